This design comes from an exercise in tuning for small area, a short achievable clock period and few clock cycles on the open sky130 flow, not from production work.
RTL that was checked went through simulation tests only; none was proved equivalent to the original.
The runs stand in the order in which they began. Some may have run side by side, so a run need not build on the results above it, and the first need not be the original design.
Not every run is shown, and edits may drop behaviour that the tests do not exercise.
For runs 5 and 8, only the layout was checked, not whether the RTL still works.

===== flow/config.mk =====
export PLATFORM = sky130hd
export DESIGN_NAME = hough_top
export DESIGN_NICKNAME = hough_top
export VERILOG_FILES = /design/flow/design.v
export SDC_FILE = /design/flow/constraint.sdc
export NUM_CORES = 4
export LEC_CHECK = 0
export CAP_MARGIN = 20
export CORE_MARGIN = 2
export CORE_UTILIZATION = 40
export SLEW_MARGIN = 20

===== flow/constraint.sdc =====
create_clock -name core_clock -period 8.0 [get_ports {clk}]
set_input_delay 1.6000 -clock core_clock [delete_from_list [all_inputs] [get_ports {clk}]]
set_output_delay 1.6000 -clock core_clock [all_outputs]
set_load 0.01 [all_outputs]

===== flow/design.v =====
package hough_pkg;
   localparam int IMG_DIM         = 10;    
   localparam int MAX_EDGES       = 32;    
   localparam int NUM_RAD_BINS    = 16;    
   localparam int MIN_RADIUS      = 1;
   localparam int MAX_RADIUS      = 6;
   localparam int X_VOTE_MIN      = 2;     
   localparam int Y_VOTE_MIN      = 1;
   localparam int DEFAULT_CENT_LO = 4;     
   localparam int DEFAULT_CENT_HI = 5;
   typedef logic [3:0] coord_t;       
   typedef logic [9:0] row_t;         
   typedef logic [9:0] cent_mask_t;   
   typedef logic [7:0] vote_t;        
   typedef logic [5:0] edge_cnt_t;    
   typedef logic [4:0] edge_idx_t;
   typedef logic [7:0] dist_sq_t;     
   typedef logic [3:0] radius_t;
   typedef logic [5:0] rad_cnt_t;
   typedef logic [7:0] rad_mask_t;    
   localparam coord_t LAST_COORD = coord_t'(IMG_DIM - 1);
   localparam logic [6*(MAX_RADIUS+1)-1:0] RAD_THRESH = {
      6'd13, 6'd12, 6'd10, 6'd8, 6'd4, 6'd4, 6'd0
   };
   typedef struct packed {
      coord_t x;   
      coord_t y;   
   } edge_pt_t;
   typedef struct packed {
      cent_mask_t x_mask;
      cent_mask_t y_mask;
   } cand_t;
   typedef struct packed {
      coord_t    x;
      coord_t    y;
      rad_mask_t rad_mask;
      logic      last;   
   } result_t;
   typedef enum logic [2:0] {
      LOAD, SCAN, PAIR_X, PAIR_Y, MASK, WAIT
   } voter_state_e;
   typedef enum logic [2:0] {
      IDLE, NEXT_CENT, FEED, DRAIN, JUDGE, EMIT
   } rad_state_e;
endpackage
`timescale 1ns/1ps
module center_voter (
   input  logic                 clk,
   input  logic                 i_rst_n,
   input  logic                 i_row_valid,
   input  hough_pkg::row_t      i_row,
   output logic                 o_row_ready,
   output hough_pkg::edge_pt_t  o_pt_wr,
   output logic                 o_pt_we,
   output hough_pkg::cand_t     o_cand,
   output logic                 o_cand_valid,
   input  logic                 i_frame_done
);
   hough_pkg::voter_state_e state;
   hough_pkg::row_t   img   [hough_pkg::IMG_DIM];
   hough_pkg::vote_t  x_acc [hough_pkg::IMG_DIM];
   hough_pkg::vote_t  y_acc [hough_pkg::IMG_DIM];
   hough_pkg::coord_t ln;   
   hough_pkg::coord_t pa;   
   hough_pkg::coord_t pb;   
   logic                  row_take;
   logic                  bit_a;
   logic                  bit_b;
   logic [4:0]            pair_sum;
   hough_pkg::coord_t     mid;
   logic                  pair_last;
   hough_pkg::cent_mask_t x_mask_c;
   hough_pkg::cent_mask_t y_mask_c;
   assign o_row_ready = (state == hough_pkg::LOAD);
   assign row_take    = i_row_valid && o_row_ready;
   always_comb begin
      if (state == hough_pkg::PAIR_X) begin
         bit_a = img[ln][pa];
         bit_b = img[ln][pb];
      end else begin
         bit_a = img[pa][ln];
         bit_b = img[pb][ln];
      end
   end
   assign pair_sum  = {1'b0, pa} + {1'b0, pb};
   assign mid       = pair_sum[4:1];   
   assign pair_last = (ln == hough_pkg::LAST_COORD) && (pb == hough_pkg::LAST_COORD) &&
                      (pa == hough_pkg::LAST_COORD - 4'd1);
   always_comb begin
      for (int c = 0; c < hough_pkg::IMG_DIM; c++) begin
         x_mask_c[c] = x_acc[c] > hough_pkg::vote_t'(hough_pkg::X_VOTE_MIN);
         y_mask_c[c] = y_acc[c] > hough_pkg::vote_t'(hough_pkg::Y_VOTE_MIN);
      end
      if (x_mask_c == '0) begin   
         x_mask_c[hough_pkg::DEFAULT_CENT_LO] = 1'b1;
         x_mask_c[hough_pkg::DEFAULT_CENT_HI] = 1'b1;
      end
      if (y_mask_c == '0) begin
         y_mask_c[hough_pkg::DEFAULT_CENT_LO] = 1'b1;
         y_mask_c[hough_pkg::DEFAULT_CENT_HI] = 1'b1;
      end
   end
   always_ff @(posedge clk or negedge i_rst_n) begin
      if (!i_rst_n) begin
         state        <= hough_pkg::LOAD;
         ln           <= '0;
         pa           <= '0;
         pb           <= '0;
         o_pt_we      <= 1'b0;
         o_cand_valid <= 1'b0;
      end else begin
         o_pt_we      <= 1'b0;
         o_cand_valid <= 1'b0;
         case (state)
            hough_pkg::LOAD: if (row_take) begin
               ln <= ln + 1'b1;
               if (ln == hough_pkg::LAST_COORD) begin
                  state <= hough_pkg::SCAN;
                  ln    <= '0;
                  pb    <= '0;
               end
            end
            hough_pkg::SCAN: begin
               o_pt_we <= img[ln][pb];   
               pb      <= pb + 1'b1;
               if (pb == hough_pkg::LAST_COORD) begin
                  pb <= '0;
                  ln <= ln + 1'b1;
                  if (ln == hough_pkg::LAST_COORD) begin
                     state <= hough_pkg::PAIR_X;
                     ln    <= '0;
                     pa    <= '0;
                     pb    <= 4'd1;
                  end
               end
            end
            hough_pkg::PAIR_X, hough_pkg::PAIR_Y: begin
               if (pb != hough_pkg::LAST_COORD) begin
                  pb <= pb + 1'b1;
               end else if (pa == hough_pkg::LAST_COORD - 4'd1) begin
                  ln <= ln + 1'b1;   
                  pa <= '0;
                  pb <= 4'd1;
               end else begin
                  pa <= pa + 1'b1;
                  pb <= pa + 4'd2;
               end
               if (pair_last) begin
                  state <= (state == hough_pkg::PAIR_X) ? hough_pkg::PAIR_Y : hough_pkg::MASK;
                  ln    <= '0;
                  pa    <= '0;
                  pb    <= 4'd1;
               end
            end
            hough_pkg::MASK: begin
               o_cand_valid <= 1'b1;
               state        <= hough_pkg::WAIT;
            end
            default: if (i_frame_done) begin   
               state <= hough_pkg::LOAD;
               ln    <= '0;
            end
         endcase
      end
   end
   always_ff @(posedge clk) begin
      if (row_take) img[ln] <= i_row;
      if (row_take && ln == hough_pkg::LAST_COORD) begin
         for (int c = 0; c < hough_pkg::IMG_DIM; c++) begin
            x_acc[c] <= '0;
            y_acc[c] <= '0;
         end
      end else if (bit_a && bit_b) begin
         if (state == hough_pkg::PAIR_X) x_acc[mid] <= x_acc[mid] + 1'b1;
         if (state == hough_pkg::PAIR_Y) y_acc[mid] <= y_acc[mid] + 1'b1;
      end
      if (state == hough_pkg::SCAN) begin
         o_pt_wr.x <= pb;
         o_pt_wr.y <= ln;
      end
      if (state == hough_pkg::MASK) begin
         o_cand.x_mask <= x_mask_c;
         o_cand.y_mask <= y_mask_c;
      end
   end
endmodule
`timescale 1ns/1ps
module edge_point_store (
   input  logic                 clk,
   input  logic                 i_rst_n,
   input  hough_pkg::edge_pt_t  i_pt_wr,
   input  logic                 i_pt_we,
   input  logic                 i_clear,
   input  hough_pkg::edge_idx_t i_rd_idx,
   output hough_pkg::edge_pt_t  o_rd_pt,
   output hough_pkg::edge_cnt_t o_count
);
   logic [7:0]           mem [hough_pkg::MAX_EDGES];   
   hough_pkg::edge_cnt_t count;
   logic                 wr_ok;
   assign wr_ok   = i_pt_we && (count < hough_pkg::edge_cnt_t'(hough_pkg::MAX_EDGES));
   assign o_count = count;
   always_ff @(posedge clk or negedge i_rst_n) begin
      if (!i_rst_n) begin
         count <= '0;
      end else if (i_clear) begin
         count <= '0;   
      end else if (wr_ok) begin
         count <= count + 1'b1;
      end
   end
   always_ff @(posedge clk) begin
      if (wr_ok) mem[count[4:0]] <= i_pt_wr;
      o_rd_pt <= mem[i_rd_idx];   
   end
endmodule
`timescale 1ns/1ps
module isqrt_pipe (
   input  logic                clk,
   input  logic                i_rst_n,
   input  logic                i_dsq_valid,
   input  hough_pkg::dist_sq_t i_dsq,
   output logic                o_root_valid,
   output hough_pkg::radius_t  o_root
);
   logic [3:0]          vld_q;
   logic [7:0]          rem_q  [4];
   hough_pkg::radius_t  root_q [4];
   hough_pkg::dist_sq_t dsq_q  [4];   
   function automatic logic [11:0] sqrt_step(input logic [7:0]         rem,
                                             input hough_pkg::radius_t root,
                                             input logic [1:0]         pair);
      logic [7:0] rem_sh;
      logic [7:0] trial;
      rem_sh = {rem[5:0], pair};
      trial  = {2'b00, root, 2'b01};
      if (rem_sh >= trial) sqrt_step = {rem_sh - trial, root[2:0], 1'b1};
      else                 sqrt_step = {rem_sh, root[2:0], 1'b0};
   endfunction
   always_ff @(posedge clk or negedge i_rst_n) begin
      if (!i_rst_n) vld_q <= '0;
      else          vld_q <= {vld_q[2:0], i_dsq_valid};
   end
   always_ff @(posedge clk) begin
      {rem_q[0], root_q[0]} <= sqrt_step(8'd0, 4'd0, i_dsq[7:6]);
      dsq_q[0]              <= i_dsq;
      for (int s = 1; s < 4; s++) begin
         {rem_q[s], root_q[s]} <= sqrt_step(rem_q[s-1], root_q[s-1], dsq_q[s-1][7-2*s -: 2]);
         dsq_q[s]              <= dsq_q[s-1];
      end
   end
   assign o_root_valid = vld_q[3];
   assign o_root       = root_q[3];
endmodule
`timescale 1ns/1ps
module radius_voter (
   input  logic                 clk,
   input  logic                 i_rst_n,
   input  hough_pkg::cand_t     i_cand,
   input  logic                 i_cand_valid,
   output hough_pkg::edge_idx_t o_rd_idx,
   input  hough_pkg::edge_pt_t  i_rd_pt,
   input  hough_pkg::edge_cnt_t i_count,
   output logic                 o_dsq_valid,
   output hough_pkg::dist_sq_t  o_dsq,
   input  logic                 i_root_valid,
   input  hough_pkg::radius_t   i_root,
   output logic                 o_res_valid,
   output hough_pkg::result_t   o_res,
   input  logic                 i_res_ready,
   output logic                 o_frame_done,
   output logic                 o_clear
);
   hough_pkg::rad_state_e state;
   hough_pkg::cent_mask_t x_mask;
   hough_pkg::cent_mask_t y_mask;
   hough_pkg::coord_t     cx;
   hough_pkg::coord_t     cy;
   hough_pkg::edge_cnt_t  n_pts;   
   hough_pkg::edge_cnt_t  idx;     
   hough_pkg::edge_cnt_t  got;     
   logic                  rd_pend;
   logic                  done_q;
   hough_pkg::rad_cnt_t   hist [hough_pkg::NUM_RAD_BINS];
   hough_pkg::result_t    res_q;
   hough_pkg::coord_t     nxt_cx;
   hough_pkg::coord_t     nxt_cy;
   logic                  is_cent;
   logic                  is_last;
   hough_pkg::dist_sq_t   dx;
   hough_pkg::dist_sq_t   dy;
   hough_pkg::rad_mask_t  rad_mask;
   assign nxt_cy  = (cy == hough_pkg::LAST_COORD) ? 4'd0 : cy + 1'b1;
   assign nxt_cx  = (cy == hough_pkg::LAST_COORD) ? cx + 1'b1 : cx;
   assign is_cent = x_mask[cx] && y_mask[cy];
   assign is_last = ((x_mask >> (5'(cx) + 5'd1)) == '0) &&
                    ((y_mask >> (5'(cy) + 5'd1)) == '0);
   assign dx          = {4'd0, (cx > i_rd_pt.x) ? cx - i_rd_pt.x : i_rd_pt.x - cx};
   assign dy          = {4'd0, (cy > i_rd_pt.y) ? cy - i_rd_pt.y : i_rd_pt.y - cy};
   assign o_dsq       = dx * dx + dy * dy;
   assign o_dsq_valid = rd_pend;
   assign o_rd_idx    = idx[4:0];
   always_comb begin
      rad_mask = '0;
      for (int r = hough_pkg::MIN_RADIUS; r <= hough_pkg::MAX_RADIUS; r++) begin
         rad_mask[r] = hist[r] >= hough_pkg::RAD_THRESH[6*r +: 6];
      end
   end
   always_ff @(posedge clk or negedge i_rst_n) begin
      if (!i_rst_n) begin
         state   <= hough_pkg::IDLE;
         x_mask  <= '0;
         y_mask  <= '0;
         cx      <= '0;
         cy      <= '0;
         n_pts   <= '0;
         idx     <= '0;
         got     <= '0;
         rd_pend <= 1'b0;
         done_q  <= 1'b0;
      end else begin
         rd_pend <= 1'b0;
         done_q  <= 1'b0;
         if (i_root_valid) got <= got + 1'b1;
         case (state)
            hough_pkg::IDLE: if (i_cand_valid) begin
               x_mask <= i_cand.x_mask;
               y_mask <= i_cand.y_mask;
               n_pts  <= i_count;   
               cx     <= '0;
               cy     <= '0;
               state  <= hough_pkg::NEXT_CENT;
            end
            hough_pkg::NEXT_CENT: begin
               if (is_cent) begin
                  idx   <= '0;
                  got   <= '0;
                  state <= hough_pkg::FEED;
               end else begin
                  cx <= nxt_cx;
                  cy <= nxt_cy;
               end
            end
            hough_pkg::FEED: begin
               if (idx == n_pts) begin
                  state <= hough_pkg::DRAIN;
               end else begin
                  rd_pend <= 1'b1;
                  idx     <= idx + 1'b1;
               end
            end
            hough_pkg::DRAIN: if (got == n_pts) state <= hough_pkg::JUDGE;
            hough_pkg::JUDGE: state <= hough_pkg::EMIT;
            default: if (i_res_ready) begin   
               if (res_q.last) begin
                  done_q <= 1'b1;
                  state  <= hough_pkg::IDLE;
               end else begin
                  cx    <= nxt_cx;
                  cy    <= nxt_cy;
                  state <= hough_pkg::NEXT_CENT;
               end
            end
         endcase
      end
   end
   always_ff @(posedge clk) begin
      if (state == hough_pkg::NEXT_CENT && is_cent) begin
         for (int b = 0; b < hough_pkg::NUM_RAD_BINS; b++) hist[b] <= '0;
      end else if (i_root_valid) begin
         hist[i_root] <= hist[i_root] + 1'b1;
      end
      if (state == hough_pkg::JUDGE) begin
         res_q.x        <= cx;
         res_q.y        <= cy;
         res_q.rad_mask <= rad_mask;
         res_q.last     <= is_last;
      end
   end
   assign o_res_valid  = (state == hough_pkg::EMIT);
   assign o_res        = res_q;
   assign o_frame_done = done_q;
   assign o_clear      = done_q;   
endmodule
`timescale 1ns/1ps
module hough_top (
   input  logic                clk,
   input  logic                i_rst_n,
   input  logic                i_row_valid,
   input  hough_pkg::row_t     i_row,
   output logic                o_row_ready,
   output logic                o_res_valid,
   output hough_pkg::result_t  o_res,
   input  logic                i_res_ready
);
   hough_pkg::edge_pt_t  pt_wr;
   logic                 pt_we;
   hough_pkg::cand_t     cand;
   logic                 cand_valid;
   logic                 frame_done;
   logic                 clear;
   hough_pkg::edge_idx_t rd_idx;
   hough_pkg::edge_pt_t  rd_pt;
   hough_pkg::edge_cnt_t count;
   logic                 dsq_valid;
   hough_pkg::dist_sq_t  dsq;
   logic                 root_valid;
   hough_pkg::radius_t   root;
   center_voter u_center_voter (
      .clk          (clk),
      .i_rst_n      (i_rst_n),
      .i_row_valid  (i_row_valid),
      .i_row        (i_row),
      .o_row_ready  (o_row_ready),
      .o_pt_wr      (pt_wr),
      .o_pt_we      (pt_we),
      .o_cand       (cand),
      .o_cand_valid (cand_valid),
      .i_frame_done (frame_done)
   );
   edge_point_store u_edge_point_store (
      .clk      (clk),
      .i_rst_n  (i_rst_n),
      .i_pt_wr  (pt_wr),
      .i_pt_we  (pt_we),
      .i_clear  (clear),
      .i_rd_idx (rd_idx),
      .o_rd_pt  (rd_pt),
      .o_count  (count)
   );
   isqrt_pipe u_isqrt_pipe (
      .clk          (clk),
      .i_rst_n      (i_rst_n),
      .i_dsq_valid  (dsq_valid),
      .i_dsq        (dsq),
      .o_root_valid (root_valid),
      .o_root       (root)
   );
   radius_voter u_radius_voter (
      .clk          (clk),
      .i_rst_n      (i_rst_n),
      .i_cand       (cand),
      .i_cand_valid (cand_valid),
      .o_rd_idx     (rd_idx),
      .i_rd_pt      (rd_pt),
      .i_count      (count),
      .o_dsq_valid  (dsq_valid),
      .o_dsq        (dsq),
      .i_root_valid (root_valid),
      .i_root       (root),
      .o_res_valid  (o_res_valid),
      .o_res        (o_res),
      .i_res_ready  (i_res_ready),
      .o_frame_done (frame_done),
      .o_clear      (clear)
   );
endmodule

===== flow/run.sh =====
#!/bin/bash
# synth_recipe.tcl (not shown) runs the flow's synth.tcl, then flattens the netlist and writes it again
# the make line also repeats each setting of config.mk as NAME=value (left out here)
make -C /OpenROAD-flow-scripts/flow DESIGN_CONFIG=/design/flow/config.mk WORK_HOME=/design/flow/orfs CLKGATE_MAP_FILE= SYNTH_SCRIPT=/design/flow/synth_recipe.tcl finish

==> flow_summary_export.csv, run 1 <==
group,metric,value,unit
clock_network,cts.path.max_buffers,3,
sta,slew_headroom,25.7,%
setup_path,critPathCapture,"u_isqrt_pipe.rem_q[0][0]",
run,max_cap_violations,0,
synth,synthFlopType,"edfxtp_1",
drt,wirelength,101000,um
sta,period_needed,6.30,ns
synth,synth.top_cell.area_share,55.0,%
setup_path,setup.worst_path.start,"u_radius_voter.cx[0]",
sta,hold-worst-slack,0.307,ns
sta,max_freq,0.159,GHz
setup_path,reg2reg_from,"u_radius_voter.cx[0]",
drt,detail-route-antenna-nets,0,
sta,worst_slew_pin_slew,1.11,ns
sta,hold_viol,0,
synth,synth_area_leader_cell,"edfxtp_1",
synth,ys_types,92,
clock_network,clock-sinks,874,
setup_path,critPathLaunchType,"flop",
synth,synth_edf_count,751,
sta,grt_setup_unrepaired,"no",
placed_design,dp_cells,4134,
run_status,status,"finished clean",
clock_network,cts_tree,"built",
floorplanning,die_y,324,um
clock_network,numCtsBuffers,93,
synth,synth-xor-area-share,1.37,%
floorplanning,die_w,324,um
setup_path,required,8.53,ns
floorplanning,rows,117,
global_routing,first_global_vias,25200,
floorplanning,ios,33,
global_routing,grt_busiest_layer,"met2",
global_routing,grt_overflow_total,0,
cells_and_area,instances_no_fill,4315,
floorplanning,core-area,0.102,mm^2
drt,drtIter0Drc,2734,
sta,post-route-period-util,78.7,%
synth,yosys.area_share.simple,9.93,%
setup_path,crit_path_end_kind,"flop",
synth,synthMuxAreaShare,15.1,%
synth,ys_top_cells_by_count,"751 x edfxtp_1, 318 x nor2_1, 202 x mux4_2",
drt,num_vias,25000,
sta,fin_setup_tns,0,ns
floorplanning,design.die.area,0.105,mm^2
sta,setup_viol,0,
synth,synthTopCellsByArea,"edfxtp_1 55%, mux4_2 11%, dfrtp_1 4.8%",
synth,ys_seq_area_share,62.0,%
global_routing,grt_util_met2,32.4,%
global_routing,grt_pass1_wl,155000,um
setup_path,crit_fanout,13,
worst_hold_path,hold_class,"reg2reg",
synth,synth_comb_area_leader,"multiplexers",
setup_path,rrSetupSlack,1.70,ns
drt,firstDrtPassIters,6,
drt,drc,0,
drt,via_per_inst,5.80,
clock_network,hold_buffers,0,
synth,synth_seq_cells,874,
synth,avgSynthCellArea,14.3,um^2
placed_design,dp_hpwl,66900,um
clock_network,path_clk_slew,0.06,ns
synth,synth_compound_area_share,5.87,%
global_routing,antenna_found_initial,0,
drt,wl_per_cell,23.4,um
sta,slew_violations,0,
synth,syn_area,0.0410,mm^2
setup_path,rr_worst_depth,25,
global_routing,grtUsageTotal,19.3,%
setup_path,criticalPathCategory,"reg2reg",
clock_network,htreeDepth,3,
synth,synth_adder_area_share,2.81,%
synth,synthCells,2870,
clock_network,cts_resized,0,
cells_and_area,drive_gt1_share,17.5,%
global_routing,met1_usage,25.9,%
floorplanning,start_util,40.3,%
synth,yosys_warnings,7,
synth,post-synth-top-count-cell,"edfxtp_1",
placed_design,port_buffers,30,
clock_network,clk_latency,0.67,ns
cells_and_area,antennaDiodeCount,0,
clock_network,cts-root-buf,"clkbuf_16",
global_routing,grt_start_max_net_pins,71,
sta,fin_worst_skew,0.0306,ns
global_routing,grtUsageMet3,3.17,%
setup_path,r2r_end,"u_isqrt_pipe.rem_q[0][0]",
cells_and_area,area_growth,11.5,%
synth,async_flop_share,8.92,%
cells_and_area,layout.nets,2966,
placed_design,gp_congestion,0.895,
setup_path,worstPathArrival,6.83,ns
clock_network,cts_setup_buffers,0,
through the flow:
step / area (um^2) / setup WS (ns) / util (%)
floorplan: 41000 / 2.22 / -
global route: 45700 / 1.25 / 44.9
detailed placement: 42600 / 1.73 / 41.8
finish: 45700 / 1.70 / 44.9
CTS: 45600 / 1.69 / 44.8
global placement: 42600 / 1.98 / 41.8
cells in the final DEF, fill, tap and decap left out, types with 65 or more instances in the layout:
master	count
mux4_2	202
clkbuf_16	95
nor3_1	102
dfrtp_1	73
nand2_1	154
mux2_2	79
inv_1	90
nand3_1	68
a21oi_1	76
ha_1	65
mux2i_1	74
o21ai_0	85
edfxtp_1	751
nor2_1	317
critical path, cell delays in order, from the launching register on:
cell     delay (ns)
dfrtp_1        0.63
inv_1          0.18
ha_1           0.22
inv_1          0.10
fa_1           0.22
a21o_1         0.13
a21oi_1        0.06
a41oi_1        0.38
mux2i_1        0.28
xor2_1         0.36
inv_1          0.12
nand2_1        0.12
fa_1           0.44
fa_1           0.50
inv_1          0.06
fa_1           0.50
fa_1           0.55
ha_1           0.17
inv_1          0.06
fa_1           0.40
inv_1          0.07
a21o_1         0.10
a21oi_1        0.07
xnor2_1        0.13
xnor2_1        0.25
nor2b_1        0.08
flip-flops by register name (all words and copies together), names as in the netlist, 10 cells and up:
register / cells
u_isqrt_pipe.dsq_q: 12
u_isqrt_pipe.rem_q: 15
u_isqrt_pipe.root_q: 10
u_center_voter.img: 100
u_radius_voter.hist: 96
u_radius_voter.res_q: 15
u_center_voter.x_acc: 128
u_radius_voter.x_mask: 10
u_center_voter.y_acc: 128
u_edge_point_store.mem: 256
u_radius_voter.y_mask: 10
u_center_voter.o_cand: 20
kinds of logic (layout without fill, tap and decap cells):
kind of cell | after synthesis | after routing
AO/OA/AOI/OAI | 365 | 365
XOR/XNOR | 59 | 59
adder cells (fa/ha/maj) | 82 | 82
buffers and inverters | 276 | 351
flip-flops | 874 | 874
multiplexers | 355 | 355
other | 1 | 3
AND/OR/NAND/NOR | 858 | 858
final cells by class:
type,count,area [um^2]
clock inverters,45,480
well taps,1368,1710
clock buffers,127,2530
repair buffers,86,791
flip-flops and latches,874,25400
multi-input cells,1722,14400
fillers,8885,56000
inverters,93,349
per-layer routing:
metal / up-vias / part of all wire, % / wire length [um]
li1: 11100 / - / -
met1: 12700 / 41 / 41200
met2: 1023 / 49 / 49700
met3: 195 / 6.9 / 6980
met4: 0 / 3.0 / 3000
met5: - / 0 / 0
worst min-delay path by stage:
stage,start,slack [ns],to,cells after the start
finish,u_isqrt_pipe.dsq_q[1][1],0.31,u_isqrt_pipe.dsq_q[2][1],0
global route,u_isqrt_pipe.dsq_q[1][1],0.32,u_isqrt_pipe.dsq_q[2][1],0
CTS,u_isqrt_pipe.dsq_q[1][1],0.31,u_isqrt_pipe.dsq_q[2][1],0
detailed placement,u_isqrt_pipe.dsq_q[0][3],0.31,u_isqrt_pipe.dsq_q[1][3],0
global placement,u_isqrt_pipe.dsq_q[0][3],0.31,u_isqrt_pipe.dsq_q[1][3],0
floorplan,u_isqrt_pipe.dsq_q[0][0],0.31,u_isqrt_pipe.dsq_q[1][0],0
Testbench counts, summed over its fixed seeds: cycles 212,226.
Power of run 1 is not shown: the default activity estimate is doubtful for this run.
==> inputs of run 2 (changes only) <==
==> flow/design.v (replaced) <==
package hough_pkg;
   localparam int IMG_DIM         = 10;    
   localparam int MAX_EDGES       = 32;    
   localparam int NUM_RAD_BINS    = 16;    
   localparam int MIN_RADIUS      = 1;
   localparam int MAX_RADIUS      = 6;
   localparam int X_VOTE_MIN      = 2;     
   localparam int Y_VOTE_MIN      = 1;
   localparam int DEFAULT_CENT_LO = 4;     
   localparam int DEFAULT_CENT_HI = 5;
   typedef logic [3:0] coord_t;       
   typedef logic [9:0] row_t;         
   typedef logic [9:0] cent_mask_t;   
   typedef logic [7:0] vote_t;        
   typedef logic [5:0] edge_cnt_t;    
   typedef logic [4:0] edge_idx_t;
   typedef logic [7:0] dist_sq_t;     
   typedef logic [3:0] radius_t;
   typedef logic [5:0] rad_cnt_t;
   typedef logic [7:0] rad_mask_t;    
   localparam coord_t LAST_COORD = coord_t'(IMG_DIM - 1);
   localparam logic [6*(MAX_RADIUS+1)-1:0] RAD_THRESH = {
      6'd13, 6'd12, 6'd10, 6'd8, 6'd4, 6'd4, 6'd0
   };
   typedef struct packed {
      coord_t x;   
      coord_t y;   
   } edge_pt_t;
   typedef struct packed {
      cent_mask_t x_mask;
      cent_mask_t y_mask;
   } cand_t;
   typedef struct packed {
      coord_t    x;
      coord_t    y;
      rad_mask_t rad_mask;
      logic      last;   
   } result_t;
   typedef enum logic [2:0] {
      LOAD, SCAN, PAIR_X, PAIR_Y, MASK, WAIT
   } voter_state_e;
   typedef enum logic [2:0] {
      IDLE, NEXT_CENT, FEED, DRAIN, JUDGE, EMIT
   } rad_state_e;
endpackage
`timescale 1ns/1ps
module radius_voter (
   input  logic [99:0] i_img,    
   input  logic [9:1]  i_u,      
   input  logic [9:1]  i_v,      
   output logic [6:1]  o_mask
);
   wire [9:1] u = i_u;
   wire [9:1] v = i_v;
   wire r1_t0 = i_img[1] & v[1];
   wire r1_t1 = i_img[9] & ~v[9];
   wire r1_t2 = i_img[10] & u[1];
   wire r1_t3 = i_img[11] & ((u[1] & v[1]));
   wire r1_t4 = i_img[19] & ((u[1] & ~v[9]));
   wire r1_t5 = i_img[90] & ~u[9];
   wire r1_t6 = i_img[91] & ((~u[9] & v[1]));
   wire r1_t7 = i_img[99] & ((~u[9] & ~v[9]));
   wire r1_s1 = r1_t0 ^ r1_t1 ^ r1_t2;
   wire r1_c2 = (r1_t0 & r1_t1) | (r1_t0 & r1_t2) | (r1_t1 & r1_t2);
   wire r1_s3 = r1_t3 ^ r1_t4 ^ r1_t5;
   wire r1_c4 = (r1_t3 & r1_t4) | (r1_t3 & r1_t5) | (r1_t4 & r1_t5);
   wire r1_s5 = r1_s1 ^ r1_s3 ^ r1_t6;
   wire r1_c6 = (r1_s1 & r1_s3) | (r1_s1 & r1_t6) | (r1_s3 & r1_t6);
   wire r1_s7 = r1_c6 ^ r1_c2 ^ r1_c4;
   wire r1_c8 = (r1_c6 & r1_c2) | (r1_c6 & r1_c4) | (r1_c2 & r1_c4);
   wire [3:0] r1_sum = {1'b0, r1_c8, r1_s7, r1_s5} + {1'b0, 1'b0, 1'b0, r1_t7};
   assign o_mask[1] = r1_sum >= 4'd4;
   wire r2_t0 = i_img[2] & v[2];
   wire r2_t1 = i_img[8] & ~v[8];
   wire r2_t2 = i_img[12] & ((u[1] & v[2]));
   wire r2_t3 = i_img[18] & ((u[1] & ~v[8]));
   wire r2_t4 = i_img[20] & u[2];
   wire r2_t5 = i_img[21] & ((u[2] & v[1]));
   wire r2_t6 = i_img[22] & ((u[2] & v[2]));
   wire r2_t7 = i_img[28] & ((u[2] & ~v[8]));
   wire r2_t8 = i_img[29] & ((u[2] & ~v[9]));
   wire r2_t9 = i_img[80] & ~u[8];
   wire r2_t10 = i_img[81] & ((~u[8] & v[1]));
   wire r2_t11 = i_img[82] & ((~u[8] & v[2]));
   wire r2_t12 = i_img[88] & ((~u[8] & ~v[8]));
   wire r2_t13 = i_img[89] & ((~u[8] & ~v[9]));
   wire r2_t14 = i_img[92] & ((~u[9] & v[2]));
   wire r2_t15 = i_img[98] & ((~u[9] & ~v[8]));
   wire r2_s1 = r2_t0 ^ r2_t1 ^ r2_t2;
   wire r2_c2 = (r2_t0 & r2_t1) | (r2_t0 & r2_t2) | (r2_t1 & r2_t2);
   wire r2_s3 = r2_t3 ^ r2_t4 ^ r2_t5;
   wire r2_c4 = (r2_t3 & r2_t4) | (r2_t3 & r2_t5) | (r2_t4 & r2_t5);
   wire r2_s5 = r2_t6 ^ r2_t7 ^ r2_t8;
   wire r2_c6 = (r2_t6 & r2_t7) | (r2_t6 & r2_t8) | (r2_t7 & r2_t8);
   wire r2_s7 = r2_t9 ^ r2_t10 ^ r2_t11;
   wire r2_c8 = (r2_t9 & r2_t10) | (r2_t9 & r2_t11) | (r2_t10 & r2_t11);
   wire r2_s9 = r2_t12 ^ r2_t13 ^ r2_t14;
   wire r2_c10 = (r2_t12 & r2_t13) | (r2_t12 & r2_t14) | (r2_t13 & r2_t14);
   wire r2_s11 = r2_s1 ^ r2_s3 ^ r2_s5;
   wire r2_c12 = (r2_s1 & r2_s3) | (r2_s1 & r2_s5) | (r2_s3 & r2_s5);
   wire r2_s13 = r2_s7 ^ r2_s9 ^ r2_t15;
   wire r2_c14 = (r2_s7 & r2_s9) | (r2_s7 & r2_t15) | (r2_s9 & r2_t15);
   wire r2_s15 = r2_c2 ^ r2_c4 ^ r2_c6;
   wire r2_c16 = (r2_c2 & r2_c4) | (r2_c2 & r2_c6) | (r2_c4 & r2_c6);
   wire r2_s17 = r2_c12 ^ r2_c14 ^ r2_s15;
   wire r2_c18 = (r2_c12 & r2_c14) | (r2_c12 & r2_s15) | (r2_c14 & r2_s15);
   wire r2_s19 = r2_s17 ^ r2_c8 ^ r2_c10;
   wire r2_c20 = (r2_s17 & r2_c8) | (r2_s17 & r2_c10) | (r2_c8 & r2_c10);
   wire r2_s21 = r2_c20 ^ r2_c18 ^ r2_c16;
   wire r2_c22 = (r2_c20 & r2_c18) | (r2_c20 & r2_c16) | (r2_c18 & r2_c16);
   wire [4:0] r2_sum = {1'b0, r2_c22, r2_s21, r2_s19, r2_s11} + {1'b0, 1'b0, 1'b0, 1'b0, r2_s13};
   assign o_mask[2] = r2_sum >= 5'd4;
   wire r3_t0 = i_img[3] & v[3];
   wire r3_t1 = i_img[7] & ~v[7];
   wire r3_t2 = i_img[13] & ((u[1] & v[3]));
   wire r3_t3 = i_img[17] & ((u[1] & ~v[7]));
   wire r3_t4 = i_img[23] & ((u[2] & v[3]));
   wire r3_t5 = i_img[27] & ((u[2] & ~v[7]));
   wire r3_t6 = i_img[30] & u[3];
   wire r3_t7 = i_img[31] & ((u[3] & v[1]));
   wire r3_t8 = i_img[32] & ((u[3] & v[2]));
   wire r3_t9 = i_img[38] & ((u[3] & ~v[8]));
   wire r3_t10 = i_img[39] & ((u[3] & ~v[9]));
   wire r3_t11 = i_img[70] & ~u[7];
   wire r3_t12 = i_img[71] & ((~u[7] & v[1]));
   wire r3_t13 = i_img[72] & ((~u[7] & v[2]));
   wire r3_t14 = i_img[78] & ((~u[7] & ~v[8]));
   wire r3_t15 = i_img[79] & ((~u[7] & ~v[9]));
   wire r3_t16 = i_img[83] & ((~u[8] & v[3]));
   wire r3_t17 = i_img[87] & ((~u[8] & ~v[7]));
   wire r3_t18 = i_img[93] & ((~u[9] & v[3]));
   wire r3_t19 = i_img[97] & ((~u[9] & ~v[7]));
   wire r3_s1 = r3_t0 ^ r3_t1 ^ r3_t2;
   wire r3_c2 = (r3_t0 & r3_t1) | (r3_t0 & r3_t2) | (r3_t1 & r3_t2);
   wire r3_s3 = r3_t3 ^ r3_t4 ^ r3_t5;
   wire r3_c4 = (r3_t3 & r3_t4) | (r3_t3 & r3_t5) | (r3_t4 & r3_t5);
   wire r3_s5 = r3_t6 ^ r3_t7 ^ r3_t8;
   wire r3_c6 = (r3_t6 & r3_t7) | (r3_t6 & r3_t8) | (r3_t7 & r3_t8);
   wire r3_s7 = r3_t9 ^ r3_t10 ^ r3_t11;
   wire r3_c8 = (r3_t9 & r3_t10) | (r3_t9 & r3_t11) | (r3_t10 & r3_t11);
   wire r3_s9 = r3_t12 ^ r3_t13 ^ r3_t14;
   wire r3_c10 = (r3_t12 & r3_t13) | (r3_t12 & r3_t14) | (r3_t13 & r3_t14);
   wire r3_s11 = r3_t15 ^ r3_t16 ^ r3_t17;
   wire r3_c12 = (r3_t15 & r3_t16) | (r3_t15 & r3_t17) | (r3_t16 & r3_t17);
   wire r3_s13 = r3_s1 ^ r3_s3 ^ r3_s5;
   wire r3_c14 = (r3_s1 & r3_s3) | (r3_s1 & r3_s5) | (r3_s3 & r3_s5);
   wire r3_s15 = r3_s7 ^ r3_s9 ^ r3_s11;
   wire r3_c16 = (r3_s7 & r3_s9) | (r3_s7 & r3_s11) | (r3_s9 & r3_s11);
   wire r3_s17 = r3_c2 ^ r3_c4 ^ r3_c6;
   wire r3_c18 = (r3_c2 & r3_c4) | (r3_c2 & r3_c6) | (r3_c4 & r3_c6);
   wire r3_s19 = r3_c8 ^ r3_c10 ^ r3_c12;
   wire r3_c20 = (r3_c8 & r3_c10) | (r3_c8 & r3_c12) | (r3_c10 & r3_c12);
   wire r3_s21 = r3_s13 ^ r3_s15 ^ r3_t18;
   wire r3_c22 = (r3_s13 & r3_s15) | (r3_s13 & r3_t18) | (r3_s15 & r3_t18);
   wire r3_s23 = r3_c14 ^ r3_c16 ^ r3_s17;
   wire r3_c24 = (r3_c14 & r3_c16) | (r3_c14 & r3_s17) | (r3_c16 & r3_s17);
   wire r3_s25 = r3_c22 ^ r3_s23 ^ r3_s19;
   wire r3_c26 = (r3_c22 & r3_s23) | (r3_c22 & r3_s19) | (r3_s23 & r3_s19);
   wire r3_s27 = r3_c24 ^ r3_c18 ^ r3_c20;
   wire r3_c28 = (r3_c24 & r3_c18) | (r3_c24 & r3_c20) | (r3_c18 & r3_c20);
   wire [4:0] r3_sum = {1'b0, r3_c28, r3_c26, r3_s25, r3_s21} + {1'b0, 1'b0, r3_s27, 1'b0, r3_t19};
   assign o_mask[3] = r3_sum >= 5'd8;
   wire r4_t0 = i_img[4] & v[4];
   wire r4_t1 = i_img[6] & ~v[6];
   wire r4_t2 = i_img[14] & ((u[1] & v[4]));
   wire r4_t3 = i_img[16] & ((u[1] & ~v[6]));
   wire r4_t4 = i_img[24] & ((u[2] & v[4]));
   wire r4_t5 = i_img[26] & ((u[2] & ~v[6]));
   wire r4_t6 = i_img[33] & ((u[3] & v[3]));
   wire r4_t7 = i_img[37] & ((u[3] & ~v[7]));
   wire r4_t8 = i_img[40] & u[4];
   wire r4_t9 = i_img[41] & ((u[4] & v[1]));
   wire r4_t10 = i_img[42] & ((u[4] & v[2]));
   wire r4_t11 = i_img[48] & ((u[4] & ~v[8]));
   wire r4_t12 = i_img[49] & ((u[4] & ~v[9]));
   wire r4_t13 = i_img[60] & ~u[6];
   wire r4_t14 = i_img[61] & ((~u[6] & v[1]));
   wire r4_t15 = i_img[62] & ((~u[6] & v[2]));
   wire r4_t16 = i_img[68] & ((~u[6] & ~v[8]));
   wire r4_t17 = i_img[69] & ((~u[6] & ~v[9]));
   wire r4_t18 = i_img[73] & ((~u[7] & v[3]));
   wire r4_t19 = i_img[77] & ((~u[7] & ~v[7]));
   wire r4_t20 = i_img[84] & ((~u[8] & v[4]));
   wire r4_t21 = i_img[86] & ((~u[8] & ~v[6]));
   wire r4_t22 = i_img[94] & ((~u[9] & v[4]));
   wire r4_t23 = i_img[96] & ((~u[9] & ~v[6]));
   wire r4_s1 = r4_t0 ^ r4_t1 ^ r4_t2;
   wire r4_c2 = (r4_t0 & r4_t1) | (r4_t0 & r4_t2) | (r4_t1 & r4_t2);
   wire r4_s3 = r4_t3 ^ r4_t4 ^ r4_t5;
   wire r4_c4 = (r4_t3 & r4_t4) | (r4_t3 & r4_t5) | (r4_t4 & r4_t5);
   wire r4_s5 = r4_t6 ^ r4_t7 ^ r4_t8;
   wire r4_c6 = (r4_t6 & r4_t7) | (r4_t6 & r4_t8) | (r4_t7 & r4_t8);
   wire r4_s7 = r4_t9 ^ r4_t10 ^ r4_t11;
   wire r4_c8 = (r4_t9 & r4_t10) | (r4_t9 & r4_t11) | (r4_t10 & r4_t11);
   wire r4_s9 = r4_t12 ^ r4_t13 ^ r4_t14;
   wire r4_c10 = (r4_t12 & r4_t13) | (r4_t12 & r4_t14) | (r4_t13 & r4_t14);
   wire r4_s11 = r4_t15 ^ r4_t16 ^ r4_t17;
   wire r4_c12 = (r4_t15 & r4_t16) | (r4_t15 & r4_t17) | (r4_t16 & r4_t17);
   wire r4_s13 = r4_t18 ^ r4_t19 ^ r4_t20;
   wire r4_c14 = (r4_t18 & r4_t19) | (r4_t18 & r4_t20) | (r4_t19 & r4_t20);
   wire r4_s15 = r4_t21 ^ r4_t22 ^ r4_t23;
   wire r4_c16 = (r4_t21 & r4_t22) | (r4_t21 & r4_t23) | (r4_t22 & r4_t23);
   wire r4_s17 = r4_s1 ^ r4_s3 ^ r4_s5;
   wire r4_c18 = (r4_s1 & r4_s3) | (r4_s1 & r4_s5) | (r4_s3 & r4_s5);
   wire r4_s19 = r4_s7 ^ r4_s9 ^ r4_s11;
   wire r4_c20 = (r4_s7 & r4_s9) | (r4_s7 & r4_s11) | (r4_s9 & r4_s11);
   wire r4_s21 = r4_c2 ^ r4_c4 ^ r4_c6;
   wire r4_c22 = (r4_c2 & r4_c4) | (r4_c2 & r4_c6) | (r4_c4 & r4_c6);
   wire r4_s23 = r4_c8 ^ r4_c10 ^ r4_c12;
   wire r4_c24 = (r4_c8 & r4_c10) | (r4_c8 & r4_c12) | (r4_c10 & r4_c12);
   wire r4_s25 = r4_s17 ^ r4_s19 ^ r4_s13;
   wire r4_c26 = (r4_s17 & r4_s19) | (r4_s17 & r4_s13) | (r4_s19 & r4_s13);
   wire r4_s27 = r4_c18 ^ r4_c20 ^ r4_s21;
   wire r4_c28 = (r4_c18 & r4_c20) | (r4_c18 & r4_s21) | (r4_c20 & r4_s21);
   wire r4_s29 = r4_s23 ^ r4_c14 ^ r4_c16;
   wire r4_c30 = (r4_s23 & r4_c14) | (r4_s23 & r4_c16) | (r4_c14 & r4_c16);
   wire r4_s31 = r4_c26 ^ r4_s27 ^ r4_s29;
   wire r4_c32 = (r4_c26 & r4_s27) | (r4_c26 & r4_s29) | (r4_s27 & r4_s29);
   wire r4_s33 = r4_c28 ^ r4_c30 ^ r4_c22;
   wire r4_c34 = (r4_c28 & r4_c30) | (r4_c28 & r4_c22) | (r4_c30 & r4_c22);
   wire r4_s35 = r4_c32 ^ r4_s33 ^ r4_c24;
   wire r4_c36 = (r4_c32 & r4_s33) | (r4_c32 & r4_c24) | (r4_s33 & r4_c24);
   wire [4:0] r4_sum = {1'b0, r4_c36, r4_s35, r4_s31, r4_s25} + {1'b0, r4_c34, 1'b0, 1'b0, r4_s15};
   assign o_mask[4] = r4_sum >= 5'd10;
   wire r5_t0 = i_img[5];
   wire r5_t1 = i_img[15] & u[1];
   wire r5_t2 = i_img[25] & u[2];
   wire r5_t3 = i_img[34] & ((u[3] & v[4]));
   wire r5_t4 = i_img[35] & u[3];
   wire r5_t5 = i_img[36] & ((u[3] & ~v[6]));
   wire r5_t6 = i_img[43] & ((u[4] & v[3]));
   wire r5_t7 = i_img[44] & ((u[4] & v[4]));
   wire r5_t8 = i_img[46] & ((u[4] & ~v[6]));
   wire r5_t9 = i_img[47] & ((u[4] & ~v[7]));
   wire r5_t10 = i_img[50];
   wire r5_t11 = i_img[51] & v[1];
   wire r5_t12 = i_img[52] & v[2];
   wire r5_t13 = i_img[53] & v[3];
   wire r5_t14 = i_img[57] & ~v[7];
   wire r5_t15 = i_img[58] & ~v[8];
   wire r5_t16 = i_img[59] & ~v[9];
   wire r5_t17 = i_img[63] & ((~u[6] & v[3]));
   wire r5_t18 = i_img[64] & ((~u[6] & v[4]));
   wire r5_t19 = i_img[66] & ((~u[6] & ~v[6]));
   wire r5_t20 = i_img[67] & ((~u[6] & ~v[7]));
   wire r5_t21 = i_img[74] & ((~u[7] & v[4]));
   wire r5_t22 = i_img[75] & ~u[7];
   wire r5_t23 = i_img[76] & ((~u[7] & ~v[6]));
   wire r5_t24 = i_img[85] & ~u[8];
   wire r5_t25 = i_img[95] & ~u[9];
   wire r5_s1 = r5_t0 ^ r5_t1 ^ r5_t2;
   wire r5_c2 = (r5_t0 & r5_t1) | (r5_t0 & r5_t2) | (r5_t1 & r5_t2);
   wire r5_s3 = r5_t3 ^ r5_t4 ^ r5_t5;
   wire r5_c4 = (r5_t3 & r5_t4) | (r5_t3 & r5_t5) | (r5_t4 & r5_t5);
   wire r5_s5 = r5_t6 ^ r5_t7 ^ r5_t8;
   wire r5_c6 = (r5_t6 & r5_t7) | (r5_t6 & r5_t8) | (r5_t7 & r5_t8);
   wire r5_s7 = r5_t9 ^ r5_t10 ^ r5_t11;
   wire r5_c8 = (r5_t9 & r5_t10) | (r5_t9 & r5_t11) | (r5_t10 & r5_t11);
   wire r5_s9 = r5_t12 ^ r5_t13 ^ r5_t14;
   wire r5_c10 = (r5_t12 & r5_t13) | (r5_t12 & r5_t14) | (r5_t13 & r5_t14);
   wire r5_s11 = r5_t15 ^ r5_t16 ^ r5_t17;
   wire r5_c12 = (r5_t15 & r5_t16) | (r5_t15 & r5_t17) | (r5_t16 & r5_t17);
   wire r5_s13 = r5_t18 ^ r5_t19 ^ r5_t20;
   wire r5_c14 = (r5_t18 & r5_t19) | (r5_t18 & r5_t20) | (r5_t19 & r5_t20);
   wire r5_s15 = r5_t21 ^ r5_t22 ^ r5_t23;
   wire r5_c16 = (r5_t21 & r5_t22) | (r5_t21 & r5_t23) | (r5_t22 & r5_t23);
   wire r5_s17 = r5_s1 ^ r5_s3 ^ r5_s5;
   wire r5_c18 = (r5_s1 & r5_s3) | (r5_s1 & r5_s5) | (r5_s3 & r5_s5);
   wire r5_s19 = r5_s7 ^ r5_s9 ^ r5_s11;
   wire r5_c20 = (r5_s7 & r5_s9) | (r5_s7 & r5_s11) | (r5_s9 & r5_s11);
   wire r5_s21 = r5_s13 ^ r5_s15 ^ r5_t24;
   wire r5_c22 = (r5_s13 & r5_s15) | (r5_s13 & r5_t24) | (r5_s15 & r5_t24);
   wire r5_s23 = r5_c2 ^ r5_c4 ^ r5_c6;
   wire r5_c24 = (r5_c2 & r5_c4) | (r5_c2 & r5_c6) | (r5_c4 & r5_c6);
   wire r5_s25 = r5_c8 ^ r5_c10 ^ r5_c12;
   wire r5_c26 = (r5_c8 & r5_c10) | (r5_c8 & r5_c12) | (r5_c10 & r5_c12);
   wire r5_s27 = r5_s17 ^ r5_s19 ^ r5_s21;
   wire r5_c28 = (r5_s17 & r5_s19) | (r5_s17 & r5_s21) | (r5_s19 & r5_s21);
   wire r5_s29 = r5_c18 ^ r5_c20 ^ r5_c22;
   wire r5_c30 = (r5_c18 & r5_c20) | (r5_c18 & r5_c22) | (r5_c20 & r5_c22);
   wire r5_s31 = r5_s23 ^ r5_s25 ^ r5_c14;
   wire r5_c32 = (r5_s23 & r5_s25) | (r5_s23 & r5_c14) | (r5_s25 & r5_c14);
   wire r5_s33 = r5_c28 ^ r5_s29 ^ r5_s31;
   wire r5_c34 = (r5_c28 & r5_s29) | (r5_c28 & r5_s31) | (r5_s29 & r5_s31);
   wire r5_s35 = r5_c30 ^ r5_c32 ^ r5_c24;
   wire r5_c36 = (r5_c30 & r5_c32) | (r5_c30 & r5_c24) | (r5_c32 & r5_c24);
   wire r5_s37 = r5_c34 ^ r5_s35 ^ r5_c26;
   wire r5_c38 = (r5_c34 & r5_s35) | (r5_c34 & r5_c26) | (r5_s35 & r5_c26);
   wire [4:0] r5_sum = {1'b0, r5_c38, r5_s37, r5_s33, r5_s27} + {1'b0, r5_c36, 1'b0, r5_c16, r5_t25};
   assign o_mask[5] = r5_sum >= 5'd12;
   wire r6_t0 = i_img[4] & ~v[4];
   wire r6_t1 = i_img[6] & v[6];
   wire r6_t2 = i_img[14] & ((u[1] & ~v[4]));
   wire r6_t3 = i_img[16] & ((u[1] & v[6]));
   wire r6_t4 = i_img[24] & ((u[2] & ~v[4]));
   wire r6_t5 = i_img[26] & ((u[2] & v[6]));
   wire r6_t6 = i_img[34] & ((u[3] & ~v[4]));
   wire r6_t7 = i_img[36] & ((u[3] & v[6]));
   wire r6_t8 = i_img[40] & ~u[4];
   wire r6_t9 = i_img[41] & ((~u[4] & v[1]));
   wire r6_t10 = i_img[42] & ((~u[4] & v[2]));
   wire r6_t11 = i_img[43] & ((~u[4] & v[3]));
   wire r6_t12 = i_img[45] & u[4];
   wire r6_t13 = i_img[47] & ((~u[4] & ~v[7]));
   wire r6_t14 = i_img[48] & ((~u[4] & ~v[8]));
   wire r6_t15 = i_img[49] & ((~u[4] & ~v[9]));
   wire r6_t16 = i_img[54] & v[4];
   wire r6_t17 = i_img[56] & ~v[6];
   wire r6_t18 = i_img[60] & u[6];
   wire r6_t19 = i_img[61] & ((u[6] & v[1]));
   wire r6_t20 = i_img[62] & ((u[6] & v[2]));
   wire r6_t21 = i_img[63] & ((u[6] & v[3]));
   wire r6_t22 = i_img[65] & ~u[6];
   wire r6_t23 = i_img[67] & ((u[6] & ~v[7]));
   wire r6_t24 = i_img[68] & ((u[6] & ~v[8]));
   wire r6_t25 = i_img[69] & ((u[6] & ~v[9]));
   wire r6_t26 = i_img[74] & ((~u[7] & ~v[4]));
   wire r6_t27 = i_img[76] & ((~u[7] & v[6]));
   wire r6_t28 = i_img[84] & ((~u[8] & ~v[4]));
   wire r6_t29 = i_img[86] & ((~u[8] & v[6]));
   wire r6_t30 = i_img[94] & ((~u[9] & ~v[4]));
   wire r6_t31 = i_img[96] & ((~u[9] & v[6]));
   wire r6_s1 = r6_t0 ^ r6_t1 ^ r6_t2;
   wire r6_c2 = (r6_t0 & r6_t1) | (r6_t0 & r6_t2) | (r6_t1 & r6_t2);
   wire r6_s3 = r6_t3 ^ r6_t4 ^ r6_t5;
   wire r6_c4 = (r6_t3 & r6_t4) | (r6_t3 & r6_t5) | (r6_t4 & r6_t5);
   wire r6_s5 = r6_t6 ^ r6_t7 ^ r6_t8;
   wire r6_c6 = (r6_t6 & r6_t7) | (r6_t6 & r6_t8) | (r6_t7 & r6_t8);
   wire r6_s7 = r6_t9 ^ r6_t10 ^ r6_t11;
   wire r6_c8 = (r6_t9 & r6_t10) | (r6_t9 & r6_t11) | (r6_t10 & r6_t11);
   wire r6_s9 = r6_t12 ^ r6_t13 ^ r6_t14;
   wire r6_c10 = (r6_t12 & r6_t13) | (r6_t12 & r6_t14) | (r6_t13 & r6_t14);
   wire r6_s11 = r6_t15 ^ r6_t16 ^ r6_t17;
   wire r6_c12 = (r6_t15 & r6_t16) | (r6_t15 & r6_t17) | (r6_t16 & r6_t17);
   wire r6_s13 = r6_t18 ^ r6_t19 ^ r6_t20;
   wire r6_c14 = (r6_t18 & r6_t19) | (r6_t18 & r6_t20) | (r6_t19 & r6_t20);
   wire r6_s15 = r6_t21 ^ r6_t22 ^ r6_t23;
   wire r6_c16 = (r6_t21 & r6_t22) | (r6_t21 & r6_t23) | (r6_t22 & r6_t23);
   wire r6_s17 = r6_t24 ^ r6_t25 ^ r6_t26;
   wire r6_c18 = (r6_t24 & r6_t25) | (r6_t24 & r6_t26) | (r6_t25 & r6_t26);
   wire r6_s19 = r6_t27 ^ r6_t28 ^ r6_t29;
   wire r6_c20 = (r6_t27 & r6_t28) | (r6_t27 & r6_t29) | (r6_t28 & r6_t29);
   wire r6_s21 = r6_s1 ^ r6_s3 ^ r6_s5;
   wire r6_c22 = (r6_s1 & r6_s3) | (r6_s1 & r6_s5) | (r6_s3 & r6_s5);
   wire r6_s23 = r6_s7 ^ r6_s9 ^ r6_s11;
   wire r6_c24 = (r6_s7 & r6_s9) | (r6_s7 & r6_s11) | (r6_s9 & r6_s11);
   wire r6_s25 = r6_s13 ^ r6_s15 ^ r6_s17;
   wire r6_c26 = (r6_s13 & r6_s15) | (r6_s13 & r6_s17) | (r6_s15 & r6_s17);
   wire r6_s27 = r6_s19 ^ r6_t30 ^ r6_t31;
   wire r6_c28 = (r6_s19 & r6_t30) | (r6_s19 & r6_t31) | (r6_t30 & r6_t31);
   wire r6_s29 = r6_c2 ^ r6_c4 ^ r6_c6;
   wire r6_c30 = (r6_c2 & r6_c4) | (r6_c2 & r6_c6) | (r6_c4 & r6_c6);
   wire r6_s31 = r6_c8 ^ r6_c10 ^ r6_c12;
   wire r6_c32 = (r6_c8 & r6_c10) | (r6_c8 & r6_c12) | (r6_c10 & r6_c12);
   wire r6_s33 = r6_c14 ^ r6_c16 ^ r6_c18;
   wire r6_c34 = (r6_c14 & r6_c16) | (r6_c14 & r6_c18) | (r6_c16 & r6_c18);
   wire r6_s35 = r6_s21 ^ r6_s23 ^ r6_s25;
   wire r6_c36 = (r6_s21 & r6_s23) | (r6_s21 & r6_s25) | (r6_s23 & r6_s25);
   wire r6_s37 = r6_c22 ^ r6_c24 ^ r6_c26;
   wire r6_c38 = (r6_c22 & r6_c24) | (r6_c22 & r6_c26) | (r6_c24 & r6_c26);
   wire r6_s39 = r6_c28 ^ r6_s29 ^ r6_s31;
   wire r6_c40 = (r6_c28 & r6_s29) | (r6_c28 & r6_s31) | (r6_s29 & r6_s31);
   wire r6_s41 = r6_c30 ^ r6_c32 ^ r6_c34;
   wire r6_c42 = (r6_c30 & r6_c32) | (r6_c30 & r6_c34) | (r6_c32 & r6_c34);
   wire r6_s43 = r6_c36 ^ r6_s37 ^ r6_s39;
   wire r6_c44 = (r6_c36 & r6_s37) | (r6_c36 & r6_s39) | (r6_s37 & r6_s39);
   wire r6_s45 = r6_c38 ^ r6_c40 ^ r6_s41;
   wire r6_c46 = (r6_c38 & r6_c40) | (r6_c38 & r6_s41) | (r6_c40 & r6_s41);
   wire r6_s47 = r6_s43 ^ r6_s33 ^ r6_c20;
   wire r6_c48 = (r6_s43 & r6_s33) | (r6_s43 & r6_c20) | (r6_s33 & r6_c20);
   wire r6_s49 = r6_c48 ^ r6_c44 ^ r6_s45;
   wire r6_c50 = (r6_c48 & r6_c44) | (r6_c48 & r6_s45) | (r6_c44 & r6_s45);
   wire r6_s51 = r6_c50 ^ r6_c46 ^ r6_c42;
   wire r6_c52 = (r6_c50 & r6_c46) | (r6_c50 & r6_c42) | (r6_c46 & r6_c42);
   wire [5:0] r6_sum = {1'b0, r6_c52, r6_s51, r6_s49, r6_s47, r6_s35} + {1'b0, 1'b0, 1'b0, 1'b0, 1'b0, r6_s27};
   assign o_mask[6] = r6_sum >= 6'd13;
endmodule
`timescale 1ns/1ps
module hough_top (
   input  logic                clk,
   input  logic                i_rst_n,
   input  logic                i_row_valid,
   input  hough_pkg::row_t     i_row,
   output logic                o_row_ready,
   output logic                o_res_valid,
   output hough_pkg::result_t  o_res,
   input  logic                i_res_ready
);
   logic [9:0] a_q [10];      
   logic [3:0] rcnt_q;        
   logic       afull_q;       
   logic       vld1_q;        
   logic [3:0] vrow_q;        
   logic       bvalid_q;      
   logic       take;
   logic       xfer;
   assign o_row_ready = !afull_q || !bvalid_q;
   assign take        = i_row_valid && o_row_ready;
   assign xfer        = afull_q && !bvalid_q;
   always_ff @(posedge clk or negedge i_rst_n) begin
      if (!i_rst_n) begin
         rcnt_q  <= '0;
         afull_q <= 1'b0;
         vld1_q  <= 1'b0;
      end else begin
         vld1_q <= take;
         if (xfer) begin
            rcnt_q  <= take ? 4'd1 : 4'd0;
            afull_q <= 1'b0;
         end else if (take) begin
            rcnt_q  <= rcnt_q + 4'd1;
            afull_q <= (rcnt_q == 4'd9);
         end
      end
   end
   always_ff @(posedge clk) begin
      if (take) begin
         vrow_q <= xfer ? 4'd0 : rcnt_q;
         for (int i = 0; i < 9; i++) a_q[i] <= a_q[i+1];
         a_q[9] <= i_row;
      end
   end
   logic [1:0] xv_q [10];     
   logic [1:0] yv_q [1:9];    
   logic [1:0] xinc [10];
   logic [1:0] yinc [1:5];
   logic       first;
   function automatic logic ge2(input logic [9:0] m);
      logic seen;
      ge2  = 1'b0;
      seen = 1'b0;
      for (int k = 0; k < 10; k++) begin
         ge2  = ge2 | (seen & m[k]);
         seen = seen | m[k];
      end
   endfunction
   assign first = (vrow_q == 4'd0);
   logic [3:0] xn;
   always_comb begin
      for (int c = 0; c < 10; c++) begin
         xn = '0;
         for (int a = 0; a < 9; a++)
            for (int b = a + 1; b < 10; b++)
               if (((a + b) >> 1) == c) xn = xn + {3'd0, a_q[9][a] & a_q[9][b]};
         xinc[c] = (xn > 4'd3) ? 2'd3 : xn[1:0];
      end
   end
   logic [9:0] m1, m2;
   logic       any1, any2;
   always_comb begin
      for (int e = 1; e <= 5; e++) begin
         m1   = (vrow_q >= 4'(2*e-1)) ? (a_q[9] & a_q[9-(2*e-1)]) : 10'd0;
         m2   = (e < 5 && vrow_q >= 4'(2*e)) ? (a_q[9] & a_q[(9-2*e) < 0 ? 0 : 9-2*e]) : 10'd0;
         any1 = |m1;
         any2 = |m2;
         yinc[e] = (ge2(m1) || ge2(m2) || (any1 && any2)) ? 2'd2 : {1'b0, any1 | any2};
      end
   end
   logic [1:0] xv_n [10];
   logic [1:0] yv_n [1:9];
   logic [2:0] vs;
   always_comb begin
      for (int c = 0; c < 10; c++) begin
         vs      = (first ? 3'd0 : {1'b0, xv_q[c]}) + {1'b0, xinc[c]};
         xv_n[c] = (vs > 3'd3) ? 2'd3 : vs[1:0];
      end
      for (int e = 1; e <= 9; e++) begin
         if (first || e == 1) vs = 3'd0;
         else                 vs = {1'b0, yv_q[e-1]};
         if (e <= 5) vs = vs + {1'b0, yinc[e]};
         yv_n[e] = (vs > 3'd2) ? 2'd2 : vs[1:0];
      end
   end
   always_ff @(posedge clk) begin
      if (vld1_q) begin
         for (int c = 0; c < 10; c++) xv_q[c] <= xv_n[c];
         for (int e = 1; e <= 9; e++)  yv_q[e] <= yv_n[e];
      end
   end
   logic [5:0] pcnt_q;        
   logic [3:0] prow_q;        
   logic [9:0] pcol_q;        
   logic [5:0] pcnt_n;
   logic [3:0] prow_n;
   logic [9:0] pcol_n;
   logic [5:0] pbefore;
   logic [5:0] proom;
   logic [3:0] pre;
   logic [5:0] pafter;
   logic       pcross;
   logic [9:0] kc;
   always_comb begin
      pbefore = first ? 6'd0 : pcnt_q;
      proom   = 6'd32 - pbefore;
      pre    = '0;
      for (int j = 0; j < 10; j++) begin
         pre   = pre + {3'd0, a_q[9][j]};
         kc[j] = {2'd0, pre} <= proom;
      end
      pafter  = pbefore + {2'd0, pre};
      pcross  = (pbefore < 6'd32) && (pafter >= 6'd32);
      pcnt_n = pcnt_q;
      prow_n = prow_q;
      pcol_n = pcol_q;
      if (vld1_q) begin
         pcnt_n = pcross ? 6'd32 : (pafter > 6'd32 ? 6'd32 : pafter);
         if (first) prow_n = 4'd15;
         if (pcross) begin
            prow_n = vrow_q;
            pcol_n = kc;
         end
      end
   end
   always_ff @(posedge clk) begin
      pcnt_q <= pcnt_n;
      prow_q <= prow_n;
      pcol_q <= pcol_n;
   end
   logic [9:0] b_q [10];
   logic       mpend_q;       
   logic       bmv_q;         
   logic       used_q;        
   logic [9:0] bxm_q;         
   logic [9:0] bym_q;         
   logic [3:0] bcx_q;
   logic [3:0] bcy_q;
   logic [9:0] xm_c;
   logic [9:0] ym_c;
   logic       xstep;
   logic       ystep;
   logic       bready;
   logic       sload;
   always_comb begin
      for (int c = 0; c < 10; c++) xm_c[c] = (xv_q[c] == 2'd3);
      for (int c = 0; c < 9; c++)  ym_c[c] = (yv_q[9-c] == 2'd2);
      ym_c[9] = 1'b0;
      if (xm_c == '0) xm_c = 10'h030;
      if (ym_c == '0) ym_c = 10'h030;
   end
   assign xstep  = bvalid_q && bmv_q && (!bxm_q[0] || used_q);
   assign ystep  = bvalid_q && bmv_q && !bym_q[0];
   assign bready = bvalid_q && bmv_q && bxm_q[0] && bym_q[0] && !used_q;
   always_ff @(posedge clk or negedge i_rst_n) begin
      if (!i_rst_n) begin
         bvalid_q <= 1'b0;
         mpend_q  <= 1'b0;
         bmv_q    <= 1'b0;
         used_q   <= 1'b0;
      end else begin
         mpend_q <= xfer;
         if (xfer) begin
            bvalid_q <= 1'b1;
            bmv_q    <= 1'b0;
            used_q   <= 1'b0;
         end else begin
            if (mpend_q) bmv_q <= 1'b1;
            if (sload) begin
               if (bxm_q[9:1] == '0) bvalid_q <= 1'b0;
               else                  used_q   <= 1'b1;
            end else if (xstep) begin
               used_q <= 1'b0;
            end
         end
      end
   end
   always_ff @(posedge clk) begin
      if (xfer) begin
         bcx_q <= '0;
         bcy_q <= '0;
         for (int i = 0; i < 10; i++)
            for (int j = 0; j < 10; j++)
               b_q[i][j] <= a_q[i][j] &
                            ((4'(i) < prow_n) || ((4'(i) == prow_n) && pcol_n[j]));
      end else begin
         if (mpend_q) begin
            bxm_q <= xm_c;
            bym_q <= ym_c;
         end
         if (xstep) begin
            bcx_q <= bcx_q + 4'd1;
            bxm_q <= bxm_q >> 1;
         end
         if (ystep) begin
            bcy_q <= bcy_q + 4'd1;
            bym_q <= bym_q >> 1;
         end
         if (xstep || ystep)
            for (int i = 0; i < 10; i++)
               for (int j = 0; j < 10; j++)
                  b_q[i][j] <= b_q[(i + (ystep ? 1 : 0)) % 10][(j + (xstep ? 1 : 0)) % 10];
      end
   end
   logic [9:0] s_q [10];
   logic       svalid_q;
   logic [9:0] sym_q;         
   logic [3:0] scx_q;
   logic [3:0] scy_q;
   logic       slastx_q;      
   logic       sfinal;
   logic       stall;
   logic       adv;
   logic [99:0] s_flat;
   logic [9:1] u;
   logic [9:1] v;
   logic [6:1] rmask;
   assign stall  = o_res_valid && !i_res_ready;
   assign adv    = !stall;
   assign sfinal = (sym_q[9:1] == '0);
   assign sload  = bready && (!svalid_q || (sfinal && adv));
   always_ff @(posedge clk or negedge i_rst_n) begin
      if (!i_rst_n) begin
         svalid_q <= 1'b0;
      end else begin
         if (sload)                       svalid_q <= 1'b1;
         else if (svalid_q && adv && sfinal) svalid_q <= 1'b0;
      end
   end
   always_ff @(posedge clk) begin
      if (sload) begin
         for (int i = 0; i < 10; i++) s_q[i] <= b_q[i];
         sym_q    <= bym_q;
         scx_q    <= bcx_q;
         scy_q    <= bcy_q;
         slastx_q <= (bxm_q[9:1] == '0);
      end else if (svalid_q && adv) begin
         for (int i = 0; i < 10; i++) s_q[i] <= s_q[(i + 1) % 10];
         sym_q <= sym_q >> 1;
         scy_q <= scy_q + 4'd1;
      end
   end
   always_comb begin
      for (int i = 0; i < 10; i++)
         for (int j = 0; j < 10; j++) s_flat[10*i + j] = s_q[i][j];
      for (int k = 1; k < 10; k++) begin
         u[k] = ({1'b0, scy_q} + 5'(k)) <= 5'd9;
         v[k] = ({1'b0, scx_q} + 5'(k)) <= 5'd9;
      end
   end
   radius_voter u_judge (
      .i_img  (s_flat),
      .i_u    (u),
      .i_v    (v),
      .o_mask (rmask)
   );
   always_ff @(posedge clk or negedge i_rst_n) begin
      if (!i_rst_n) o_res_valid <= 1'b0;
      else if (adv) o_res_valid <= svalid_q && sym_q[0];
   end
   always_ff @(posedge clk) begin
      if (adv) begin
         o_res.x        <= scx_q;
         o_res.y        <= scy_q;
         o_res.rad_mask <= {1'b0, rmask, 1'b0};
         o_res.last     <= slastx_q && sfinal;
      end
   end
endmodule
==> run 2 against run 1 <==
Effect of this change: synthesized cell count is 15% lower; area after synthesis down 33%; critical endpoint is now b_q[2][8]; flip-flop and latch count is 440 lower; still clean on timing, DRC and antenna; worst setup slack worse by 1.0 ns.
==> flow_summary_export.csv, run 2 <==
group,metric,value,unit
run_status,status,"finished clean",
synth,synthCells,2427,
clock_network,cts_setup_buffers,0,
worst_hold_path,min_from,"sym_q[0]",
sta,max_freq,0.137,GHz
synth,synth.top_cell.area_share,43.6,%
cells_and_area,final_cell_mix,"400 x edfxtp_1, 256 x nand2_1, 184 x inv_1",
placed_design,port_buffers,30,
global_routing,grt_start_max_net_pins,103,
placed_design,placed_area,0.0288,mm^2
setup_path,crit_fanout,14,
placed_design,gp_congestion,0.925,
cells_and_area,layout.nets,2695,
worst_hold_path,hold_class,"reg2reg",
floorplanning,rows,96,
setup_path,required,8.34,ns
cells_and_area,multi_input_area,0.0136,mm^2
sta,period_needed,7.32,ns
run,max_cap_violations,0,
clock_network,numCtsBuffers,51,
setup_path,critPathTopFamily,"adder cells",
drt,firstDrtPassIters,7,
global_routing,grt_overflow_total,0,
floorplanning,core-area,0.0683,mm^2
sta,fin_setup_tns,0,ns
clock_network,cts-root-buf,"clkbuf_16",
synth,synthTopCellsByArea,"edfxtp_1 44%, fa_1 9.3%, ha_1 5.5%",
setup_path,critPathLaunchType,"flop",
cells_and_area,area_growth,10.8,%
placed_design,dp_cells,3260,
synth,synthFlopType,"edfxtp_1",
drt,wirelength,81600,um
cells_and_area,mostFrequentLayoutCell,"edfxtp_1",
worst_hold_path,whs_endpoint,"o_res_valid",
sta,setup_viol,0,
cells_and_area,antennaDiodeCount,0,
worst_hold_path,min_path_cells,2,
clock_network,path_clk_slew,0.05,ns
placed_design,dp_hpwl,59900,um
floorplanning,die_y,266,um
setup_path,rr_worst_depth,20,
global_routing,antenna_found_initial,4,
sta,slew_headroom,16.2,%
clock_network,hold_buffers,0,
drt,drtIter0Drc,2167,
synth,ys_seq_area_share,46.3,%
setup_path,cp_cell_sequence,"fa_1 > ha_1 > fa_1 > ha_1 > ha_1 > ha_1 > ha_1 > ha_1 > a21oi_1 > a31oi_1 > xor2_1 > ha_1 > a21oi_2 > o32a_1 > a21boi_2 > o22ai_2 > inv_2 > nor2_1 > nor2_1 > a31o_2",
global_routing,first_global_vias,19900,
drt,via_per_inst,5.95,
setup_path,worstPathArrival,7.67,ns
clock_network,cts.path.max_buffers,3,
cells_and_area,instances_no_fill,3353,
setup_path,crit_path_end_kind,"flop",
floorplanning,die_w,266,um
sta,worst_slew_pin_slew,1.25,ns
setup_path,critical_path.most_common_cell,"ha_1",
synth,synth_seq_cells,434,
synth,ys_types,82,
synth,async_flop_share,2.76,%
cells_and_area,drive_gt1_share,13.8,%
cells_and_area,design_area,0.0305,mm^2
drt,drc,0,
synth,avgSynthCellArea,11.3,um^2
synth,synth_area_leader_cell,"edfxtp_1",
synth,yosys_warnings,10,
synth,ys_top_cells_by_count,"400 x edfxtp_1, 257 x nand2_1, 184 x inv_1",
floorplanning,ios,33,
setup_path,criticalPathCategory,"reg2reg",
cells_and_area,final_util,44.6,%
synth,synth_edf_count,400,
setup_path,r2r_end,"b_q[2][8]",
clock_network,clk_latency,0.60,ns
global_routing,grtUsageTotal,22.9,%
cells_and_area,fillers,6302,
setup_path,critPathBufInv,1,
clock_network,cts_tree,"built",
setup_path,critPathMaxStageDelay,0.58,ns
sta,slew_violations,0,
global_routing,grt_pass1_wl,123000,um
floorplanning,start_util,40.3,%
setup_path,reg2reg_from,"a_q[9][0]",
sta,hold_viol,0,
floorplanning,design.die.area,0.0709,mm^2
sta,fin_worst_skew,0.0189,ns
drt,detail-route-antenna-nets,0,
setup_path,cp_slowest_cell,"nor2_1",
setup_path,rrSetupSlack,0.68,ns
clock_network,clock-sinks,434,
synth,syn_area,0.0275,mm^2
clock_network,htreeDepth,2,
drt,wl_per_cell,24.3,um
sta,grt_setup_unrepaired,"no",
drt,num_vias,19900,
clock_network,cts_resized,0,
sta,post-route-period-util,91.5,%
cells_and_area,regArea,0.0128,mm^2
synth,post-synth-top-count-cell,"edfxtp_1",
[run 2: logic make-up after synthesis]
group           count (synthesis)  share of synthesized area [%]
compound gates                509                           12.7
xor+xnor                       38                           1.26
fa+ha+maj                     258                           15.1
buf+inv                       311                           4.40
flops                         434                           46.3
mux                           216                           8.35
other cells                     1                         0.0136
simple gates                  660                           11.8
[run 2: per-stage QoR]
stage,hold slack [ns],setup slack [ns]
floorplan,0.427,1.83
global placement,0.442,0.959
detailed placement,0.450,0.765
CTS,0.465,0.750
global route,0.483,0.347
finish,0.456,0.678
[run 2: how the worst max path moves through the flow]
stage                         start   endpoint  slack, ns  cells after the start
after floorplan           a_q[9][2]  b_q[5][0]       1.83                     19
after global placement    a_q[9][0]  b_q[9][7]       0.96                     20
after detailed placement  a_q[9][0]  b_q[9][8]       0.76                     19
after CTS                 a_q[9][0]  b_q[9][8]       0.75                     19
after global routing      a_q[9][0]  b_q[2][6]       0.35                     21
final                     a_q[9][0]  b_q[2][8]       0.68                     20
[run 2: worst min-delay path: stages (launching register included)]
cell and delay [ns]:
edfxtp_1 0.32, nand2_1 0.05, nand2_1 0.05
[run 2: layout make-up]
class	instances	share of cell area, %
inverters	188	2.31
repair buffers	73	2.04
well taps	882	3.62
clock buffers	62	4.46
flip-flops and latches	434	41.8
multi-input cells	1683	44.7
clock inverters	31	0.993
[run 2: layer usage]
layer	part of all wire (%)	vias up	track usage, %
li1	-	8887	-
met1	43	10100	31.4
met2	46	840	36.6
met3	7.4	155	3.62
met4	3.6	2	8.44
met5	0.018	-	0
Testbench counts for the RTL of run 2, summed over its fixed seeds: cycles 2,855.
Power of run 2 is not shown: the default activity estimate is doubtful for this run.
==> inputs of run 3 (changes only) <==
==> flow/design.v (replaced) <==
package hough_pkg;
   localparam int IMG_DIM         = 10;    
   localparam int MAX_EDGES       = 32;    
   localparam int NUM_RAD_BINS    = 16;    
   localparam int MIN_RADIUS      = 1;
   localparam int MAX_RADIUS      = 6;
   localparam int X_VOTE_MIN      = 2;     
   localparam int Y_VOTE_MIN      = 1;
   localparam int DEFAULT_CENT_LO = 4;     
   localparam int DEFAULT_CENT_HI = 5;
   typedef logic [3:0] coord_t;       
   typedef logic [9:0] row_t;         
   typedef logic [9:0] cent_mask_t;   
   typedef logic [7:0] vote_t;        
   typedef logic [5:0] edge_cnt_t;    
   typedef logic [4:0] edge_idx_t;
   typedef logic [7:0] dist_sq_t;     
   typedef logic [3:0] radius_t;
   typedef logic [5:0] rad_cnt_t;
   typedef logic [7:0] rad_mask_t;    
   localparam coord_t LAST_COORD = coord_t'(IMG_DIM - 1);
   localparam logic [6*(MAX_RADIUS+1)-1:0] RAD_THRESH = {
      6'd13, 6'd12, 6'd10, 6'd8, 6'd4, 6'd4, 6'd0
   };
   typedef struct packed {
      coord_t x;   
      coord_t y;   
   } edge_pt_t;
   typedef struct packed {
      cent_mask_t x_mask;
      cent_mask_t y_mask;
   } cand_t;
   typedef struct packed {
      coord_t    x;
      coord_t    y;
      rad_mask_t rad_mask;
      logic      last;   
   } result_t;
   typedef enum logic [2:0] {
      LOAD, SCAN, PAIR_X, PAIR_Y, MASK, WAIT
   } voter_state_e;
   typedef enum logic [2:0] {
      IDLE, NEXT_CENT, FEED, DRAIN, JUDGE, EMIT
   } rad_state_e;
endpackage
`timescale 1ns/1ps
module radius_voter (
   input  logic        clk,
   input  logic        i_en,     
   input  logic [99:0] i_img,    
   input  logic [9:1]  i_u,      
   input  logic [9:1]  i_v,      
   output logic [6:1]  o_mask    
);
   wire [9:1] u = i_u;
   wire [9:1] v = i_v;
   wire r1g0_t0 = i_img[1] & v[1];
   wire r1g0_t1 = i_img[9] & ~v[9];
   wire r1g0_t2 = i_img[10] & u[1];
   wire r1g0_t3 = i_img[11] & ((u[1] & v[1]));
   wire r1g0_s1 = r1g0_t0 ^ r1g0_t1 ^ r1g0_t2;
   wire r1g0_c2 = (r1g0_t0 & r1g0_t1) | (r1g0_t0 & r1g0_t2) | (r1g0_t1 & r1g0_t2);
   wire [2:0] r1g0_n = {1'b0, r1g0_c2, r1g0_s1} + {1'b0, 1'b0, r1g0_t3};
   logic [2:0] r1g0_q;
   wire r1g1_t0 = i_img[19] & ((u[1] & ~v[9]));
   wire r1g1_t1 = i_img[90] & ~u[9];
   wire r1g1_t2 = i_img[91] & ((~u[9] & v[1]));
   wire r1g1_t3 = i_img[99] & ((~u[9] & ~v[9]));
   wire r1g1_s1 = r1g1_t0 ^ r1g1_t1 ^ r1g1_t2;
   wire r1g1_c2 = (r1g1_t0 & r1g1_t1) | (r1g1_t0 & r1g1_t2) | (r1g1_t1 & r1g1_t2);
   wire [2:0] r1g1_n = {1'b0, r1g1_c2, r1g1_s1} + {1'b0, 1'b0, r1g1_t3};
   logic [2:0] r1g1_q;
   wire [3:0] r1_sum = {1'b0, r1g0_q[2], r1g0_q[1], r1g0_q[0]} + {1'b0, r1g1_q[2], r1g1_q[1], r1g1_q[0]};
   assign o_mask[1] = r1_sum >= 4'd4;
   wire r2g0_t0 = i_img[2] & v[2];
   wire r2g0_t1 = i_img[8] & ~v[8];
   wire r2g0_t2 = i_img[12] & ((u[1] & v[2]));
   wire r2g0_t3 = i_img[18] & ((u[1] & ~v[8]));
   wire r2g0_t4 = i_img[20] & u[2];
   wire r2g0_t5 = i_img[21] & ((u[2] & v[1]));
   wire r2g0_s1 = r2g0_t0 ^ r2g0_t1 ^ r2g0_t2;
   wire r2g0_c2 = (r2g0_t0 & r2g0_t1) | (r2g0_t0 & r2g0_t2) | (r2g0_t1 & r2g0_t2);
   wire r2g0_s3 = r2g0_t3 ^ r2g0_t4 ^ r2g0_t5;
   wire r2g0_c4 = (r2g0_t3 & r2g0_t4) | (r2g0_t3 & r2g0_t5) | (r2g0_t4 & r2g0_t5);
   wire [2:0] r2g0_n = {1'b0, r2g0_c2, r2g0_s1} + {1'b0, r2g0_c4, r2g0_s3};
   logic [2:0] r2g0_q;
   wire r2g1_t0 = i_img[22] & ((u[2] & v[2]));
   wire r2g1_t1 = i_img[28] & ((u[2] & ~v[8]));
   wire r2g1_t2 = i_img[29] & ((u[2] & ~v[9]));
   wire r2g1_t3 = i_img[80] & ~u[8];
   wire r2g1_t4 = i_img[81] & ((~u[8] & v[1]));
   wire r2g1_s1 = r2g1_t0 ^ r2g1_t1 ^ r2g1_t2;
   wire r2g1_c2 = (r2g1_t0 & r2g1_t1) | (r2g1_t0 & r2g1_t2) | (r2g1_t1 & r2g1_t2);
   wire r2g1_s3 = r2g1_s1 ^ r2g1_t3 ^ r2g1_t4;
   wire r2g1_c4 = (r2g1_s1 & r2g1_t3) | (r2g1_s1 & r2g1_t4) | (r2g1_t3 & r2g1_t4);
   wire [2:0] r2g1_n = {1'b0, r2g1_c4, r2g1_s3} + {1'b0, r2g1_c2, 1'b0};
   logic [2:0] r2g1_q;
   wire r2g2_t0 = i_img[82] & ((~u[8] & v[2]));
   wire r2g2_t1 = i_img[88] & ((~u[8] & ~v[8]));
   wire r2g2_t2 = i_img[89] & ((~u[8] & ~v[9]));
   wire r2g2_t3 = i_img[92] & ((~u[9] & v[2]));
   wire r2g2_t4 = i_img[98] & ((~u[9] & ~v[8]));
   wire r2g2_s1 = r2g2_t0 ^ r2g2_t1 ^ r2g2_t2;
   wire r2g2_c2 = (r2g2_t0 & r2g2_t1) | (r2g2_t0 & r2g2_t2) | (r2g2_t1 & r2g2_t2);
   wire r2g2_s3 = r2g2_s1 ^ r2g2_t3 ^ r2g2_t4;
   wire r2g2_c4 = (r2g2_s1 & r2g2_t3) | (r2g2_s1 & r2g2_t4) | (r2g2_t3 & r2g2_t4);
   wire [2:0] r2g2_n = {1'b0, r2g2_c4, r2g2_s3} + {1'b0, r2g2_c2, 1'b0};
   logic [2:0] r2g2_q;
   wire r2z_s1 = r2g0_q[0] ^ r2g1_q[0] ^ r2g2_q[0];
   wire r2z_c2 = (r2g0_q[0] & r2g1_q[0]) | (r2g0_q[0] & r2g2_q[0]) | (r2g1_q[0] & r2g2_q[0]);
   wire r2z_s3 = r2g0_q[1] ^ r2g1_q[1] ^ r2g2_q[1];
   wire r2z_c4 = (r2g0_q[1] & r2g1_q[1]) | (r2g0_q[1] & r2g2_q[1]) | (r2g1_q[1] & r2g2_q[1]);
   wire r2z_s5 = r2g0_q[2] ^ r2g1_q[2] ^ r2g2_q[2];
   wire r2z_c6 = (r2g0_q[2] & r2g1_q[2]) | (r2g0_q[2] & r2g2_q[2]) | (r2g1_q[2] & r2g2_q[2]);
   wire [4:0] r2_sum = {1'b0, r2z_c6, r2z_c4, r2z_c2, r2z_s1} + {1'b0, 1'b0, r2z_s5, r2z_s3, 1'b0};
   assign o_mask[2] = r2_sum >= 5'd4;
   wire r3g0_t0 = i_img[3] & v[3];
   wire r3g0_t1 = i_img[7] & ~v[7];
   wire r3g0_t2 = i_img[13] & ((u[1] & v[3]));
   wire r3g0_t3 = i_img[17] & ((u[1] & ~v[7]));
   wire r3g0_t4 = i_img[23] & ((u[2] & v[3]));
   wire r3g0_t5 = i_img[27] & ((u[2] & ~v[7]));
   wire r3g0_t6 = i_img[30] & u[3];
   wire r3g0_s1 = r3g0_t0 ^ r3g0_t1 ^ r3g0_t2;
   wire r3g0_c2 = (r3g0_t0 & r3g0_t1) | (r3g0_t0 & r3g0_t2) | (r3g0_t1 & r3g0_t2);
   wire r3g0_s3 = r3g0_t3 ^ r3g0_t4 ^ r3g0_t5;
   wire r3g0_c4 = (r3g0_t3 & r3g0_t4) | (r3g0_t3 & r3g0_t5) | (r3g0_t4 & r3g0_t5);
   wire r3g0_s5 = r3g0_s1 ^ r3g0_s3 ^ r3g0_t6;
   wire r3g0_c6 = (r3g0_s1 & r3g0_s3) | (r3g0_s1 & r3g0_t6) | (r3g0_s3 & r3g0_t6);
   wire r3g0_s7 = r3g0_c6 ^ r3g0_c2 ^ r3g0_c4;
   wire r3g0_c8 = (r3g0_c6 & r3g0_c2) | (r3g0_c6 & r3g0_c4) | (r3g0_c2 & r3g0_c4);
   wire [3:0] r3g0_n = {1'b0, r3g0_c8, r3g0_s7, r3g0_s5} + {1'b0, 1'b0, 1'b0, 1'b0};
   logic [2:0] r3g0_q;
   wire r3g1_t0 = i_img[31] & ((u[3] & v[1]));
   wire r3g1_t1 = i_img[32] & ((u[3] & v[2]));
   wire r3g1_t2 = i_img[38] & ((u[3] & ~v[8]));
   wire r3g1_t3 = i_img[39] & ((u[3] & ~v[9]));
   wire r3g1_t4 = i_img[70] & ~u[7];
   wire r3g1_t5 = i_img[71] & ((~u[7] & v[1]));
   wire r3g1_t6 = i_img[72] & ((~u[7] & v[2]));
   wire r3g1_s1 = r3g1_t0 ^ r3g1_t1 ^ r3g1_t2;
   wire r3g1_c2 = (r3g1_t0 & r3g1_t1) | (r3g1_t0 & r3g1_t2) | (r3g1_t1 & r3g1_t2);
   wire r3g1_s3 = r3g1_t3 ^ r3g1_t4 ^ r3g1_t5;
   wire r3g1_c4 = (r3g1_t3 & r3g1_t4) | (r3g1_t3 & r3g1_t5) | (r3g1_t4 & r3g1_t5);
   wire r3g1_s5 = r3g1_s1 ^ r3g1_s3 ^ r3g1_t6;
   wire r3g1_c6 = (r3g1_s1 & r3g1_s3) | (r3g1_s1 & r3g1_t6) | (r3g1_s3 & r3g1_t6);
   wire r3g1_s7 = r3g1_c6 ^ r3g1_c2 ^ r3g1_c4;
   wire r3g1_c8 = (r3g1_c6 & r3g1_c2) | (r3g1_c6 & r3g1_c4) | (r3g1_c2 & r3g1_c4);
   wire [3:0] r3g1_n = {1'b0, r3g1_c8, r3g1_s7, r3g1_s5} + {1'b0, 1'b0, 1'b0, 1'b0};
   logic [2:0] r3g1_q;
   wire r3g2_t0 = i_img[78] & ((~u[7] & ~v[8]));
   wire r3g2_t1 = i_img[79] & ((~u[7] & ~v[9]));
   wire r3g2_t2 = i_img[83] & ((~u[8] & v[3]));
   wire r3g2_t3 = i_img[87] & ((~u[8] & ~v[7]));
   wire r3g2_t4 = i_img[93] & ((~u[9] & v[3]));
   wire r3g2_t5 = i_img[97] & ((~u[9] & ~v[7]));
   wire r3g2_s1 = r3g2_t0 ^ r3g2_t1 ^ r3g2_t2;
   wire r3g2_c2 = (r3g2_t0 & r3g2_t1) | (r3g2_t0 & r3g2_t2) | (r3g2_t1 & r3g2_t2);
   wire r3g2_s3 = r3g2_t3 ^ r3g2_t4 ^ r3g2_t5;
   wire r3g2_c4 = (r3g2_t3 & r3g2_t4) | (r3g2_t3 & r3g2_t5) | (r3g2_t4 & r3g2_t5);
   wire [2:0] r3g2_n = {1'b0, r3g2_c2, r3g2_s1} + {1'b0, r3g2_c4, r3g2_s3};
   logic [2:0] r3g2_q;
   wire r3z_s1 = r3g0_q[0] ^ r3g1_q[0] ^ r3g2_q[0];
   wire r3z_c2 = (r3g0_q[0] & r3g1_q[0]) | (r3g0_q[0] & r3g2_q[0]) | (r3g1_q[0] & r3g2_q[0]);
   wire r3z_s3 = r3g0_q[1] ^ r3g1_q[1] ^ r3g2_q[1];
   wire r3z_c4 = (r3g0_q[1] & r3g1_q[1]) | (r3g0_q[1] & r3g2_q[1]) | (r3g1_q[1] & r3g2_q[1]);
   wire r3z_s5 = r3g0_q[2] ^ r3g1_q[2] ^ r3g2_q[2];
   wire r3z_c6 = (r3g0_q[2] & r3g1_q[2]) | (r3g0_q[2] & r3g2_q[2]) | (r3g1_q[2] & r3g2_q[2]);
   wire [4:0] r3_sum = {1'b0, r3z_c6, r3z_c4, r3z_c2, r3z_s1} + {1'b0, 1'b0, r3z_s5, r3z_s3, 1'b0};
   assign o_mask[3] = r3_sum >= 5'd8;
   wire r4g0_t0 = i_img[4] & v[4];
   wire r4g0_t1 = i_img[6] & ~v[6];
   wire r4g0_t2 = i_img[14] & ((u[1] & v[4]));
   wire r4g0_t3 = i_img[16] & ((u[1] & ~v[6]));
   wire r4g0_t4 = i_img[24] & ((u[2] & v[4]));
   wire r4g0_t5 = i_img[26] & ((u[2] & ~v[6]));
   wire r4g0_s1 = r4g0_t0 ^ r4g0_t1 ^ r4g0_t2;
   wire r4g0_c2 = (r4g0_t0 & r4g0_t1) | (r4g0_t0 & r4g0_t2) | (r4g0_t1 & r4g0_t2);
   wire r4g0_s3 = r4g0_t3 ^ r4g0_t4 ^ r4g0_t5;
   wire r4g0_c4 = (r4g0_t3 & r4g0_t4) | (r4g0_t3 & r4g0_t5) | (r4g0_t4 & r4g0_t5);
   wire [2:0] r4g0_n = {1'b0, r4g0_c2, r4g0_s1} + {1'b0, r4g0_c4, r4g0_s3};
   logic [2:0] r4g0_q;
   wire r4g1_t0 = i_img[33] & ((u[3] & v[3]));
   wire r4g1_t1 = i_img[37] & ((u[3] & ~v[7]));
   wire r4g1_t2 = i_img[40] & u[4];
   wire r4g1_t3 = i_img[41] & ((u[4] & v[1]));
   wire r4g1_t4 = i_img[42] & ((u[4] & v[2]));
   wire r4g1_t5 = i_img[48] & ((u[4] & ~v[8]));
   wire r4g1_s1 = r4g1_t0 ^ r4g1_t1 ^ r4g1_t2;
   wire r4g1_c2 = (r4g1_t0 & r4g1_t1) | (r4g1_t0 & r4g1_t2) | (r4g1_t1 & r4g1_t2);
   wire r4g1_s3 = r4g1_t3 ^ r4g1_t4 ^ r4g1_t5;
   wire r4g1_c4 = (r4g1_t3 & r4g1_t4) | (r4g1_t3 & r4g1_t5) | (r4g1_t4 & r4g1_t5);
   wire [2:0] r4g1_n = {1'b0, r4g1_c2, r4g1_s1} + {1'b0, r4g1_c4, r4g1_s3};
   logic [2:0] r4g1_q;
   wire r4g2_t0 = i_img[49] & ((u[4] & ~v[9]));
   wire r4g2_t1 = i_img[60] & ~u[6];
   wire r4g2_t2 = i_img[61] & ((~u[6] & v[1]));
   wire r4g2_t3 = i_img[62] & ((~u[6] & v[2]));
   wire r4g2_t4 = i_img[68] & ((~u[6] & ~v[8]));
   wire r4g2_t5 = i_img[69] & ((~u[6] & ~v[9]));
   wire r4g2_s1 = r4g2_t0 ^ r4g2_t1 ^ r4g2_t2;
   wire r4g2_c2 = (r4g2_t0 & r4g2_t1) | (r4g2_t0 & r4g2_t2) | (r4g2_t1 & r4g2_t2);
   wire r4g2_s3 = r4g2_t3 ^ r4g2_t4 ^ r4g2_t5;
   wire r4g2_c4 = (r4g2_t3 & r4g2_t4) | (r4g2_t3 & r4g2_t5) | (r4g2_t4 & r4g2_t5);
   wire [2:0] r4g2_n = {1'b0, r4g2_c2, r4g2_s1} + {1'b0, r4g2_c4, r4g2_s3};
   logic [2:0] r4g2_q;
   wire r4g3_t0 = i_img[73] & ((~u[7] & v[3]));
   wire r4g3_t1 = i_img[77] & ((~u[7] & ~v[7]));
   wire r4g3_t2 = i_img[84] & ((~u[8] & v[4]));
   wire r4g3_t3 = i_img[86] & ((~u[8] & ~v[6]));
   wire r4g3_t4 = i_img[94] & ((~u[9] & v[4]));
   wire r4g3_t5 = i_img[96] & ((~u[9] & ~v[6]));
   wire r4g3_s1 = r4g3_t0 ^ r4g3_t1 ^ r4g3_t2;
   wire r4g3_c2 = (r4g3_t0 & r4g3_t1) | (r4g3_t0 & r4g3_t2) | (r4g3_t1 & r4g3_t2);
   wire r4g3_s3 = r4g3_t3 ^ r4g3_t4 ^ r4g3_t5;
   wire r4g3_c4 = (r4g3_t3 & r4g3_t4) | (r4g3_t3 & r4g3_t5) | (r4g3_t4 & r4g3_t5);
   wire [2:0] r4g3_n = {1'b0, r4g3_c2, r4g3_s1} + {1'b0, r4g3_c4, r4g3_s3};
   logic [2:0] r4g3_q;
   wire r4z_s1 = r4g0_q[0] ^ r4g1_q[0] ^ r4g2_q[0];
   wire r4z_c2 = (r4g0_q[0] & r4g1_q[0]) | (r4g0_q[0] & r4g2_q[0]) | (r4g1_q[0] & r4g2_q[0]);
   wire r4z_s3 = r4g0_q[1] ^ r4g1_q[1] ^ r4g2_q[1];
   wire r4z_c4 = (r4g0_q[1] & r4g1_q[1]) | (r4g0_q[1] & r4g2_q[1]) | (r4g1_q[1] & r4g2_q[1]);
   wire r4z_s5 = r4g0_q[2] ^ r4g1_q[2] ^ r4g2_q[2];
   wire r4z_c6 = (r4g0_q[2] & r4g1_q[2]) | (r4g0_q[2] & r4g2_q[2]) | (r4g1_q[2] & r4g2_q[2]);
   wire r4z_s7 = r4z_c2 ^ r4z_s3 ^ r4g3_q[1];
   wire r4z_c8 = (r4z_c2 & r4z_s3) | (r4z_c2 & r4g3_q[1]) | (r4z_s3 & r4g3_q[1]);
   wire r4z_s9 = r4z_c4 ^ r4z_s5 ^ r4g3_q[2];
   wire r4z_c10 = (r4z_c4 & r4z_s5) | (r4z_c4 & r4g3_q[2]) | (r4z_s5 & r4g3_q[2]);
   wire [4:0] r4_sum = {1'b0, r4z_c10, r4z_c8, r4z_s7, r4z_s1} + {1'b0, r4z_c6, r4z_s9, 1'b0, r4g3_q[0]};
   assign o_mask[4] = r4_sum >= 5'd10;
   wire r5g0_t0 = i_img[5];
   wire r5g0_t1 = i_img[15] & u[1];
   wire r5g0_t2 = i_img[25] & u[2];
   wire r5g0_t3 = i_img[34] & ((u[3] & v[4]));
   wire r5g0_t4 = i_img[35] & u[3];
   wire r5g0_t5 = i_img[36] & ((u[3] & ~v[6]));
   wire r5g0_t6 = i_img[43] & ((u[4] & v[3]));
   wire r5g0_s1 = r5g0_t0 ^ r5g0_t1 ^ r5g0_t2;
   wire r5g0_c2 = (r5g0_t0 & r5g0_t1) | (r5g0_t0 & r5g0_t2) | (r5g0_t1 & r5g0_t2);
   wire r5g0_s3 = r5g0_t3 ^ r5g0_t4 ^ r5g0_t5;
   wire r5g0_c4 = (r5g0_t3 & r5g0_t4) | (r5g0_t3 & r5g0_t5) | (r5g0_t4 & r5g0_t5);
   wire r5g0_s5 = r5g0_s1 ^ r5g0_s3 ^ r5g0_t6;
   wire r5g0_c6 = (r5g0_s1 & r5g0_s3) | (r5g0_s1 & r5g0_t6) | (r5g0_s3 & r5g0_t6);
   wire r5g0_s7 = r5g0_c6 ^ r5g0_c2 ^ r5g0_c4;
   wire r5g0_c8 = (r5g0_c6 & r5g0_c2) | (r5g0_c6 & r5g0_c4) | (r5g0_c2 & r5g0_c4);
   wire [3:0] r5g0_n = {1'b0, r5g0_c8, r5g0_s7, r5g0_s5} + {1'b0, 1'b0, 1'b0, 1'b0};
   logic [2:0] r5g0_q;
   wire r5g1_t0 = i_img[44] & ((u[4] & v[4]));
   wire r5g1_t1 = i_img[46] & ((u[4] & ~v[6]));
   wire r5g1_t2 = i_img[47] & ((u[4] & ~v[7]));
   wire r5g1_t3 = i_img[50];
   wire r5g1_t4 = i_img[51] & v[1];
   wire r5g1_t5 = i_img[52] & v[2];
   wire r5g1_t6 = i_img[53] & v[3];
   wire r5g1_s1 = r5g1_t0 ^ r5g1_t1 ^ r5g1_t2;
   wire r5g1_c2 = (r5g1_t0 & r5g1_t1) | (r5g1_t0 & r5g1_t2) | (r5g1_t1 & r5g1_t2);
   wire r5g1_s3 = r5g1_t3 ^ r5g1_t4 ^ r5g1_t5;
   wire r5g1_c4 = (r5g1_t3 & r5g1_t4) | (r5g1_t3 & r5g1_t5) | (r5g1_t4 & r5g1_t5);
   wire r5g1_s5 = r5g1_s1 ^ r5g1_s3 ^ r5g1_t6;
   wire r5g1_c6 = (r5g1_s1 & r5g1_s3) | (r5g1_s1 & r5g1_t6) | (r5g1_s3 & r5g1_t6);
   wire r5g1_s7 = r5g1_c6 ^ r5g1_c2 ^ r5g1_c4;
   wire r5g1_c8 = (r5g1_c6 & r5g1_c2) | (r5g1_c6 & r5g1_c4) | (r5g1_c2 & r5g1_c4);
   wire [3:0] r5g1_n = {1'b0, r5g1_c8, r5g1_s7, r5g1_s5} + {1'b0, 1'b0, 1'b0, 1'b0};
   logic [2:0] r5g1_q;
   wire r5g2_t0 = i_img[57] & ~v[7];
   wire r5g2_t1 = i_img[58] & ~v[8];
   wire r5g2_t2 = i_img[59] & ~v[9];
   wire r5g2_t3 = i_img[63] & ((~u[6] & v[3]));
   wire r5g2_t4 = i_img[64] & ((~u[6] & v[4]));
   wire r5g2_t5 = i_img[66] & ((~u[6] & ~v[6]));
   wire r5g2_s1 = r5g2_t0 ^ r5g2_t1 ^ r5g2_t2;
   wire r5g2_c2 = (r5g2_t0 & r5g2_t1) | (r5g2_t0 & r5g2_t2) | (r5g2_t1 & r5g2_t2);
   wire r5g2_s3 = r5g2_t3 ^ r5g2_t4 ^ r5g2_t5;
   wire r5g2_c4 = (r5g2_t3 & r5g2_t4) | (r5g2_t3 & r5g2_t5) | (r5g2_t4 & r5g2_t5);
   wire [2:0] r5g2_n = {1'b0, r5g2_c2, r5g2_s1} + {1'b0, r5g2_c4, r5g2_s3};
   logic [2:0] r5g2_q;
   wire r5g3_t0 = i_img[67] & ((~u[6] & ~v[7]));
   wire r5g3_t1 = i_img[74] & ((~u[7] & v[4]));
   wire r5g3_t2 = i_img[75] & ~u[7];
   wire r5g3_t3 = i_img[76] & ((~u[7] & ~v[6]));
   wire r5g3_t4 = i_img[85] & ~u[8];
   wire r5g3_t5 = i_img[95] & ~u[9];
   wire r5g3_s1 = r5g3_t0 ^ r5g3_t1 ^ r5g3_t2;
   wire r5g3_c2 = (r5g3_t0 & r5g3_t1) | (r5g3_t0 & r5g3_t2) | (r5g3_t1 & r5g3_t2);
   wire r5g3_s3 = r5g3_t3 ^ r5g3_t4 ^ r5g3_t5;
   wire r5g3_c4 = (r5g3_t3 & r5g3_t4) | (r5g3_t3 & r5g3_t5) | (r5g3_t4 & r5g3_t5);
   wire [2:0] r5g3_n = {1'b0, r5g3_c2, r5g3_s1} + {1'b0, r5g3_c4, r5g3_s3};
   logic [2:0] r5g3_q;
   wire r5z_s1 = r5g0_q[0] ^ r5g1_q[0] ^ r5g2_q[0];
   wire r5z_c2 = (r5g0_q[0] & r5g1_q[0]) | (r5g0_q[0] & r5g2_q[0]) | (r5g1_q[0] & r5g2_q[0]);
   wire r5z_s3 = r5g0_q[1] ^ r5g1_q[1] ^ r5g2_q[1];
   wire r5z_c4 = (r5g0_q[1] & r5g1_q[1]) | (r5g0_q[1] & r5g2_q[1]) | (r5g1_q[1] & r5g2_q[1]);
   wire r5z_s5 = r5g0_q[2] ^ r5g1_q[2] ^ r5g2_q[2];
   wire r5z_c6 = (r5g0_q[2] & r5g1_q[2]) | (r5g0_q[2] & r5g2_q[2]) | (r5g1_q[2] & r5g2_q[2]);
   wire r5z_s7 = r5z_c2 ^ r5z_s3 ^ r5g3_q[1];
   wire r5z_c8 = (r5z_c2 & r5z_s3) | (r5z_c2 & r5g3_q[1]) | (r5z_s3 & r5g3_q[1]);
   wire r5z_s9 = r5z_c4 ^ r5z_s5 ^ r5g3_q[2];
   wire r5z_c10 = (r5z_c4 & r5z_s5) | (r5z_c4 & r5g3_q[2]) | (r5z_s5 & r5g3_q[2]);
   wire [4:0] r5_sum = {1'b0, r5z_c10, r5z_c8, r5z_s7, r5z_s1} + {1'b0, r5z_c6, r5z_s9, 1'b0, r5g3_q[0]};
   assign o_mask[5] = r5_sum >= 5'd12;
   wire r6g0_t0 = i_img[4] & ~v[4];
   wire r6g0_t1 = i_img[6] & v[6];
   wire r6g0_t2 = i_img[14] & ((u[1] & ~v[4]));
   wire r6g0_t3 = i_img[16] & ((u[1] & v[6]));
   wire r6g0_t4 = i_img[24] & ((u[2] & ~v[4]));
   wire r6g0_t5 = i_img[26] & ((u[2] & v[6]));
   wire r6g0_t6 = i_img[34] & ((u[3] & ~v[4]));
   wire r6g0_s1 = r6g0_t0 ^ r6g0_t1 ^ r6g0_t2;
   wire r6g0_c2 = (r6g0_t0 & r6g0_t1) | (r6g0_t0 & r6g0_t2) | (r6g0_t1 & r6g0_t2);
   wire r6g0_s3 = r6g0_t3 ^ r6g0_t4 ^ r6g0_t5;
   wire r6g0_c4 = (r6g0_t3 & r6g0_t4) | (r6g0_t3 & r6g0_t5) | (r6g0_t4 & r6g0_t5);
   wire r6g0_s5 = r6g0_s1 ^ r6g0_s3 ^ r6g0_t6;
   wire r6g0_c6 = (r6g0_s1 & r6g0_s3) | (r6g0_s1 & r6g0_t6) | (r6g0_s3 & r6g0_t6);
   wire r6g0_s7 = r6g0_c6 ^ r6g0_c2 ^ r6g0_c4;
   wire r6g0_c8 = (r6g0_c6 & r6g0_c2) | (r6g0_c6 & r6g0_c4) | (r6g0_c2 & r6g0_c4);
   wire [3:0] r6g0_n = {1'b0, r6g0_c8, r6g0_s7, r6g0_s5} + {1'b0, 1'b0, 1'b0, 1'b0};
   logic [2:0] r6g0_q;
   wire r6g1_t0 = i_img[36] & ((u[3] & v[6]));
   wire r6g1_t1 = i_img[40] & ~u[4];
   wire r6g1_t2 = i_img[41] & ((~u[4] & v[1]));
   wire r6g1_t3 = i_img[42] & ((~u[4] & v[2]));
   wire r6g1_t4 = i_img[43] & ((~u[4] & v[3]));
   wire r6g1_t5 = i_img[45] & u[4];
   wire r6g1_t6 = i_img[47] & ((~u[4] & ~v[7]));
   wire r6g1_s1 = r6g1_t0 ^ r6g1_t1 ^ r6g1_t2;
   wire r6g1_c2 = (r6g1_t0 & r6g1_t1) | (r6g1_t0 & r6g1_t2) | (r6g1_t1 & r6g1_t2);
   wire r6g1_s3 = r6g1_t3 ^ r6g1_t4 ^ r6g1_t5;
   wire r6g1_c4 = (r6g1_t3 & r6g1_t4) | (r6g1_t3 & r6g1_t5) | (r6g1_t4 & r6g1_t5);
   wire r6g1_s5 = r6g1_s1 ^ r6g1_s3 ^ r6g1_t6;
   wire r6g1_c6 = (r6g1_s1 & r6g1_s3) | (r6g1_s1 & r6g1_t6) | (r6g1_s3 & r6g1_t6);
   wire r6g1_s7 = r6g1_c6 ^ r6g1_c2 ^ r6g1_c4;
   wire r6g1_c8 = (r6g1_c6 & r6g1_c2) | (r6g1_c6 & r6g1_c4) | (r6g1_c2 & r6g1_c4);
   wire [3:0] r6g1_n = {1'b0, r6g1_c8, r6g1_s7, r6g1_s5} + {1'b0, 1'b0, 1'b0, 1'b0};
   logic [2:0] r6g1_q;
   wire r6g2_t0 = i_img[48] & ((~u[4] & ~v[8]));
   wire r6g2_t1 = i_img[49] & ((~u[4] & ~v[9]));
   wire r6g2_t2 = i_img[54] & v[4];
   wire r6g2_t3 = i_img[56] & ~v[6];
   wire r6g2_t4 = i_img[60] & u[6];
   wire r6g2_t5 = i_img[61] & ((u[6] & v[1]));
   wire r6g2_s1 = r6g2_t0 ^ r6g2_t1 ^ r6g2_t2;
   wire r6g2_c2 = (r6g2_t0 & r6g2_t1) | (r6g2_t0 & r6g2_t2) | (r6g2_t1 & r6g2_t2);
   wire r6g2_s3 = r6g2_t3 ^ r6g2_t4 ^ r6g2_t5;
   wire r6g2_c4 = (r6g2_t3 & r6g2_t4) | (r6g2_t3 & r6g2_t5) | (r6g2_t4 & r6g2_t5);
   wire [2:0] r6g2_n = {1'b0, r6g2_c2, r6g2_s1} + {1'b0, r6g2_c4, r6g2_s3};
   logic [2:0] r6g2_q;
   wire r6g3_t0 = i_img[62] & ((u[6] & v[2]));
   wire r6g3_t1 = i_img[63] & ((u[6] & v[3]));
   wire r6g3_t2 = i_img[65] & ~u[6];
   wire r6g3_t3 = i_img[67] & ((u[6] & ~v[7]));
   wire r6g3_t4 = i_img[68] & ((u[6] & ~v[8]));
   wire r6g3_t5 = i_img[69] & ((u[6] & ~v[9]));
   wire r6g3_s1 = r6g3_t0 ^ r6g3_t1 ^ r6g3_t2;
   wire r6g3_c2 = (r6g3_t0 & r6g3_t1) | (r6g3_t0 & r6g3_t2) | (r6g3_t1 & r6g3_t2);
   wire r6g3_s3 = r6g3_t3 ^ r6g3_t4 ^ r6g3_t5;
   wire r6g3_c4 = (r6g3_t3 & r6g3_t4) | (r6g3_t3 & r6g3_t5) | (r6g3_t4 & r6g3_t5);
   wire [2:0] r6g3_n = {1'b0, r6g3_c2, r6g3_s1} + {1'b0, r6g3_c4, r6g3_s3};
   logic [2:0] r6g3_q;
   wire r6g4_t0 = i_img[74] & ((~u[7] & ~v[4]));
   wire r6g4_t1 = i_img[76] & ((~u[7] & v[6]));
   wire r6g4_t2 = i_img[84] & ((~u[8] & ~v[4]));
   wire r6g4_t3 = i_img[86] & ((~u[8] & v[6]));
   wire r6g4_t4 = i_img[94] & ((~u[9] & ~v[4]));
   wire r6g4_t5 = i_img[96] & ((~u[9] & v[6]));
   wire r6g4_s1 = r6g4_t0 ^ r6g4_t1 ^ r6g4_t2;
   wire r6g4_c2 = (r6g4_t0 & r6g4_t1) | (r6g4_t0 & r6g4_t2) | (r6g4_t1 & r6g4_t2);
   wire r6g4_s3 = r6g4_t3 ^ r6g4_t4 ^ r6g4_t5;
   wire r6g4_c4 = (r6g4_t3 & r6g4_t4) | (r6g4_t3 & r6g4_t5) | (r6g4_t4 & r6g4_t5);
   wire [2:0] r6g4_n = {1'b0, r6g4_c2, r6g4_s1} + {1'b0, r6g4_c4, r6g4_s3};
   logic [2:0] r6g4_q;
   wire r6z_s1 = r6g0_q[0] ^ r6g1_q[0] ^ r6g2_q[0];
   wire r6z_c2 = (r6g0_q[0] & r6g1_q[0]) | (r6g0_q[0] & r6g2_q[0]) | (r6g1_q[0] & r6g2_q[0]);
   wire r6z_s3 = r6g0_q[1] ^ r6g1_q[1] ^ r6g2_q[1];
   wire r6z_c4 = (r6g0_q[1] & r6g1_q[1]) | (r6g0_q[1] & r6g2_q[1]) | (r6g1_q[1] & r6g2_q[1]);
   wire r6z_s5 = r6g0_q[2] ^ r6g1_q[2] ^ r6g2_q[2];
   wire r6z_c6 = (r6g0_q[2] & r6g1_q[2]) | (r6g0_q[2] & r6g2_q[2]) | (r6g1_q[2] & r6g2_q[2]);
   wire r6z_s7 = r6z_s1 ^ r6g3_q[0] ^ r6g4_q[0];
   wire r6z_c8 = (r6z_s1 & r6g3_q[0]) | (r6z_s1 & r6g4_q[0]) | (r6g3_q[0] & r6g4_q[0]);
   wire r6z_s9 = r6z_c2 ^ r6z_s3 ^ r6g3_q[1];
   wire r6z_c10 = (r6z_c2 & r6z_s3) | (r6z_c2 & r6g3_q[1]) | (r6z_s3 & r6g3_q[1]);
   wire r6z_s11 = r6z_c4 ^ r6z_s5 ^ r6g3_q[2];
   wire r6z_c12 = (r6z_c4 & r6z_s5) | (r6z_c4 & r6g3_q[2]) | (r6z_s5 & r6g3_q[2]);
   wire r6z_s13 = r6z_c8 ^ r6z_s9 ^ r6g4_q[1];
   wire r6z_c14 = (r6z_c8 & r6z_s9) | (r6z_c8 & r6g4_q[1]) | (r6z_s9 & r6g4_q[1]);
   wire r6z_s15 = r6z_c10 ^ r6z_s11 ^ r6g4_q[2];
   wire r6z_c16 = (r6z_c10 & r6z_s11) | (r6z_c10 & r6g4_q[2]) | (r6z_s11 & r6g4_q[2]);
   wire r6z_s17 = r6z_c16 ^ r6z_c12 ^ r6z_c6;
   wire r6z_c18 = (r6z_c16 & r6z_c12) | (r6z_c16 & r6z_c6) | (r6z_c12 & r6z_c6);
   wire [5:0] r6_sum = {1'b0, r6z_c18, r6z_s17, r6z_c14, r6z_s13, r6z_s7} + {1'b0, 1'b0, 1'b0, r6z_s15, 1'b0, 1'b0};
   assign o_mask[6] = r6_sum >= 6'd13;
   always_ff @(posedge clk) begin
      if (i_en) begin
         r1g0_q <= r1g0_n[2:0];
         r1g1_q <= r1g1_n[2:0];
         r2g0_q <= r2g0_n[2:0];
         r2g1_q <= r2g1_n[2:0];
         r2g2_q <= r2g2_n[2:0];
         r3g0_q <= r3g0_n[2:0];
         r3g1_q <= r3g1_n[2:0];
         r3g2_q <= r3g2_n[2:0];
         r4g0_q <= r4g0_n[2:0];
         r4g1_q <= r4g1_n[2:0];
         r4g2_q <= r4g2_n[2:0];
         r4g3_q <= r4g3_n[2:0];
         r5g0_q <= r5g0_n[2:0];
         r5g1_q <= r5g1_n[2:0];
         r5g2_q <= r5g2_n[2:0];
         r5g3_q <= r5g3_n[2:0];
         r6g0_q <= r6g0_n[2:0];
         r6g1_q <= r6g1_n[2:0];
         r6g2_q <= r6g2_n[2:0];
         r6g3_q <= r6g3_n[2:0];
         r6g4_q <= r6g4_n[2:0];
      end
   end
endmodule
`timescale 1ns/1ps
module hough_top (
   input  logic                clk,
   input  logic                i_rst_n,
   input  logic                i_row_valid,
   input  hough_pkg::row_t     i_row,
   output logic                o_row_ready,
   output logic                o_res_valid,
   output hough_pkg::result_t  o_res,
   input  logic                i_res_ready
);
   logic [9:0] a_q [10];      
   logic [3:0] rcnt_q;        
   logic       afull_q;       
   logic       vld1_q;        
   logic [3:0] vrow_q;        
   logic       bvalid_q;      
   logic       take;
   logic       xfer;
   assign xfer        = afull_q && !vld1_q && !bvalid_q;
   assign o_row_ready = !afull_q || xfer;
   assign take        = i_row_valid && o_row_ready;
   always_ff @(posedge clk or negedge i_rst_n) begin
      if (!i_rst_n) begin
         rcnt_q  <= '0;
         afull_q <= 1'b0;
         vld1_q  <= 1'b0;
      end else begin
         vld1_q <= take;
         if (xfer) begin
            rcnt_q  <= take ? 4'd1 : 4'd0;
            afull_q <= 1'b0;
         end else if (take) begin
            rcnt_q  <= rcnt_q + 4'd1;
            afull_q <= (rcnt_q == 4'd9);
         end
      end
   end
   always_ff @(posedge clk) begin
      if (take) begin
         vrow_q <= xfer ? 4'd0 : rcnt_q;
         for (int i = 0; i < 9; i++) a_q[i] <= a_q[i+1];
         a_q[9] <= i_row;
      end
   end
   logic [1:0] xv_q [10];     
   logic [1:0] yv_q [1:9];    
   logic [1:0] xinc [10];
   logic [1:0] yinc [1:5];
   logic       first;
   function automatic logic ge2(input logic [9:0] m);
      logic seen;
      ge2  = 1'b0;
      seen = 1'b0;
      for (int k = 0; k < 10; k++) begin
         ge2  = ge2 | (seen & m[k]);
         seen = seen | m[k];
      end
   endfunction
   assign first = (vrow_q == 4'd0);
   logic [3:0] xn;
   always_comb begin
      for (int c = 0; c < 10; c++) begin
         xn = '0;
         for (int a = 0; a < 9; a++)
            for (int b = a + 1; b < 10; b++)
               if (((a + b) >> 1) == c) xn = xn + {3'd0, a_q[9][a] & a_q[9][b]};
         xinc[c] = (xn > 4'd3) ? 2'd3 : xn[1:0];
      end
   end
   logic [9:0] m1, m2;
   logic       any1, any2;
   always_comb begin
      for (int e = 1; e <= 5; e++) begin
         m1   = (vrow_q >= 4'(2*e-1)) ? (a_q[9] & a_q[9-(2*e-1)]) : 10'd0;
         m2   = (e < 5 && vrow_q >= 4'(2*e)) ? (a_q[9] & a_q[(9-2*e) < 0 ? 0 : 9-2*e]) : 10'd0;
         any1 = |m1;
         any2 = |m2;
         yinc[e] = (ge2(m1) || ge2(m2) || (any1 && any2)) ? 2'd2 : {1'b0, any1 | any2};
      end
   end
   logic [1:0] xv_n [10];
   logic [1:0] yv_n [1:9];
   logic [2:0] vs;
   always_comb begin
      for (int c = 0; c < 10; c++) begin
         vs      = (first ? 3'd0 : {1'b0, xv_q[c]}) + {1'b0, xinc[c]};
         xv_n[c] = (vs > 3'd3) ? 2'd3 : vs[1:0];
      end
      for (int e = 1; e <= 9; e++) begin
         if (first || e == 1) vs = 3'd0;
         else                 vs = {1'b0, yv_q[e-1]};
         if (e <= 5) vs = vs + {1'b0, yinc[e]};
         yv_n[e] = (vs > 3'd2) ? 2'd2 : vs[1:0];
      end
   end
   always_ff @(posedge clk) begin
      if (vld1_q) begin
         for (int c = 0; c < 10; c++) xv_q[c] <= xv_n[c];
         for (int e = 1; e <= 9; e++)  yv_q[e] <= yv_n[e];
      end
   end
   logic [5:0] pcnt_q;        
   logic [3:0] prow_q;        
   logic [9:0] pcol_q;        
   logic [5:0] pcnt_n;
   logic [3:0] prow_n;
   logic [9:0] pcol_n;
   logic [5:0] pbefore;
   logic [5:0] proom;
   logic [3:0] pre;
   logic [5:0] pafter;
   logic       pcross;
   logic [9:0] kc;
   always_comb begin
      pbefore = first ? 6'd0 : pcnt_q;
      proom   = 6'd32 - pbefore;
      pre    = '0;
      for (int j = 0; j < 10; j++) begin
         pre   = pre + {3'd0, a_q[9][j]};
         kc[j] = {2'd0, pre} <= proom;
      end
      pafter  = pbefore + {2'd0, pre};
      pcross  = (pbefore < 6'd32) && (pafter >= 6'd32);
      pcnt_n = pcnt_q;
      prow_n = prow_q;
      pcol_n = pcol_q;
      if (vld1_q) begin
         pcnt_n = pcross ? 6'd32 : (pafter > 6'd32 ? 6'd32 : pafter);
         if (first) prow_n = 4'd15;
         if (pcross) begin
            prow_n = vrow_q;
            pcol_n = kc;
         end
      end
   end
   always_ff @(posedge clk) begin
      pcnt_q <= pcnt_n;
      prow_q <= prow_n;
      pcol_q <= pcol_n;
   end
   logic [9:0] b_q [10];
   logic       mpend_q;       
   logic       bmv_q;         
   logic       used_q;        
   logic [9:0] bxm_q;         
   logic [9:0] bym_q;         
   logic [3:0] bcx_q;
   logic [3:0] bcy_q;
   logic [9:0] xm_c;
   logic [9:0] ym_c;
   logic       xstep;
   logic       ystep;
   logic       bready;
   logic       sload;
   always_comb begin
      for (int c = 0; c < 10; c++) xm_c[c] = (xv_q[c] == 2'd3);
      for (int c = 0; c < 9; c++)  ym_c[c] = (yv_q[9-c] == 2'd2);
      ym_c[9] = 1'b0;
      if (xm_c == '0) xm_c = 10'h030;
      if (ym_c == '0) ym_c = 10'h030;
   end
   assign xstep  = bvalid_q && bmv_q && (!bxm_q[0] || used_q);
   assign ystep  = bvalid_q && bmv_q && !bym_q[0];
   assign bready = bvalid_q && bmv_q && bxm_q[0] && bym_q[0] && !used_q;
   always_ff @(posedge clk or negedge i_rst_n) begin
      if (!i_rst_n) begin
         bvalid_q <= 1'b0;
         mpend_q  <= 1'b0;
         bmv_q    <= 1'b0;
         used_q   <= 1'b0;
      end else begin
         mpend_q <= xfer;
         if (xfer) begin
            bvalid_q <= 1'b1;
            bmv_q    <= 1'b0;
            used_q   <= 1'b0;
         end else begin
            if (mpend_q) bmv_q <= 1'b1;
            if (sload) begin
               if (bxm_q[9:1] == '0) bvalid_q <= 1'b0;
               else                  used_q   <= 1'b1;
            end else if (xstep) begin
               used_q <= 1'b0;
            end
         end
      end
   end
   always_ff @(posedge clk) begin
      if (xfer) begin
         bcx_q <= '0;
         bcy_q <= '0;
         for (int i = 0; i < 10; i++)
            for (int j = 0; j < 10; j++)
               b_q[i][j] <= a_q[i][j] &    
                            ((4'(i) < prow_q) || ((4'(i) == prow_q) && pcol_q[j]));
      end else begin
         if (mpend_q) begin
            bxm_q <= xm_c;
            bym_q <= ym_c;
         end
         if (xstep) begin
            bcx_q <= bcx_q + 4'd1;
            bxm_q <= bxm_q >> 1;
         end
         if (ystep) begin
            bcy_q <= bcy_q + 4'd1;
            bym_q <= bym_q >> 1;
         end
         if (xstep || ystep)
            for (int i = 0; i < 10; i++)
               for (int j = 0; j < 10; j++)
                  b_q[i][j] <= b_q[(i + (ystep ? 1 : 0)) % 10][(j + (xstep ? 1 : 0)) % 10];
      end
   end
   logic [9:0] s_q [10];
   logic       svalid_q;
   logic [9:0] sym_q;         
   logic [3:0] scx_q;
   logic [3:0] scy_q;
   logic       slastx_q;      
   logic       sfinal;
   logic       stall;
   logic       adv;
   logic [99:0] s_flat;
   logic [9:1] u;
   logic [9:1] v;
   logic [6:1] rmask;
   assign stall  = o_res_valid && !i_res_ready;
   assign adv    = !stall;
   assign sfinal = (sym_q[9:1] == '0);
   assign sload  = bready && (!svalid_q || (sfinal && adv));
   always_ff @(posedge clk or negedge i_rst_n) begin
      if (!i_rst_n) begin
         svalid_q <= 1'b0;
      end else begin
         if (sload)                       svalid_q <= 1'b1;
         else if (svalid_q && adv && sfinal) svalid_q <= 1'b0;
      end
   end
   always_ff @(posedge clk) begin
      if (sload) begin
         for (int i = 0; i < 10; i++) s_q[i] <= b_q[i];
         sym_q    <= bym_q;
         scx_q    <= bcx_q;
         scy_q    <= bcy_q;
         slastx_q <= (bxm_q[9:1] == '0);
      end else if (svalid_q && adv) begin
         for (int i = 0; i < 10; i++) s_q[i] <= s_q[(i + 1) % 10];
         sym_q <= sym_q >> 1;
         scy_q <= scy_q + 4'd1;
      end
   end
   always_comb begin
      for (int i = 0; i < 10; i++)
         for (int j = 0; j < 10; j++) s_flat[10*i + j] = s_q[i][j];
      for (int k = 1; k < 10; k++) begin
         u[k] = ({1'b0, scy_q} + 5'(k)) <= 5'd9;
         v[k] = ({1'b0, scx_q} + 5'(k)) <= 5'd9;
      end
   end
   radius_voter u_judge (
      .clk    (clk),
      .i_en   (adv),
      .i_img  (s_flat),
      .i_u    (u),
      .i_v    (v),
      .o_mask (rmask)
   );
   logic       pvalid_q;
   logic [3:0] pcx_q;
   logic [3:0] pcy_q;
   logic       plast_q;
   always_ff @(posedge clk or negedge i_rst_n) begin
      if (!i_rst_n) begin
         pvalid_q    <= 1'b0;
         o_res_valid <= 1'b0;
      end else if (adv) begin
         pvalid_q    <= svalid_q && sym_q[0];
         o_res_valid <= pvalid_q;
      end
   end
   always_ff @(posedge clk) begin
      if (adv) begin
         pcx_q          <= scx_q;
         pcy_q          <= scy_q;
         plast_q        <= slastx_q && sfinal;
         o_res.x        <= pcx_q;
         o_res.y        <= pcy_q;
         o_res.rad_mask <= {1'b0, rmask, 1'b0};
         o_res.last     <= plast_q;
      end
   end
endmodule
--- a/flow/config.mk
+++ b/flow/config.mk
@@ -6,6 +6,8 @@
 export NUM_CORES = 4
 export LEC_CHECK = 0
+export ABC_CLOCK_PERIOD_IN_PS = 3000
 export CAP_MARGIN = 20
 export CORE_MARGIN = 2
-export CORE_UTILIZATION = 40
+export CORE_UTILIZATION = 60
+export SETUP_SLACK_MARGIN = 5
 export SLEW_MARGIN = 20
==> run 3 against run 2 <==
Effect of this change: area after synthesis grew 8.5%; critical path depth did not move; flip-flop and latch count rose by 73; via count is 18% higher; core utilization rose by 32 points; first-iteration DRC count up 42%; count of clock-buffer cells in the layout up 9; clock skew down 0.0015 ns; routed wire length grew 18%; critical path type unchanged.
==> flow_summary_export.csv, run 3 <==
group,metric,value,unit
synth,avgSynthCellArea,11.0,um^2
floorplanning,rows,81,
setup_path,cp_slowest_cell,"edfxtp_1",
run_status,status,"finished clean",
cells_and_area,multi_input_area,0.0163,mm^2
drt,met1_length,36400,um
drt,detail-route-antenna-nets,0,
drt,drc,0,
cells_and_area,drive_gt1_share,26.4,%
sta,slew_violations,0,
clock_network,clk_latency,0.61,ns
synth,synth_edf_count,486,
drt,wirelength,96500,um
placed_design,dp_hpwl,59000,um
synth,synth.top_cell.area_share,48.9,%
clock_network,htreeDepth,2,
setup_path,cp_cell_sequence,"buf_12 > inv_8 > fa_1 > inv_2 > ha_4 > ha_4 > ha_4 > ha_4 > ha_4 > ha_4 > ha_4 > xnor3_2 > nand3_2 > xor3_2 > ha_4 > nor2b_4 > o21ai_2 > xor2_2 > a311oi_2 > nor2b_1",
drt,wl_met3,7940,um
global_routing,grt_overflow_total,0,
synth,ys_top_cells_by_count,"596 x nand2_1, 486 x edfxtp_1, 156 x inv_1",
synth,synth_seq_cells,507,
drt,via_per_inst,6.46,
drt,drtIter0Drc,3070,
setup_path,criticalPathCategory,"reg2reg",
setup_path,critPathMaxStageDelay,0.44,ns
floorplanning,ios,33,
drt,firstDrtPassIters,8,
floorplanning,die_y,227,um
worst_hold_path,min_from,"pcx_q[2]",
clock_network,clock-sinks,507,
drt,wl_per_cell,26.5,um
setup_path,critPathCapture,"pcnt_q[0]",
global_routing,antenna_found_initial,0,
cells_and_area,layout.nets,3222,
cells_and_area,fillers,3103,
placed_design,port_buffers,30,
synth,synth_area_leader_cell,"edfxtp_1",
sta,post-route-period-util,60.9,%
placed_design,dp_cells,3311,
synth,synthCells,2725,
floorplanning,core-area,0.0491,mm^2
setup_path,crit_fanout,3,
sta,hold_viol,0,
setup_path,setup.worst_path.start,"a_q[9][1]",
global_routing,first_global_vias,22700,
cells_and_area,antennaDiodeCount,0,
clock_network,cts.path.max_buffers,3,
floorplanning,die_w,227,um
synth,async_flop_share,2.56,%
floorplanning,start_util,60.9,%
sta,fin_setup_tns,0,ns
setup_path,critical_path.most_common_cell,"ha_4",
setup_path,crit_path_end_kind,"flop",
synth,ys_seq_area_share,50.5,%
synth,syn_area,0.0299,mm^2
sta,setup_viol,0,
setup_path,worstPathArrival,5.23,ns
sta,max_freq,0.205,GHz
placed_design,gp_congestion,0.956,
setup_path,rrSetupSlack,3.13,ns
synth,yosys_warnings,11,
global_routing,grt_start_max_net_pins,97,
synth,ys_types,75,
sta,grt_setup_unrepaired,"yes",
clock_network,cts_tree,"built",
drt,num_vias,23500,
synth,synthFlopType,"edfxtp_1",
drt,routed-wl-met2,45200,um
sta,worst_slew_pin_slew,1.08,ns
clock_network,numCtsBuffers,53,
drt,top_layer,"met4",
cells_and_area,final_cell_mix,"545 x nand2_1, 486 x edfxtp_1, 154 x buf_4",
global_routing,grt_pass1_wl,137000,um
cells_and_area,instances_no_fill,3643,
cells_and_area,mostFrequentLayoutCell,"nand2_1",
cells_and_area,regArea,0.0151,mm^2
sta,fin_worst_skew,0.0174,ns
setup_path,r2r_end,"pcnt_q[0]",
setup_path,rr_worst_depth,20,
sta,period_needed,4.87,ns
synth,post-synth-top-count-cell,"nand2_1",
setup_path,reg2reg_from,"a_q[9][1]",
global_routing,grtUsageTotal,35.8,%
floorplanning,design.die.area,0.0516,mm^2
worst_hold_path,hold_class,"reg2reg",
sta,slew_headroom,27.3,%
synth,synthTopCellsByArea,"edfxtp_1 49%, fa_1 8.3%, nand2_1 7.5%",
clock_network,path_clk_slew,0.06,ns
run,max_cap_violations,0,
clock_network,cts-root-buf,"clkbuf_16",
setup_path,required,8.36,ns
setup_path,critPathLaunchType,"flop",
cells_and_area,area_growth,25.9,%
==> run 3: cell count changes after synthesis, sizes merged, moves of 68 or more <==
cell,change
o22ai,-94
mux2,-105
nand2,+338
a31o,-70
o221ai,+74
nand3,+68
edfxtp,+86
==> run 3: kinds of logic after synthesis <==
kind of cell / after synthesis / synth area share, %
AO/OA/AOI/OAI: 421 / 9.96
XOR/XNOR: 42 / 1.43
adder cells (fa/ha/maj): 279 / 14.7
buffers and inverters: 301 / 3.81
flip-flops: 507 / 50.5
multiplexers: 104 / 3.52
other: 1 / 0.0126
AND/OR/NAND/NOR: 1070 / 16.0
==> run 3: layer usage <==
| metal | global-route usage [%] | up-vias |
|---|---|---|
| met3 | 4.83 | 344 |
| met2 | 57.7 | 1331 |
| met5 | 0 | - |
| met4 | 19.4 | 0 |
| met1 | 47.4 | 11700 |
| li1 | - | 10200 |
==> run 3: area by class of cell <==
type	instances	share of cell area, %
inverters	160	1.81
well taps	664	2.21
clock buffers	71	3.81
flip-flops and latches	507	40.1
repair inverters	3	0.0832
multi-input cells	1924	43.3
repair buffers	290	8.04
clock inverters	24	0.579
==> run 3: worst min-delay path by stage <==
stage                     cells after the start  slack [ns]         to
after detailed placement                      0        0.41   o_res[9]
after CTS                                     0        0.42   o_res[9]
after floorplan                               0        0.40   o_res[0]
after global placement                        0        0.40   o_res[9]
after global routing                          0        0.44  o_res[15]
final                                         0        0.43  o_res[15]
==> run 3: per-stage QoR <==
step | worst slack (ns) | utilization, % | cell area [um^2] | hold slack (ns)
4_1_cts | 3.10 | 73.9 | 36200 | 0.424
3_3_place_gp | 2.38 | 64.6 | 31700 | 0.403
3_5_place_dp | 2.23 | 64.6 | 31700 | 0.409
5_1_grt | 2.98 | 76.7 | 37600 | 0.440
2_1_floorplan | 3.12 | - | 31300 | 0.400
6_report | 3.13 | 76.7 | 37600 | 0.427
==> run 3: what timing repair did <==
item / 4_1_cts / 5_1_grt
hold buffers: 0 / 0
resized for setup: 305 / 180
endpoints found under the hold margin: 0 / 0
setup buffers: 158 / 63
endpoints found under the setup margin: 703 / 450
pin swaps: 137 / 137
cloned: 13 / 3
==> run 3: critical path, delay by kind of cell, from the launching register on <==
family | cells | cell delay [ns]
simple gates | 3 | 0.34
compound gates | 2 | 0.32
buf+inv | 3 | 0.31
xor+xnor | 3 | 0.88
flops | 1 | 0.44
fa+ha+maj | 9 | 2.32
Testbench counts for the RTL of run 3, summed over its fixed seeds: cycles 2,909.
Power of run 3 is not shown: the default activity estimate is doubtful for this run.
==> inputs of run 4 (changes only) <==
--- a/flow/design.v
+++ b/flow/design.v
@@ -462,51 +462,64 @@
    logic [1:0] xv_q [10];     
    logic [1:0] yv_q [1:9];    
-   logic [1:0] xinc [10];
+   logic [2:0] xinc [10];
    logic [1:0] yinc [1:5];
    logic       first;
-   function automatic logic ge2(input logic [9:0] m);
-      logic seen;
-      ge2  = 1'b0;
-      seen = 1'b0;
-      for (int k = 0; k < 10; k++) begin
-         ge2  = ge2 | (seen & m[k]);
-         seen = seen | m[k];
-      end
+   function automatic logic [2:0] tadd(input logic [2:0] a, input logic [2:0] b);
+      tadd[0] = a[0] | b[0];
+      tadd[1] = a[1] | b[1] | (a[0] & b[0]);
+      tadd[2] = a[2] | b[2] | (a[1] & b[0]) | (a[0] & b[1]);
+   endfunction
+   function automatic logic [2:0] tcnt10(input logic [9:0] m);
+      logic [2:0] l1 [5];
+      logic [2:0] l2 [3];
+      for (int k = 0; k < 5; k++)
+         l1[k] = {1'b0, m[2*k] & m[2*k+1], m[2*k] | m[2*k+1]};
+      l2[0] = tadd(l1[0], l1[1]);
+      l2[1] = tadd(l1[2], l1[3]);
+      l2[2] = l1[4];
+      tcnt10 = tadd(tadd(l2[0], l2[1]), l2[2]);
    endfunction
    assign first = (vrow_q == 4'd0);
-   logic [3:0] xn;
+   logic [9:0] xpairs [10];
    always_comb begin
+      int n;
       for (int c = 0; c < 10; c++) begin
-         xn = '0;
+         xpairs[c] = '0;
+         n = 0;
          for (int a = 0; a < 9; a++)
             for (int b = a + 1; b < 10; b++)
-               if (((a + b) >> 1) == c) xn = xn + {3'd0, a_q[9][a] & a_q[9][b]};
-         xinc[c] = (xn > 4'd3) ? 2'd3 : xn[1:0];
+               if (((a + b) >> 1) == c) begin
+                  xpairs[c][n] = a_q[9][a] & a_q[9][b];
+                  n = n + 1;
+               end
+         xinc[c] = tcnt10(xpairs[c]);
       end
    end
-   logic [9:0] m1, m2;
-   logic       any1, any2;
+   logic [2:0] ym1, ym2;
    always_comb begin
       for (int e = 1; e <= 5; e++) begin
-         m1   = (vrow_q >= 4'(2*e-1)) ? (a_q[9] & a_q[9-(2*e-1)]) : 10'd0;
-         m2   = (e < 5 && vrow_q >= 4'(2*e)) ? (a_q[9] & a_q[(9-2*e) < 0 ? 0 : 9-2*e]) : 10'd0;
-         any1 = |m1;
-         any2 = |m2;
-         yinc[e] = (ge2(m1) || ge2(m2) || (any1 && any2)) ? 2'd2 : {1'b0, any1 | any2};
+         ym1 = (vrow_q >= 4'(2*e-1)) ? tcnt10(a_q[9] & a_q[9-(2*e-1)]) : 3'd0;
+         ym2 = (e < 5 && vrow_q >= 4'(2*e)) ? tcnt10(a_q[9] & a_q[(9-2*e) < 0 ? 0 : 9-2*e]) : 3'd0;
+         yinc[e] = tadd(ym1, ym2);
       end
    end
    logic [1:0] xv_n [10];
    logic [1:0] yv_n [1:9];
-   logic [2:0] vs;
+   logic [2:0] xo, xs_;
+   logic [1:0] yo;
    always_comb begin
       for (int c = 0; c < 10; c++) begin
-         vs      = (first ? 3'd0 : {1'b0, xv_q[c]}) + {1'b0, xinc[c]};
-         xv_n[c] = (vs > 3'd3) ? 2'd3 : vs[1:0];
+         xo      = first ? 3'd0 : {xv_q[c] == 2'd3, xv_q[c][1], xv_q[c] != 2'd0};
+         xs_     = tadd(xo, xinc[c]);
+         xv_n[c] = {xs_[1], xs_[2] | (xs_[0] & !xs_[1])};
       end
       for (int e = 1; e <= 9; e++) begin
-         if (first || e == 1) vs = 3'd0;
-         else                 vs = {1'b0, yv_q[e-1]};
-         if (e <= 5) vs = vs + {1'b0, yinc[e]};
-         yv_n[e] = (vs > 3'd2) ? 2'd2 : vs[1:0];
+         yo = (first || e == 1) ? 2'd0 : yv_q[e-1];
+         if (e <= 5) begin
+            yv_n[e][0] = yo[0] | yinc[e][0];
+            yv_n[e][1] = yo[1] | yinc[e][1] | (yo[0] & yinc[e][0]);
+         end else begin
+            yv_n[e] = yo;
+         end
       end
    end
@@ -517,43 +530,32 @@
       end
    end
-   logic [5:0] pcnt_q;        
+   logic [5:0] room_q;        
    logic [3:0] prow_q;        
    logic [9:0] pcol_q;        
-   logic [5:0] pcnt_n;
-   logic [3:0] prow_n;
-   logic [9:0] pcol_n;
-   logic [5:0] pbefore;
    logic [5:0] proom;
-   logic [3:0] pre;
-   logic [5:0] pafter;
+   logic [3:0] pre [10];      
+   logic [3:0] pop;
    logic       pcross;
    logic [9:0] kc;
    always_comb begin
-      pbefore = first ? 6'd0 : pcnt_q;
-      proom   = 6'd32 - pbefore;
-      pre    = '0;
+      proom = first ? 6'd32 : room_q;
       for (int j = 0; j < 10; j++) begin
-         pre   = pre + {3'd0, a_q[9][j]};
-         kc[j] = {2'd0, pre} <= proom;
+         pre[j] = '0;
+         for (int k = 0; k <= j; k++) pre[j] = pre[j] + {3'd0, a_q[9][k]};
+         kc[j] = {2'd0, pre[j]} <= proom;
       end
-      pafter  = pbefore + {2'd0, pre};
-      pcross  = (pbefore < 6'd32) && (pafter >= 6'd32);
-      pcnt_n = pcnt_q;
-      prow_n = prow_q;
-      pcol_n = pcol_q;
+      pop    = pre[9];
+      pcross = (proom != 6'd0) && ({2'd0, pop} >= proom);
+   end
+   always_ff @(posedge clk) begin
       if (vld1_q) begin
-         pcnt_n = pcross ? 6'd32 : (pafter > 6'd32 ? 6'd32 : pafter);
-         if (first) prow_n = 4'd15;
+         room_q <= pcross ? 6'd0 : proom - {2'd0, pop};
+         if (first) prow_q <= 4'd15;
          if (pcross) begin
-            prow_n = vrow_q;
-            pcol_n = kc;
+            prow_q <= vrow_q;
+            pcol_q <= kc;
          end
       end
    end
-   always_ff @(posedge clk) begin
-      pcnt_q <= pcnt_n;
-      prow_q <= prow_n;
-      pcol_q <= pcol_n;
-   end
    logic [9:0] b_q [10];
    logic       mpend_q;       
@@ -572,5 +574,5 @@
    always_comb begin
       for (int c = 0; c < 10; c++) xm_c[c] = (xv_q[c] == 2'd3);
-      for (int c = 0; c < 9; c++)  ym_c[c] = (yv_q[9-c] == 2'd2);
+      for (int c = 0; c < 9; c++)  ym_c[c] = yv_q[9-c][1];
       ym_c[9] = 1'b0;
       if (xm_c == '0) xm_c = 10'h030;
@@ -637,4 +639,5 @@
    logic       slastx_q;      
    logic       sfinal;
+   logic       kvalid_q;      
    logic       stall;
    logic       adv;
@@ -643,5 +646,5 @@
    logic [9:1] v;
    logic [6:1] rmask;
-   assign stall  = o_res_valid && !i_res_ready;
+   assign stall  = kvalid_q;
    assign adv    = !stall;
    assign sfinal = (sym_q[9:1] == '0);
@@ -688,23 +691,34 @@
    logic [3:0] pcy_q;
    logic       plast_q;
+   hough_pkg::result_t pres;
+   hough_pkg::result_t kres_q;
+   logic               offer;
+   logic               ofree;
+   assign pres  = {pcx_q, pcy_q, 1'b0, rmask, 1'b0, plast_q};
+   assign offer = pvalid_q && adv;
+   assign ofree = !o_res_valid || i_res_ready;
    always_ff @(posedge clk or negedge i_rst_n) begin
       if (!i_rst_n) begin
          pvalid_q    <= 1'b0;
          o_res_valid <= 1'b0;
-      end else if (adv) begin
-         pvalid_q    <= svalid_q && sym_q[0];
-         o_res_valid <= pvalid_q;
+         kvalid_q    <= 1'b0;
+      end else begin
+         if (adv) pvalid_q <= svalid_q && sym_q[0];
+         if (ofree) begin
+            o_res_valid <= kvalid_q || offer;
+            kvalid_q    <= 1'b0;
+         end else if (offer) begin
+            kvalid_q    <= 1'b1;
+         end
       end
    end
    always_ff @(posedge clk) begin
       if (adv) begin
-         pcx_q          <= scx_q;
-         pcy_q          <= scy_q;
-         plast_q        <= slastx_q && sfinal;
-         o_res.x        <= pcx_q;
-         o_res.y        <= pcy_q;
-         o_res.rad_mask <= {1'b0, rmask, 1'b0};
-         o_res.last     <= plast_q;
+         pcx_q   <= scx_q;
+         pcy_q   <= scy_q;
+         plast_q <= slastx_q && sfinal;
       end
+      if (ofree) o_res  <= kvalid_q ? kres_q : pres;
+      if (!kvalid_q) kres_q <= pres;
    end
 endmodule
==> run 4 against run 3 <==
Effect of this change: synthesized cell count shrank 2.4%; fmax decreased by 2.0%; worst hold slack better by 0.024 ns; cell count decreased by 5.8%; die area shrank 2.2%; routed wire length decreased by 7.2%; count of clock-buffer cells in the layout rose by 6; clock skew up 0.011 ns; critical path depth down 2; area after synthesis shrank 2.3%; highest routed layer unchanged; critical endpoint is now pcol_q[3].
==> flow_summary_export.csv, run 4 <==
group,metric,value,unit
floorplanning,design.die.area,0.0504,mm^2
drt,via_per_inst,6.56,
cells_and_area,fillers,3198,
clock_network,cts-root-buf,"clkbuf_16",
setup_path,critPathLaunchType,"flop",
setup_path,reg2reg_from,"a_q[9][1]",
cells_and_area,final_cell_mix,"535 x nand2_1, 483 x edfxtp_1, 132 x nand3_1",
drt,wl_per_cell,26.1,um
synth,ys_seq_area_share,52.6,%
worst_hold_path,min_path_cells,2,
run,max_cap_violations,0,
drt,detail-route-antenna-nets,0,
placed_design,port_buffers,32,
setup_path,required,8.32,ns
clock_network,cts.path.max_buffers,3,
synth,avgSynthCellArea,11.0,um^2
clock_network,path_clk_slew,0.06,ns
synth,ys_types,73,
worst_hold_path,hold_class,"reg2reg",
global_routing,grt_overflow_total,0,
drt,wirelength,89500,um
cells_and_area,multi_input_area,0.0145,mm^2
clock_network,cts_tree,"built",
setup_path,rrSetupSlack,3.03,ns
sta,hold_viol,0,
cells_and_area,area_growth,20.1,%
synth,post-synth-top-count-cell,"nand2_1",
synth,async_flop_share,2.68,%
setup_path,crit_fanout,7,
setup_path,crit_path_end_kind,"flop",
global_routing,grt_pass1_wl,133000,um
synth,ys_top_cells_by_count,"560 x nand2_1, 483 x edfxtp_1, 168 x nand3_1",
clock_network,hold_buffers,0,
worst_hold_path,min_from,"kres_q[7]",
synth,synth_edf_count,483,
floorplanning,die_w,225,um
global_routing,grt_start_max_net_pins,101,
run_status,status,"finished clean",
floorplanning,core-area,0.0478,mm^2
global_routing,antenna_found_initial,0,
cells_and_area,regArea,0.0154,mm^2
floorplanning,ios,33,
global_routing,first_global_vias,22400,
synth,synth.top_cell.area_share,49.7,%
clock_network,htreeDepth,2,
sta,worst_slew_pin_slew,1.06,ns
drt,num_vias,22500,
setup_path,criticalPathCategory,"reg2reg",
sta,slew_headroom,29.5,%
synth,syn_area,0.0292,mm^2
sta,post-route-period-util,62.1,%
synth,synth_area_leader_cell,"edfxtp_1",
cells_and_area,mostFrequentLayoutCell,"nand2_1",
sta,fin_setup_tns,0,ns
setup_path,rr_worst_depth,18,
worst_hold_path,whs_endpoint,"kres_q[7]",
drt,drc,0,
synth,synthFlopType,"edfxtp_1",
sta,period_needed,4.97,ns
setup_path,worstPathArrival,5.29,ns
cells_and_area,layout.nets,2984,
synth,synthTopCellsByArea,"edfxtp_1 50%, nand2_1 7.2%, fa_1 6.4%",
sta,slew_violations,0,
sta,grt_setup_unrepaired,"yes",
floorplanning,die_y,225,um
clock_network,clock-sinks,522,
synth,synthCells,2660,
cells_and_area,antennaDiodeCount,0,
drt,firstDrtPassIters,8,
clock_network,numCtsBuffers,55,
sta,max_freq,0.201,GHz
setup_path,r2r_end,"pcol_q[3]",
drt,drtIter0Drc,2459,
floorplanning,start_util,61.0,%
placed_design,dp_hpwl,58300,um
floorplanning,rows,80,
synth,synth_seq_cells,522,
global_routing,grtUsageTotal,34.9,%
sta,setup_viol,0,
synth,yosys_warnings,53,
sta,fin_worst_skew,0.0282,ns
cells_and_area,drive_gt1_share,18.7,%
placed_design,gp_congestion,1.01,
clock_network,clk_latency,0.63,ns
-- run 4: changes by cell type after synthesis, moves of 10 or more --
cell | previous run | this run
o21ai_0 | 73 | 87
clkbuf_1 | 125 | 135
dfxtp_1 | 8 | 25
nand3_1 | 147 | 168
fa_1 | 124 | 93
ha_1 | 145 | 108
nand2_1 | 596 | 560
o211ai_1 | 39 | 51
nand2b_1 | 32 | 18
and2_1 | 72 | 43
a22oi_1 | 30 | 47
a31oi_1 | 18 | 29
inv_1 | 156 | 124
-- run 4: cells by family after synthesis --
kind of cell | Yosys count | synth area share, %
AO/OA/AOI/OAI | 477 | 11.5
adder cells (fa/ha/maj) | 217 | 11.6
multiplexers | 116 | 4.05
AND/OR/NAND/NOR | 1006 | 15.2
buffers and inverters | 278 | 3.60
XOR/XNOR | 44 | 1.43
flip-flops | 522 | 52.6
-- run 4: stage by stage --
stage | hold slack, ns | cell area (um^2) | cells | worst slack, ns | util, %
5_1_grt | 0.486 | 35000 | 3430 | 2.85 | 73.2
3_5_place_dp | 0.447 | 30600 | 3196 | 2.41 | 64.0
6_report | 0.451 | 35000 | 3430 | 3.03 | 73.2
4_1_cts | 0.456 | 34300 | 3407 | 3.06 | 71.7
3_3_place_gp | 0.435 | 30600 | 3196 | 2.62 | 64.0
2_1_floorplan | 0.424 | 29900 | 2660 | 3.29 | -
-- run 4: how the worst max path moves through the flow --
| stage | from | end | slack (ns) |
|---|---|---|---|
| 6_report | a_q[9][1] | pcol_q[3] | 3.03 |
| 5_1_grt | a_q[9][1] | prow_q[2] | 2.85 |
| 4_1_cts | a_q[9][1] | prow_q[0] | 3.06 |
| 3_5_place_dp | a_q[9][1] | pcol_q[3] | 2.41 |
| 3_3_place_gp | a_q[9][1] | pcol_q[2] | 2.62 |
| 2_1_floorplan | a_q[9][0] | pcol_q[0] | 3.29 |
-- run 4: worst max-delay path, stage by stage (launching register included) --
cell	delay, ns
edfxtp_1	0.44
buf_12	0.16
fa_2	0.61
ha_4	0.23
ha_4	0.30
ha_4	0.21
ha_4	0.29
ha_4	0.15
mux2_4	0.31
a22oi_4	0.19
xnor2_4	0.13
maj3_2	0.32
a21oi_2	0.14
xnor2_1	0.14
ha_1	0.30
o21ai_2	0.09
nand2b_1	0.14
a21oi_4	0.30
and2_4	0.23
-- run 4: repair_timing --
item                                    CTS  global route
pin swaps                                96            66
endpoints found under the setup margin  398           295
setup buffers                           101            22
gates cloned                              7             1
resized for setup                       194            93
-- run 4: cell type report --
| class | count | area share, % |
|---|---|---|
| repair buffers | 198 | 5.77 |
| clock inverters | 26 | 0.986 |
| inverters | 128 | 1.47 |
| flip-flops and latches | 522 | 43.8 |
| well taps | 615 | 2.20 |
| clock buffers | 77 | 4.46 |
| multi-input cells | 1863 | 41.3 |
| repair inverters | 1 | 0.0143 |
-- run 4: metal layers --
layer | part of all wire (%) | vias to the layer above | global-route usage [%] | wire (um)
li1 | - | 9916 | - | -
met5 | 0 | - | 0 | 0
met4 | 5.5 | 0 | 16.7 | 4970
met2 | 48 | 1224 | 58.3 | 43300
met1 | 38 | 11100 | 45.2 | 34300
met3 | 7.7 | 305 | 5.13 | 6920
Testbench counts for the RTL of run 4, summed over its fixed seeds: cycles 2,909.
Power of run 4 is not shown: the default activity estimate is doubtful for this run.
==> inputs of run 5 (changes only) <==
--- a/flow/design.v
+++ b/flow/design.v
@@ -434,5 +434,5 @@
    logic       take;
    logic       xfer;
-   assign xfer        = afull_q && !vld1_q && !bvalid_q;
+   assign xfer        = afull_q && !bvalid_q;
    assign o_row_ready = !afull_q || xfer;
    assign take        = i_row_valid && o_row_ready;
@@ -560,4 +560,5 @@
    logic [9:0] b_q [10];
    logic       mpend_q;       
+   logic       fix9_q;        
    logic       bmv_q;         
    logic       used_q;        
@@ -606,4 +607,5 @@
    end
    always_ff @(posedge clk) begin
+      fix9_q <= vld1_q && pcross;
       if (xfer) begin
          bcx_q <= '0;
@@ -617,4 +619,6 @@
             bxm_q <= xm_c;
             bym_q <= ym_c;
+            if (fix9_q)
+               for (int j = 0; j < 10; j++) b_q[9][j] <= b_q[9][j] & pcol_q[j];
          end
          if (xstep) begin
@@ -643,6 +647,6 @@
    logic       adv;
    logic [99:0] s_flat;
-   logic [9:1] u;
-   logic [9:1] v;
+   logic [9:1] u;             
+   logic [9:1] v;             
    logic [6:1] rmask;
    assign stall  = kvalid_q;
@@ -663,4 +667,8 @@
          sym_q    <= bym_q;
          scx_q    <= bcx_q;
+         for (int k = 1; k < 10; k++) begin
+            u[k] <= ({1'b0, bcy_q} + 5'(k)) <= 5'd9;
+            v[k] <= ({1'b0, bcx_q} + 5'(k)) <= 5'd9;
+         end
          scy_q    <= bcy_q;
          slastx_q <= (bxm_q[9:1] == '0);
@@ -669,4 +677,5 @@
          sym_q <= sym_q >> 1;
          scy_q <= scy_q + 4'd1;
+         u     <= {1'b0, u[9:2]};
       end
    end
@@ -674,8 +683,4 @@
       for (int i = 0; i < 10; i++)
          for (int j = 0; j < 10; j++) s_flat[10*i + j] = s_q[i][j];
-      for (int k = 1; k < 10; k++) begin
-         u[k] = ({1'b0, scy_q} + 5'(k)) <= 5'd9;
-         v[k] = ({1'b0, scx_q} + 5'(k)) <= 5'd9;
-      end
    end
    radius_voter u_judge (
--- a/flow/config.mk
+++ b/flow/config.mk
@@ -6,8 +6,6 @@
 export NUM_CORES = 4
 export LEC_CHECK = 0
-export ABC_CLOCK_PERIOD_IN_PS = 3000
 export CAP_MARGIN = 20
 export CORE_MARGIN = 2
-export CORE_UTILIZATION = 60
-export SETUP_SLACK_MARGIN = 5
+export CORE_UTILIZATION = 50
 export SLEW_MARGIN = 20
==> run 5 against run 4 <==
Effect of this change: clock skew fell by 0.0020 ns; critical path depth fell by 2; die area rose by 24%; cell count rose by 3.2%; via count fell by 3.1%; final area fell by 5.9%; flip-flop and latch count rose by 18; core utilization fell by 18 points; routed wire length fell by 4.8%; first-iteration DRC count fell by 4.5%; fmax fell by 24%; synthesized cell count rose by 3.8%; critical path type unchanged.
==> flow_summary_export.csv, run 5 <==
group,metric,value,unit
sta,max_freq,0.153,GHz
synth,synth_compound_area_share,12.8,%
worst_hold_path,whs_endpoint,"pcx_q[1]",
setup_path,reg2reg_from,"a_q[9][0]",
cells_and_area,mostFrequentLayoutCell,"nand2_1",
clock_network,numCtsBuffers,59,
synth,synth_edf_count,500,
sta,fin_worst_skew,0.0262,ns
sta,worst_slew_pin_slew,1.09,ns
clock_network,cts_tree,"built",
worst_hold_path,min_path_cells,0,
synth,syn_area,0.0303,mm^2
sta,hold_viol,0,
synth,synthMuxAreaShare,3.51,%
synth,ys_seq_area_share,52.4,%
drt,routed-wl-met2,40400,um
setup_path,r2r_end,"pcol_q[1]",
setup_path,rr_worst_depth,16,
drt,wirelength,85300,um
setup_path,critPathLaunchType,"flop",
cells_and_area,drive_gt1_share,5.36,%
clock_network,cts-root-buf,"clkbuf_16",
synth,synth_comb_area_leader,"simple AND/OR/NAND/NOR gates",
global_routing,grt_start_max_net_pins,98,
drt,via_per_inst,6.16,
synth,synth_adder_area_share,11.1,%
clock_network,path_clk_slew,0.06,ns
placed_design,port_buffers,32,
cells_and_area,final_cell_mix,"598 x nand2_1, 500 x edfxtp_1, 120 x nor2_1",
synth,avgSynthCellArea,11.0,um^2
global_routing,grtUsageTotal,27.2,%
drt,firstDrtPassIters,6,
floorplanning,rows,90,
global_routing,first_global_vias,21700,
synth,synth-xor-area-share,1.11,%
synth,synth_area_leader_cell,"edfxtp_1",
clock_network,clock-sinks,540,
setup_path,criticalPathCategory,"reg2reg",
floorplanning,die_y,250,um
setup_path,required,8.25,ns
synth,async_flop_share,2.59,%
floorplanning,ios,33,
synth,synthCells,2760,
cells_and_area,layout.nets,2932,
placed_design,gp_congestion,0.895,
floorplanning,core-area,0.0601,mm^2
cells_and_area,multi_input_area,0.0134,mm^2
synth,post-synth-top-count-cell,"nand2_1",
drt,wl_per_cell,24.1,um
drt,detail-route-antenna-nets,0,
sta,slew_headroom,27.5,%
floorplanning,die_w,250,um
sta,period_needed,6.52,ns
worst_hold_path,min_from,"scx_q[1]",
cells_and_area,fillers,5154,
drt,drtIter0Drc,2348,
sta,grt_setup_unrepaired,"no",
clock_network,cts_resized,0,
clock_network,cts_setup_buffers,0,
placed_design,dp_hpwl,60900,um
global_routing,grt_overflow_total,0,
run,max_cap_violations,0,
synth,yosys.area_share.simple,15.4,%
cells_and_area,antennaDiodeCount,0,
clock_network,hold_buffers,0,
run_status,status,"finished clean",
setup_path,crit_fanout,24,
drt,top_layer,"met4",
global_routing,antenna_found_initial,0,
drt,met1_length,36500,um
synth,ys_types,81,
sta,setup_viol,0,
drt,drc,0,
drt,wl_met3,5070,um
worst_hold_path,hold_class,"reg2reg",
synth,synth_seq_cells,540,
synth,synthFlopType,"edfxtp_1",
floorplanning,design.die.area,0.0627,mm^2
synth,yosys_warnings,53,
drt,num_vias,21800,
setup_path,crit_path_end_kind,"flop",
clock_network,cts.path.max_buffers,3,
cells_and_area,regArea,0.0159,mm^2
synth,synth.top_cell.area_share,49.5,%
floorplanning,start_util,50.5,%
setup_path,rrSetupSlack,1.48,ns
clock_network,clk_latency,0.63,ns
synth,synthTopCellsByArea,"edfxtp_1 49%, nand2_1 7.4%, fa_1 6.1%",
global_routing,grt_pass1_wl,131000,um
synth,ys_top_cells_by_count,"599 x nand2_1, 500 x edfxtp_1, 122 x nor2_1",
sta,fin_setup_tns,0,ns
clock_network,htreeDepth,2,
sta,post-route-period-util,81.5,%
cells_and_area,area_growth,8.67,%
setup_path,worstPathArrival,6.77,ns
sta,slew_violations,0,
[run 5: worst max path at each step]
| stage | from | to | cells past startpoint |
|---|---|---|---|
| 2_1_floorplan | kvalid_q | s_q[0][0] | 8 |
| 3_3_place_gp | a_q[9][0] | pcol_q[5] | 16 |
| 3_5_place_dp | a_q[9][0] | pcol_q[5] | 16 |
| 4_1_cts | a_q[9][0] | pcol_q[3] | 16 |
| 5_1_grt | a_q[9][0] | pcol_q[2] | 16 |
| 6_report | a_q[9][0] | pcol_q[1] | 16 |
[run 5: area by class of cell]
type | instances | share of cell area (%)
clock buffer | 85 | 4.96
clock inverter | 25 | 0.452
inverter | 105 | 1.21
multi-input combinational | 1943 | 40.6
sequential | 540 | 48.2
tap | 782 | 2.97
timing repair buffer | 61 | 1.63
[run 5: routing by layer]
layer  GRT usage (%)  vias up
met1            37.2    10800
li1                -    10000
met5               0        -
met3            3.16      192
met4            9.96        0
met2            44.9      825
[run 5: critical path, stage by stage (launching register included)]
cell      delay, ns
edfxtp_1       1.01
fa_1           0.58
ha_1           0.25
fa_1           0.52
ha_1           0.37
ha_1           0.36
ha_1           0.35
ha_1           0.37
ha_1           0.36
ha_1           0.22
xnor2_1        0.17
ha_1           0.29
nor2b_1        0.17
o21ai_0        0.25
nand2b_1       0.13
a21oi_1        0.17
and2_1         0.56
[run 5: cells by family (layout without fill, tap and decap cells)]
kind of cell,after synthesis,count (layout)
xor+xnor,33,33
buf+inv,277,276
fa+ha+maj,215,215
mux,105,105
compound gates,555,555
simple gates,1035,1035
flops,540,540
[run 5: metrics by stage]
step	hold slack, ns	util, %	setup slack, ns	std cells	area [um^2]
after floorplan	0.400	-	2.24	2760	30300
after global placement	0.401	51.9	1.68	3431	31200
after detailed placement	0.405	51.9	1.52	3431	31200
after CTS	0.418	54.8	1.48	3541	33000
after global routing	0.429	54.8	1.12	3541	33000
final	0.418	54.8	1.48	3541	33000
Power of run 5 is not shown: the default activity estimate is doubtful for this run.
==> inputs of run 6 (changes only) <==
--- a/flow/design.v
+++ b/flow/design.v
@@ -71,6 +71,7 @@
    wire [2:0] r1g1_n = {1'b0, r1g1_c2, r1g1_s1} + {1'b0, 1'b0, r1g1_t3};
    logic [2:0] r1g1_q;
-   wire [3:0] r1_sum = {1'b0, r1g0_q[2], r1g0_q[1], r1g0_q[0]} + {1'b0, r1g1_q[2], r1g1_q[1], r1g1_q[0]};
-   assign o_mask[1] = r1_sum >= 4'd4;
+   wire r1z_s1 = r1g0_q[2] ^ r1g1_q[2] ^ 1'b1;
+   wire r1z_c2 = (r1g0_q[2] & r1g1_q[2]) | (r1g0_q[2] & 1'b1) | (r1g1_q[2] & 1'b1);
+   assign o_mask[1] = ((1'b1 & 1'b0) | ((1'b1 | 1'b0) & ((1'b1 & 1'b0) | ((1'b1 | 1'b0) & ((r1z_c2 & 1'b1) | ((r1z_c2 | 1'b1) & ((r1z_s1 & 1'b0) | ((r1z_s1 | 1'b0) & ((r1g0_q[1] & r1g1_q[1]) | ((r1g0_q[1] | r1g1_q[1]) & ((r1g0_q[0] & r1g1_q[0]) | ((r1g0_q[0] | r1g1_q[0]) & 1'b0))))))))))));
    wire r2g0_t0 = i_img[2] & v[2];
    wire r2g0_t1 = i_img[8] & ~v[8];
@@ -113,6 +114,9 @@
    wire r2z_s5 = r2g0_q[2] ^ r2g1_q[2] ^ r2g2_q[2];
    wire r2z_c6 = (r2g0_q[2] & r2g1_q[2]) | (r2g0_q[2] & r2g2_q[2]) | (r2g1_q[2] & r2g2_q[2]);
-   wire [4:0] r2_sum = {1'b0, r2z_c6, r2z_c4, r2z_c2, r2z_s1} + {1'b0, 1'b0, r2z_s5, r2z_s3, 1'b0};
-   assign o_mask[2] = r2_sum >= 5'd4;
+   wire r2z_s7 = r2z_c4 ^ r2z_s5 ^ 1'b1;
+   wire r2z_c8 = (r2z_c4 & r2z_s5) | (r2z_c4 & 1'b1) | (r2z_s5 & 1'b1);
+   wire r2z_s9 = r2z_c8 ^ r2z_c6 ^ 1'b1;
+   wire r2z_c10 = (r2z_c8 & r2z_c6) | (r2z_c8 & 1'b1) | (r2z_c6 & 1'b1);
+   assign o_mask[2] = ((1'b1 & 1'b0) | ((1'b1 | 1'b0) & ((r2z_c10 & 1'b1) | ((r2z_c10 | 1'b1) & ((r2z_s9 & 1'b0) | ((r2z_s9 | 1'b0) & ((r2z_s7 & 1'b0) | ((r2z_s7 | 1'b0) & ((r2z_c2 & r2z_s3) | ((r2z_c2 | r2z_s3) & ((r2z_s1 & 1'b0) | ((r2z_s1 | 1'b0) & 1'b0))))))))))));
    wire r3g0_t0 = i_img[3] & v[3];
    wire r3g0_t1 = i_img[7] & ~v[7];
@@ -167,6 +171,5 @@
    wire r3z_s5 = r3g0_q[2] ^ r3g1_q[2] ^ r3g2_q[2];
    wire r3z_c6 = (r3g0_q[2] & r3g1_q[2]) | (r3g0_q[2] & r3g2_q[2]) | (r3g1_q[2] & r3g2_q[2]);
-   wire [4:0] r3_sum = {1'b0, r3z_c6, r3z_c4, r3z_c2, r3z_s1} + {1'b0, 1'b0, r3z_s5, r3z_s3, 1'b0};
-   assign o_mask[3] = r3_sum >= 5'd8;
+   assign o_mask[3] = ((1'b1 & 1'b0) | ((1'b1 | 1'b0) & ((1'b1 & 1'b0) | ((1'b1 | 1'b0) & ((r3z_c6 & 1'b1) | ((r3z_c6 | 1'b1) & ((r3z_c4 & r3z_s5) | ((r3z_c4 | r3z_s5) & ((r3z_c2 & r3z_s3) | ((r3z_c2 | r3z_s3) & ((r3z_s1 & 1'b0) | ((r3z_s1 | 1'b0) & 1'b0))))))))))));
    wire r4g0_t0 = i_img[4] & v[4];
    wire r4g0_t1 = i_img[6] & ~v[6];
@@ -227,6 +230,9 @@
    wire r4z_s9 = r4z_c4 ^ r4z_s5 ^ r4g3_q[2];
    wire r4z_c10 = (r4z_c4 & r4z_s5) | (r4z_c4 & r4g3_q[2]) | (r4z_s5 & r4g3_q[2]);
-   wire [4:0] r4_sum = {1'b0, r4z_c10, r4z_c8, r4z_s7, r4z_s1} + {1'b0, r4z_c6, r4z_s9, 1'b0, r4g3_q[0]};
-   assign o_mask[4] = r4_sum >= 5'd10;
+   wire r4z_s11 = r4z_c8 ^ r4z_s9 ^ 1'b1;
+   wire r4z_c12 = (r4z_c8 & r4z_s9) | (r4z_c8 & 1'b1) | (r4z_s9 & 1'b1);
+   wire r4z_s13 = r4z_c12 ^ r4z_c10 ^ r4z_c6;
+   wire r4z_c14 = (r4z_c12 & r4z_c10) | (r4z_c12 & r4z_c6) | (r4z_c10 & r4z_c6);
+   assign o_mask[4] = ((1'b1 & 1'b0) | ((1'b1 | 1'b0) & ((r4z_c14 & 1'b1) | ((r4z_c14 | 1'b1) & ((r4z_s13 & 1'b0) | ((r4z_s13 | 1'b0) & ((r4z_s11 & 1'b0) | ((r4z_s11 | 1'b0) & ((r4z_s7 & 1'b1) | ((r4z_s7 | 1'b1) & ((r4z_s1 & r4g3_q[0]) | ((r4z_s1 | r4g3_q[0]) & 1'b0))))))))))));
    wire r5g0_t0 = i_img[5];
    wire r5g0_t1 = i_img[15] & u[1];
@@ -297,6 +303,9 @@
    wire r5z_s9 = r5z_c4 ^ r5z_s5 ^ r5g3_q[2];
    wire r5z_c10 = (r5z_c4 & r5z_s5) | (r5z_c4 & r5g3_q[2]) | (r5z_s5 & r5g3_q[2]);
-   wire [4:0] r5_sum = {1'b0, r5z_c10, r5z_c8, r5z_s7, r5z_s1} + {1'b0, r5z_c6, r5z_s9, 1'b0, r5g3_q[0]};
-   assign o_mask[5] = r5_sum >= 5'd12;
+   wire r5z_s11 = r5z_c8 ^ r5z_s9 ^ 1'b1;
+   wire r5z_c12 = (r5z_c8 & r5z_s9) | (r5z_c8 & 1'b1) | (r5z_s9 & 1'b1);
+   wire r5z_s13 = r5z_c12 ^ r5z_c10 ^ r5z_c6;
+   wire r5z_c14 = (r5z_c12 & r5z_c10) | (r5z_c12 & r5z_c6) | (r5z_c10 & r5z_c6);
+   assign o_mask[5] = ((1'b1 & 1'b0) | ((1'b1 | 1'b0) & ((r5z_c14 & 1'b1) | ((r5z_c14 | 1'b1) & ((r5z_s13 & 1'b0) | ((r5z_s13 | 1'b0) & ((r5z_s11 & 1'b0) | ((r5z_s11 | 1'b0) & ((r5z_s7 & 1'b0) | ((r5z_s7 | 1'b0) & ((r5z_s1 & r5g3_q[0]) | ((r5z_s1 | r5g3_q[0]) & 1'b0))))))))))));
    wire r6g0_t0 = i_img[4] & ~v[4];
    wire r6g0_t1 = i_img[6] & v[6];
@@ -371,22 +380,21 @@
    wire r6z_s1 = r6g0_q[0] ^ r6g1_q[0] ^ r6g2_q[0];
    wire r6z_c2 = (r6g0_q[0] & r6g1_q[0]) | (r6g0_q[0] & r6g2_q[0]) | (r6g1_q[0] & r6g2_q[0]);
-   wire r6z_s3 = r6g0_q[1] ^ r6g1_q[1] ^ r6g2_q[1];
-   wire r6z_c4 = (r6g0_q[1] & r6g1_q[1]) | (r6g0_q[1] & r6g2_q[1]) | (r6g1_q[1] & r6g2_q[1]);
-   wire r6z_s5 = r6g0_q[2] ^ r6g1_q[2] ^ r6g2_q[2];
-   wire r6z_c6 = (r6g0_q[2] & r6g1_q[2]) | (r6g0_q[2] & r6g2_q[2]) | (r6g1_q[2] & r6g2_q[2]);
-   wire r6z_s7 = r6z_s1 ^ r6g3_q[0] ^ r6g4_q[0];
-   wire r6z_c8 = (r6z_s1 & r6g3_q[0]) | (r6z_s1 & r6g4_q[0]) | (r6g3_q[0] & r6g4_q[0]);
-   wire r6z_s9 = r6z_c2 ^ r6z_s3 ^ r6g3_q[1];
-   wire r6z_c10 = (r6z_c2 & r6z_s3) | (r6z_c2 & r6g3_q[1]) | (r6z_s3 & r6g3_q[1]);
-   wire r6z_s11 = r6z_c4 ^ r6z_s5 ^ r6g3_q[2];
-   wire r6z_c12 = (r6z_c4 & r6z_s5) | (r6z_c4 & r6g3_q[2]) | (r6z_s5 & r6g3_q[2]);
-   wire r6z_s13 = r6z_c8 ^ r6z_s9 ^ r6g4_q[1];
-   wire r6z_c14 = (r6z_c8 & r6z_s9) | (r6z_c8 & r6g4_q[1]) | (r6z_s9 & r6g4_q[1]);
-   wire r6z_s15 = r6z_c10 ^ r6z_s11 ^ r6g4_q[2];
-   wire r6z_c16 = (r6z_c10 & r6z_s11) | (r6z_c10 & r6g4_q[2]) | (r6z_s11 & r6g4_q[2]);
-   wire r6z_s17 = r6z_c16 ^ r6z_c12 ^ r6z_c6;
-   wire r6z_c18 = (r6z_c16 & r6z_c12) | (r6z_c16 & r6z_c6) | (r6z_c12 & r6z_c6);
-   wire [5:0] r6_sum = {1'b0, r6z_c18, r6z_s17, r6z_c14, r6z_s13, r6z_s7} + {1'b0, 1'b0, 1'b0, r6z_s15, 1'b0, 1'b0};
-   assign o_mask[6] = r6_sum >= 6'd13;
+   wire r6z_s3 = r6g3_q[0] ^ r6g4_q[0] ^ 1'b1;
+   wire r6z_c4 = (r6g3_q[0] & r6g4_q[0]) | (r6g3_q[0] & 1'b1) | (r6g4_q[0] & 1'b1);
+   wire r6z_s5 = r6g0_q[1] ^ r6g1_q[1] ^ r6g2_q[1];
+   wire r6z_c6 = (r6g0_q[1] & r6g1_q[1]) | (r6g0_q[1] & r6g2_q[1]) | (r6g1_q[1] & r6g2_q[1]);
+   wire r6z_s7 = r6g3_q[1] ^ r6g4_q[1] ^ 1'b1;
+   wire r6z_c8 = (r6g3_q[1] & r6g4_q[1]) | (r6g3_q[1] & 1'b1) | (r6g4_q[1] & 1'b1);
+   wire r6z_s9 = r6g0_q[2] ^ r6g1_q[2] ^ r6g2_q[2];
+   wire r6z_c10 = (r6g0_q[2] & r6g1_q[2]) | (r6g0_q[2] & r6g2_q[2]) | (r6g1_q[2] & r6g2_q[2]);
+   wire r6z_s11 = r6z_c2 ^ r6z_c4 ^ r6z_s5;
+   wire r6z_c12 = (r6z_c2 & r6z_c4) | (r6z_c2 & r6z_s5) | (r6z_c4 & r6z_s5);
+   wire r6z_s13 = r6z_c6 ^ r6z_c8 ^ r6z_s9;
+   wire r6z_c14 = (r6z_c6 & r6z_c8) | (r6z_c6 & r6z_s9) | (r6z_c8 & r6z_s9);
+   wire r6z_s15 = r6z_c12 ^ r6z_s13 ^ r6g3_q[2];
+   wire r6z_c16 = (r6z_c12 & r6z_s13) | (r6z_c12 & r6g3_q[2]) | (r6z_s13 & r6g3_q[2]);
+   wire r6z_s17 = r6z_c16 ^ r6z_c14 ^ r6z_c10;
+   wire r6z_c18 = (r6z_c16 & r6z_c14) | (r6z_c16 & r6z_c10) | (r6z_c14 & r6z_c10);
+   assign o_mask[6] = ((1'b1 & 1'b0) | ((1'b1 | 1'b0) & ((r6z_c18 & 1'b1) | ((r6z_c18 | 1'b1) & ((r6z_s17 & 1'b0) | ((r6z_s17 | 1'b0) & ((r6z_s15 & r6g4_q[2]) | ((r6z_s15 | r6g4_q[2]) & ((r6z_s11 & r6z_s7) | ((r6z_s11 | r6z_s7) & ((r6z_s1 & r6z_s3) | ((r6z_s1 | r6z_s3) & 1'b0))))))))))));
    always_ff @(posedge clk) begin
       if (i_en) begin
@@ -435,5 +443,5 @@
    logic       xfer;
    assign xfer        = afull_q && !bvalid_q;
-   assign o_row_ready = !afull_q || xfer;
+   assign o_row_ready = !afull_q || !bvalid_q;
    assign take        = i_row_valid && o_row_ready;
    always_ff @(posedge clk or negedge i_rst_n) begin
@@ -530,35 +538,81 @@
       end
    end
+   logic       v2_q;          
+   logic       v2first_q;     
+   logic [3:0] v2row_q;       
+   logic [9:0] r2_q;          
+   logic [3:0] pop_q;         
    logic [5:0] room_q;        
    logic [3:0] prow_q;        
    logic [9:0] pcol_q;        
+   logic       cutok_q;       
+   logic [3:0] pop1;
    logic [5:0] proom;
-   logic [3:0] pre [10];      
-   logic [3:0] pop;
+   logic [5:0] pleft;         
    logic       pcross;
+   logic [2:0] plo [5];       
+   logic [2:0] phi [5];       
+   logic [3:0] r4;            
+   logic [4:0] rhi;           
    logic [9:0] kc;
+   function automatic logic [3:0] pop10(input logic [9:0] b);
+      logic s0, c0, s1, c1, s2, c2, t0, d0, u1, f1, e0, g1, h;
+      s0 = b[0] ^ b[1] ^ b[2];  c0 = (b[0] & b[1]) | (b[0] & b[2]) | (b[1] & b[2]);
+      s1 = b[3] ^ b[4] ^ b[5];  c1 = (b[3] & b[4]) | (b[3] & b[5]) | (b[4] & b[5]);
+      s2 = b[6] ^ b[7] ^ b[8];  c2 = (b[6] & b[7]) | (b[6] & b[8]) | (b[7] & b[8]);
+      t0 = s0 ^ s1 ^ s2;        d0 = (s0 & s1) | (s0 & s2) | (s1 & s2);
+      pop10[0] = t0 ^ b[9];     e0 = t0 & b[9];
+      u1 = c0 ^ c1 ^ c2;        f1 = (c0 & c1) | (c0 & c2) | (c1 & c2);
+      pop10[1] = u1 ^ d0 ^ e0;  g1 = (u1 & d0) | (u1 & e0) | (d0 & e0);
+      pop10[2] = f1 ^ g1;       h  = f1 & g1;
+      pop10[3] = h;
+   endfunction
+   assign pop1 = pop10(a_q[9]);
    always_comb begin
-      proom = first ? 6'd32 : room_q;
-      for (int j = 0; j < 10; j++) begin
-         pre[j] = '0;
-         for (int k = 0; k <= j; k++) pre[j] = pre[j] + {3'd0, a_q[9][k]};
-         kc[j] = {2'd0, pre[j]} <= proom;
+      proom  = v2first_q ? 6'd32 : room_q;
+      pleft  = proom - {2'd0, pop_q};
+      pcross = (proom != 6'd0) && ({2'd0, pop_q} >= proom);
+      for (int j = 0; j < 5; j++) begin
+         plo[j] = '0;
+         phi[j] = '0;
+         for (int k = 0; k <= j; k++) begin
+            plo[j] = plo[j] + {2'd0, r2_q[k]};
+            phi[j] = phi[j] + {2'd0, r2_q[5+k]};
+         end
+      end
+      r4  = (proom > 6'd15) ? 4'd15 : proom[3:0];
+      rhi = {1'b0, r4} - {2'd0, plo[4]};
+      for (int j = 0; j < 5; j++) begin
+         kc[j]   = {1'b0, plo[j]} <= r4;
+         kc[5+j] = !rhi[4] && ({2'd0, phi[j]} <= rhi);
       end
-      pop    = pre[9];
-      pcross = (proom != 6'd0) && ({2'd0, pop} >= proom);
+   end
+   always_ff @(posedge clk or negedge i_rst_n) begin
+      if (!i_rst_n) v2_q <= 1'b0;
+      else          v2_q <= vld1_q;
    end
    always_ff @(posedge clk) begin
       if (vld1_q) begin
-         room_q <= pcross ? 6'd0 : proom - {2'd0, pop};
-         if (first) prow_q <= 4'd15;
+         v2first_q <= first;
+         v2row_q   <= vrow_q;
+         r2_q      <= a_q[9];
+         pop_q     <= pop1;
+      end
+      if (v2_q) begin
+         room_q <= pcross ? 6'd0 : pleft;
+         if (v2first_q) prow_q <= 4'd15;
          if (pcross) begin
-            prow_q <= vrow_q;
+            prow_q <= v2row_q;
             pcol_q <= kc;
          end
+         if (v2first_q)                                        cutok_q <= 1'b0;
+         else if (v2row_q == 4'd9)                             cutok_q <= 1'b1;
+         else if (v2row_q == 4'd8 && !pcross && pleft > 6'd10) cutok_q <= 1'b1;
+         else if (v2row_q == 4'd7 && !pcross && pleft > 6'd20) cutok_q <= 1'b1;
       end
    end
    logic [9:0] b_q [10];
    logic       mpend_q;       
-   logic       fix9_q;        
+   logic       cutpend_q;     
    logic       bmv_q;         
    logic       used_q;        
@@ -580,15 +634,18 @@
       if (ym_c == '0) ym_c = 10'h030;
    end
-   assign xstep  = bvalid_q && bmv_q && (!bxm_q[0] || used_q);
-   assign ystep  = bvalid_q && bmv_q && !bym_q[0];
-   assign bready = bvalid_q && bmv_q && bxm_q[0] && bym_q[0] && !used_q;
+   assign xstep  = bvalid_q && bmv_q && !cutpend_q && (!bxm_q[0] || used_q);
+   assign ystep  = bvalid_q && bmv_q && !cutpend_q && !bym_q[0];
+   assign bready = bvalid_q && bmv_q && !cutpend_q && bxm_q[0] && bym_q[0] && !used_q;
    always_ff @(posedge clk or negedge i_rst_n) begin
       if (!i_rst_n) begin
          bvalid_q <= 1'b0;
          mpend_q  <= 1'b0;
+         cutpend_q <= 1'b0;
          bmv_q    <= 1'b0;
          used_q   <= 1'b0;
       end else begin
          mpend_q <= xfer;
+         if (xfer) cutpend_q <= !cutok_q;
+         else      cutpend_q <= cutpend_q && !cutok_q;
          if (xfer) begin
             bvalid_q <= 1'b1;
@@ -607,5 +664,4 @@
    end
    always_ff @(posedge clk) begin
-      fix9_q <= vld1_q && pcross;
       if (xfer) begin
          bcx_q <= '0;
@@ -619,7 +675,10 @@
             bxm_q <= xm_c;
             bym_q <= ym_c;
-            if (fix9_q)
-               for (int j = 0; j < 10; j++) b_q[9][j] <= b_q[9][j] & pcol_q[j];
          end
+         if (cutpend_q)
+            for (int i = 8; i < 10; i++)
+               for (int j = 0; j < 10; j++)
+                  b_q[i][j] <= b_q[i][j] &
+                               ((4'(i) < prow_q) || ((4'(i) == prow_q) && pcol_q[j]));
          if (xstep) begin
             bcx_q <= bcx_q + 4'd1;
@@ -643,4 +702,5 @@
    logic       slastx_q;      
    logic       sfinal;
+   logic       sfinal_q;      
    logic       kvalid_q;      
    logic       stall;
@@ -652,5 +712,5 @@
    assign stall  = kvalid_q;
    assign adv    = !stall;
-   assign sfinal = (sym_q[9:1] == '0);
+   assign sfinal = sfinal_q;
    assign sload  = bready && (!svalid_q || (sfinal && adv));
    always_ff @(posedge clk or negedge i_rst_n) begin
@@ -666,4 +726,5 @@
          for (int i = 0; i < 10; i++) s_q[i] <= b_q[i];
          sym_q    <= bym_q;
+         sfinal_q <= (bym_q[9:1] == '0);
          scx_q    <= bcx_q;
          for (int k = 1; k < 10; k++) begin
@@ -675,5 +736,6 @@
       end else if (svalid_q && adv) begin
          for (int i = 0; i < 10; i++) s_q[i] <= s_q[(i + 1) % 10];
-         sym_q <= sym_q >> 1;
+         sym_q    <= sym_q >> 1;
+         sfinal_q <= (sym_q[9:2] == '0);
          scy_q <= scy_q + 4'd1;
          u     <= {1'b0, u[9:2]};
--- a/flow/config.mk
+++ b/flow/config.mk
@@ -6,6 +6,8 @@
 export NUM_CORES = 4
 export LEC_CHECK = 0
+export ABC_CLOCK_PERIOD_IN_PS = 3200
 export CAP_MARGIN = 20
 export CORE_MARGIN = 2
-export CORE_UTILIZATION = 50
+export CORE_UTILIZATION = 55
+export SETUP_SLACK_MARGIN = 4.8
 export SLEW_MARGIN = 20
==> run 6 against run 5 <==
Effect of this change: via count is 3.1% higher; register-to-register slack improved by 2.9 ns; still clean on timing, DRC and antenna; core utilization grew 5.9 points; routed wire length up 1.9%; clock skew fell by 0.0058 ns; critical endpoint is now pcol_q[6].
==> flow_summary_export.csv, run 6 <==
group,metric,value,unit
drt,firstDrtPassIters,6,
synth,avgSynthCellArea,11.0,um^2
cells_and_area,area_growth,9.68,%
synth,yosys_warnings,54,
clock_network,cts.path.max_buffers,3,
floorplanning,rows,87,
worst_hold_path,hold_class,"reg2reg",
setup_path,criticalPathCategory,"reg2reg",
floorplanning,ios,33,
synth,async_flop_share,2.85,%
synth,synth.top_cell.area_share,50.4,%
sta,grt_setup_unrepaired,"yes",
cells_and_area,layout.nets,2998,
run,max_cap_violations,0,
sta,setup_viol,0,
global_routing,grt_pass1_wl,131000,um
setup_path,worstPathArrival,3.94,ns
cells_and_area,mostFrequentLayoutCell,"nand2_1",
global_routing,antenna_found_initial,0,
cells_and_area,drive_gt1_share,7.37,%
synth,syn_area,0.0311,mm^2
sta,worst_slew_pin_slew,0.987,ns
clock_network,cts_tree,"built",
clock_network,clock-sinks,562,
setup_path,crit_path_end_kind,"flop",
run_status,status,"finished clean",
clock_network,cts-root-buf,"clkbuf_16",
sta,post-route-period-util,44.8,%
drt,via_per_inst,6.26,
clock_network,path_clk_slew,0.06,ns
setup_path,crit_fanout,4,
synth,synthCells,2823,
clock_network,clk_latency,0.63,ns
cells_and_area,antennaDiodeCount,0,
setup_path,critPathLaunchType,"flop",
drt,drc,0,
floorplanning,die_w,242,um
global_routing,first_global_vias,21600,
sta,hold_viol,0,
setup_path,rrSetupSlack,4.42,ns
global_routing,grt_overflow_total,0,
sta,fin_worst_skew,0.0204,ns
setup_path,required,8.35,ns
sta,slew_headroom,34.2,%
sta,max_freq,0.279,GHz
synth,synthFlopType,"edfxtp_1",
global_routing,grtUsageTotal,29.2,%
cells_and_area,fillers,4638,
drt,num_vias,22500,
floorplanning,core-area,0.0561,mm^2
cells_and_area,multi_input_area,0.0135,mm^2
synth,synthTopCellsByArea,"edfxtp_1 50%, nand2_1 6.7%, fa_1 6.3%",
drt,detail-route-antenna-nets,0,
sta,period_needed,3.58,ns
placed_design,dp_hpwl,61400,um
synth,post-synth-top-count-cell,"nand2_1",
synth,ys_top_cells_by_count,"555 x nand2_1, 521 x edfxtp_1, 148 x inv_1",
clock_network,numCtsBuffers,60,
synth,ys_seq_area_share,53.3,%
synth,synth_seq_cells,562,
floorplanning,design.die.area,0.0584,mm^2
synth,ys_types,84,
global_routing,grt_start_max_net_pins,102,
floorplanning,die_y,242,um
sta,fin_setup_tns,0,ns
drt,wirelength,86900,um
cells_and_area,final_cell_mix,"552 x nand2_1, 521 x edfxtp_1, 142 x inv_1",
floorplanning,start_util,55.4,%
clock_network,htreeDepth,2,
drt,drtIter0Drc,2501,
drt,wl_per_cell,24.2,um
synth,synth_edf_count,521,
placed_design,gp_congestion,0.936,
sta,slew_violations,0,
cells_and_area,regArea,0.0165,mm^2
placed_design,port_buffers,32,
synth,synth_area_leader_cell,"edfxtp_1",
-- run 6: cells by family (layout without fill, tap and decap cells) --
family | Yosys count | in the layout | share of synthesized area [%]
buf+inv | 325 | 335 | 4.11
mux | 99 | 99 | 3.24
flops | 562 | 562 | 53.3
compound gates | 603 | 605 | 13.0
simple gates | 994 | 994 | 14.7
xor+xnor | 25 | 25 | 0.705
fa+ha+maj | 215 | 215 | 10.9
-- run 6: metal layers --
metal | wire, um | part of all wire, % | vias to the layer above | GRT usage, %
li1 | - | - | 10200 | -
met1 | 36800 | 42 | 11100 | 42.0
met2 | 40300 | 46 | 1041 | 46.0
met3 | 7300 | 8.4 | 174 | 4.71
met4 | 2520 | 2.9 | 0 | 8.79
met5 | 0 | 0 | - | 0
-- run 6: critical path, stage by stage (launching register included) --
cell,delay (ns)
edfxtp_1,0.43
fa_1,0.58
ha_2,0.18
fa_2,0.46
ha_4,0.28
inv_2,0.04
fa_1,0.51
inv_2,0.09
buf_4,0.14
buf_6,0.11
ha_4,0.25
a21oi_1,0.05
a21oi_1,0.11
a21oi_1,0.09
-- run 6: worst paths after layout --
| kind | start | to | cells past startpoint |
|---|---|---|---|
| max in group asynchronous | i_rst_n | vld1_q | 1 |
| worst min-delay path | scx_q[2] | pcx_q[2] | 0 |
| worst min register to register | scx_q[2] | pcx_q[2] | 0 |
| worst max-delay path | r2_q[2] | pcol_q[6] | 13 |
| worst max register to register | r2_q[2] | pcol_q[6] | 13 |
| min in group asynchronous | i_rst_n | o_res_valid | 1 |
-- run 6: final cells by class --
cell class	instances	share of cell area, %
sequential	562	48.6
multi-input combinational	1938	39.5
clock buffer	75	4.79
tap	756	2.78
timing repair buffer	72	1.91
inverter	152	1.70
clock inverter	36	0.727
-- run 6: through the flow --
| stage | hold WS, ns | instance area, um^2 | cells | util [%] | setup WS (ns) |
|---|---|---|---|---|---|
| after global placement | 0.417 | 31900 | 3467 | 56.9 | 4.18 |
| after detailed placement | 0.428 | 31900 | 3467 | 56.9 | 4.13 |
| after floorplan | 0.379 | 31100 | 2823 | - | 4.57 |
| after global routing | 0.453 | 34100 | 3591 | 60.8 | 4.27 |
| after CTS | 0.443 | 34000 | 3588 | 60.6 | 4.42 |
| final | 0.442 | 34100 | 3591 | 60.8 | 4.42 |
-- run 6: what timing repair did --
| action | in CTS | in global routing |
|---|---|---|
| hold buffers | 0 | 0 |
| gates cloned | 1 | 1 |
| pin swaps | 16 | 10 |
| gates resized for setup | 29 | 8 |
| setup endpoints to repair | 374 | 247 |
| setup buffers | 9 | 2 |
Testbench counts for the RTL of run 6, summed over its fixed seeds: cycles 2,871.
Power of run 6 is not shown: the default activity estimate is doubtful for this run.
==> inputs of run 7 (changes only) <==
--- a/flow/config.mk
+++ b/flow/config.mk
@@ -6,5 +6,4 @@
 export NUM_CORES = 4
 export LEC_CHECK = 0
-export ABC_CLOCK_PERIOD_IN_PS = 3200
 export CAP_MARGIN = 20
 export CORE_MARGIN = 2
==> run 7 against run 6 <==
Effect of this change: count of clock-buffer cells in the layout is the same; largest cell class unchanged; clock skew is the same; synthesized cell count is the same; register-to-register slack is essentially flat; core utilization is the same; critical path depth is the same; fmax is the same.
==> flow_summary_export.csv, run 7 <==
group,metric,value,unit
sta,slew_violations,0,
sta,hold_viol,0,
floorplanning,rows,87,
setup_path,worstPathArrival,3.94,ns
synth,ys_seq_area_share,53.3,%
sta,setup_viol,0,
clock_network,path_clk_slew,0.06,ns
cells_and_area,design_area,0.0341,mm^2
global_routing,grtUsageTotal,29.2,%
global_routing,first_global_vias,21600,
floorplanning,core-area,0.0561,mm^2
setup_path,critPathLaunchType,"flop",
global_routing,antenna_found_initial,0,
drt,wl_per_cell,24.2,um
synth,avgSynthCellArea,11.0,um^2
drt,wirelength,86900,um
drt,detail-route-antenna-nets,0,
synth,synthFlopType,"edfxtp_1",
placed_design,dp_hpwl,61400,um
synth,async_flop_share,2.85,%
placed_design,gp_congestion,0.936,
cells_and_area,layout.nets,2998,
worst_hold_path,hold_class,"reg2reg",
floorplanning,die_y,242,um
synth,synthCells,2823,
drt,via_per_inst,6.26,
clock_network,hold_buffers,0,
synth,ys_top_cells_by_count,"555 x nand2_1, 521 x edfxtp_1, 148 x inv_1",
synth,synth_edf_count,521,
setup_path,criticalPathCategory,"reg2reg",
cells_and_area,mostFrequentLayoutCell,"nand2_1",
run_status,status,"finished clean",
floorplanning,ios,33,
synth,synth_area_leader_cell,"edfxtp_1",
setup_path,crit_fanout,4,
synth,synth_seq_cells,562,
clock_network,htreeDepth,2,
global_routing,grt_pass1_wl,131000,um
sta,max_freq,0.279,GHz
synth,ys_types,84,
cells_and_area,drive_gt1_share,7.37,%
run,max_cap_violations,0,
cells_and_area,area_growth,9.68,%
floorplanning,start_util,55.4,%
drt,drc,0,
clock_network,cts_tree,"built",
floorplanning,die_w,242,um
synth,yosys_warnings,54,
synth,post-synth-top-count-cell,"nand2_1",
sta,grt_setup_unrepaired,"yes",
sta,period_needed,3.58,ns
floorplanning,design.die.area,0.0584,mm^2
sta,post-route-period-util,44.8,%
setup_path,crit_path_end_kind,"flop",
sta,worst_slew_pin_slew,0.987,ns
synth,synth.top_cell.area_share,50.4,%
clock_network,cts-root-buf,"clkbuf_16",
clock_network,clock-sinks,562,
drt,firstDrtPassIters,6,
drt,num_vias,22500,
cells_and_area,antennaDiodeCount,0,
cells_and_area,final_cell_mix,"552 x nand2_1, 521 x edfxtp_1, 142 x inv_1",
sta,fin_setup_tns,0,ns
placed_design,port_buffers,32,
setup_path,required,8.35,ns
clock_network,cts.path.max_buffers,3,
global_routing,grt_start_max_net_pins,102,
synth,syn_area,0.0311,mm^2
sta,slew_headroom,34.2,%
clock_network,numCtsBuffers,60,
global_routing,grt_overflow_total,0,
clock_network,clk_latency,0.63,ns
placed_design,placed_area,0.0319,mm^2
drt,drtIter0Drc,2501,
sta,fin_worst_skew,0.0204,ns
synth,synthTopCellsByArea,"edfxtp_1 50%, nand2_1 6.7%, fa_1 6.3%",
run 7: cell families after synthesis:
family                     count (synthesis)  share of synthesized area (%)
AOI/OAI and AO/OA                        603                           13.0
xor gates and xnor gates                  25                          0.705
adders and majority gates                215                           10.9
buffers and inverters                    325                           4.11
DFF                                      562                           53.3
muxes                                     99                           3.24
and+or+nand+nor                          994                           14.7
run 7: stage by stage:
| step | std cells | setup slack (ns) | util (%) | hold WS (ns) |
|---|---|---|---|---|
| 2_1_floorplan | 2823 | 4.57 | - | 0.379 |
| 3_3_place_gp | 3467 | 4.18 | 56.9 | 0.417 |
| 3_5_place_dp | 3467 | 4.13 | 56.9 | 0.428 |
| 4_1_cts | 3588 | 4.42 | 60.6 | 0.443 |
| 5_1_grt | 3591 | 4.27 | 60.8 | 0.453 |
| 6_report | 3591 | 4.42 | 60.8 | 0.442 |
run 7: cell type report:
cell class              count  area [um^2]
inverters                 152          581
multi-input cells        1938        13500
well taps                 756          946
flip-flops and latches    562        16500
clock inverters            36          248
repair buffers             72          652
fillers                  4638        22000
clock buffers              75         1630
run 7: worst paths after layout:
kind                       startpoint          end  slack (ns)  depth (start not counted)
setup reg to reg              r2_q[2]    pcol_q[6]        4.42                         13
min in group asynchronous     i_rst_n  o_res_valid        1.49                          1
hold reg to reg              scx_q[2]     pcx_q[2]        0.44                          0
max in group asynchronous     i_rst_n       vld1_q        5.84                          1
setup / recovery              r2_q[2]    pcol_q[6]        4.42                         13
hold / removal               scx_q[2]     pcx_q[2]        0.44                          0
run 7: routing by layer:
layer | vias up | share of wire [%] | track usage (%)
met2 | 1041 | 46 | 46.0
met3 | 174 | 8.4 | 4.71
met1 | 11100 | 42 | 42.0
met4 | 0 | 2.9 | 8.79
met5 | - | 0 | 0
li1 | 10200 | - | -
run 7: what timing repair did:
action / 4_1_cts / 5_1_grt
setup endpoints to repair: 374 / 247
gates resized for setup: 29 / 8
pin swaps: 16 / 10
endpoints found under the hold margin: 0 / 0
cloned: 1 / 1
setup buffers: 9 / 2
run 7: worst max-delay path: stages (launching register included):
cell	delay, ns
edfxtp_1	0.43
fa_1	0.58
ha_2	0.18
fa_2	0.46
ha_4	0.28
inv_2	0.04
fa_1	0.51
inv_2	0.09
buf_4	0.14
buf_6	0.11
ha_4	0.25
a21oi_1	0.05
a21oi_1	0.11
a21oi_1	0.09
Power of run 7 is not shown: the default activity estimate is doubtful for this run.
==> inputs of run 8 (changes only) <==
--- a/flow/design.v
+++ b/flow/design.v
@@ -552,7 +552,10 @@
    logic       pcross;
    logic [2:0] plo [5];       
-   logic [2:0] phi [5];       
+   logic [2:0] psu [5:9];     
+   logic [3:0] room4_q;       
    logic [3:0] r4;            
-   logic [4:0] rhi;           
+   logic [3:0] pdrop;         
+   logic [5:0] tr;            
+   logic [4:0] ld;            
    logic [9:0] kc;
    function automatic logic [3:0] pop10(input logic [9:0] b);
@@ -569,22 +572,32 @@
    endfunction
    assign pop1 = pop10(a_q[9]);
+   function automatic logic [2:0] pc5(input logic [4:0] b);
+      logic s1, c1, c2;
+      s1 = b[0] ^ b[1] ^ b[2];  c1 = (b[0] & b[1]) | (b[0] & b[2]) | (b[1] & b[2]);
+      pc5[0] = s1 ^ b[3] ^ b[4];
+      c2 = (s1 & b[3]) | (s1 & b[4]) | (b[3] & b[4]);
+      pc5[1] = c1 ^ c2;
+      pc5[2] = c1 & c2;
+   endfunction
    always_comb begin
       proom  = v2first_q ? 6'd32 : room_q;
       pleft  = proom - {2'd0, pop_q};
       pcross = (proom != 6'd0) && ({2'd0, pop_q} >= proom);
-      for (int j = 0; j < 5; j++) begin
-         plo[j] = '0;
-         phi[j] = '0;
-         for (int k = 0; k <= j; k++) begin
-            plo[j] = plo[j] + {2'd0, r2_q[k]};
-            phi[j] = phi[j] + {2'd0, r2_q[5+k]};
-         end
-      end
-      r4  = (proom > 6'd15) ? 4'd15 : proom[3:0];
-      rhi = {1'b0, r4} - {2'd0, plo[4]};
-      for (int j = 0; j < 5; j++) begin
-         kc[j]   = {1'b0, plo[j]} <= r4;
-         kc[5+j] = !rhi[4] && ({2'd0, phi[j]} <= rhi);
-      end
+      plo[0] = pc5({4'd0, r2_q[0]});
+      plo[1] = pc5({3'd0, r2_q[1:0]});
+      plo[2] = pc5({2'd0, r2_q[2:0]});
+      plo[3] = pc5({1'd0, r2_q[3:0]});
+      plo[4] = pc5(r2_q[4:0]);
+      psu[5] = pc5({1'd0, r2_q[9:6]});
+      psu[6] = pc5({2'd0, r2_q[9:7]});
+      psu[7] = pc5({3'd0, r2_q[9:8]});
+      psu[8] = pc5({4'd0, r2_q[9]});
+      psu[9] = 3'd0;
+      r4    = v2first_q ? 4'd15 : room4_q;
+      pdrop = pop_q - r4;
+      for (int k = 0; k < 6; k++) tr[k] = r4 >= 4'(k);
+      for (int k = 0; k < 5; k++) ld[k] = pdrop <= 4'(k);
+      for (int j = 0; j < 5; j++) kc[j] = tr[plo[j]];
+      for (int j = 5; j < 10; j++) kc[j] = ld[psu[j]];
    end
    always_ff @(posedge clk or negedge i_rst_n) begin
@@ -600,5 +613,6 @@
       end
       if (v2_q) begin
-         room_q <= pcross ? 6'd0 : pleft;
+         room_q  <= pcross ? 6'd0 : pleft;
+         room4_q <= pcross ? 4'd0 : ((pleft > 6'd15) ? 4'd15 : pleft[3:0]);
          if (v2first_q) prow_q <= 4'd15;
          if (pcross) begin
==> run 8 against run 7 <==
Effect of this change: still clean on timing, DRC and antenna; fmax grew 14%; synthesized cell count shrank 2.1%; count of clock-buffer cells in the layout shrank 1; first-iteration DRC count grew 4.0%; via count shrank 1.9%; final area shrank 1.3%; critical path type is now reg2out; highest routed layer unchanged.
==> flow_summary_export.csv, run 8 <==
group,metric,value,unit
cells_and_area,area_growth,9.64,%
synth,avgSynthCellArea,11.1,um^2
setup_path,criticalPathCategory,"reg2out",
floorplanning,core-area,0.0551,mm^2
placed_design,dp_hpwl,61500,um
drt,num_vias,22000,
global_routing,grt_start_max_net_pins,106,
clock_network,hold_buffers,0,
sta,hold-worst-slack,0.432,ns
placed_design,dp_slack,4.10,ns
cells_and_area,antennaDiodeCount,0,
synth,synthFlopType,"edfxtp_1",
sta,grt_setup_unrepaired,"no",
setup_path,crit_fanout,1,
sta,worst_slew_pin_slew,1.13,ns
sta,fin_worst_skew,0.0254,ns
sta,period_needed,3.14,ns
placed_design,port_buffers,32,
clock_network,cts_tree,"built",
worst_hold_path,hold_class,"reg2reg",
synth,syn_area,0.0307,mm^2
global_routing,antenna_found_initial,0,
cells_and_area,drive_gt1_share,6.38,%
run_status,status,"finished clean",
setup_path,cp_cell_sequence,"clkdlybuf4s50_1",
sta,worst_slack,4.86,ns
synth,synthTopCellsByArea,"edfxtp_1 51%, nand2_1 6.8%, fa_1 6.3%",
synth,yosys_warnings,54,
drt,via_per_inst,6.26,
placed_design,gp_congestion,0.940,
synth,synth_edf_count,524,
floorplanning,design.die.area,0.0577,mm^2
drt,wirelength,86600,um
global_routing,first_global_vias,21600,
drt,detail-route-antenna-nets,0,
clock_network,clk_latency,0.63,ns
synth,ys_top_cells_by_count,"556 x nand2_1, 524 x edfxtp_1, 135 x clkbuf_1",
sta,hold_viol,0,
setup_path,critPathLaunchType,"flop",
setup_path,cp_slowest_cell,"clkdlybuf4s50_1",
clock_network,path_clk_slew,0.06,ns
sta,slew_violations,0,
synth,post-synth-top-count-cell,"nand2_1",
clock_network,htreeDepth,2,
floorplanning,start_util,55.7,%
sta,slew_headroom,24.4,%
cells_and_area,final_util,61.1,%
sta,post-route-period-util,39.2,%
run,max_cap_violations,0,
setup_path,critPathTopFamily,"buffers and inverters",
global_routing,grtUsageTotal,30.4,%
cells_and_area,multi_input_area,0.0129,mm^2
synth,synth.top_cell.area_share,51.3,%
setup_path,crit_path_end_kind,"output port",
floorplanning,rows,86,
cells_and_area,mostFrequentLayoutCell,"nand2_1",
sta,max_freq,0.319,GHz
synth,ys_types,84,
floorplanning,die_y,240,um
cells_and_area,layout.nets,2911,
drt,firstDrtPassIters,6,
clock_network,numCtsBuffers,60,
synth,async_flop_share,2.83,%
floorplanning,die_w,240,um
floorplanning,ios,33,
synth,synth_seq_cells,565,
synth,synthCells,2763,
setup_path,worstPathArrival,1.54,ns
setup_path,critPathBufInv,1,
cells_and_area,regArea,0.0166,mm^2
clock_network,cts-root-buf,"clkbuf_16",
synth,ys_seq_area_share,54.2,%
synth,synth_area_leader_cell,"edfxtp_1",
global_routing,grt_pass1_wl,131000,um
drt,drtIter0Drc,2602,
global_routing,grt_overflow_total,0,
setup_path,critPathMaxStageDelay,0.59,ns
cells_and_area,fillers,4609,
clock_network,cts.path.max_buffers,3,
cells_and_area,final_cell_mix,"554 x nand2_1, 524 x edfxtp_1, 126 x inv_1",
drt,drc,0,
sta,fin_setup_tns,0,ns
drt,wl_per_cell,24.6,um
sta,setup_viol,0,
setup_path,required,6.40,ns
clock_network,clock-sinks,565,
run 8: area by class of cell:
class,instances,share of cell area [%]
Inverter,132,1.48
Clock buffer,74,4.80
Multi-Input combinational cell,1893,38.4
Sequential cell,565,49.5
Timing Repair Buffer,71,1.85
Clock inverter,40,1.21
Tap cell,748,2.78
run 8: path summary, 6_finish.rpt:
check                          start        end  slack, ns  depth (start not counted)
max                         o_res[5]   o_res[5]       4.86                          1
min                         scx_q[0]   pcx_q[0]       0.43                          0
min in group asynchronous    i_rst_n  rcnt_q[3]       1.47                          1
min reg2reg                 scx_q[0]   pcx_q[0]       0.43                          0
max reg2reg                v2first_q    cutok_q       4.95                         11
max in group asynchronous    i_rst_n     vld1_q       5.93                          1
run 8: what timing repair did:
action                                  in CTS  in global routing
pin swaps                                    1                  0
gates resized for setup                      5                  5
cloned                                       0                  0
endpoints found under the setup margin      99                161
setup buffers                                6                  0
run 8: kinds of logic after synthesis:
kind of cell / synth area share, %
simple gates: 14.9
xor+xnor: 0.685
flops: 54.2
buf+inv: 3.89
fa+ha+maj: 9.87
mux: 3.40
compound gates: 13.1
run 8: layer usage:
metal,track usage [%],routed length [um],share of wire [%],up-vias
met5,0,0,0,-
li1,-,-,-,10000
met2,48.5,40500,47,979
met4,10.4,2870,3.3,0
met1,42.3,36400,42,10900
met3,5.20,6810,7.9,175
run 8: through the flow:
stage | instances | cell area, um^2
after floorplan | 2763 | 30700
after global placement | 3403 | 31500
after detailed placement | 3403 | 31500
after CTS | 3523 | 33600
after global routing | 3523 | 33600
final | 3523 | 33600
Power of run 8 is not shown: the default activity estimate is doubtful for this run.
==> inputs of run 9 (changes only) <==
--- a/flow/design.v
+++ b/flow/design.v
@@ -442,5 +442,6 @@
    logic       take;
    logic       xfer;
-   assign xfer        = afull_q && !bvalid_q;
+   logic       blast;         
+   assign xfer        = afull_q && (!bvalid_q || blast);
    assign o_row_ready = !afull_q || !bvalid_q;
    assign take        = i_row_valid && o_row_ready;
@@ -651,4 +652,5 @@
    assign ystep  = bvalid_q && bmv_q && !cutpend_q && !bym_q[0];
    assign bready = bvalid_q && bmv_q && !cutpend_q && bxm_q[0] && bym_q[0] && !used_q;
+   assign blast  = sload && (bxm_q[9:1] == '0);
    always_ff @(posedge clk or negedge i_rst_n) begin
       if (!i_rst_n) begin
@@ -659,10 +661,10 @@
          used_q   <= 1'b0;
       end else begin
-         mpend_q <= xfer;
+         mpend_q <= xfer && vld1_q;    
          if (xfer) cutpend_q <= !cutok_q;
          else      cutpend_q <= cutpend_q && !cutok_q;
          if (xfer) begin
             bvalid_q <= 1'b1;
-            bmv_q    <= 1'b0;
+            bmv_q    <= !vld1_q;
             used_q   <= 1'b0;
          end else begin
@@ -685,4 +687,8 @@
                b_q[i][j] <= a_q[i][j] &    
                             ((4'(i) < prow_q) || ((4'(i) == prow_q) && pcol_q[j]));
+         if (!vld1_q) begin
+            bxm_q <= xm_c;
+            bym_q <= ym_c;
+         end
       end else begin
          if (mpend_q) begin
==> run 9 against run 8 <==
Effect of this change: worst hold slack worse by 0.0093 ns; non-clock buffer count up 2; die area up 1.8%; global-route usage up 0.076 points; cell count up 5.3%; routed wire length up 3.9%; largest cell class unchanged.
==> flow_summary_export.csv, run 9 <==
group,metric,value,unit
floorplanning,rows,87,
setup_path,critPathTopFamily,"buffers and inverters",
global_routing,grt_pass1_wl,138000,um
clock_network,clock-sinks,565,
clock_network,cts.path.max_buffers,3,
setup_path,reg2reg_from,"u_judge.r6g2_q[2]",
floorplanning,design.die.area,0.0587,mm^2
setup_path,rr_worst_depth,8,
setup_path,cp_slowest_cell,"clkdlybuf4s50_1",
run,max_cap_violations,0,
worst_hold_path,min_path_cells,0,
cells_and_area,instances_no_fill,3710,
global_routing,first_global_vias,22700,
cells_and_area,mostFrequentLayoutCell,"nand2_1",
sta,max_freq,0.318,GHz
setup_path,required,6.40,ns
sta,fin_worst_skew,0.0179,ns
cells_and_area,antennaDiodeCount,0,
synth,ys_top_cells_by_count,"674 x nand2_1, 524 x edfxtp_1, 143 x a21oi_1",
drt,wl_per_cell,24.3,um
clock_network,path_clk_slew,0.06,ns
synth,synth_edf_count,524,
sta,hold_viol,0,
synth,ys_types,87,
sta,fin_setup_tns,0,ns
sta,slew_violations,0,
placed_design,gp_congestion,0.917,
sta,setup_viol,0,
drt,num_vias,23300,
clock_network,htreeDepth,2,
clock_network,cts-root-buf,"clkbuf_16",
sta,post-route-period-util,39.3,%
synth,synth_area_leader_cell,"edfxtp_1",
drt,via_per_inst,6.28,
synth,synthTopCellsByArea,"edfxtp_1 50%, nand2_1 8.1%, fa_1 6.2%",
floorplanning,ios,33,
worst_hold_path,hold_class,"reg2reg",
worst_hold_path,min_from,"scx_q[2]",
setup_path,critPathBufInv,1,
global_routing,antenna_found_initial,1,
floorplanning,core-area,0.0563,mm^2
drt,wirelength,90000,um
drt,firstDrtPassIters,6,
clock_network,numCtsBuffers,61,
worst_hold_path,whs_endpoint,"pcx_q[2]",
clock_network,clk_latency,0.64,ns
setup_path,crit_path_end_kind,"output port",
global_routing,grtUsageTotal,30.5,%
sta,slew_headroom,20.1,%
sta,period_needed,3.15,ns
sta,worst_slew_pin_slew,1.20,ns
synth,yosys_warnings,54,
drt,drc,0,
floorplanning,die_y,242,um
synth,ys_seq_area_share,53.3,%
setup_path,rrSetupSlack,5.00,ns
drt,drtIter0Drc,2724,
synth,async_flop_share,2.83,%
placed_design,dp_cells,3586,
global_routing,grt_overflow_total,0,
run_status,status,"finished clean",
floorplanning,start_util,55.5,%
setup_path,critPathLaunchType,"flop",
synth,synthFlopType,"edfxtp_1",
setup_path,critPathMaxStageDelay,0.55,ns
synth,synthCells,2950,
synth,synth.top_cell.area_share,50.4,%
drt,detail-route-antenna-nets,0,
floorplanning,die_w,242,um
setup_path,r2r_end,"o_res[7]",
setup_path,cp_cell_sequence,"clkdlybuf4s50_1",
global_routing,grt_start_max_net_pins,104,
synth,avgSynthCellArea,10.6,um^2
synth,syn_area,0.0312,mm^2
setup_path,crit_fanout,2,
synth,post-synth-top-count-cell,"nand2_1",
placed_design,port_buffers,32,
setup_path,worstPathArrival,1.55,ns
sta,grt_setup_unrepaired,"no",
synth,synth_seq_cells,565,
setup_path,criticalPathCategory,"reg2out",
cells_and_area,drive_gt1_share,6.70,%
cells_and_area,area_growth,9.44,%
cells_and_area,layout.nets,3092,
cells_and_area,final_cell_mix,"669 x nand2_1, 524 x edfxtp_1, 143 x a21oi_1",
cells_and_area,fillers,4750,
clock_network,cts_tree,"built",
placed_design,dp_hpwl,62700,um
## run 9: cell types whose count changed after synthesis, sizes merged, moves of 32 or more
cell,delta
a21oi,+38
o221ai,-35
mux2i,-43
a21o,+32
nand2,+118
nand3,+45
## run 9: area by class of cell
class / instances / area (um^2) / area share [%]
Timing Repair Buffer: 73 / 659 / 1.93
Tap cell: 756 / 946 / 2.77
Clock buffer: 74 / 1630 / 4.76
Multi-Input combinational cell: 2070 / 13500 / 39.4
Sequential cell: 565 / 16600 / 48.7
Inverter: 131 / 498 / 1.46
Clock inverter: 41 / 355 / 1.04
## run 9: logic make-up after synthesis
group	synth area share [%]
compound gates	13.5
xor+xnor	0.729
simple gates	16.9
mux	1.93
buf+inv	4.06
fa+ha+maj	9.64
flops	53.3
## run 9: worst register-to-register path, stage by stage (launching register included)
cell and delay [ns]:
edfxtp_1 0.39, fa_1 0.54, inv_1 0.05, fa_1 0.45
fa_1 0.49, inv_1 0.04, maj3_1 0.35, a211oi_2 0.33
a21oi_1 0.09
## run 9: stage by stage
step,area (um^2),util (%),hold slack [ns],worst slack (ns)
2_1_floorplan,31300,-,0.379,4.37
3_3_place_gp,32100,57.0,0.405,3.97
3_5_place_dp,32100,57.0,0.407,3.94
4_1_cts,34100,60.6,0.421,4.81
5_1_grt,34200,60.7,0.422,4.81
6_report,34200,60.7,0.423,4.85
## run 9: worst max-delay path by stage
stage | startpoint | endpoint | slack, ns | cells past startpoint
after floorplan | i_row_valid | rcnt_q[3] | 4.37 | 5
after global placement | i_row_valid | a_q[3][2] | 3.97 | 4
after detailed placement | i_row_valid | a_q[4][4] | 3.94 | 4
after CTS | bvalid_q | b_q[3][9] | 4.81 | 7
after global routing | o_res_valid | o_res_valid | 4.81 | 1
final | o_res_valid | o_res_valid | 4.85 | 1
## run 9: timing repair
| item | CTS | global route |
|---|---|---|
| endpoints found under the setup margin | 295 | 190 |
| hold buffers | 0 | 0 |
| gates resized for setup | 11 | 10 |
| setup buffers | 5 | 4 |
| pin swaps | 0 | 1 |
## run 9: routing by layer
metal | routed length [um] | GRT usage [%] | part of all wire (%)
met4 | 3090 | 10.3 | 3.4
met1 | 37700 | 42.9 | 42
met2 | 41800 | 48.8 | 46
met5 | 0 | 0 | 0
met3 | 7390 | 4.35 | 8.2
Testbench counts for the RTL of run 9, summed over its fixed seeds: cycles 2,832.
Power of run 9 is not shown: the default activity estimate is doubtful for this run.
==> inputs of run 10 (changes only) <==
--- a/flow/config.mk
+++ b/flow/config.mk
@@ -6,7 +6,8 @@
 export NUM_CORES = 4
 export LEC_CHECK = 0
+export ABC_AREA = 1
 export CAP_MARGIN = 20
 export CORE_MARGIN = 2
-export CORE_UTILIZATION = 55
-export SETUP_SLACK_MARGIN = 4.8
+export CORE_UTILIZATION = 70
+export SETUP_SLACK_MARGIN = 5
 export SLEW_MARGIN = 20
==> run 10 against run 9 <==
Effect of this change: fmax rose by 4.6%; largest cell class unchanged; first-iteration DRC count up 64%; worst hold slack about the same; critical path depth increased by 8; via count is 8.5% higher; core utilization is 16 points higher; sequential share of layout area up 0.28 points; global-route usage up 9.2 points; non-clock buffer count shrank 4; highest routed layer is now met5; cell count up 3.6%; final area decreased by 0.56%.
==> flow_summary_export.csv, run 10 <==
group,metric,value,unit
run_status,status,"finished clean",
floorplanning,start_util,70.6,%
worst_hold_path,hold_class,"reg2reg",
sta,fin_worst_skew,0.0206,ns
setup_path,criticalPathCategory,"reg2reg",
clock_network,cts-root-buf,"clkbuf_16",
cells_and_area,layout.nets,3393,
synth,async_flop_share,2.83,%
drt,firstDrtPassIters,8,
synth,ys_types,68,
sta,setup_viol,0,
clock_network,clock-sinks,565,
cells_and_area,area_growth,9.37,%
global_routing,antenna_found_initial,2,
clock_network,path_clk_slew,0.06,ns
global_routing,first_global_vias,24200,
floorplanning,core-area,0.0440,mm^2
clock_network,cts_tree,"built",
floorplanning,die_y,215,um
cells_and_area,fillers,2882,
drt,detail-route-antenna-nets,0,
sta,grt_setup_unrepaired,"yes",
cells_and_area,drive_gt1_share,6.09,%
synth,post-synth-top-count-cell,"nand2_1",
sta,post-route-period-util,37.6,%
floorplanning,die_w,215,um
clock_network,numCtsBuffers,57,
sta,slew_headroom,35.3,%
floorplanning,design.die.area,0.0461,mm^2
synth,syn_area,0.0311,mm^2
drt,via_per_inst,6.57,
clock_network,cts.path.max_buffers,3,
synth,synth_edf_count,524,
synth,avgSynthCellArea,9.68,um^2
synth,synthFlopType,"edfxtp_1",
synth,ys_seq_area_share,53.5,%
drt,drtIter0Drc,4463,
clock_network,htreeDepth,2,
sta,period_needed,3.01,ns
setup_path,crit_path_end_kind,"flop",
drt,wirelength,92400,um
sta,worst_slew_pin_slew,0.970,ns
global_routing,grtUsageTotal,39.7,%
floorplanning,ios,33,
drt,drc,0,
floorplanning,rows,77,
sta,slew_violations,0,
sta,fin_setup_tns,0,ns
drt,wl_per_cell,24.0,um
synth,synth_area_leader_cell,"edfxtp_1",
setup_path,worstPathArrival,3.49,ns
setup_path,crit_fanout,2,
setup_path,critPathLaunchType,"flop",
placed_design,gp_congestion,1.00,
global_routing,grt_pass1_wl,139000,um
synth,ys_top_cells_by_count,"728 x nand2_1, 524 x edfxtp_1, 408 x inv_1",
synth,synth.top_cell.area_share,50.6,%
synth,synthTopCellsByArea,"edfxtp_1 51%, nand2_1 8.8%, fa_1 6.2%",
cells_and_area,final_cell_mix,"725 x nand2_1, 524 x edfxtp_1, 403 x inv_1",
clock_network,clk_latency,0.63,ns
placed_design,port_buffers,32,
synth,synthCells,3210,
global_routing,grt_overflow_total,0,
run,max_cap_violations,0,
sta,max_freq,0.332,GHz
drt,num_vias,25300,
global_routing,grt_start_max_net_pins,91,
clock_network,hold_buffers,0,
synth,yosys_warnings,54,
sta,hold_viol,0,
setup_path,required,8.48,ns
synth,synth_seq_cells,565,
cells_and_area,mostFrequentLayoutCell,"nand2_1",
placed_design,dp_hpwl,65500,um
## run 10: timing repair
action,4_1_cts,5_1_grt
cloned,3,3
hold endpoints to repair,0,0
gates resized for setup,53,18
pin swaps,4,5
setup buffers,6,6
endpoints found under the setup margin,537,320
## run 10: routing by layer
| layer | global-route usage (%) | share of wire [%] | up-vias |
|---|---|---|---|
| met5 | 0 | 0.012 | - |
| li1 | - | - | 11000 |
| met4 | 20.0 | 6.6 | 2 |
| met3 | 7.43 | 12 | 394 |
| met1 | 52.4 | 35 | 11900 |
| met2 | 63.7 | 46 | 1899 |
## run 10: final cells by class
class / count / area, um^2 / area share [%]
diodes: 1 / 2.50 / 0.00736
clock buffers: 82 / 1720 / 5.05
clock inverters: 26 / 279 / 0.821
inverters: 422 / 1640 / 4.83
multi-input cells: 2086 / 12300 / 36.2
flip-flops and latches: 565 / 16600 / 49.0
well taps: 592 / 741 / 2.18
repair buffers: 69 / 664 / 1.95
repair inverters: 2 / 10.0 / 0.0294
## run 10: through the flow
step / std cells / setup WS (ns) / util (%) / cell area [um^2] / hold slack [ns]
floorplan: 3210 / 4.37 / - / 31100 / 0.376
global placement: 3718 / 3.77 / 71.9 / 31700 / 0.401
detailed placement: 3718 / 3.65 / 71.9 / 31700 / 0.409
CTS: 3835 / 4.96 / 76.9 / 33800 / 0.424
global route: 3844 / 4.89 / 77.2 / 34000 / 0.436
finish: 3845 / 4.99 / 77.2 / 34000 / 0.423
## run 10: worst paths after layout
| path | startpoint | end | slack [ns] | cells after the start |
|---|---|---|---|---|
| worst max-delay path | u_judge.r5g2_q[2] | o_res[6] | 4.99 | 9 |
| worst min-delay path | scx_q[3] | pcx_q[3] | 0.42 | 0 |
| worst max register to register | u_judge.r5g2_q[2] | o_res[6] | 4.99 | 9 |
| worst min register to register | scx_q[3] | pcx_q[3] | 0.42 | 0 |
| max in group asynchronous | i_rst_n | vld1_q | 6.25 | 2 |
| min in group asynchronous | i_rst_n | v2_q | 1.39 | 2 |
## run 10: critical path, cell delays in order, from the launching register on
cell,delay [ns]
edfxtp_1,0.40
fa_1,0.57
fa_1,0.41
inv_1,0.08
ha_1,0.15
inv_1,0.06
fa_1,0.53
nand2_1,0.09
or4_4,0.43
a21oi_2,0.14
## run 10: cell families after synthesis
| logic type | Yosys count | share of synthesized area (%) |
|---|---|---|
| xor+xnor | 16 | 0.451 |
| simple gates | 1249 | 17.0 |
| flops | 565 | 53.5 |
| fa+ha+maj | 177 | 9.46 |
| buf+inv | 562 | 7.36 |
| compound gates | 639 | 12.1 |
| mux | 2 | 0.0644 |
Power of run 10 is not shown: the default activity estimate is doubtful for this run.
==> inputs of run 11 (changes only) <==
--- a/flow/config.mk
+++ b/flow/config.mk
@@ -6,5 +6,4 @@
 export NUM_CORES = 4
 export LEC_CHECK = 0
-export ABC_AREA = 1
 export CAP_MARGIN = 20
 export CORE_MARGIN = 2
==> run 11 against run 10 <==
Effect of this change: fmax rose by 1.8%; non-clock buffer count rose by 6; final area rose by 0.43%; worst setup slack improved by 0.052 ns; still clean; via count fell by 3.9%.
==> flow_summary_export.csv, run 11 <==
group,metric,value,unit
drt,detail-route-antenna-nets,0,
run,max_cap_violations,0,
sta,setup_viol,0,
setup_path,crit_path_end_kind,"flop",
setup_path,worstPathArrival,3.31,ns
floorplanning,ios,33,
placed_design,gp_congestion,1.02,
floorplanning,design.die.area,0.0463,mm^2
placed_design,dp_hpwl,61100,um
synth,ys_types,87,
global_routing,antenna_found_initial,2,
setup_path,criticalPathCategory,"reg2reg",
clock_network,cts-root-buf,"clkbuf_16",
synth,async_flop_share,2.83,%
sta,max_freq,0.338,GHz
floorplanning,start_util,70.8,%
drt,firstDrtPassIters,7,
synth,ys_top_cells_by_count,"674 x nand2_1, 524 x edfxtp_1, 143 x a21oi_1",
cells_and_area,mostFrequentLayoutCell,"nand2_1",
synth,synthTopCellsByArea,"edfxtp_1 50%, nand2_1 8.1%, fa_1 6.2%",
synth,avgSynthCellArea,10.6,um^2
placed_design,port_buffers,32,
synth,post-synth-top-count-cell,"nand2_1",
placed_design,placed_area,0.0318,mm^2
floorplanning,die_y,215,um
setup_path,critPathMaxStageDelay,0.60,ns
clock_network,numCtsBuffers,57,
drt,wirelength,89900,um
floorplanning,core-area,0.0441,mm^2
global_routing,first_global_vias,23200,
cells_and_area,design_area,0.0341,mm^2
cells_and_area,fillers,2868,
global_routing,grt_start_max_net_pins,108,
worst_hold_path,hold_class,"reg2reg",
clock_network,cts.path.max_buffers,3,
synth,syn_area,0.0312,mm^2
drt,wl_per_cell,25.4,um
cells_and_area,area_growth,9.29,%
clock_network,clock-sinks,565,
sta,slew_headroom,31.8,%
sta,fin_setup_tns,0,ns
sta,slew_violations,0,
global_routing,grt_overflow_total,0,
drt,drtIter0Drc,3982,
synth,yosys_warnings,54,
setup_path,cp_cell_sequence,"buf_6 > fa_1 > inv_1 > fa_1 > inv_1 > ha_1 > fa_1 > ha_1",
setup_path,cp_slowest_cell,"fa_1",
synth,ys_seq_area_share,53.3,%
synth,synth.top_cell.area_share,50.4,%
floorplanning,die_w,215,um
synth,synthFlopType,"edfxtp_1",
sta,period_needed,2.96,ns
clock_network,cts_tree,"built",
setup_path,critPathLaunchType,"flop",
synth,synth_edf_count,524,
cells_and_area,layout.nets,3093,
global_routing,grt_pass1_wl,137000,um
sta,grt_setup_unrepaired,"no",
setup_path,crit_fanout,32,
clock_network,htreeDepth,2,
clock_network,path_clk_slew,0.06,ns
cells_and_area,final_util,77.4,%
run_status,status,"finished clean",
synth,synthCells,2950,
clock_network,clk_latency,0.63,ns
setup_path,required,8.36,ns
global_routing,grtUsageTotal,38.6,%
drt,num_vias,24300,
sta,post-route-period-util,36.9,%
drt,drc,0,
synth,synth_area_leader_cell,"edfxtp_1",
floorplanning,rows,77,
sta,fin_worst_skew,0.0294,ns
cells_and_area,antennaDiodeCount,0,
setup_path,critical_path.most_common_cell,"fa_1",
cells_and_area,drive_gt1_share,7.12,%
cells_and_area,final_cell_mix,"669 x nand2_1, 524 x edfxtp_1, 141 x nand3_1, 141 x a21oi_1, 131 x o21ai_0",
sta,hold_viol,0,
sta,worst_slew_pin_slew,1.02,ns
drt,via_per_inst,6.86,
synth,synth_seq_cells,565,
## run 11: worst max-delay path: cells and delay by family, from the launching register on
kind	cells	cell delay (ns)
adder cells (fa/ha/maj)	5	1.95
flip-flops	1	0.38
buffers and inverters	3	0.36
## run 11: per-stage QoR
stage	setup WS, ns	cells	hold WS [ns]
after floorplan	4.37	2950	0.379
after global placement	3.90	3419	0.404
after detailed placement	3.84	3419	0.410
after CTS	4.93	3531	0.420
after global routing	4.97	3541	0.433
final	5.04	3541	0.420
## run 11: worst paths after layout
kind / slack [ns] / endpoint / cells after the start / start
worst min-delay path: 0.42 / pcx_q[2] / 0 / scx_q[2]
max in group asynchronous: 6.04 / bvalid_q / 1 / i_rst_n
worst max register to register: 5.04 / pop_q[2] / 8 / a_q[9][6]
min in group asynchronous: 1.44 / vld1_q / 1 / i_rst_n
worst max-delay path: 5.04 / pop_q[2] / 8 / a_q[9][6]
worst min register to register: 0.42 / pcx_q[2] / 0 / scx_q[2]
## run 11: repair_timing
action	CTS	global route
hold endpoints to repair	0	0
gates resized for setup	44	11
endpoints found under the setup margin	409	198
pin swaps	3	3
setup buffers	5	9
cloned	2	1
hold buffers	0	0
## run 11: kinds of logic after synthesis
kind of cell,synth area share (%)
muxes,1.93
xor gates and xnor gates,0.729
AOI/OAI and AO/OA,13.5
buffers and inverters,4.06
adders and majority gates,9.64
DFF,53.3
and+or+nand+nor,16.9
## run 11: per-layer routing
| layer | share of wire (%) | track usage (%) |
|---|---|---|
| met1 | 36 | 53.1 |
| met4 | 5.3 | 15.8 |
| met5 | 0.029 | 0 |
| met2 | 46 | 61.2 |
| met3 | 12 | 7.37 |
## run 11: area by class of cell
cell class,count,area [um^2],area share (%)
Sequential cell,565,16600,48.7
Multi-Input combinational cell,2071,13500,39.6
Tap cell,592,741,2.17
Timing Repair Buffer,75,676,1.98
Inverter,131,497,1.45
Clock inverter,34,499,1.46
Timing Repair inverter,2,12.5,0.0366
Clock buffer,71,1570,4.60
Power of run 11 is not shown: the default activity estimate is doubtful for this run.
==> inputs of run 12 (changes only) <==
--- a/flow/design.v
+++ b/flow/design.v
@@ -55,23 +55,23 @@
    wire [9:1] u = i_u;
    wire [9:1] v = i_v;
-   wire r1g0_t0 = i_img[1] & v[1];
-   wire r1g0_t1 = i_img[9] & ~v[9];
-   wire r1g0_t2 = i_img[10] & u[1];
-   wire r1g0_t3 = i_img[11] & ((u[1] & v[1]));
-   wire r1g0_s1 = r1g0_t0 ^ r1g0_t1 ^ r1g0_t2;
-   wire r1g0_c2 = (r1g0_t0 & r1g0_t1) | (r1g0_t0 & r1g0_t2) | (r1g0_t1 & r1g0_t2);
-   wire [2:0] r1g0_n = {1'b0, r1g0_c2, r1g0_s1} + {1'b0, 1'b0, r1g0_t3};
-   logic [2:0] r1g0_q;
-   wire r1g1_t0 = i_img[19] & ((u[1] & ~v[9]));
-   wire r1g1_t1 = i_img[90] & ~u[9];
-   wire r1g1_t2 = i_img[91] & ((~u[9] & v[1]));
-   wire r1g1_t3 = i_img[99] & ((~u[9] & ~v[9]));
-   wire r1g1_s1 = r1g1_t0 ^ r1g1_t1 ^ r1g1_t2;
-   wire r1g1_c2 = (r1g1_t0 & r1g1_t1) | (r1g1_t0 & r1g1_t2) | (r1g1_t1 & r1g1_t2);
-   wire [2:0] r1g1_n = {1'b0, r1g1_c2, r1g1_s1} + {1'b0, 1'b0, r1g1_t3};
-   logic [2:0] r1g1_q;
-   wire r1z_s1 = r1g0_q[2] ^ r1g1_q[2] ^ 1'b1;
-   wire r1z_c2 = (r1g0_q[2] & r1g1_q[2]) | (r1g0_q[2] & 1'b1) | (r1g1_q[2] & 1'b1);
-   assign o_mask[1] = ((1'b1 & 1'b0) | ((1'b1 | 1'b0) & ((1'b1 & 1'b0) | ((1'b1 | 1'b0) & ((r1z_c2 & 1'b1) | ((r1z_c2 | 1'b1) & ((r1z_s1 & 1'b0) | ((r1z_s1 | 1'b0) & ((r1g0_q[1] & r1g1_q[1]) | ((r1g0_q[1] | r1g1_q[1]) & ((r1g0_q[0] & r1g1_q[0]) | ((r1g0_q[0] | r1g1_q[0]) & 1'b0))))))))))));
+   wire r1_t0 = i_img[1] & v[1];
+   wire r1_t1 = i_img[9] & ~v[9];
+   wire r1_t2 = i_img[10] & u[1];
+   wire r1_t3 = i_img[11] & ((u[1] & v[1]));
+   wire r1_t4 = i_img[19] & ((u[1] & ~v[9]));
+   wire r1_t5 = i_img[90] & ~u[9];
+   wire r1_t6 = i_img[91] & ((~u[9] & v[1]));
+   wire r1_t7 = i_img[99] & ((~u[9] & ~v[9]));
+   wire r1_s1 = r1_t0 ^ r1_t1 ^ r1_t2;
+   wire r1_c2 = (r1_t0 & r1_t1) | (r1_t0 & r1_t2) | (r1_t1 & r1_t2);
+   wire r1_s3 = r1_t3 ^ r1_t4 ^ r1_t5;
+   wire r1_c4 = (r1_t3 & r1_t4) | (r1_t3 & r1_t5) | (r1_t4 & r1_t5);
+   wire r1_s5 = r1_s1 ^ r1_s3 ^ r1_t6;
+   wire r1_c6 = (r1_s1 & r1_s3) | (r1_s1 & r1_t6) | (r1_s3 & r1_t6);
+   wire r1_s7 = r1_c6 ^ r1_c2 ^ r1_c4;
+   wire r1_c8 = (r1_c6 & r1_c2) | (r1_c6 & r1_c4) | (r1_c2 & r1_c4);
+   wire r1_ge = ((1'b1 & 1'b0) | ((1'b1 | 1'b0) & ((r1_c8 & 1'b1) | ((r1_c8 | 1'b1) & ((r1_s7 & 1'b0) | ((r1_s7 | 1'b0) & ((r1_s5 & r1_t7) | ((r1_s5 | r1_t7) & 1'b0))))))));
+   logic r1_q;
+   assign o_mask[1] = r1_q;
    wire r2g0_t0 = i_img[2] & v[2];
    wire r2g0_t1 = i_img[8] & ~v[8];
@@ -399,6 +399,5 @@
    always_ff @(posedge clk) begin
       if (i_en) begin
-         r1g0_q <= r1g0_n[2:0];
-         r1g1_q <= r1g1_n[2:0];
+         r1_q <= r1_ge;
          r2g0_q <= r2g0_n[2:0];
          r2g1_q <= r2g1_n[2:0];
@@ -438,5 +437,5 @@
    logic       afull_q;       
    logic       vld1_q;        
-   logic [3:0] vrow_q;        
+   logic [3:0] vrow;          
    logic       bvalid_q;      
    logic       take;
@@ -464,5 +463,4 @@
    always_ff @(posedge clk) begin
       if (take) begin
-         vrow_q <= xfer ? 4'd0 : rcnt_q;
          for (int i = 0; i < 9; i++) a_q[i] <= a_q[i+1];
          a_q[9] <= i_row;
@@ -489,5 +487,6 @@
       tcnt10 = tadd(tadd(l2[0], l2[1]), l2[2]);
    endfunction
-   assign first = (vrow_q == 4'd0);
+   assign vrow  = rcnt_q - 4'd1;    
+   assign first = (rcnt_q == 4'd1);
    logic [9:0] xpairs [10];
    always_comb begin
@@ -508,6 +507,6 @@
    always_comb begin
       for (int e = 1; e <= 5; e++) begin
-         ym1 = (vrow_q >= 4'(2*e-1)) ? tcnt10(a_q[9] & a_q[9-(2*e-1)]) : 3'd0;
-         ym2 = (e < 5 && vrow_q >= 4'(2*e)) ? tcnt10(a_q[9] & a_q[(9-2*e) < 0 ? 0 : 9-2*e]) : 3'd0;
+         ym1 = (rcnt_q >= 4'(2*e)) ? tcnt10(a_q[9] & a_q[9-(2*e-1)]) : 3'd0;
+         ym2 = (e < 5 && rcnt_q >= 4'(2*e+1)) ? tcnt10(a_q[9] & a_q[(9-2*e) < 0 ? 0 : 9-2*e]) : 3'd0;
          yinc[e] = tadd(ym1, ym2);
       end
@@ -609,5 +608,5 @@
       if (vld1_q) begin
          v2first_q <= first;
-         v2row_q   <= vrow_q;
+         v2row_q   <= vrow;
          r2_q      <= a_q[9];
          pop_q     <= pop1;
@@ -778,9 +777,11 @@
    logic [3:0] pcy_q;
    logic       plast_q;
-   hough_pkg::result_t pres;
-   hough_pkg::result_t kres_q;
+   logic [14:0] pres;
+   logic [14:0] kres_q;
+   logic [14:0] ores_q;
    logic               offer;
    logic               ofree;
-   assign pres  = {pcx_q, pcy_q, 1'b0, rmask, 1'b0, plast_q};
+   assign pres  = {pcx_q, pcy_q, rmask, plast_q};
+   assign o_res = {ores_q[14:7], 1'b0, ores_q[6:1], 1'b0, ores_q[0]};
    assign offer = pvalid_q && adv;
    assign ofree = !o_res_valid || i_res_ready;
@@ -806,5 +807,5 @@
          plast_q <= slastx_q && sfinal;
       end
-      if (ofree) o_res  <= kvalid_q ? kres_q : pres;
+      if (ofree) ores_q <= kvalid_q ? kres_q : pres;
       if (!kvalid_q) kres_q <= pres;
    end
==> run 12 against run 11 <==
Effect of this change: first-iteration DRC count down 10%; cell count decreased by 1.6%; die area down 1.4%; critical path type unchanged.
==> flow_summary_export.csv, run 12 <==
group,metric,value,unit
run_status,status,"finished clean",
sta,slew_violations,0,
sta,max_freq,0.330,GHz
clock_network,cts_tree,"built",
global_routing,grt_busiest_layer,"met2",
synth,synth_edf_count,513,
setup_path,rr_worst_depth,8,
global_routing,grt_util_met2,61.9,%
drt,drtIter0Drc,3564,
sta,slew_headroom,33.5,%
clock_network,path_clk_slew,0.06,ns
floorplanning,core-area,0.0433,mm^2
clock_network,htreeDepth,2,
synth,async_flop_share,2.90,%
synth,post-synth-top-count-cell,"nand2_1",
synth,synthTopCellsByArea,"edfxtp_1 50%, nand2_1 7.6%, fa_1 6.4%",
floorplanning,design.die.area,0.0457,mm^2
synth,yosys_warnings,54,
global_routing,grt_start_max_net_pins,108,
setup_path,cp_cell_sequence,"fa_1 > inv_2 > fa_1 > fa_2 > inv_2 > fa_1 > a211oi_2 > a21oi_1",
placed_design,port_buffers,30,
setup_path,criticalPathCategory,"reg2reg",
drt,via_per_inst,6.85,
clock_network,cts-root-buf,"clkbuf_16",
clock_network,hold_buffers,0,
sta,fin_worst_skew,0.0281,ns
global_routing,grt_overflow_total,0,
worst_hold_path,hold_class,"reg2reg",
drt,detail-route-antenna-nets,0,
clock_network,cts.path.max_buffers,3,
floorplanning,die_w,214,um
sta,period_needed,3.03,ns
cells_and_area,mostFrequentLayoutCell,"nand2_1",
global_routing,met1_usage,50.7,%
drt,firstDrtPassIters,8,
clock_network,numCtsBuffers,56,
setup_path,rrSetupSlack,4.97,ns
setup_path,setup.worst_path.start,"u_judge.r6g2_q[2]",
floorplanning,die_y,214,um
run,max_cap_violations,0,
placed_design,dp_hpwl,60000,um
synth,synthFlopType,"edfxtp_1",
synth,ys_top_cells_by_count,"621 x nand2_1, 513 x edfxtp_1, 146 x o21ai_0",
global_routing,grtUsageTotal,38.8,%
cells_and_area,final_cell_mix,"618 x nand2_1, 513 x edfxtp_1, 145 x o21ai_0",
floorplanning,rows,76,
cells_and_area,fillers,2808,
setup_path,critPathMaxStageDelay,0.57,ns
setup_path,critPathLaunchType,"flop",
sta,worst_slew_pin_slew,0.997,ns
clock_network,clock-sinks,552,
synth,avgSynthCellArea,10.7,um^2
setup_path,critPathCapture,"ores_q[6]",
setup_path,critical_path.most_common_cell,"fa_1",
clock_network,clk_latency,0.63,ns
synth,ys_types,88,
synth,synth_seq_cells,552,
global_routing,grt_pass1_wl,133000,um
synth,syn_area,0.0308,mm^2
global_routing,first_global_vias,22900,
synth,synth.top_cell.area_share,50.0,%
setup_path,reg2reg_from,"u_judge.r6g2_q[2]",
global_routing,grtUsageMet3,7.44,%
floorplanning,start_util,71.2,%
cells_and_area,layout.nets,3038,
sta,post-route-period-util,37.9,%
cells_and_area,drive_gt1_share,7.90,%
synth,ys_seq_area_share,52.8,%
setup_path,required,8.34,ns
setup_path,worstPathArrival,3.37,ns
sta,grt_setup_unrepaired,"yes",
sta,setup_viol,0,
synth,synth_area_leader_cell,"edfxtp_1",
drt,drc,0,
sta,hold_viol,0,
global_routing,antenna_found_initial,1,
placed_design,gp_congestion,0.965,
cells_and_area,area_growth,9.51,%
setup_path,crit_path_end_kind,"flop",
drt,wirelength,87700,um
drt,wl_per_cell,25.2,um
synth,synthCells,2886,
setup_path,r2r_end,"ores_q[6]",
sta,fin_setup_tns,0,ns
floorplanning,ios,33,
setup_path,crit_fanout,2,
setup_path,cp_slowest_cell,"fa_1",
drt,num_vias,23900,
[run 12: through the flow]
stage               utilization [%]  setup slack, ns  hold WS, ns  area (um^2)  instances
global placement               72.5             4.35        0.402        31400       3351
CTS                            77.5             4.93        0.430        33500       3471
finish                         77.9             4.97        0.425        33700       3484
global route                   77.9             4.84        0.435        33700       3483
floorplan                         -             4.94        0.379        30800       2887
detailed placement             72.5             4.31        0.414        31400       3353
[run 12: worst min-delay path by stage]
stage / start / slack, ns / depth (start not counted) / end
6_report: scx_q[1] / 0.43 / 0 / pcx_q[1]
3_3_place_gp: scx_q[0] / 0.40 / 0 / pcx_q[0]
4_1_cts: scx_q[1] / 0.43 / 0 / pcx_q[1]
3_5_place_dp: scx_q[0] / 0.41 / 0 / pcx_q[0]
5_1_grt: scx_q[1] / 0.44 / 0 / pcx_q[1]
2_1_floorplan: cutok_q / 0.38 / 1 / cutpend_q
[run 12: cell type report]
type	instances	area (um^2)	area share, %
antenna	1	2.50	0.00742
clock buffer	68	1530	4.53
clock inverter	38	479	1.42
inverter	125	478	1.42
multi-input combinational	2023	13400	39.7
sequential	552	16300	48.3
tap	585	732	2.17
timing repair buffer	92	848	2.52
[run 12: repair_timing]
item	CTS	global route
setup buffers	12	10
endpoints found under the setup margin	404	178
pin swaps	2	9
gates cloned	0	1
resized for setup	38	27
[run 12: critical path, delay by kind of cell, from the launching register on]
| kind | cells | cell delay [ns] |
|---|---|---|
| flops | 1 | 0.39 |
| compound gates | 2 | 0.42 |
| fa+ha+maj | 4 | 1.82 |
| buf+inv | 2 | 0.12 |
[run 12: kinds of logic after synthesis]
| kind of cell | count (synthesis) | share of synthesized area (%) |
|---|---|---|
| AND/OR/NAND/NOR | 1110 | 16.4 |
| XOR/XNOR | 25 | 0.711 |
| AO/OA/AOI/OAI | 631 | 13.8 |
| multiplexers | 71 | 2.36 |
| other | 1 | 0.0122 |
| flip-flops | 552 | 52.8 |
| buffers and inverters | 312 | 4.06 |
| adder cells (fa/ha/maj) | 184 | 9.81 |
[run 12: metal layers]
layer | routed length, um | part of all wire [%] | vias up
met3 | 9620 | 11 | 369
met1 | 31800 | 36 | 11400
li1 | - | - | 10400
met5 | 13 | 0.015 | -
met2 | 40600 | 46 | 1667
met4 | 5700 | 6.5 | 2
Testbench counts for the RTL of run 12, summed over its fixed seeds: cycles 2,832.
Power of run 12 is not shown: the default activity estimate is doubtful for this run.
==> inputs of run 13 (changes only) <==
--- a/flow/config.mk
+++ b/flow/config.mk
@@ -11,2 +11,3 @@
 export SETUP_SLACK_MARGIN = 5
 export SLEW_MARGIN = 20
+export TNS_END_PERCENT = 5
==> run 13 against run 12 <==
Effect of this change: final area down 0.73%; via count shrank 0.29%; core utilization down 0.57 points; non-clock buffer count decreased by 18; global-route usage grew 0.57 points; area after synthesis stayed put; critical path type is now reg2out.
==> flow_summary_export.csv, run 13 <==
group,metric,value,unit
run_status,status,"finished clean",
clock_network,clk_latency,0.63,ns
clock_network,cts-root-buf,"clkbuf_16",
setup_path,critPathMaxStageDelay,0.54,ns
synth,ys_top_cells_by_count,"621 x nand2_1, 513 x edfxtp_1, 146 x o21ai_0",
setup_path,cp_cell_sequence,"clkdlybuf4s50_1",
synth,synth_area_leader_cell,"edfxtp_1",
sta,fin_worst_skew,0.0210,ns
synth,avgSynthCellArea,10.7,um^2
drt,drtIter0Drc,3205,
synth,synth_seq_cells,552,
drt,detail-route-antenna-nets,0,
run,max_cap_violations,0,
setup_path,cp_slowest_cell,"clkdlybuf4s50_1",
sta,period_needed,3.11,ns
placed_design,dp_cells,3350,
floorplanning,design.die.area,0.0457,mm^2
sta,fin_setup_tns,0,ns
cells_and_area,drive_gt1_share,6.22,%
clock_network,clock-sinks,552,
worst_hold_path,min_path_cells,0,
floorplanning,ios,33,
placed_design,dp_hpwl,59800,um
drt,firstDrtPassIters,9,
clock_network,htreeDepth,2,
drt,drc,0,
floorplanning,die_y,214,um
synth,syn_area,0.0308,mm^2
sta,setup_viol,0,
floorplanning,core-area,0.0433,mm^2
drt,num_vias,23800,
clock_network,cts.path.max_buffers,3,
worst_hold_path,hold_class,"reg2reg",
setup_path,criticalPathCategory,"reg2out",
drt,wl_per_cell,25.3,um
setup_path,critPathLaunchType,"flop",
cells_and_area,antennaDiodeCount,0,
cells_and_area,fillers,2816,
floorplanning,rows,76,
synth,post-synth-top-count-cell,"nand2_1",
synth,synthTopCellsByArea,"edfxtp_1 50%, nand2_1 7.6%, fa_1 6.4%",
drt,via_per_inst,6.87,
global_routing,grt_start_max_net_pins,108,
setup_path,worstPathArrival,1.51,ns
clock_network,cts_tree,"built",
setup_path,crit_fanout,1,
placed_design,gp_congestion,0.934,
worst_hold_path,whs_endpoint,"pcx_q[0]",
setup_path,critPathTopFamily,"buffers and inverters",
synth,synthFlopType,"edfxtp_1",
global_routing,grtUsageTotal,39.3,%
sta,post-route-period-util,38.9,%
setup_path,reg2reg_from,"kvalid_q",
setup_path,crit_path_end_kind,"output port",
sta,worst_slew_pin_slew,1.17,ns
setup_path,critPathBufInv,1,
global_routing,grt_pass1_wl,134000,um
worst_hold_path,min_from,"scx_q[0]",
floorplanning,start_util,71.2,%
floorplanning,die_w,214,um
setup_path,required,6.40,ns
setup_path,r2r_end,"bxm_q[4]",
cells_and_area,regArea,0.0163,mm^2
placed_design,port_buffers,30,
sta,slew_headroom,22.2,%
global_routing,grt_overflow_total,0,
synth,ys_types,88,
clock_network,numCtsBuffers,56,
synth,synthCells,2886,
clock_network,path_clk_slew,0.06,ns
drt,wirelength,87700,um
sta,grt_setup_unrepaired,"yes",
sta,slew_violations,0,
setup_path,rrSetupSlack,4.93,ns
synth,ys_seq_area_share,52.8,%
sta,hold_viol,0,
synth,yosys_warnings,54,
cells_and_area,layout.nets,3022,
cells_and_area,final_cell_mix,"619 x nand2_1, 513 x edfxtp_1, 145 x o21ai_0",
cells_and_area,multi_input_area,0.0134,mm^2
synth,async_flop_share,2.90,%
cells_and_area,area_growth,8.71,%
synth,synth_edf_count,513,
global_routing,antenna_found_initial,3,
sta,max_freq,0.321,GHz
cells_and_area,instances_no_fill,3464,
setup_path,rr_worst_depth,7,
global_routing,first_global_vias,23000,
cells_and_area,mostFrequentLayoutCell,"nand2_1",
synth,synth.top_cell.area_share,50.0,%
[run 13: cell count changes in the layout (fill, tap and decap cells not counted), moves of 5 or more]
cell             previous run  this run
clkinv_1                    3         8
clkinv_2                   12         6
clkinvlp_4                 10         1
inv_6                       5         0
buf_6                      10         3
dlygate4sd2_1              16         1
buf_4                      47        39
clkbuf_1                    5        15
clkdlybuf4s50_1            13        29
[run 13: cell type report]
class	count	area share [%]
sequential	552	48.6
multi-input combinational	2025	40.0
clock buffer	78	4.68
tap	585	2.19
timing repair buffer	74	2.00
inverter	125	1.41
clock inverter	25	1.12
[run 13: worst max path at each step]
stage	start	endpoint	slack [ns]	cells after the start
2_1_floorplan	i_row_valid	rcnt_q[3]	4.94	5
3_3_place_gp	used_q	b_q[9][3]	3.89	6
3_5_place_dp	kvalid_q	b_q[8][1]	4.14	8
4_1_cts	ores_q[1]	o_res[2]	4.85	1
5_1_grt	u_judge.r4g2_q[2]	ores_q[4]	4.81	9
6_report	ores_q[1]	o_res[2]	4.89	1
[run 13: stage by stage]
| stage | hold WS [ns] | setup slack [ns] | utilization (%) | cell area (um^2) |
|---|---|---|---|---|
| floorplan | 0.379 | 4.94 | - | 30800 |
| global placement | 0.407 | 3.89 | 72.5 | 31400 |
| detailed placement | 0.417 | 4.14 | 72.5 | 31400 |
| CTS | 0.426 | 4.85 | 77.3 | 33400 |
| global route | 0.437 | 4.81 | 77.4 | 33500 |
| finish | 0.420 | 4.89 | 77.4 | 33500 |
[run 13: cells by family (layout without fill, tap and decap cells)]
family | after synthesis | in the layout | synth area share (%)
buf+inv | 312 | 302 | 4.06
flops | 552 | 552 | 52.8
fa+ha+maj | 184 | 184 | 9.81
simple gates | 1110 | 1111 | 16.4
xor+xnor | 25 | 25 | 0.711
compound gates | 631 | 632 | 13.8
other cells | 1 | 2 | 0.0122
mux | 71 | 71 | 2.36
[run 13: routing by layer]
metal / part of all wire (%) / vias up / track usage (%)
li1: - / 10400 / -
met1: 36 / 11400 / 52.0
met2: 46 / 1640 / 61.7
met3: 11 / 339 / 7.76
met4: 6.7 / 4 / 22.3
met5: 0.026 / - / 0
[run 13: what timing repair did]
item	CTS	global route
gates cloned	2	0
setup endpoints to repair	525	367
pin swaps	3	0
setup buffers	9	0
gates resized for setup	12	7
hold buffers	0	0
[run 13: worst reg2reg max path, delay by kind of cell (launching register included)]
family	cells	cell delay [ns]
flops	1	0.36
simple gates	1	0.44
buf+inv	2	0.71
compound gates	4	1.21
Power of run 13 is not shown: the default activity estimate is doubtful for this run.
==> inputs of run 14 (changes only) <==
--- a/flow/config.mk
+++ b/flow/config.mk
@@ -6,8 +6,7 @@
 export NUM_CORES = 4
 export LEC_CHECK = 0
-export CAP_MARGIN = 20
+export CAP_MARGIN = 10
 export CORE_MARGIN = 2
 export CORE_UTILIZATION = 70
 export SETUP_SLACK_MARGIN = 5
-export SLEW_MARGIN = 20
-export TNS_END_PERCENT = 5
+export SLEW_MARGIN = 10
==> run 14 against run 13 <==
Effect of this change: area after synthesis did not move; still clean on timing, DRC and antenna; highest routed layer is now met4; via count barely moved; core utilization rose by 0.58 points; fmax rose by 5.0%; largest cell class unchanged.
==> flow_summary_export.csv, run 14 <==
group,metric,value,unit
run_status,status,"finished clean",
cells_and_area,instances_no_fill,3477,
worst_hold_path,min_path_cells,0,
worst_hold_path,hold_class,"reg2reg",
cells_and_area,mostFrequentLayoutCell,"nand2_1",
placed_design,port_buffers,30,
sta,fin_setup_tns,0,ns
synth,synthTopCellsByArea,"edfxtp_1 50%, nand2_1 7.6%, fa_1 6.4%",
sta,hold_viol,0,
clock_network,cts_tree,"built",
cells_and_area,layout.nets,3031,
setup_path,worstPathArrival,3.38,ns
sta,hold-worst-slack,0.426,ns
setup_path,critPathLaunchType,"flop",
drt,wl_per_cell,25.1,um
setup_path,required,8.42,ns
sta,setup_viol,0,
sta,fin_worst_skew,0.0368,ns
placed_design,dp_hpwl,59900,um
clock_network,clock-sinks,552,
drt,via_per_inst,6.84,
synth,avgSynthCellArea,10.7,um^2
synth,synthCells,2886,
clock_network,htreeDepth,2,
sta,period_needed,2.97,ns
global_routing,grt_overflow_total,0,
clock_network,cts.path.max_buffers,3,
synth,synthFlopType,"edfxtp_1",
drt,firstDrtPassIters,6,
synth,syn_area,0.0308,mm^2
setup_path,criticalPathCategory,"reg2reg",
floorplanning,die_y,214,um
drt,num_vias,23800,
floorplanning,design.die.area,0.0457,mm^2
global_routing,first_global_vias,22800,
floorplanning,rows,76,
floorplanning,ios,33,
drt,drc,0,
cells_and_area,area_growth,9.52,%
clock_network,path_clk_slew,0.06,ns
floorplanning,die_w,214,um
setup_path,rr_worst_depth,9,
drt,detail-route-antenna-nets,0,
sta,grt_setup_unrepaired,"yes",
placed_design,dp_slack,4.32,ns
synth,synth_area_leader_cell,"edfxtp_1",
setup_path,crit_path_end_kind,"flop",
placed_design,gp_congestion,0.965,
synth,synth_seq_cells,552,
synth,ys_seq_area_share,52.8,%
global_routing,grt_pass1_wl,132000,um
synth,post-synth-top-count-cell,"nand2_1",
synth,async_flop_share,2.90,%
floorplanning,start_util,71.2,%
run,max_cap_violations,0,
sta,slew_violations,0,
sta,worst_slew_pin_slew,1.19,ns
synth,yosys_warnings,54,
global_routing,antenna_found_initial,0,
sta,worst_slack,5.03,ns
clock_network,hold_buffers,0,
sta,max_freq,0.337,GHz
global_routing,grtUsageTotal,38.6,%
synth,ys_top_cells_by_count,"621 x nand2_1, 513 x edfxtp_1, 146 x o21ai_0",
global_routing,grt_start_max_net_pins,108,
floorplanning,core-area,0.0433,mm^2
setup_path,crit_fanout,2,
cells_and_area,drive_gt1_share,7.54,%
drt,wirelength,87400,um
clock_network,clk_latency,0.64,ns
synth,synth_edf_count,513,
clock_network,numCtsBuffers,57,
synth,synth.top_cell.area_share,50.0,%
sta,slew_headroom,20.5,%
drt,drtIter0Drc,3560,
clock_network,cts-root-buf,"clkbuf_16",
cells_and_area,final_cell_mix,"618 x nand2_1, 513 x edfxtp_1, 145 x o21ai_0",
synth,ys_types,88,
cells_and_area,antennaDiodeCount,0,
placed_design,dp_cells,3351,
sta,post-route-period-util,37.1,%
-- run 14: cell counts after synthesis --
Identical to the previous run, type by type.
-- run 14: layer usage --
metal  vias to the layer above  wire (um)  GRT usage, %
met5                         -          0             0
met4                         0       5320          20.1
met3                       349       9790          6.65
li1                      10400          -             -
met2                      1709      40900          61.9
met1                     11300      31300          51.0
-- run 14: area by class of cell --
type | instances | area, um^2
Sequential cell | 552 | 16300
Multi-Input combinational cell | 2023 | 13400
Fill cell | 2780 | 9550
Clock buffer | 78 | 1730
Timing Repair Buffer | 84 | 774
Tap cell | 585 | 732
Inverter | 125 | 475
Clock inverter | 30 | 354
-- run 14: kinds of logic (layout without fill, tap and decap cells) --
kind of cell	count (synthesis)	in the layout	synth area share, %
XOR/XNOR	25	25	0.711
AND/OR/NAND/NOR	1110	1110	16.4
buffers and inverters	312	317	4.06
flip-flops	552	552	52.8
multiplexers	71	71	2.36
adder cells (fa/ha/maj)	184	184	9.81
AO/OA/AOI/OAI	631	631	13.8
other	1	2	0.0122
-- run 14: metrics by stage --
stage                     utilization, %  cell area (um^2)
after floorplan                        -             30800
after global placement              72.5             31400
after detailed placement            72.5             31400
after CTS                           77.6             33600
after global routing                77.9             33700
final                               77.9             33700
-- run 14: worst paths after layout --
check                                  start        end  slack, ns
max                        u_judge.r4g2_q[2]  ores_q[4]       5.03
min                                 scx_q[1]   pcx_q[1]       0.43
max reg2reg                u_judge.r4g2_q[2]  ores_q[4]       5.03
min reg2reg                         scx_q[1]   pcx_q[1]       0.43
max in group asynchronous            i_rst_n     vld1_q       5.82
min in group asynchronous            i_rst_n  rcnt_q[0]       1.52
-- run 14: worst max-delay path, stage by stage (launching register included) --
cell and delay, ns:
edfxtp_1 0.42, fa_1 0.58, fa_1 0.41, inv_1 0.07
ha_1 0.15, inv_1 0.08, fa_1 0.55, nor3b_2 0.21
nor3_2 0.06, a21oi_2 0.23
-- run 14: timing repair --
item,CTS,global route
gates resized for setup,40,24
setup endpoints to repair,405,228
setup buffers,7,10
pin swaps,3,7
cloned,0,1
Power of run 14 is not shown: the default activity estimate is doubtful for this run.
==> inputs of run 15 (changes only) <==
--- a/flow/config.mk
+++ b/flow/config.mk
@@ -6,7 +6,8 @@
 export NUM_CORES = 4
 export LEC_CHECK = 0
-export CAP_MARGIN = 10
+export ABC_AREA = 1
+export CAP_MARGIN = 20
 export CORE_MARGIN = 2
-export CORE_UTILIZATION = 70
+export CORE_UTILIZATION = 65
 export SETUP_SLACK_MARGIN = 5
-export SLEW_MARGIN = 10
+export SLEW_MARGIN = 20
==> run 15 against run 14 <==
Effect of this change: global-route usage decreased by 2.0 points; critical path depth unchanged; synthesized cell count increased by 8.1%; largest cell class unchanged; fmax decreased by 1.2%; final area decreased by 1.3%; cell count increased by 8.3%; clock skew decreased by 0.015 ns.
==> flow_summary_export.csv, run 15 <==
group,metric,value,unit
global_routing,grt_pass1_wl,132000,um
setup_path,rrSetupSlack,5.00,ns
cells_and_area,mostFrequentLayoutCell,"nand2_1",
setup_path,crit_fanout,2,
synth,yosys_warnings,54,
synth,post-synth-top-count-cell,"nand2_1",
sta,post-route-period-util,37.5,%
clock_network,clk_latency,0.63,ns
worst_hold_path,min_path_cells,0,
sta,worst_slew_pin_slew,0.902,ns
drt,firstDrtPassIters,6,
floorplanning,ios,33,
global_routing,grt_start_max_net_pins,135,
synth,synthTopCellsByArea,"edfxtp_1 50%, nand2_1 7.3%, fa_1 6.5%",
run,max_cap_violations,0,
worst_hold_path,whs_endpoint,"pcx_q[3]",
drt,via_per_inst,6.39,
drt,detail-route-antenna-nets,0,
worst_hold_path,hold_class,"reg2reg",
placed_design,dp_hpwl,63300,um
global_routing,grtUsageTotal,36.6,%
synth,synth_seq_cells,552,
setup_path,critPathLaunchType,"flop",
floorplanning,rows,79,
run_status,status,"finished clean",
sta,max_freq,0.333,GHz
placed_design,dp_slack,3.78,ns
clock_network,clock-sinks,552,
synth,avgSynthCellArea,9.79,um^2
placed_design,placed_area,0.0312,mm^2
global_routing,grt_overflow_total,0,
clock_network,hold_buffers,0,
clock_network,path_clk_slew,0.06,ns
drt,drc,0,
drt,wl_per_cell,23.5,um
drt,num_vias,24100,
sta,fin_worst_skew,0.0222,ns
placed_design,gp_congestion,0.959,
setup_path,rr_worst_depth,9,
setup_path,criticalPathCategory,"reg2reg",
sta,period_needed,3.00,ns
synth,synthCells,3119,
floorplanning,design.die.area,0.0487,mm^2
cells_and_area,final_cell_mix,"591 x nand2_1, 513 x edfxtp_1, 406 x inv_1",
clock_network,cts_tree,"built",
synth,synth.top_cell.area_share,50.4,%
setup_path,crit_path_end_kind,"flop",
clock_network,cts.path.max_buffers,3,
synth,ys_types,67,
setup_path,worstPathArrival,3.49,ns
sta,setup_viol,0,
synth,ys_top_cells_by_count,"595 x nand2_1, 513 x edfxtp_1, 413 x inv_1",
clock_network,cts-root-buf,"clkbuf_16",
cells_and_area,drive_gt1_share,5.73,%
setup_path,required,8.48,ns
synth,async_flop_share,2.90,%
synth,ys_seq_area_share,53.2,%
placed_design,port_buffers,30,
cells_and_area,design_area,0.0333,mm^2
sta,grt_setup_unrepaired,"yes",
synth,synth_edf_count,513,
sta,slew_headroom,39.8,%
floorplanning,core-area,0.0465,mm^2
global_routing,first_global_vias,22900,
clock_network,htreeDepth,2,
synth,synth_area_leader_cell,"edfxtp_1",
setup_path,r2r_end,"ores_q[5]",
sta,worst_slack,5.00,ns
cells_and_area,antennaDiodeCount,0,
drt,wirelength,88400,um
sta,slew_violations,0,
sta,hold_viol,0,
clock_network,numCtsBuffers,57,
global_routing,antenna_found_initial,2,
sta,fin_setup_tns,0,ns
floorplanning,die_y,221,um
synth,syn_area,0.0305,mm^2
synth,synthFlopType,"edfxtp_1",
setup_path,reg2reg_from,"u_judge.r5g2_q[2]",
cells_and_area,layout.nets,3306,
cells_and_area,area_growth,8.93,%
floorplanning,die_w,221,um
sta,hold-worst-slack,0.418,ns
floorplanning,start_util,65.8,%
drt,drtIter0Drc,3381,
worst_hold_path,min_from,"scx_q[3]",
-- run 15: layout make-up --
cell class | count | area [um^2]
Sequential cell | 552 | 16300
Tap cell | 607 | 759
Fill cell | 3449 | 13200
Multi-Input combinational cell | 2004 | 12100
Inverter | 426 | 1630
Clock inverter | 29 | 228
Timing Repair Buffer | 77 | 729
Clock buffer | 69 | 1510
-- run 15: cells by family (layout without fill, tap and decap cells) --
family	Yosys count	after routing	synth area share, %
DFF	552	552	53.2
other	1	2	0.0123
AOI/OAI and AO/OA	691	691	13.7
xor gates and xnor gates	16	16	0.459
and+or+nand+nor	1117	1120	15.5
buffers and inverters	567	601	7.51
adders and majority gates	175	175	9.59
-- run 15: layer usage --
metal  vias up  GRT usage, %  wire length (um)
met2      1417          58.9             41600
li1      10800             -                 -
met5         -             0                48
met4         4          16.9              4470
met1     11500          48.7             33400
met3       277          6.50              8910
-- run 15: critical path: stages (launching register included) --
cell	delay, ns
edfxtp_1	0.39
fa_1	0.58
fa_1	0.41
inv_1	0.07
ha_1	0.15
inv_2	0.04
fa_1	0.54
nand2_1	0.06
or4_4	0.48
a21oi_4	0.16
-- run 15: repair_timing --
| action | 4_1_cts | 5_1_grt |
|---|---|---|
| hold endpoints to repair | 0 | 0 |
| setup endpoints to repair | 520 | 335 |
| pin swaps | 3 | 1 |
| setup buffers | 7 | 13 |
| resized for setup | 59 | 19 |
| cloned | 3 | 0 |
-- run 15: worst max path at each step --
stage,slack [ns],depth (start not counted),to,start
floorplan,4.31,5,rcnt_q[3],i_row_valid
global placement,3.83,12,b_q[9][6],kvalid_q
detailed placement,3.78,12,b_q[9][6],kvalid_q
CTS,4.95,12,b_q[9][6],kvalid_q
global route,4.86,9,ores_q[5],u_judge.r5g2_q[2]
finish,5.00,9,ores_q[5],u_judge.r5g2_q[2]
-- run 15: stage by stage --
stage / std cells / util, %
after floorplan: 3120 / -
after global placement: 3643 / 67.1
after detailed placement: 3643 / 67.1
after CTS: 3751 / 71.3
after global routing: 3764 / 71.6
final: 3764 / 71.6
Power of run 15 is not shown: the default activity estimate is doubtful for this run.
==> inputs of run 16 (changes only) <==
--- a/flow/config.mk
+++ b/flow/config.mk
@@ -7,7 +7,7 @@
 export LEC_CHECK = 0
 export ABC_AREA = 1
-export CAP_MARGIN = 20
+export CAP_MARGIN = 10
 export CORE_MARGIN = 2
 export CORE_UTILIZATION = 65
 export SETUP_SLACK_MARGIN = 5
-export SLEW_MARGIN = 20
+export SLEW_MARGIN = 10
==> run 16 against run 15 <==
Effect of this change: still clean on timing, DRC and antenna; flip-flop and latch count stayed put; cell count unchanged; first-iteration DRC count unchanged; die area unchanged; non-clock buffer count did not move; global-route usage unchanged; worst hold slack stayed put; count of clock-buffer cells in the layout stayed put; core utilization unchanged; synthesized cell count stayed put; critical path type unchanged; highest routed layer unchanged.
==> flow_summary_export.csv, run 16 <==
group,metric,value,unit
global_routing,grt_util_met2,58.9,%
setup_path,required,8.48,ns
placed_design,port_buffers,30,
synth,ys_top_cells_by_count,"595 x nand2_1, 513 x edfxtp_1, 413 x inv_1",
sta,fin_setup_tns,0,ns
setup_path,reg2reg_from,"u_judge.r5g2_q[2]",
drt,firstDrtPassIters,6,
clock_network,clk_latency,0.63,ns
setup_path,cp_slowest_cell,"fa_1",
sta,hold_viol,0,
synth,ys_types,67,
cells_and_area,layout.nets,3306,
sta,post-route-period-util,37.5,%
drt,wirelength,88400,um
synth,synthCells,3119,
synth,avgSynthCellArea,9.79,um^2
worst_hold_path,whs_endpoint,"pcx_q[3]",
sta,fin_worst_skew,0.0222,ns
synth,synth.top_cell.area_share,50.4,%
drt,wl_per_cell,23.5,um
synth,synthFlopType,"edfxtp_1",
floorplanning,core-area,0.0465,mm^2
global_routing,grtUsageTotal,36.6,%
cells_and_area,mostFrequentLayoutCell,"nand2_1",
setup_path,critPathLaunchType,"flop",
clock_network,numCtsBuffers,57,
clock_network,clock-sinks,552,
setup_path,criticalPathCategory,"reg2reg",
synth,synth_edf_count,513,
setup_path,worstPathArrival,3.49,ns
clock_network,cts-root-buf,"clkbuf_16",
setup_path,rrSetupSlack,5.00,ns
cells_and_area,drive_gt1_share,5.73,%
clock_network,path_clk_slew,0.06,ns
sta,slew_headroom,39.8,%
sta,slew_violations,0,
clock_network,hold_buffers,0,
setup_path,cp_cell_sequence,"fa_1 > fa_1 > inv_1 > ha_1 > inv_2 > fa_1 > nand2_1 > or4_4 > a21oi_4",
floorplanning,start_util,65.8,%
sta,period_needed,3.00,ns
sta,worst_slew_pin_slew,0.902,ns
clock_network,htreeDepth,2,
run,max_cap_violations,0,
setup_path,r2r_end,"ores_q[5]",
placed_design,dp_hpwl,63300,um
worst_hold_path,hold_class,"reg2reg",
clock_network,cts.path.max_buffers,3,
drt,detail-route-antenna-nets,0,
setup_path,crit_fanout,2,
cells_and_area,antennaDiodeCount,0,
cells_and_area,area_growth,8.93,%
global_routing,antenna_found_initial,2,
synth,post-synth-top-count-cell,"nand2_1",
cells_and_area,final_cell_mix,"591 x nand2_1, 513 x edfxtp_1, 406 x inv_1",
run_status,status,"finished clean",
setup_path,critPathMaxStageDelay,0.58,ns
global_routing,grtUsageMet3,6.50,%
synth,synth_seq_cells,552,
global_routing,grt_start_max_net_pins,135,
global_routing,first_global_vias,22900,
setup_path,crit_path_end_kind,"flop",
cells_and_area,fillers,3449,
global_routing,grt_busiest_layer,"met2",
floorplanning,ios,33,
drt,num_vias,24100,
synth,synthTopCellsByArea,"edfxtp_1 50%, nand2_1 7.3%, fa_1 6.5%",
drt,drtIter0Drc,3381,
global_routing,met1_usage,48.7,%
placed_design,gp_congestion,0.959,
clock_network,cts_tree,"built",
synth,yosys_warnings,54,
worst_hold_path,min_path_cells,0,
worst_hold_path,min_from,"scx_q[3]",
setup_path,rr_worst_depth,9,
floorplanning,die_w,221,um
synth,syn_area,0.0305,mm^2
drt,via_per_inst,6.39,
synth,synth_area_leader_cell,"edfxtp_1",
global_routing,grt_pass1_wl,132000,um
setup_path,critical_path.most_common_cell,"fa_1",
synth,async_flop_share,2.90,%
sta,setup_viol,0,
floorplanning,die_y,221,um
drt,drc,0,
sta,max_freq,0.333,GHz
sta,grt_setup_unrepaired,"yes",
synth,ys_seq_area_share,53.2,%
floorplanning,rows,79,
floorplanning,design.die.area,0.0487,mm^2
global_routing,grt_overflow_total,0,
==> run 16: final cells by class <==
type                            count  area, um^2  area share, %
Inverter                          426        1630           4.90
Clock inverter                     29         228          0.684
Tap cell                          607         759           2.28
Timing Repair Buffer               77         729           2.19
Multi-Input combinational cell   2004       12100           36.5
Sequential cell                   552       16300           48.9
Clock buffer                       69        1510           4.54
==> run 16: through the flow <==
stage,cells,hold WS [ns],setup WS [ns],instance area (um^2),utilization [%]
2_1_floorplan,3120,0.376,4.31,30600,-
3_3_place_gp,3643,0.407,3.83,31200,67.1
3_5_place_dp,3643,0.408,3.78,31200,67.1
4_1_cts,3751,0.422,4.95,33100,71.3
5_1_grt,3764,0.437,4.86,33300,71.6
6_report,3764,0.418,5.00,33300,71.6
==> run 16: critical path, delay by kind of cell (launching register included) <==
kind | cells | cell delay [ns]
AO/OA/AOI/OAI | 1 | 0.16
adder cells (fa/ha/maj) | 4 | 1.68
buffers and inverters | 2 | 0.11
flip-flops | 1 | 0.39
AND/OR/NAND/NOR | 2 | 0.54
==> run 16: cells by family after synthesis <==
family          count (synthesis)  synth area share [%]
buf+inv                       567                  7.51
xor+xnor                       16                 0.459
other cells                     1                0.0123
flops                         552                  53.2
compound gates                691                  13.7
fa+ha+maj                     175                  9.59
simple gates                 1117                  15.5
==> run 16: worst max path at each step <==
stage | startpoint | endpoint | slack, ns
5_1_grt | u_judge.r5g2_q[2] | ores_q[5] | 4.86
3_5_place_dp | kvalid_q | b_q[9][6] | 3.78
6_report | u_judge.r5g2_q[2] | ores_q[5] | 5.00
2_1_floorplan | i_row_valid | rcnt_q[3] | 4.31
3_3_place_gp | kvalid_q | b_q[9][6] | 3.83
4_1_cts | kvalid_q | b_q[9][6] | 4.95
==> run 16: layer usage <==
layer  share of wire (%)  wire length, um
met5               0.054               48
met3                  10             8910
met2                  47            41600
met4                 5.1             4470
met1                  38            33400
==> run 16: what timing repair did <==
item,in CTS,in global routing
gates resized for setup,59,19
cloned,3,0
setup buffers,7,13
endpoints found under the hold margin,0,0
pin swaps,3,1
setup endpoints to repair,520,335
Power of run 16 is not shown: the default activity estimate is doubtful for this run.

-- re-timing with driven ports --
In the flow no input, the clock included, has a driving cell. The finished layouts below were timed again as built, in two steps.
Step 1: set_driving_cell puts a clkbuf_16 on clk and a buf_2 on each other input, an assumption about the parent block.
Step 2 adds t to the input delays and takes it off the output delays; t is the mean of the earliest and latest rising clock arrival at the registers after step 1. Input paths then give back, and output paths get back, about the clock's delay inside the block.
a / b / c = ideal / step 1 / step 2; a / b = the first two.
| run | t (ns) | setup WS [ns] | worst setup path after step 2 | worst register clock-pin slew, ns | worst slew at a driven data input, ns |
|---|---|---|---|---|---|
| run 1 | 0.726 | 1.704 / 1.704 / 1.704 | register to register | 0.06 / 0.06 | 0.07 |
| run 2 | 0.653 | 0.678 / 0.678 / 0.678 | register to register | 0.07 / 0.07 | 0.05 |
| run 3 | 0.669 | 3.130 / 3.130 / 3.130 | register to register | 0.07 / 0.07 | 0.06 |
| run 4 | 0.679 | 3.029 / 3.029 / 3.029 | register to register | 0.07 / 0.07 | 0.05 |
| run 5 | 0.680 | 1.480 / 1.480 / 1.480 | register to register | 0.06 / 0.06 | 0.06 |
| run 6 | 0.684 | 4.416 / 4.416 / 4.240 | input to register | 0.06 / 0.06 | 0.06 |
| run 7 | 0.684 | 4.416 / 4.416 / 4.240 | input to register | 0.06 / 0.06 | 0.06 |
| run 8 | 0.681 | 4.860 / 4.797 / 4.264 | input to register | 0.07 / 0.07 | 0.04 |
| run 9 | 0.692 | 4.853 / 4.788 / 4.237 | input to register | 0.06 / 0.06 | 0.04 |
| run 10 | 0.676 | 4.992 / 4.982 / 4.586 | input to register | 0.07 / 0.07 | 0.04 |
| run 11 | 0.670 | 5.044 / 4.987 / 4.546 | input to register | 0.07 / 0.07 | 0.03 |
| run 12 | 0.682 | 4.970 / 4.970 / 4.500 | input to register | 0.07 / 0.07 | 0.08 |
| run 13 | 0.678 | 4.886 / 4.824 / 4.386 | input to register | 0.07 / 0.07 | 0.07 |
| run 14 | 0.677 | 5.033 / 5.029 / 4.505 | input to register | 0.07 / 0.07 | 0.08 |
| run 15 | 0.681 | 4.996 / 4.948 / 4.524 | input to register | 0.07 / 0.07 | 0.04 |
| run 16 | 0.681 | 4.996 / 4.948 / 4.524 | input to register | 0.07 / 0.07 | 0.04 |
After both steps every run listed still meets setup and hold. For run 9, which loses most, drivers alone change the setup slack by -0.065 ns; drivers and shift together by -0.616 ns.
